Context: an optimization exercise on an open-source flow, tuned for small area, a short achievable clock period and few clock cycles per item. The choices shown serve that exercise and are no tape-out recipe.
In this exercise RTL edits were held to simulation tests only and were not proved equivalent to the original.
Runs are listed by start time; runs that overlapped did not see each other's results, and the first one shown may already differ from the original design.
Some runs may be left out. An edit can pass the tests and still lose a function that they never use.

## run.sh

```bash
#!/bin/bash
# synth_recipe.tcl (not shown) runs the flow's synth.tcl, then flattens the netlist and writes it again
# the make line also repeats each setting of config.mk as NAME=value (left out here)
make -C /OpenROAD-flow-scripts/flow DESIGN_CONFIG=/design/flow/config.mk WORK_HOME=/design/flow/orfs CLKGATE_MAP_FILE= SYNTH_SCRIPT=/design/flow/synth_recipe.tcl finish
```

## config.mk

```make
export PLATFORM = sky130hd
export DESIGN_NAME = wheel_color_strip_generator_top
export DESIGN_NICKNAME = wheel_color_strip_generator_top
export VERILOG_FILES = /design/flow/design.v
export SDC_FILE = /design/flow/constraint.sdc
export NUM_CORES = 4
export LEC_CHECK = 0
export CAP_MARGIN = 20
export CORE_MARGIN = 2
export CORE_UTILIZATION = 40
export SLEW_MARGIN = 20
export SYNTH_MEMORY_MAX_BITS = 16384
```

## constraint.sdc

```tcl
create_clock -name core_clock -period 22.0 [get_ports {clock}]
set_input_delay 4.4000 -clock core_clock [delete_from_list [all_inputs] [get_ports {clock}]]
set_output_delay 4.4000 -clock core_clock [all_outputs]
set_load 0.01 [all_outputs]
```

## design.v

```verilog
module wcsg_csr
(
   input  logic        clock,
   input  logic        reset,
   input  logic        csr_psel,
   input  logic        csr_penable,
   input  logic        csr_pwrite,
   input  logic [4:0]  csr_paddr,
   input  logic [31:0] csr_pwdata,
   output logic [31:0] csr_prdata,
   output logic        csr_pready,
   output logic [7:0]  pattern_speed,
   output logic [7:0]  fade_speed,
   output logic        fade_synced,
   output logic [7:0]  brightness_scale,
   output logic [1:0]  timing_mode,
   output logic [1:0]  inside_mode,
   output logic [7:0]  own_address,
   output logic [7:0]  node_count
);
   localparam logic [2:0] REG_PATTERN_SPEED = 3'd0;
   localparam logic [2:0] REG_FADE_SPEED    = 3'd1;
   localparam logic [2:0] REG_FADE_SYNCED   = 3'd2;
   localparam logic [2:0] REG_BRIGHTNESS    = 3'd3;
   localparam logic [2:0] REG_TIMING_MODE   = 3'd4;
   localparam logic [2:0] REG_INSIDE_MODE   = 3'd5;
   localparam logic [2:0] REG_OWN_ADDRESS   = 3'd6;
   localparam logic [2:0] REG_NODE_COUNT    = 3'd7;
   logic [2:0] index;
   logic       write;
   assign index = csr_paddr[4:2];
   assign write = csr_psel & csr_penable & csr_pwrite;
   assign csr_pready = 1'b1;
   always_comb begin
      case (index)
         REG_PATTERN_SPEED: csr_prdata = {24'd0, pattern_speed};
         REG_FADE_SPEED:    csr_prdata = {24'd0, fade_speed};
         REG_FADE_SYNCED:   csr_prdata = {31'd0, fade_synced};
         REG_BRIGHTNESS:    csr_prdata = {24'd0, brightness_scale};
         REG_TIMING_MODE:   csr_prdata = {30'd0, timing_mode};
         REG_INSIDE_MODE:   csr_prdata = {30'd0, inside_mode};
         REG_OWN_ADDRESS:   csr_prdata = {24'd0, own_address};
         default:           csr_prdata = {24'd0, node_count};
      endcase
   end
   always_ff @(posedge clock) begin
      if (reset) begin
         pattern_speed    <= 8'd42;
         fade_speed       <= 8'd0;
         fade_synced      <= 1'b0;
         brightness_scale <= 8'd255;
         timing_mode      <= 2'd0;
         inside_mode      <= 2'd0;
         own_address      <= 8'd0;
         node_count       <= 8'd1;
      end else if (write) begin
         case (index)
            REG_PATTERN_SPEED: pattern_speed    <= csr_pwdata[7:0];
            REG_FADE_SPEED:    fade_speed       <= csr_pwdata[7:0];
            REG_FADE_SYNCED:   fade_synced      <= csr_pwdata[0];
            REG_BRIGHTNESS:    brightness_scale <= csr_pwdata[7:0];
            REG_TIMING_MODE:   timing_mode      <= csr_pwdata[1:0];
            REG_INSIDE_MODE:   inside_mode      <= csr_pwdata[1:0];
            REG_OWN_ADDRESS:   own_address      <= csr_pwdata[7:0];
            default:           node_count       <= csr_pwdata[7:0];
         endcase
      end
   end
endmodule
module wcsg_div_stage
(
   input  logic        clock,
   input  logic        reset,
   input  logic        en,
   input  logic        valid_in,
   input  logic [31:0] num_w_in,
   input  logic [31:0] num_f_in,
   input  logic [7:0]  rem_w_in,
   input  logic [7:0]  rem_f_in,
   input  logic [7:0]  q_w_in,
   input  logic [8:0]  q_f_in,
   input  logic [7:0]  ps,
   input  logic [7:0]  fs,
   output logic        valid_out,
   output logic [31:0] num_w_out,
   output logic [31:0] num_f_out,
   output logic [7:0]  rem_w_out,
   output logic [7:0]  rem_f_out,
   output logic [7:0]  q_w_out,
   output logic [8:0]  q_f_out
);
   localparam int DIV_STEPS   = 8;
   localparam int WHEEL_STEPS = 256;
   localparam int FADE_STEPS  = 314;
   logic [31:0] num_w, num_f;
   logic [7:0]  rem_w, rem_f;
   logic [7:0]  q_w;
   logic [8:0]  q_f;
   logic [8:0]  rw;
   logic [8:0]  rf;
   logic [8:0]  qw;
   logic [9:0]  qf;
   logic        bit_w;
   logic        bit_f;
   logic        valid_ff;
   always_comb begin
      num_w = num_w_in;
      num_f = num_f_in;
      rem_w = rem_w_in;
      rem_f = rem_f_in;
      q_w   = q_w_in;
      q_f   = q_f_in;
      rw = 9'd0;
      rf = 9'd0;
      qw = 9'd0;
      qf = 10'd0;
      bit_w = 1'b0;
      bit_f = 1'b0;
      for (int s = 0; s < DIV_STEPS; s++) begin
         rw = {rem_w, num_w[31]};
         bit_w = (rw >= {1'b0, ps});
         if (bit_w) rw = rw - {1'b0, ps};
         rem_w = rw[7:0];
         num_w = {num_w[30:0], 1'b0};
         qw = {q_w, bit_w};
         if (qw >= 9'(WHEEL_STEPS)) qw = qw - 9'(WHEEL_STEPS);
         q_w = qw[7:0];
         rf = {rem_f, num_f[31]};
         bit_f = (rf >= {1'b0, fs});
         if (bit_f) rf = rf - {1'b0, fs};
         rem_f = rf[7:0];
         num_f = {num_f[30:0], 1'b0};
         qf = {q_f, bit_f};
         if (qf >= 10'(FADE_STEPS)) qf = qf - 10'(FADE_STEPS);
         q_f = qf[8:0];
      end
   end
   always_ff @(posedge clock) begin
      if (reset) begin
         valid_ff <= 1'b0;
      end else if (en) begin
         valid_ff <= valid_in;
      end
   end
   always_ff @(posedge clock) begin
      if (en) begin
         num_w_out <= num_w;
         num_f_out <= num_f;
         rem_w_out <= rem_w;
         rem_f_out <= rem_f;
         q_w_out   <= q_w;
         q_f_out   <= q_f;
      end
   end
   assign valid_out = valid_ff;
endmodule
module wcsg_fade_rom
(
   input  logic [8:0] idx,
   output logic [16:0] value
);
   always_comb begin
      case (idx)
         9'd0: value = 17'd65536;
         9'd1: value = 17'd65530;
         9'd2: value = 17'd65515;
         9'd3: value = 17'd65488;
         9'd4: value = 17'd65452;
         9'd5: value = 17'd65405;
         9'd6: value = 17'd65347;
         9'd7: value = 17'd65279;
         9'd8: value = 17'd65201;
         9'd9: value = 17'd65112;
         9'd10: value = 17'd65013;
         9'd11: value = 17'd64904;
         9'd12: value = 17'd64784;
         9'd13: value = 17'd64654;
         9'd14: value = 17'd64515;
         9'd15: value = 17'd64365;
         9'd16: value = 17'd64205;
         9'd17: value = 17'd64035;
         9'd18: value = 17'd63855;
         9'd19: value = 17'd63665;
         9'd20: value = 17'd63466;
         9'd21: value = 17'd63257;
         9'd22: value = 17'd63039;
         9'd23: value = 17'd62811;
         9'd24: value = 17'd62573;
         9'd25: value = 17'd62326;
         9'd26: value = 17'd62070;
         9'd27: value = 17'd61805;
         9'd28: value = 17'd61531;
         9'd29: value = 17'd61248;
         9'd30: value = 17'd60957;
         9'd31: value = 17'd60656;
         9'd32: value = 17'd60348;
         9'd33: value = 17'd60030;
         9'd34: value = 17'd59705;
         9'd35: value = 17'd59371;
         9'd36: value = 17'd59029;
         9'd37: value = 17'd58680;
         9'd38: value = 17'd58322;
         9'd39: value = 17'd57957;
         9'd40: value = 17'd57585;
         9'd41: value = 17'd57205;
         9'd42: value = 17'd56818;
         9'd43: value = 17'd56424;
         9'd44: value = 17'd56024;
         9'd45: value = 17'd55616;
         9'd46: value = 17'd55202;
         9'd47: value = 17'd54782;
         9'd48: value = 17'd54356;
         9'd49: value = 17'd53923;
         9'd50: value = 17'd53485;
         9'd51: value = 17'd53041;
         9'd52: value = 17'd52591;
         9'd53: value = 17'd52137;
         9'd54: value = 17'd51677;
         9'd55: value = 17'd51212;
         9'd56: value = 17'd50742;
         9'd57: value = 17'd50268;
         9'd58: value = 17'd49790;
         9'd59: value = 17'd49307;
         9'd60: value = 17'd48820;
         9'd61: value = 17'd48330;
         9'd62: value = 17'd47835;
         9'd63: value = 17'd47338;
         9'd64: value = 17'd46837;
         9'd65: value = 17'd46333;
         9'd66: value = 17'd45827;
         9'd67: value = 17'd45318;
         9'd68: value = 17'd44806;
         9'd69: value = 17'd44292;
         9'd70: value = 17'd43777;
         9'd71: value = 17'd43259;
         9'd72: value = 17'd42740;
         9'd73: value = 17'd42220;
         9'd74: value = 17'd41698;
         9'd75: value = 17'd41175;
         9'd76: value = 17'd40652;
         9'd77: value = 17'd40128;
         9'd78: value = 17'd39604;
         9'd79: value = 17'd39080;
         9'd80: value = 17'd38556;
         9'd81: value = 17'd38032;
         9'd82: value = 17'd37508;
         9'd83: value = 17'd36986;
         9'd84: value = 17'd36464;
         9'd85: value = 17'd35944;
         9'd86: value = 17'd35424;
         9'd87: value = 17'd34907;
         9'd88: value = 17'd34391;
         9'd89: value = 17'd33877;
         9'd90: value = 17'd33365;
         9'd91: value = 17'd32856;
         9'd92: value = 17'd32349;
         9'd93: value = 17'd31845;
         9'd94: value = 17'd31344;
         9'd95: value = 17'd30846;
         9'd96: value = 17'd30352;
         9'd97: value = 17'd29861;
         9'd98: value = 17'd29374;
         9'd99: value = 17'd28891;
         9'd100: value = 17'd28412;
         9'd101: value = 17'd27938;
         9'd102: value = 17'd27468;
         9'd103: value = 17'd27002;
         9'd104: value = 17'd26542;
         9'd105: value = 17'd26087;
         9'd106: value = 17'd25637;
         9'd107: value = 17'd25193;
         9'd108: value = 17'd24754;
         9'd109: value = 17'd24321;
         9'd110: value = 17'd23894;
         9'd111: value = 17'd23473;
         9'd112: value = 17'd23059;
         9'd113: value = 17'd22651;
         9'd114: value = 17'd22250;
         9'd115: value = 17'd21855;
         9'd116: value = 17'd21468;
         9'd117: value = 17'd21087;
         9'd118: value = 17'd20714;
         9'd119: value = 17'd20349;
         9'd120: value = 17'd19991;
         9'd121: value = 17'd19641;
         9'd122: value = 17'd19298;
         9'd123: value = 17'd18964;
         9'd124: value = 17'd18638;
         9'd125: value = 17'd18320;
         9'd126: value = 17'd18010;
         9'd127: value = 17'd17709;
         9'd128: value = 17'd17417;
         9'd129: value = 17'd17133;
         9'd130: value = 17'd16858;
         9'd131: value = 17'd16593;
         9'd132: value = 17'd16336;
         9'd133: value = 17'd16088;
         9'd134: value = 17'd15850;
         9'd135: value = 17'd15621;
         9'd136: value = 17'd15402;
         9'd137: value = 17'd15192;
         9'd138: value = 17'd14992;
         9'd139: value = 17'd14802;
         9'd140: value = 17'd14621;
         9'd141: value = 17'd14451;
         9'd142: value = 17'd14290;
         9'd143: value = 17'd14139;
         9'd144: value = 17'd13999;
         9'd145: value = 17'd13868;
         9'd146: value = 17'd13748;
         9'd147: value = 17'd13638;
         9'd148: value = 17'd13538;
         9'd149: value = 17'd13448;
         9'd150: value = 17'd13369;
         9'd151: value = 17'd13300;
         9'd152: value = 17'd13242;
         9'd153: value = 17'd13194;
         9'd154: value = 17'd13156;
         9'd155: value = 17'd13129;
         9'd156: value = 17'd13113;
         9'd157: value = 17'd13107;
         9'd158: value = 17'd13111;
         9'd159: value = 17'd13126;
         9'd160: value = 17'd13151;
         9'd161: value = 17'd13187;
         9'd162: value = 17'd13234;
         9'd163: value = 17'd13290;
         9'd164: value = 17'd13357;
         9'd165: value = 17'd13435;
         9'd166: value = 17'd13523;
         9'd167: value = 17'd13621;
         9'd168: value = 17'd13729;
         9'd169: value = 17'd13848;
         9'd170: value = 17'd13977;
         9'd171: value = 17'd14116;
         9'd172: value = 17'd14265;
         9'd173: value = 17'd14424;
         9'd174: value = 17'd14593;
         9'd175: value = 17'd14772;
         9'd176: value = 17'd14961;
         9'd177: value = 17'd15160;
         9'd178: value = 17'd15368;
         9'd179: value = 17'd15586;
         9'd180: value = 17'd15813;
         9'd181: value = 17'd16050;
         9'd182: value = 17'd16296;
         9'd183: value = 17'd16551;
         9'd184: value = 17'd16815;
         9'd185: value = 17'd17089;
         9'd186: value = 17'd17371;
         9'd187: value = 17'd17662;
         9'd188: value = 17'd17962;
         9'd189: value = 17'd18270;
         9'd190: value = 17'd18586;
         9'd191: value = 17'd18911;
         9'd192: value = 17'd19244;
         9'd193: value = 17'd19585;
         9'd194: value = 17'd19934;
         9'd195: value = 17'd20291;
         9'd196: value = 17'd20656;
         9'd197: value = 17'd21027;
         9'd198: value = 17'd21407;
         9'd199: value = 17'd21793;
         9'd200: value = 17'd22186;
         9'd201: value = 17'd22586;
         9'd202: value = 17'd22993;
         9'd203: value = 17'd23407;
         9'd204: value = 17'd23826;
         9'd205: value = 17'd24252;
         9'd206: value = 17'd24684;
         9'd207: value = 17'd25122;
         9'd208: value = 17'd25566;
         9'd209: value = 17'd26015;
         9'd210: value = 17'd26469;
         9'd211: value = 17'd26929;
         9'd212: value = 17'd27393;
         9'd213: value = 17'd27862;
         9'd214: value = 17'd28336;
         9'd215: value = 17'd28814;
         9'd216: value = 17'd29297;
         9'd217: value = 17'd29783;
         9'd218: value = 17'd30273;
         9'd219: value = 17'd30767;
         9'd220: value = 17'd31265;
         9'd221: value = 17'd31765;
         9'd222: value = 17'd32269;
         9'd223: value = 17'd32775;
         9'd224: value = 17'd33284;
         9'd225: value = 17'd33795;
         9'd226: value = 17'd34309;
         9'd227: value = 17'd34824;
         9'd228: value = 17'd35342;
         9'd229: value = 17'd35861;
         9'd230: value = 17'd36381;
         9'd231: value = 17'd36903;
         9'd232: value = 17'd37425;
         9'd233: value = 17'd37948;
         9'd234: value = 17'd38472;
         9'd235: value = 17'd38996;
         9'd236: value = 17'd39521;
         9'd237: value = 17'd40045;
         9'd238: value = 17'd40569;
         9'd239: value = 17'd41092;
         9'd240: value = 17'd41615;
         9'd241: value = 17'd42137;
         9'd242: value = 17'd42657;
         9'd243: value = 17'd43177;
         9'd244: value = 17'd43694;
         9'd245: value = 17'd44210;
         9'd246: value = 17'd44724;
         9'd247: value = 17'd45236;
         9'd248: value = 17'd45746;
         9'd249: value = 17'd46253;
         9'd250: value = 17'd46757;
         9'd251: value = 17'd47258;
         9'd252: value = 17'd47756;
         9'd253: value = 17'd48251;
         9'd254: value = 17'd48742;
         9'd255: value = 17'd49230;
         9'd256: value = 17'd49713;
         9'd257: value = 17'd50192;
         9'd258: value = 17'd50667;
         9'd259: value = 17'd51137;
         9'd260: value = 17'd51603;
         9'd261: value = 17'd52064;
         9'd262: value = 17'd52519;
         9'd263: value = 17'd52970;
         9'd264: value = 17'd53414;
         9'd265: value = 17'd53854;
         9'd266: value = 17'd54287;
         9'd267: value = 17'd54715;
         9'd268: value = 17'd55136;
         9'd269: value = 17'd55551;
         9'd270: value = 17'd55959;
         9'd271: value = 17'd56361;
         9'd272: value = 17'd56756;
         9'd273: value = 17'd57144;
         9'd274: value = 17'd57525;
         9'd275: value = 17'd57898;
         9'd276: value = 17'd58265;
         9'd277: value = 17'd58623;
         9'd278: value = 17'd58974;
         9'd279: value = 17'd59317;
         9'd280: value = 17'd59652;
         9'd281: value = 17'd59979;
         9'd282: value = 17'd60298;
         9'd283: value = 17'd60608;
         9'd284: value = 17'd60910;
         9'd285: value = 17'd61203;
         9'd286: value = 17'd61487;
         9'd287: value = 17'd61762;
         9'd288: value = 17'd62029;
         9'd289: value = 17'd62286;
         9'd290: value = 17'd62534;
         9'd291: value = 17'd62773;
         9'd292: value = 17'd63003;
         9'd293: value = 17'd63223;
         9'd294: value = 17'd63434;
         9'd295: value = 17'd63634;
         9'd296: value = 17'd63826;
         9'd297: value = 17'd64007;
         9'd298: value = 17'd64178;
         9'd299: value = 17'd64340;
         9'd300: value = 17'd64491;
         9'd301: value = 17'd64633;
         9'd302: value = 17'd64764;
         9'd303: value = 17'd64885;
         9'd304: value = 17'd64996;
         9'd305: value = 17'd65097;
         9'd306: value = 17'd65187;
         9'd307: value = 17'd65267;
         9'd308: value = 17'd65337;
         9'd309: value = 17'd65396;
         9'd310: value = 17'd65445;
         9'd311: value = 17'd65483;
         9'd312: value = 17'd65511;
         9'd313: value = 17'd65528;
         default: value = 17'd0;
      endcase
   end
endmodule
module wcsg_scale_rom
(
   input  logic [7:0] idx,
   output logic [16:0] value
);
   always_comb begin
      case (idx)
         8'd0: value = 17'd13107;
         8'd1: value = 17'd13303;
         8'd2: value = 17'd13500;
         8'd3: value = 17'd13697;
         8'd4: value = 17'd13893;
         8'd5: value = 17'd14090;
         8'd6: value = 17'd14286;
         8'd7: value = 17'd14483;
         8'd8: value = 17'd14745;
         8'd9: value = 17'd14942;
         8'd10: value = 17'd15138;
         8'd11: value = 17'd15335;
         8'd12: value = 17'd15532;
         8'd13: value = 17'd15728;
         8'd14: value = 17'd15925;
         8'd15: value = 17'd16187;
         8'd16: value = 17'd16384;
         8'd17: value = 17'd16580;
         8'd18: value = 17'd16777;
         8'd19: value = 17'd16973;
         8'd20: value = 17'd17170;
         8'd21: value = 17'd17367;
         8'd22: value = 17'd17629;
         8'd23: value = 17'd17825;
         8'd24: value = 17'd18022;
         8'd25: value = 17'd18219;
         8'd26: value = 17'd18415;
         8'd27: value = 17'd18612;
         8'd28: value = 17'd18808;
         8'd29: value = 17'd19005;
         8'd30: value = 17'd19267;
         8'd31: value = 17'd19464;
         8'd32: value = 17'd19660;
         8'd33: value = 17'd19857;
         8'd34: value = 17'd20054;
         8'd35: value = 17'd20250;
         8'd36: value = 17'd20447;
         8'd37: value = 17'd20709;
         8'd38: value = 17'd20905;
         8'd39: value = 17'd21102;
         8'd40: value = 17'd21299;
         8'd41: value = 17'd21495;
         8'd42: value = 17'd21692;
         8'd43: value = 17'd21889;
         8'd44: value = 17'd22151;
         8'd45: value = 17'd22347;
         8'd46: value = 17'd22544;
         8'd47: value = 17'd22740;
         8'd48: value = 17'd22937;
         8'd49: value = 17'd23134;
         8'd50: value = 17'd23330;
         8'd51: value = 17'd23592;
         8'd52: value = 17'd23789;
         8'd53: value = 17'd23986;
         8'd54: value = 17'd24182;
         8'd55: value = 17'd24379;
         8'd56: value = 17'd24576;
         8'd57: value = 17'd24772;
         8'd58: value = 17'd24969;
         8'd59: value = 17'd25231;
         8'd60: value = 17'd25427;
         8'd61: value = 17'd25624;
         8'd62: value = 17'd25821;
         8'd63: value = 17'd26017;
         8'd64: value = 17'd26214;
         8'd65: value = 17'd26411;
         8'd66: value = 17'd26673;
         8'd67: value = 17'd26869;
         8'd68: value = 17'd27066;
         8'd69: value = 17'd27262;
         8'd70: value = 17'd27459;
         8'd71: value = 17'd27656;
         8'd72: value = 17'd27852;
         8'd73: value = 17'd28114;
         8'd74: value = 17'd28311;
         8'd75: value = 17'd28508;
         8'd76: value = 17'd28704;
         8'd77: value = 17'd28901;
         8'd78: value = 17'd29097;
         8'd79: value = 17'd29294;
         8'd80: value = 17'd29491;
         8'd81: value = 17'd29753;
         8'd82: value = 17'd29949;
         8'd83: value = 17'd30146;
         8'd84: value = 17'd30343;
         8'd85: value = 17'd30539;
         8'd86: value = 17'd30736;
         8'd87: value = 17'd30932;
         8'd88: value = 17'd31195;
         8'd89: value = 17'd31391;
         8'd90: value = 17'd31588;
         8'd91: value = 17'd31784;
         8'd92: value = 17'd31981;
         8'd93: value = 17'd32178;
         8'd94: value = 17'd32374;
         8'd95: value = 17'd32636;
         8'd96: value = 17'd32833;
         8'd97: value = 17'd33030;
         8'd98: value = 17'd33226;
         8'd99: value = 17'd33423;
         8'd100: value = 17'd33619;
         8'd101: value = 17'd33816;
         8'd102: value = 17'd34078;
         8'd103: value = 17'd34275;
         8'd104: value = 17'd34471;
         8'd105: value = 17'd34668;
         8'd106: value = 17'd34865;
         8'd107: value = 17'd35061;
         8'd108: value = 17'd35258;
         8'd109: value = 17'd35454;
         8'd110: value = 17'd35717;
         8'd111: value = 17'd35913;
         8'd112: value = 17'd36110;
         8'd113: value = 17'd36306;
         8'd114: value = 17'd36503;
         8'd115: value = 17'd36700;
         8'd116: value = 17'd36896;
         8'd117: value = 17'd37158;
         8'd118: value = 17'd37355;
         8'd119: value = 17'd37552;
         8'd120: value = 17'd37748;
         8'd121: value = 17'd37945;
         8'd122: value = 17'd38141;
         8'd123: value = 17'd38338;
         8'd124: value = 17'd38600;
         8'd125: value = 17'd38797;
         8'd126: value = 17'd38993;
         8'd127: value = 17'd39190;
         8'd128: value = 17'd39387;
         8'd129: value = 17'd39583;
         8'd130: value = 17'd39780;
         8'd131: value = 17'd39976;
         8'd132: value = 17'd40239;
         8'd133: value = 17'd40435;
         8'd134: value = 17'd40632;
         8'd135: value = 17'd40828;
         8'd136: value = 17'd41025;
         8'd137: value = 17'd41222;
         8'd138: value = 17'd41418;
         8'd139: value = 17'd41680;
         8'd140: value = 17'd41877;
         8'd141: value = 17'd42074;
         8'd142: value = 17'd42270;
         8'd143: value = 17'd42467;
         8'd144: value = 17'd42663;
         8'd145: value = 17'd42860;
         8'd146: value = 17'd43122;
         8'd147: value = 17'd43319;
         8'd148: value = 17'd43515;
         8'd149: value = 17'd43712;
         8'd150: value = 17'd43909;
         8'd151: value = 17'd44105;
         8'd152: value = 17'd44302;
         8'd153: value = 17'd44564;
         8'd154: value = 17'd44761;
         8'd155: value = 17'd44957;
         8'd156: value = 17'd45154;
         8'd157: value = 17'd45350;
         8'd158: value = 17'd45547;
         8'd159: value = 17'd45744;
         8'd160: value = 17'd45940;
         8'd161: value = 17'd46202;
         8'd162: value = 17'd46399;
         8'd163: value = 17'd46596;
         8'd164: value = 17'd46792;
         8'd165: value = 17'd46989;
         8'd166: value = 17'd47185;
         8'd167: value = 17'd47382;
         8'd168: value = 17'd47644;
         8'd169: value = 17'd47841;
         8'd170: value = 17'd48037;
         8'd171: value = 17'd48234;
         8'd172: value = 17'd48431;
         8'd173: value = 17'd48627;
         8'd174: value = 17'd48824;
         8'd175: value = 17'd49086;
         8'd176: value = 17'd49283;
         8'd177: value = 17'd49479;
         8'd178: value = 17'd49676;
         8'd179: value = 17'd49872;
         8'd180: value = 17'd50069;
         8'd181: value = 17'd50266;
         8'd182: value = 17'd50462;
         8'd183: value = 17'd50724;
         8'd184: value = 17'd50921;
         8'd185: value = 17'd51118;
         8'd186: value = 17'd51314;
         8'd187: value = 17'd51511;
         8'd188: value = 17'd51707;
         8'd189: value = 17'd51904;
         8'd190: value = 17'd52166;
         8'd191: value = 17'd52363;
         8'd192: value = 17'd52559;
         8'd193: value = 17'd52756;
         8'd194: value = 17'd52953;
         8'd195: value = 17'd53149;
         8'd196: value = 17'd53346;
         8'd197: value = 17'd53608;
         8'd198: value = 17'd53805;
         8'd199: value = 17'd54001;
         8'd200: value = 17'd54198;
         8'd201: value = 17'd54394;
         8'd202: value = 17'd54591;
         8'd203: value = 17'd54788;
         8'd204: value = 17'd55050;
         8'd205: value = 17'd55246;
         8'd206: value = 17'd55443;
         8'd207: value = 17'd55640;
         8'd208: value = 17'd55836;
         8'd209: value = 17'd56033;
         8'd210: value = 17'd56229;
         8'd211: value = 17'd56426;
         8'd212: value = 17'd56688;
         8'd213: value = 17'd56885;
         8'd214: value = 17'd57081;
         8'd215: value = 17'd57278;
         8'd216: value = 17'd57475;
         8'd217: value = 17'd57671;
         8'd218: value = 17'd57868;
         8'd219: value = 17'd58130;
         8'd220: value = 17'd58327;
         8'd221: value = 17'd58523;
         8'd222: value = 17'd58720;
         8'd223: value = 17'd58916;
         8'd224: value = 17'd59113;
         8'd225: value = 17'd59310;
         8'd226: value = 17'd59572;
         8'd227: value = 17'd59768;
         8'd228: value = 17'd59965;
         8'd229: value = 17'd60162;
         8'd230: value = 17'd60358;
         8'd231: value = 17'd60555;
         8'd232: value = 17'd60751;
         8'd233: value = 17'd60948;
         8'd234: value = 17'd61210;
         8'd235: value = 17'd61407;
         8'd236: value = 17'd61603;
         8'd237: value = 17'd61800;
         8'd238: value = 17'd61997;
         8'd239: value = 17'd62193;
         8'd240: value = 17'd62390;
         8'd241: value = 17'd62652;
         8'd242: value = 17'd62849;
         8'd243: value = 17'd63045;
         8'd244: value = 17'd63242;
         8'd245: value = 17'd63438;
         8'd246: value = 17'd63635;
         8'd247: value = 17'd63832;
         8'd248: value = 17'd64094;
         8'd249: value = 17'd64290;
         8'd250: value = 17'd64487;
         8'd251: value = 17'd64684;
         8'd252: value = 17'd64880;
         8'd253: value = 17'd65077;
         8'd254: value = 17'd65273;
         8'd255: value = 17'd65536;
      endcase
   end
endmodule
module wcsg_step_rom
(
   input  logic [7:0] idx,
   output logic [8:0] value
);
   always_comb begin
      case (idx)
         8'd0: value = 9'd256;
         8'd1: value = 9'd256;
         8'd2: value = 9'd128;
         8'd3: value = 9'd85;
         8'd4: value = 9'd64;
         8'd5: value = 9'd51;
         8'd6: value = 9'd42;
         8'd7: value = 9'd36;
         8'd8: value = 9'd32;
         8'd9: value = 9'd28;
         8'd10: value = 9'd25;
         8'd11: value = 9'd23;
         8'd12: value = 9'd21;
         8'd13: value = 9'd19;
         8'd14: value = 9'd18;
         8'd15: value = 9'd17;
         8'd16: value = 9'd16;
         8'd17: value = 9'd15;
         8'd18: value = 9'd14;
         8'd19: value = 9'd13;
         8'd20: value = 9'd12;
         8'd21: value = 9'd12;
         8'd22: value = 9'd11;
         8'd23: value = 9'd11;
         8'd24: value = 9'd10;
         8'd25: value = 9'd10;
         8'd26: value = 9'd9;
         8'd27: value = 9'd9;
         8'd28: value = 9'd9;
         8'd29: value = 9'd8;
         8'd30: value = 9'd8;
         8'd31: value = 9'd8;
         8'd32: value = 9'd8;
         8'd33: value = 9'd7;
         8'd34: value = 9'd7;
         8'd35: value = 9'd7;
         8'd36: value = 9'd7;
         8'd37: value = 9'd6;
         8'd38: value = 9'd6;
         8'd39: value = 9'd6;
         8'd40: value = 9'd6;
         8'd41: value = 9'd6;
         8'd42: value = 9'd6;
         8'd43: value = 9'd5;
         8'd44: value = 9'd5;
         8'd45: value = 9'd5;
         8'd46: value = 9'd5;
         8'd47: value = 9'd5;
         8'd48: value = 9'd5;
         8'd49: value = 9'd5;
         8'd50: value = 9'd5;
         8'd51: value = 9'd5;
         8'd52: value = 9'd4;
         8'd53: value = 9'd4;
         8'd54: value = 9'd4;
         8'd55: value = 9'd4;
         8'd56: value = 9'd4;
         8'd57: value = 9'd4;
         8'd58: value = 9'd4;
         8'd59: value = 9'd4;
         8'd60: value = 9'd4;
         8'd61: value = 9'd4;
         8'd62: value = 9'd4;
         8'd63: value = 9'd4;
         8'd64: value = 9'd4;
         8'd65: value = 9'd3;
         8'd66: value = 9'd3;
         8'd67: value = 9'd3;
         8'd68: value = 9'd3;
         8'd69: value = 9'd3;
         8'd70: value = 9'd3;
         8'd71: value = 9'd3;
         8'd72: value = 9'd3;
         8'd73: value = 9'd3;
         8'd74: value = 9'd3;
         8'd75: value = 9'd3;
         8'd76: value = 9'd3;
         8'd77: value = 9'd3;
         8'd78: value = 9'd3;
         8'd79: value = 9'd3;
         8'd80: value = 9'd3;
         8'd81: value = 9'd3;
         8'd82: value = 9'd3;
         8'd83: value = 9'd3;
         8'd84: value = 9'd3;
         8'd85: value = 9'd3;
         8'd86: value = 9'd2;
         8'd87: value = 9'd2;
         8'd88: value = 9'd2;
         8'd89: value = 9'd2;
         8'd90: value = 9'd2;
         8'd91: value = 9'd2;
         8'd92: value = 9'd2;
         8'd93: value = 9'd2;
         8'd94: value = 9'd2;
         8'd95: value = 9'd2;
         8'd96: value = 9'd2;
         8'd97: value = 9'd2;
         8'd98: value = 9'd2;
         8'd99: value = 9'd2;
         8'd100: value = 9'd2;
         8'd101: value = 9'd2;
         8'd102: value = 9'd2;
         8'd103: value = 9'd2;
         8'd104: value = 9'd2;
         8'd105: value = 9'd2;
         8'd106: value = 9'd2;
         8'd107: value = 9'd2;
         8'd108: value = 9'd2;
         8'd109: value = 9'd2;
         8'd110: value = 9'd2;
         8'd111: value = 9'd2;
         8'd112: value = 9'd2;
         8'd113: value = 9'd2;
         8'd114: value = 9'd2;
         8'd115: value = 9'd2;
         8'd116: value = 9'd2;
         8'd117: value = 9'd2;
         8'd118: value = 9'd2;
         8'd119: value = 9'd2;
         8'd120: value = 9'd2;
         8'd121: value = 9'd2;
         8'd122: value = 9'd2;
         8'd123: value = 9'd2;
         8'd124: value = 9'd2;
         8'd125: value = 9'd2;
         8'd126: value = 9'd2;
         8'd127: value = 9'd2;
         8'd128: value = 9'd2;
         8'd129: value = 9'd1;
         8'd130: value = 9'd1;
         8'd131: value = 9'd1;
         8'd132: value = 9'd1;
         8'd133: value = 9'd1;
         8'd134: value = 9'd1;
         8'd135: value = 9'd1;
         8'd136: value = 9'd1;
         8'd137: value = 9'd1;
         8'd138: value = 9'd1;
         8'd139: value = 9'd1;
         8'd140: value = 9'd1;
         8'd141: value = 9'd1;
         8'd142: value = 9'd1;
         8'd143: value = 9'd1;
         8'd144: value = 9'd1;
         8'd145: value = 9'd1;
         8'd146: value = 9'd1;
         8'd147: value = 9'd1;
         8'd148: value = 9'd1;
         8'd149: value = 9'd1;
         8'd150: value = 9'd1;
         8'd151: value = 9'd1;
         8'd152: value = 9'd1;
         8'd153: value = 9'd1;
         8'd154: value = 9'd1;
         8'd155: value = 9'd1;
         8'd156: value = 9'd1;
         8'd157: value = 9'd1;
         8'd158: value = 9'd1;
         8'd159: value = 9'd1;
         8'd160: value = 9'd1;
         8'd161: value = 9'd1;
         8'd162: value = 9'd1;
         8'd163: value = 9'd1;
         8'd164: value = 9'd1;
         8'd165: value = 9'd1;
         8'd166: value = 9'd1;
         8'd167: value = 9'd1;
         8'd168: value = 9'd1;
         8'd169: value = 9'd1;
         8'd170: value = 9'd1;
         8'd171: value = 9'd1;
         8'd172: value = 9'd1;
         8'd173: value = 9'd1;
         8'd174: value = 9'd1;
         8'd175: value = 9'd1;
         8'd176: value = 9'd1;
         8'd177: value = 9'd1;
         8'd178: value = 9'd1;
         8'd179: value = 9'd1;
         8'd180: value = 9'd1;
         8'd181: value = 9'd1;
         8'd182: value = 9'd1;
         8'd183: value = 9'd1;
         8'd184: value = 9'd1;
         8'd185: value = 9'd1;
         8'd186: value = 9'd1;
         8'd187: value = 9'd1;
         8'd188: value = 9'd1;
         8'd189: value = 9'd1;
         8'd190: value = 9'd1;
         8'd191: value = 9'd1;
         8'd192: value = 9'd1;
         8'd193: value = 9'd1;
         8'd194: value = 9'd1;
         8'd195: value = 9'd1;
         8'd196: value = 9'd1;
         8'd197: value = 9'd1;
         8'd198: value = 9'd1;
         8'd199: value = 9'd1;
         8'd200: value = 9'd1;
         8'd201: value = 9'd1;
         8'd202: value = 9'd1;
         8'd203: value = 9'd1;
         8'd204: value = 9'd1;
         8'd205: value = 9'd1;
         8'd206: value = 9'd1;
         8'd207: value = 9'd1;
         8'd208: value = 9'd1;
         8'd209: value = 9'd1;
         8'd210: value = 9'd1;
         8'd211: value = 9'd1;
         8'd212: value = 9'd1;
         8'd213: value = 9'd1;
         8'd214: value = 9'd1;
         8'd215: value = 9'd1;
         8'd216: value = 9'd1;
         8'd217: value = 9'd1;
         8'd218: value = 9'd1;
         8'd219: value = 9'd1;
         8'd220: value = 9'd1;
         8'd221: value = 9'd1;
         8'd222: value = 9'd1;
         8'd223: value = 9'd1;
         8'd224: value = 9'd1;
         8'd225: value = 9'd1;
         8'd226: value = 9'd1;
         8'd227: value = 9'd1;
         8'd228: value = 9'd1;
         8'd229: value = 9'd1;
         8'd230: value = 9'd1;
         8'd231: value = 9'd1;
         8'd232: value = 9'd1;
         8'd233: value = 9'd1;
         8'd234: value = 9'd1;
         8'd235: value = 9'd1;
         8'd236: value = 9'd1;
         8'd237: value = 9'd1;
         8'd238: value = 9'd1;
         8'd239: value = 9'd1;
         8'd240: value = 9'd1;
         8'd241: value = 9'd1;
         8'd242: value = 9'd1;
         8'd243: value = 9'd1;
         8'd244: value = 9'd1;
         8'd245: value = 9'd1;
         8'd246: value = 9'd1;
         8'd247: value = 9'd1;
         8'd248: value = 9'd1;
         8'd249: value = 9'd1;
         8'd250: value = 9'd1;
         8'd251: value = 9'd1;
         8'd252: value = 9'd1;
         8'd253: value = 9'd1;
         8'd254: value = 9'd1;
         8'd255: value = 9'd1;
      endcase
   end
endmodule
module wcsg_serializer
(
   input  logic        clock,
   input  logic        reset,
   input  logic [1:0]  inside_mode,
   input  logic        item_valid,
   input  logic [7:0]  item_base,
   input  logic [16:0] item_bright,
   output logic        item_ready,
   output logic        rsp_tvalid,
   input  logic        rsp_tready,
   output logic [31:0] rsp_tdata,    
   output logic        rsp_tlast     
);
   localparam int LED_COUNT    = 6;
   localparam int RAINBOW_COLS = 6;
   localparam int LAST_LED     = LED_COUNT - 1;
   localparam int IDX_W        = 3;
   localparam int HALF_GROUP   = 3;
   localparam int GCNT_W       = 2;
   localparam logic [7:0] STEP_HALF  = 8'd128;
   localparam logic [7:0] STEP_SIXTH = 8'd42;
   localparam logic [1:0] STRIPE_SOLID   = 2'd0;
   localparam logic [1:0] STRIPE_CANDY   = 2'd1;
   localparam logic [1:0] STRIPE_HALF    = 2'd2;
   localparam logic [1:0] STRIPE_RAINBOW = 2'd3;
   logic              busy_ff, busy_in;
   logic [IDX_W-1:0]  idx_ff, idx_in;
   logic [2:0]        col_ff, col_in;
   logic [1:0]        grp_ff, grp_in;
   logic [GCNT_W-1:0] gcnt_ff, gcnt_in;
   logic [7:0]        base_ff, base_in;
   logic [16:0]       bright_ff, bright_in;
   logic              rsp_valid_ff, rsp_valid_in;
   logic [2:0]        led_ff, led_in;
   logic [7:0]        red_ff, red_in;
   logic [7:0]        green_ff, green_in;
   logic [7:0]        blue_ff, blue_in;
   logic              last_ff, last_in;
   logic        load;
   logic        emit;
   logic        at_last;
   logic [7:0]  led_off;
   logic [7:0]  pos;
   logic [8:0]  pos_sum;
   logic [7:0]  wr, wg, wb;
   logic [7:0]  q;
   logic [24:0] pr, pg, pb;
   assign load    = !rsp_valid_ff || rsp_tready;
   assign emit    = busy_ff && load;
   assign at_last = (idx_ff == IDX_W'(LAST_LED));
   assign item_ready = !busy_ff || (load && at_last);
   always_comb begin
      case (inside_mode)
         STRIPE_CANDY:   led_off = idx_ff[0] ? STEP_HALF : 8'd0;
         STRIPE_HALF:    led_off = 8'(STEP_HALF * grp_ff);
         STRIPE_RAINBOW: led_off = 8'(STEP_SIXTH * col_ff);
         default:        led_off = 8'd0;
      endcase
      pos_sum = {1'b0, base_ff} + {1'b0, led_off};
      pos = pos_sum[7:0];
   end
   always_comb begin
      q = 8'd0;
      if (pos < 8'd85) begin
         wr = 8'(pos * 3);
         wg = 8'd255 - 8'(pos * 3);
         wb = 8'd0;
      end else if (pos < 8'd170) begin
         q = pos - 8'd85;
         wr = 8'd255 - 8'(q * 3);
         wg = 8'd0;
         wb = 8'(q * 3);
      end else begin
         q = pos - 8'd170;
         wr = 8'd0;
         wg = 8'(q * 3);
         wb = 8'd255 - 8'(q * 3);
      end
      pr = 25'(wr) * 25'(bright_ff);
      pg = 25'(wg) * 25'(bright_ff);
      pb = 25'(wb) * 25'(bright_ff);
   end
   always_comb begin
      busy_in   = busy_ff;
      idx_in    = idx_ff;
      col_in    = col_ff;
      grp_in    = grp_ff;
      gcnt_in   = gcnt_ff;
      base_in   = base_ff;
      bright_in = bright_ff;
      if (item_ready) begin
         busy_in   = item_valid;
         idx_in    = '0;
         col_in    = 3'd0;
         grp_in    = 2'd0;
         gcnt_in   = '0;
         base_in   = item_base;
         bright_in = item_bright;
      end else if (emit) begin
         idx_in = idx_ff + 1'b1;
         col_in = (col_ff == 3'(RAINBOW_COLS - 1)) ? 3'd0 : col_ff + 3'd1;
         if (gcnt_ff == GCNT_W'(HALF_GROUP - 1)) begin
            gcnt_in = '0;
            grp_in = grp_ff + 2'd1;
         end else begin
            gcnt_in = gcnt_ff + 1'b1;
         end
      end
   end
   always_comb begin
      rsp_valid_in = rsp_valid_ff;
      led_in   = led_ff;
      red_in   = red_ff;
      green_in = green_ff;
      blue_in  = blue_ff;
      last_in  = last_ff;
      if (emit) begin
         rsp_valid_in = 1'b1;
         led_in   = 3'(idx_ff);
         red_in   = pr[23:16];
         green_in = pg[23:16];
         blue_in  = pb[23:16];
         last_in  = at_last;
      end else if (load) begin
         rsp_valid_in = 1'b0;
      end
   end
   always_ff @(posedge clock) begin
      if (reset) begin
         busy_ff      <= 1'b0;
         rsp_valid_ff <= 1'b0;
         idx_ff       <= '0;
         col_ff       <= 3'd0;
         grp_ff       <= 2'd0;
         gcnt_ff      <= '0;
      end else begin
         busy_ff      <= busy_in;
         rsp_valid_ff <= rsp_valid_in;
         idx_ff       <= idx_in;
         col_ff       <= col_in;
         grp_ff       <= grp_in;
         gcnt_ff      <= gcnt_in;
      end
   end
   always_ff @(posedge clock) begin
      base_ff   <= base_in;
      bright_ff <= bright_in;
      led_ff    <= led_in;
      red_ff    <= red_in;
      green_ff  <= green_in;
      blue_ff   <= blue_in;
      last_ff   <= last_in;
   end
   assign rsp_tvalid = rsp_valid_ff;
   assign rsp_tdata  = {5'd0, blue_ff, green_ff, red_ff, led_ff};
   assign rsp_tlast  = last_ff;
endmodule
module wheel_color_strip_generator_top
(
   input  logic        clock,
   input  logic        reset,
   input  logic        req_tvalid,
   output logic        req_tready,
   input  logic [63:0] req_tdata,    
   output logic        rsp_tvalid,
   input  logic        rsp_tready,
   output logic [31:0] rsp_tdata,    
   output logic        rsp_tlast,    
   input  logic        csr_psel,
   input  logic        csr_penable,
   input  logic        csr_pwrite,
   input  logic [4:0]  csr_paddr,
   input  logic [31:0] csr_pwdata,
   output logic [31:0] csr_prdata,
   output logic        csr_pready
);
   localparam int DIV_STAGES = 4;
   localparam logic [1:0] TIMING_SYNCED    = 2'd0;
   localparam logic [1:0] TIMING_STAGGERED = 2'd1;
   localparam logic [1:0] TIMING_LOCAL     = 2'd2;
   localparam logic [1:0] TIMING_ALTERNATE = 2'd3;
   localparam logic [16:0] BRIGHT_ONE = 17'd65536;
   logic [7:0] pattern_speed;
   logic [7:0] fade_speed;
   logic       fade_synced;
   logic [7:0] brightness_scale;
   logic [1:0] timing_mode;
   logic [1:0] inside_mode;
   logic [7:0] own_address;
   logic [7:0] node_count;
   logic       en;
   logic       ser_ready;
   logic [7:0] ps_eff;
   logic [7:0] fs_eff;
   logic [32*(DIV_STAGES+1)-1:0] num_w_bus, num_f_bus;
   logic [8*(DIV_STAGES+1)-1:0]  rem_w_bus, rem_f_bus, q_w_bus;
   logic [9*(DIV_STAGES+1)-1:0]  q_f_bus;
   logic [DIV_STAGES:0]          v_bus;
   logic [7:0]                   q_w_last;
   logic [8:0]                   q_f_last;
   logic        rom_valid_ff;
   logic [16:0] fade_ff, fade_in, fade_rom_value;
   logic [16:0] scale_ff, scale_in;
   logic [7:0]  base_ff, base_in;
   logic        bright_valid_ff;
   logic [16:0] bright_ff, bright_in;
   logic [7:0]  base2_ff;
   logic [7:0]  offset;
   logic [8:0]  step_val;
   logic [15:0] stag_prod;
   logic [8:0]  base_sum;
   logic [33:0] bright_prod;
   wcsg_csr u_csr (
      .clock            (clock),
      .reset            (reset),
      .csr_psel         (csr_psel),
      .csr_penable      (csr_penable),
      .csr_pwrite       (csr_pwrite),
      .csr_paddr        (csr_paddr),
      .csr_pwdata       (csr_pwdata),
      .csr_prdata       (csr_prdata),
      .csr_pready       (csr_pready),
      .pattern_speed    (pattern_speed),
      .fade_speed       (fade_speed),
      .fade_synced      (fade_synced),
      .brightness_scale (brightness_scale),
      .timing_mode      (timing_mode),
      .inside_mode      (inside_mode),
      .own_address      (own_address),
      .node_count       (node_count)
   );
   assign en = !bright_valid_ff || ser_ready;
   assign req_tready = en;
   assign ps_eff = (pattern_speed == 8'd0) ? 8'd1 : pattern_speed;
   assign fs_eff = (fade_speed == 8'd0) ? 8'd1 : fade_speed;
   assign num_w_bus[31:0] = (timing_mode == TIMING_LOCAL) ? req_tdata[31:0] : req_tdata[63:32];
   assign num_f_bus[31:0] = fade_synced ? req_tdata[63:32] : req_tdata[31:0];
   assign rem_w_bus[7:0]  = 8'd0;
   assign rem_f_bus[7:0]  = 8'd0;
   assign q_w_bus[7:0]    = 8'd0;
   assign q_f_bus[8:0]    = 9'd0;
   assign v_bus[0]        = req_tvalid;
   for (genvar g = 0; g < DIV_STAGES; g++) begin : g_div
      wcsg_div_stage u_div (
         .clock     (clock),
         .reset     (reset),
         .en        (en),
         .valid_in  (v_bus[g]),
         .num_w_in  (num_w_bus[32*g +: 32]),
         .num_f_in  (num_f_bus[32*g +: 32]),
         .rem_w_in  (rem_w_bus[8*g +: 8]),
         .rem_f_in  (rem_f_bus[8*g +: 8]),
         .q_w_in    (q_w_bus[8*g +: 8]),
         .q_f_in    (q_f_bus[9*g +: 9]),
         .ps        (ps_eff),
         .fs        (fs_eff),
         .valid_out (v_bus[g+1]),
         .num_w_out (num_w_bus[32*(g+1) +: 32]),
         .num_f_out (num_f_bus[32*(g+1) +: 32]),
         .rem_w_out (rem_w_bus[8*(g+1) +: 8]),
         .rem_f_out (rem_f_bus[8*(g+1) +: 8]),
         .q_w_out   (q_w_bus[8*(g+1) +: 8]),
         .q_f_out   (q_f_bus[9*(g+1) +: 9])
      );
   end
   assign q_w_last = q_w_bus[8*DIV_STAGES +: 8];
   assign q_f_last = q_f_bus[9*DIV_STAGES +: 9];
   wcsg_step_rom u_step_rom (
      .idx   (node_count),
      .value (step_val)
   );
   wcsg_fade_rom u_fade_rom (
      .idx   (q_f_last),
      .value (fade_rom_value)
   );
   wcsg_scale_rom u_scale_rom (
      .idx   (brightness_scale),
      .value (scale_in)
   );
   always_comb begin
      stag_prod = own_address * step_val[7:0];
      case (timing_mode)
         TIMING_STAGGERED: offset = stag_prod[7:0];
         TIMING_ALTERNATE: offset = own_address[0] ? 8'd0 : 8'd128;
         default:          offset = 8'd0;
      endcase
      base_sum = {1'b0, q_w_last} + {1'b0, offset};
      base_in  = base_sum[7:0];
      fade_in  = (fade_speed == 8'd0) ? BRIGHT_ONE : fade_rom_value;
   end
   assign bright_prod = 34'(fade_ff) * 34'(scale_ff);
   assign bright_in   = bright_prod[32:16];
   always_ff @(posedge clock) begin
      if (reset) begin
         rom_valid_ff    <= 1'b0;
         bright_valid_ff <= 1'b0;
      end else if (en) begin
         rom_valid_ff    <= v_bus[DIV_STAGES];
         bright_valid_ff <= rom_valid_ff;
      end
   end
   always_ff @(posedge clock) begin
      if (en) begin
         fade_ff   <= fade_in;
         scale_ff  <= scale_in;
         base_ff   <= base_in;
         bright_ff <= bright_in;
         base2_ff  <= base_ff;
      end
   end
   wcsg_serializer u_ser (
      .clock       (clock),
      .reset       (reset),
      .inside_mode (inside_mode),
      .item_valid  (bright_valid_ff),
      .item_base   (base2_ff),
      .item_bright (bright_ff),
      .item_ready  (ser_ready),
      .rsp_tvalid  (rsp_tvalid),
      .rsp_tready  (rsp_tready),
      .rsp_tdata   (rsp_tdata),
      .rsp_tlast   (rsp_tlast)
   );
endmodule
```

==> flow_summary.yaml, run 1 <==
outcome:
  status: "finished clean"
worst_setup_path:
  regToRegEndpoint: "g_div[2].u_div.rem_w_out[3]"
  crit_type: "input port to flop"
  reg2reg_slack_ps: 1590
  rr_worst_depth: 102
  start_kind: "input port"
  arrival_ps: 21170
  worst_path_max_delay_cell: "clkdlybuf4s50_1"
  path_common_cell: "a21o_1"
  cp.required_ps: 22440
  reg2reg_from: "u_csr.pattern_speed[2]"
  cpPeakStageDelay_ps: 490
  path_max_fanout: 14
  end_kind: "flop"
floorplanning:
  core_area_sq_um: 190000
  die_x_microns: 442
  ios: 176
  initial_core_util_pct: 40.3
  std_cell_rows: 160
  die_area_sq_um: 195000
  die_h_microns: 442
logic_synthesis:
  yosysWarnings: 7
  syn_inst: 9430
  synthAdderAreaFrac_pct: 29.1
  async_flop_share_pct: 0
  yosys.cell_types.count: 122
  synthSimpleGateAreaFrac_pct: 17.5
  synth-edff-count: 307
  synth_top_area_share_pct: 14.7
  yosysTopAreaCell: "fa_1"
  ys_seq_elements: 377
  synth_compound_area_share_pct: 21.0
  synth_comb_area_leader: "adder cells"
  ys_seq_area_share_pct: 13.9
  synth_area_sq_um: 76600
  synthTopCellsByArea: "fa_1 (15%), ha_1 (14%), edfxtp_1 (12%)"
  yosys.area_share.xor_xnor_pct: 5.99
  synth.mux.area_fraction_pct: 5.65
  synth-main-ff-cell: "edfxtp_1"
  avgSynthCellArea_sq_um: 8.13
detailed_routing:
  drt-total-wl_microns: 236000
  wl_per_cell_microns: 19.8
  num_vias: 69021
  ant_nets: 0
  drt-met1-wl_microns: 103000
  drc: 0
  vias_per_cell: 5.80
  highest_layer: "met5"
  met3WireLength_microns: 13400
  drt-initial-drc-count: 5647
  firstDrtPassIters: 8
  route.met2.wl_microns: 110000
worst_hold_path:
  min_path_cells: 0
  worstHoldStart: "g_div[0].u_div.num_w_out[18]"
  hold_path.class: "flop to flop"
  hold_end: "g_div[1].u_div.num_w_out[26]"
clock_network:
  cts_root_buf: "clkbuf_16"
  clk_path_buf_depth: 3
  cts_tree: "built"
  clock_latency_ps: 700
  cts_max_level: 2
  cts_buffers: 50
  numClockSinks: 377
  clk_pin_slew_ps: 70
global_routing:
  globalRouteOverflowTotal: 0
  grt_usage_pct: 23.5
  grt_antenna_before_repair: 6
  grt_max_degree: 148
  grt_pass1_vias: 67743
  grt_pass1_wl_microns: 375000
layout:
  drive_above_1_share_pct: 7.06
  area_growth_pct: 7.79
  n_antenna_cell: 0
  fillers: 18833
  seqCellArea_sq_um: 10600
  multiInputGateArea_sq_um: 61000
  nNetsFinal: 10888
timing:
  finalSetupViolCount: 0
  period_minus_slack_ps: 20720
  worst_pin_slew_ps: 1140
  final_max_slew_viol_count: 0
  relSlewSlack_pct: 23.7
  hold_viol_final: 0
  skew_ps: 67.9
  layout_worst_path_cycle_share_pct: 94.2
  clock.fmax_mhz: 48.3
  setup_tns_ps: 0
place:
  dp.final_hpwl_microns: 176000
  port_buffers: 119
  finalWeightedCongestion: 0.991
flow_run:
  maxCapViolCount: 0
[routing by layer]
metal  vias to the layer above  GRT usage [%]
met2                      2095           39.3
met3                       452           2.92
met4                        10           8.97
met1                     33588           30.9
li1                      32876              -
met5                         -              0
[synthesized netlist by cell type (21+ instances only)]
library cell	n
clkbuf_1	364
a211oi_1	88
o21a_1	57
o21ai_0	621
fa_1	561
nand3_1	147
mux2_2	200
nor3_1	141
mux2i_1	165
dfxtp_1	70
buf_4	30
o211ai_1	91
a21boi_0	24
o311ai_0	34
xnor2_1	382
nand2_1	1014
or3_1	32
a211o_1	33
nor2_1	610
nor4_1	27
xor2_1	137
and2_1	305
edfxtp_1	307
o22ai_1	39
o21bai_1	57
o31ai_1	65
and3_1	37
or2_2	24
nand4_1	91
nor2b_1	160
ha_1	881
a21oi_1	720
nand2b_1	146
inv_1	890
o2111ai_1	25
o221ai_1	21
a21o_1	219
a31oi_1	71
a311oi_1	39
a221oi_1	24
buf_1	73
[timing repair]
| item | in CTS | in global routing |
|---|---|---|
| setup buffers | 0 | 17 |
| setup endpoints to repair | 0 | 55 |
| gates resized for setup | 0 | 58 |
| hold buffers | 0 | 0 |
[registers in the layout, indices dropped and copies added (netlist names), 4 cells and up]
signal                  flops
u_ser.bright_ff            17
g_div.u_div.rem_f_out      24
fade_ff                    17
base_ff                     8
g_div.u_div.rem_w_out      24
u_csr.fade_speed            8
bright_ff                  17
base2_ff                    8
u_csr.own_address           8
u_ser.blue_ff               8
g_div.u_div.num_f_out      48
u_ser.base_ff               8
scale_ff                   17
g_div.u_div.q_f_out        35
g_div.u_div.q_w_out         8
g_div.u_div.num_w_out      48
u_csr.brightness_scale      8
u_ser.red_ff                8
u_csr.node_count            8
g_div.u_div.valid_ff        4
u_ser.green_ff              8
u_csr.pattern_speed         8
step_val                    8
[placed cells by master, fill, tap and decap left out, types with 62 or more instances in the layout]
cell type,netlist,layout
a31oi_1,71,71
ha_1,881,880
buf_4,30,194
and2_1,305,305
a211oi_1,88,81
a21o_1,219,218
nand2b_1,146,145
a21oi_1,720,712
nand4_1,91,91
nand2_1,1014,1008
clkdlybuf4s50_1,0,117
mux2i_1,165,158
xor2_1,137,137
edfxtp_1,307,307
mux2_2,200,200
o31ai_1,65,65
nor2_1,610,608
fa_1,561,561
xnor2_1,382,382
nor2b_1,160,160
o211ai_1,91,91
nor3_1,141,140
o21ai_0,621,607
nand3_1,147,147
dfxtp_1,70,62
inv_1,890,883
[stage by stage]
stage | setup slack (ps) | hold WS (ps) | instances | utilization (%) | area [sq um]
6_report | 1280 | 413 | 11891 | 43.4 | 82600
5_1_grt | -46.0 | 419 | 11891 | 43.4 | 82600
4_1_cts | 155 | 412 | 11871 | 43.2 | 82300
3_5_place_dp | -103 | 405 | 11777 | 42.3 | 80500
3_3_place_gp | -27.1 | 401 | 11777 | 42.3 | 80500
2_1_floorplan | 561 | 400 | 9458 | - | 76700
[kinds of logic after synthesis]
logic type | Yosys count
adders and majority gates | 1444
xor gates and xnor gates | 521
AOI/OAI and AO/OA | 2493
DFF | 377
buffers and inverters | 1391
muxes | 385
and+or+nand+nor | 2817
other | 2
[area by class of cell]
class | count | share of cell area (%)
sequential | 377 | 12.9
clock buffer | 67 | 1.69
multi-input combinational | 7692 | 73.9
inverter | 902 | 4.11
clock inverter | 27 | 0.411
timing repair buffer | 315 | 3.23
tap | 2511 | 3.80
[worst max-delay path by stage]
stage                      startpoint                          end  slack (ps)
2_1_floorplan           req_tdata[63]  g_div[0].u_div.rem_f_out[2]         560
3_3_place_gp            req_tdata[63]  g_div[0].u_div.rem_w_out[1]         -30
3_5_place_dp            req_tdata[63]  g_div[0].u_div.rem_w_out[1]        -100
4_1_cts        u_csr.pattern_speed[3]  g_div[1].u_div.rem_w_out[6]         160
5_1_grt                 req_tdata[31]  g_div[0].u_div.rem_f_out[4]         -50
6_report                req_tdata[31]  g_div[0].u_div.rem_f_out[7]        1280
[critical path: cells and delay by family]
family	cells	cell delay, ps
compound gates	51	8780
buf+inv	12	1740
simple gates	16	1860
fa+ha+maj	9	2390
mux	7	2010
Testbench counts, summed over its fixed seeds: cycles 18,944, items 3,072.
Power of run 1 is left out: the tool's default activity adds up to more than one toggle a clock period on the data nets, which glitch-free logic cannot reach.
==> run 2, diff against run 1 <==
--- a/design.v
+++ b/design.v
@@ -72,86 +72,102 @@
    input  logic        clock,
    input  logic        reset,
-   input  logic        en,
-   input  logic        valid_in,
+   input  logic        load,        
+   input  logic        adv_last,    
    input  logic [31:0] num_w_in,
    input  logic [31:0] num_f_in,
-   input  logic [7:0]  rem_w_in,
-   input  logic [7:0]  rem_f_in,
-   input  logic [7:0]  q_w_in,
-   input  logic [8:0]  q_f_in,
-   input  logic [7:0]  ps,
-   input  logic [7:0]  fs,
-   output logic        valid_out,
-   output logic [31:0] num_w_out,
-   output logic [31:0] num_f_out,
-   output logic [7:0]  rem_w_out,
-   output logic [7:0]  rem_f_out,
-   output logic [7:0]  q_w_out,
-   output logic [8:0]  q_f_out
+   input  logic [7:0]  ps,          
+   input  logic [7:0]  fs,          
+   output logic        busy,
+   output logic        last,        
+   output logic [7:0]  q_w,
+   output logic [8:0]  q_f
 );
-   localparam int DIV_STEPS   = 8;
-   localparam int WHEEL_STEPS = 256;
-   localparam int FADE_STEPS  = 314;
-   logic [31:0] num_w, num_f;
-   logic [7:0]  rem_w, rem_f;
-   logic [7:0]  q_w;
-   logic [8:0]  q_f;
-   logic [8:0]  rw;
-   logic [8:0]  rf;
-   logic [8:0]  qw;
-   logic [9:0]  qf;
-   logic        bit_w;
-   logic        bit_f;
-   logic        valid_ff;
+   localparam int STEPS = 5;
+   logic [31:0] sw_ff, sf_ff;
+   logic [7:0]  rw_ff, rf_ff;
+   logic [8:0]  qf_ff;
+   logic [2:0]  cnt_ff;
+   logic        busy_ff;
+   logic [31:0] sw, sf, sw0, sf0;
+   logic [7:0]  rw, rf, rw0, rf0;
+   logic [8:0]  qf, qf0;
+   function automatic logic [8:0] step(input logic [7:0] rem, input logic nb, input logic [7:0] d);
+      logic [8:0] r;
+      logic       b;
+      r = {rem, nb};
+      b = (r >= {1'b0, d});
+      if (b) r = r - {1'b0, d};
+      step = {b, r[7:0]};
+   endfunction
+   function automatic logic [8:0] qstep(input logic [8:0] q, input logic b);
+      logic [9:0] t;
+      t = {q, 1'b0};
+      if (t >= 10'd314) t = t - 10'd314;
+      qstep = t[8:0] | {8'd0, b};
+   endfunction
    always_comb begin
-      num_w = num_w_in;
-      num_f = num_f_in;
-      rem_w = rem_w_in;
-      rem_f = rem_f_in;
-      q_w   = q_w_in;
-      q_f   = q_f_in;
-      rw = 9'd0;
-      rf = 9'd0;
-      qw = 9'd0;
-      qf = 10'd0;
-      bit_w = 1'b0;
-      bit_f = 1'b0;
-      for (int s = 0; s < DIV_STEPS; s++) begin
-         rw = {rem_w, num_w[31]};
-         bit_w = (rw >= {1'b0, ps});
-         if (bit_w) rw = rw - {1'b0, ps};
-         rem_w = rw[7:0];
-         num_w = {num_w[30:0], 1'b0};
-         qw = {q_w, bit_w};
-         if (qw >= 9'(WHEEL_STEPS)) qw = qw - 9'(WHEEL_STEPS);
-         q_w = qw[7:0];
-         rf = {rem_f, num_f[31]};
-         bit_f = (rf >= {1'b0, fs});
-         if (bit_f) rf = rf - {1'b0, fs};
-         rem_f = rf[7:0];
-         num_f = {num_f[30:0], 1'b0};
-         qf = {q_f, bit_f};
-         if (qf >= 10'(FADE_STEPS)) qf = qf - 10'(FADE_STEPS);
-         q_f = qf[8:0];
+      logic [8:0] s;
+      sw0 = num_w_in;
+      sf0 = num_f_in;
+      rw0 = 8'd0;
+      rf0 = 8'd0;
+      qf0 = 9'd0;
+      for (int i = 0; i < 2; i++) begin
+         s = step(rw0, sw0[31], ps);
+         rw0 = s[7:0];
+         sw0 = {sw0[30:0], s[8]};
+         s = step(rf0, sf0[31], fs);
+         rf0 = s[7:0];
+         sf0 = {sf0[30:0], 1'b0};
+         qf0 = qstep(qf0, s[8]);
       end
    end
+   always_comb begin
+      logic [8:0] s;
+      sw = sw_ff;
+      sf = sf_ff;
+      rw = rw_ff;
+      rf = rf_ff;
+      qf = qf_ff;
+      for (int i = 0; i < STEPS; i++) begin
+         s = step(rw, sw[31], ps);
+         rw = s[7:0];
+         sw = {sw[30:0], s[8]};
+         s = step(rf, sf[31], fs);
+         rf = s[7:0];
+         sf = {sf[30:0], 1'b0};
+         qf = qstep(qf, s[8]);
+      end
+   end
+   assign busy = busy_ff;
+   assign last = busy_ff && (cnt_ff == 3'd5);
+   assign q_w  = sw[7:0];
+   assign q_f  = qf;
    always_ff @(posedge clock) begin
       if (reset) begin
-         valid_ff <= 1'b0;
-      end else if (en) begin
-         valid_ff <= valid_in;
+         busy_ff <= 1'b0;
+      end else if (load) begin
+         busy_ff <= 1'b1;
+      end else if (adv_last) begin
+         busy_ff <= 1'b0;
       end
    end
    always_ff @(posedge clock) begin
-      if (en) begin
-         num_w_out <= num_w;
-         num_f_out <= num_f;
-         rem_w_out <= rem_w;
-         rem_f_out <= rem_f;
-         q_w_out   <= q_w;
-         q_f_out   <= q_f;
+      if (load) begin
+         cnt_ff <= 3'd0;
+         sw_ff  <= sw0;
+         sf_ff  <= sf0;
+         rw_ff  <= rw0;
+         rf_ff  <= rf0;
+         qf_ff  <= qf0;
+      end else if (busy_ff && !last) begin
+         cnt_ff <= cnt_ff + 3'd1;
+         sw_ff  <= sw;
+         sf_ff  <= sf;
+         rw_ff  <= rw;
+         rf_ff  <= rf;
+         qf_ff  <= qf;
       end
    end
-   assign valid_out = valid_ff;
 endmodule
 module wcsg_fade_rom
@@ -1020,5 +1036,5 @@
    input  logic [7:0]  item_base,
    input  logic [16:0] item_bright,
-   output logic        item_ready,
+   output logic        item_take,    
    output logic        rsp_tvalid,
    input  logic        rsp_tready,
@@ -1026,147 +1042,75 @@
    output logic        rsp_tlast     
 );
-   localparam int LED_COUNT    = 6;
-   localparam int RAINBOW_COLS = 6;
-   localparam int LAST_LED     = LED_COUNT - 1;
-   localparam int IDX_W        = 3;
-   localparam int HALF_GROUP   = 3;
-   localparam int GCNT_W       = 2;
-   localparam logic [7:0] STEP_HALF  = 8'd128;
-   localparam logic [7:0] STEP_SIXTH = 8'd42;
-   localparam logic [1:0] STRIPE_SOLID   = 2'd0;
-   localparam logic [1:0] STRIPE_CANDY   = 2'd1;
-   localparam logic [1:0] STRIPE_HALF    = 2'd2;
-   localparam logic [1:0] STRIPE_RAINBOW = 2'd3;
-   logic              busy_ff, busy_in;
-   logic [IDX_W-1:0]  idx_ff, idx_in;
-   logic [2:0]        col_ff, col_in;
-   logic [1:0]        grp_ff, grp_in;
-   logic [GCNT_W-1:0] gcnt_ff, gcnt_in;
-   logic [7:0]        base_ff, base_in;
-   logic [16:0]       bright_ff, bright_in;
-   logic              rsp_valid_ff, rsp_valid_in;
-   logic [2:0]        led_ff, led_in;
-   logic [7:0]        red_ff, red_in;
-   logic [7:0]        green_ff, green_in;
-   logic [7:0]        blue_ff, blue_in;
-   logic              last_ff, last_in;
-   logic        load;
+   logic        busy_ff;
+   logic [7:0]  base_ff;
+   logic [16:0] bright_ff;
+   logic        ov_ff;
+   logic [2:0]  led_ff;
+   logic [7:0]  red_ff, green_ff, blue_ff;
+   logic        out_load;
    logic        emit;
    logic        at_last;
+   logic [2:0]  idx;
    logic [7:0]  led_off;
    logic [7:0]  pos;
-   logic [8:0]  pos_sum;
-   logic [7:0]  wr, wg, wb;
-   logic [7:0]  q;
-   logic [24:0] pr, pg, pb;
-   assign load    = !rsp_valid_ff || rsp_tready;
-   assign emit    = busy_ff && load;
-   assign at_last = (idx_ff == IDX_W'(LAST_LED));
-   assign item_ready = !busy_ff || (load && at_last);
+   logic [1:0]  region;
+   logic [7:0]  u;
+   logic [24:0] x, y;
+   logic [7:0]  xh, yh;
+   assign idx      = (led_ff == 3'd5) ? 3'd0 : led_ff + 3'd1;
+   assign at_last  = (led_ff == 3'd4);
+   assign out_load = !ov_ff || rsp_tready;
+   assign emit     = busy_ff && out_load;
+   assign item_take = !busy_ff || (at_last && out_load);
    always_comb begin
       case (inside_mode)
-         STRIPE_CANDY:   led_off = idx_ff[0] ? STEP_HALF : 8'd0;
-         STRIPE_HALF:    led_off = 8'(STEP_HALF * grp_ff);
-         STRIPE_RAINBOW: led_off = 8'(STEP_SIXTH * col_ff);
-         default:        led_off = 8'd0;
+         2'd1:    led_off = idx[0] ? 8'd128 : 8'd0;
+         2'd2:    led_off = (idx >= 3'd3) ? 8'd128 : 8'd0;
+         2'd3:    led_off = 8'(8'd42 * idx);
+         default: led_off = 8'd0;
       endcase
-      pos_sum = {1'b0, base_ff} + {1'b0, led_off};
-      pos = pos_sum[7:0];
-   end
-   always_comb begin
-      q = 8'd0;
-      if (pos < 8'd85) begin
-         wr = 8'(pos * 3);
-         wg = 8'd255 - 8'(pos * 3);
-         wb = 8'd0;
-      end else if (pos < 8'd170) begin
-         q = pos - 8'd85;
-         wr = 8'd255 - 8'(q * 3);
-         wg = 8'd0;
-         wb = 8'(q * 3);
-      end else begin
-         q = pos - 8'd170;
-         wr = 8'd0;
-         wg = 8'(q * 3);
-         wb = 8'd255 - 8'(q * 3);
-      end
-      pr = 25'(wr) * 25'(bright_ff);
-      pg = 25'(wg) * 25'(bright_ff);
-      pb = 25'(wb) * 25'(bright_ff);
-   end
-   always_comb begin
-      busy_in   = busy_ff;
-      idx_in    = idx_ff;
-      col_in    = col_ff;
-      grp_in    = grp_ff;
-      gcnt_in   = gcnt_ff;
-      base_in   = base_ff;
-      bright_in = bright_ff;
-      if (item_ready) begin
-         busy_in   = item_valid;
-         idx_in    = '0;
-         col_in    = 3'd0;
-         grp_in    = 2'd0;
-         gcnt_in   = '0;
-         base_in   = item_base;
-         bright_in = item_bright;
-      end else if (emit) begin
-         idx_in = idx_ff + 1'b1;
-         col_in = (col_ff == 3'(RAINBOW_COLS - 1)) ? 3'd0 : col_ff + 3'd1;
-         if (gcnt_ff == GCNT_W'(HALF_GROUP - 1)) begin
-            gcnt_in = '0;
-            grp_in = grp_ff + 2'd1;
-         end else begin
-            gcnt_in = gcnt_ff + 1'b1;
-         end
-      end
-   end
-   always_comb begin
-      rsp_valid_in = rsp_valid_ff;
-      led_in   = led_ff;
-      red_in   = red_ff;
-      green_in = green_ff;
-      blue_in  = blue_ff;
-      last_in  = last_ff;
-      if (emit) begin
-         rsp_valid_in = 1'b1;
-         led_in   = 3'(idx_ff);
-         red_in   = pr[23:16];
-         green_in = pg[23:16];
-         blue_in  = pb[23:16];
-         last_in  = at_last;
-      end else if (load) begin
-         rsp_valid_in = 1'b0;
-      end
+      pos = base_ff + led_off;
+      if (pos < 8'd85)       region = 2'd0;
+      else if (pos < 8'd170) region = 2'd1;
+      else                   region = 2'd2;
+      u  = 8'(pos + {pos[6:0], 1'b0} + {6'd0, region});
+      x  = 25'(u) * 25'(bright_ff);
+      y  = 25'({bright_ff, 8'd0}) - 25'(bright_ff) - x;
+      xh = x[23:16];
+      yh = y[23:16];
    end
    always_ff @(posedge clock) begin
       if (reset) begin
-         busy_ff      <= 1'b0;
-         rsp_valid_ff <= 1'b0;
-         idx_ff       <= '0;
-         col_ff       <= 3'd0;
-         grp_ff       <= 2'd0;
-         gcnt_ff      <= '0;
+         busy_ff <= 1'b0;
+         ov_ff   <= 1'b0;
+         led_ff  <= 3'd5;
       end else begin
-         busy_ff      <= busy_in;
-         rsp_valid_ff <= rsp_valid_in;
-         idx_ff       <= idx_in;
-         col_ff       <= col_in;
-         grp_ff       <= grp_in;
-         gcnt_ff      <= gcnt_in;
+         if (item_take) begin
+            busy_ff <= item_valid;
+         end
+         if (emit) begin
+            ov_ff  <= 1'b1;
+            led_ff <= idx;
+         end else if (out_load) begin
+            ov_ff  <= 1'b0;
+         end
       end
    end
    always_ff @(posedge clock) begin
-      base_ff   <= base_in;
-      bright_ff <= bright_in;
-      led_ff    <= led_in;
-      red_ff    <= red_in;
-      green_ff  <= green_in;
-      blue_ff   <= blue_in;
-      last_ff   <= last_in;
+      if (item_take) begin
+         base_ff   <= item_base;
+         bright_ff <= item_bright;
+      end
+      if (emit) begin
+         case (region)
+            2'd0:    begin red_ff <= xh;   green_ff <= yh;   blue_ff <= 8'd0; end
+            2'd1:    begin red_ff <= yh;   green_ff <= 8'd0; blue_ff <= xh;   end
+            default: begin red_ff <= 8'd0; green_ff <= xh;   blue_ff <= yh;   end
+         endcase
+      end
    end
-   assign rsp_tvalid = rsp_valid_ff;
+   assign rsp_tvalid = ov_ff;
    assign rsp_tdata  = {5'd0, blue_ff, green_ff, red_ff, led_ff};
-   assign rsp_tlast  = last_ff;
+   assign rsp_tlast  = (led_ff == 3'd5);
 endmodule
 module wheel_color_strip_generator_top
@@ -1189,10 +1133,7 @@
    output logic        csr_pready
 );
-   localparam int DIV_STAGES = 4;
-   localparam logic [1:0] TIMING_SYNCED    = 2'd0;
    localparam logic [1:0] TIMING_STAGGERED = 2'd1;
    localparam logic [1:0] TIMING_LOCAL     = 2'd2;
    localparam logic [1:0] TIMING_ALTERNATE = 2'd3;
-   localparam logic [16:0] BRIGHT_ONE = 17'd65536;
    logic [7:0] pattern_speed;
    logic [7:0] fade_speed;
@@ -1203,26 +1144,24 @@
    logic [7:0] own_address;
    logic [7:0] node_count;
-   logic       en;
-   logic       ser_ready;
-   logic [7:0] ps_eff;
-   logic [7:0] fs_eff;
-   logic [32*(DIV_STAGES+1)-1:0] num_w_bus, num_f_bus;
-   logic [8*(DIV_STAGES+1)-1:0]  rem_w_bus, rem_f_bus, q_w_bus;
-   logic [9*(DIV_STAGES+1)-1:0]  q_f_bus;
-   logic [DIV_STAGES:0]          v_bus;
-   logic [7:0]                   q_w_last;
-   logic [8:0]                   q_f_last;
-   logic        rom_valid_ff;
-   logic [16:0] fade_ff, fade_in, fade_rom_value;
-   logic [16:0] scale_ff, scale_in;
-   logic [7:0]  base_ff, base_in;
-   logic        bright_valid_ff;
-   logic [16:0] bright_ff, bright_in;
-   logic [7:0]  base2_ff;
-   logic [7:0]  offset;
+   logic [7:0]  ps_eff;
+   logic        d_busy, d_last, d_adv, d_load;
+   logic [7:0]  d_qw;
+   logic [8:0]  d_qf;
+   logic        ser_take;
+   logic        m_take, m_done;
+   logic        m_busy_ff;
+   logic [2:0]  m_cnt_ff;
+   logic [7:0]  m_qw_ff;
+   logic [8:0]  m_qf_ff;
+   logic [16:0] acc_ff;
+   logic [20:0] acc_sum;
+   logic [3:0]  nib;
+   logic [16:0] fade_rom_value;
+   logic [16:0] scale;
+   logic        fade_one;
    logic [8:0]  step_val;
-   logic [15:0] stag_prod;
-   logic [8:0]  base_sum;
-   logic [33:0] bright_prod;
+   logic [7:0]  offset;
+   logic [7:0]  item_base;
+   logic [16:0] item_bright;
    wcsg_csr u_csr (
       .clock            (clock),
@@ -1244,91 +1183,83 @@
       .node_count       (node_count)
    );
-   assign en = !bright_valid_ff || ser_ready;
-   assign req_tready = en;
    assign ps_eff = (pattern_speed == 8'd0) ? 8'd1 : pattern_speed;
-   assign fs_eff = (fade_speed == 8'd0) ? 8'd1 : fade_speed;
-   assign num_w_bus[31:0] = (timing_mode == TIMING_LOCAL) ? req_tdata[31:0] : req_tdata[63:32];
-   assign num_f_bus[31:0] = fade_synced ? req_tdata[63:32] : req_tdata[31:0];
-   assign rem_w_bus[7:0]  = 8'd0;
-   assign rem_f_bus[7:0]  = 8'd0;
-   assign q_w_bus[7:0]    = 8'd0;
-   assign q_f_bus[8:0]    = 9'd0;
-   assign v_bus[0]        = req_tvalid;
-   for (genvar g = 0; g < DIV_STAGES; g++) begin : g_div
-      wcsg_div_stage u_div (
-         .clock     (clock),
-         .reset     (reset),
-         .en        (en),
-         .valid_in  (v_bus[g]),
-         .num_w_in  (num_w_bus[32*g +: 32]),
-         .num_f_in  (num_f_bus[32*g +: 32]),
-         .rem_w_in  (rem_w_bus[8*g +: 8]),
-         .rem_f_in  (rem_f_bus[8*g +: 8]),
-         .q_w_in    (q_w_bus[8*g +: 8]),
-         .q_f_in    (q_f_bus[9*g +: 9]),
-         .ps        (ps_eff),
-         .fs        (fs_eff),
-         .valid_out (v_bus[g+1]),
-         .num_w_out (num_w_bus[32*(g+1) +: 32]),
-         .num_f_out (num_f_bus[32*(g+1) +: 32]),
-         .rem_w_out (rem_w_bus[8*(g+1) +: 8]),
-         .rem_f_out (rem_f_bus[8*(g+1) +: 8]),
-         .q_w_out   (q_w_bus[8*(g+1) +: 8]),
-         .q_f_out   (q_f_bus[9*(g+1) +: 9])
-      );
-   end
-   assign q_w_last = q_w_bus[8*DIV_STAGES +: 8];
-   assign q_f_last = q_f_bus[9*DIV_STAGES +: 9];
-   wcsg_step_rom u_step_rom (
-      .idx   (node_count),
-      .value (step_val)
+   assign m_done     = (m_cnt_ff == 3'd4);
+   assign m_take     = !m_busy_ff || (m_done && ser_take);
+   assign d_adv      = d_last && m_take;
+   assign req_tready = !d_busy || d_adv;
+   assign d_load     = req_tvalid && req_tready;
+   wcsg_div_stage u_div (
+      .clock    (clock),
+      .reset    (reset),
+      .load     (d_load),
+      .adv_last (d_adv),
+      .num_w_in ((timing_mode == TIMING_LOCAL) ? req_tdata[31:0] : req_tdata[63:32]),
+      .num_f_in (fade_synced ? req_tdata[63:32] : req_tdata[31:0]),
+      .ps       (ps_eff),
+      .fs       (fade_speed),
+      .busy     (d_busy),
+      .last     (d_last),
+      .q_w      (d_qw),
+      .q_f      (d_qf)
    );
    wcsg_fade_rom u_fade_rom (
-      .idx   (q_f_last),
+      .idx   (m_qf_ff),
       .value (fade_rom_value)
    );
    wcsg_scale_rom u_scale_rom (
       .idx   (brightness_scale),
-      .value (scale_in)
+      .value (scale)
    );
+   assign fade_one = (fade_speed == 8'd0) || fade_rom_value[16];
    always_comb begin
-      stag_prod = own_address * step_val[7:0];
-      case (timing_mode)
-         TIMING_STAGGERED: offset = stag_prod[7:0];
-         TIMING_ALTERNATE: offset = own_address[0] ? 8'd0 : 8'd128;
-         default:          offset = 8'd0;
+      case (m_cnt_ff[1:0])
+         2'd0:    nib = fade_rom_value[3:0];
+         2'd1:    nib = fade_rom_value[7:4];
+         2'd2:    nib = fade_rom_value[11:8];
+         default: nib = fade_rom_value[15:12];
       endcase
-      base_sum = {1'b0, q_w_last} + {1'b0, offset};
-      base_in  = base_sum[7:0];
-      fade_in  = (fade_speed == 8'd0) ? BRIGHT_ONE : fade_rom_value;
+      acc_sum = 21'(acc_ff) + 21'(scale) * 21'(nib);
    end
-   assign bright_prod = 34'(fade_ff) * 34'(scale_ff);
-   assign bright_in   = bright_prod[32:16];
    always_ff @(posedge clock) begin
       if (reset) begin
-         rom_valid_ff    <= 1'b0;
-         bright_valid_ff <= 1'b0;
-      end else if (en) begin
-         rom_valid_ff    <= v_bus[DIV_STAGES];
-         bright_valid_ff <= rom_valid_ff;
+         m_busy_ff <= 1'b0;
+      end else if (m_take) begin
+         m_busy_ff <= d_last;
       end
    end
    always_ff @(posedge clock) begin
-      if (en) begin
-         fade_ff   <= fade_in;
-         scale_ff  <= scale_in;
-         base_ff   <= base_in;
-         bright_ff <= bright_in;
-         base2_ff  <= base_ff;
+      if (m_take) begin
+         m_cnt_ff <= 3'd0;
+         acc_ff   <= 17'd0;
+         m_qw_ff  <= d_qw;
+         m_qf_ff  <= d_qf;
+      end else if (!m_done) begin
+         m_cnt_ff <= m_cnt_ff + 3'd1;
+         acc_ff   <= acc_sum[20:4];
       end
    end
+   wcsg_step_rom u_step_rom (
+      .idx   (node_count),
+      .value (step_val)
+   );
+   always_comb begin
+      logic [15:0] stag_prod;
+      stag_prod = own_address * step_val[7:0];
+      case (timing_mode)
+         TIMING_STAGGERED: offset = stag_prod[7:0];
+         TIMING_ALTERNATE: offset = own_address[0] ? 8'd0 : 8'd128;
+         default:          offset = 8'd0;
+      endcase
+      item_base   = m_qw_ff + offset;
+      item_bright = fade_one ? scale : acc_ff;
+   end
    wcsg_serializer u_ser (
       .clock       (clock),
       .reset       (reset),
       .inside_mode (inside_mode),
-      .item_valid  (bright_valid_ff),
-      .item_base   (base2_ff),
-      .item_bright (bright_ff),
-      .item_ready  (ser_ready),
+      .item_valid  (m_busy_ff && m_done),
+      .item_base   (item_base),
+      .item_bright (item_bright),
+      .item_take   (ser_take),
       .rsp_tvalid  (rsp_tvalid),
       .rsp_tready  (rsp_tready),
--- a/config.mk
+++ b/config.mk
@@ -6,4 +6,5 @@
 export NUM_CORES = 4
 export LEC_CHECK = 0
+export ABC_AREA = 1
 export CAP_MARGIN = 20
 export CORE_MARGIN = 2
==> run 2 against run 1 <==
  * Largest cell class unchanged
  * Via count decreased by 47%
  * Critical path depth decreased by 20
  * Routed wire length decreased by 45%
  * Synthesized cell count decreased by 44%
  * Clock-buffer cell count decreased by 21
==> flow_summary.yaml, run 2 <==
outcome:
  status: "finished clean"
timing:
  skew_ps: 60.6
  finalSetupViolCount: 0
  setup_tns_ps: 0
  worst_pin_slew_ps: 1130
  final_max_slew_viol_count: 0
  hold_ws_ps: 474
  relSlewSlack_pct: 24.1
  clock.fmax_mhz: 69.0
  layout_worst_path_cycle_share_pct: 65.9
  period_minus_slack_ps: 14490
  hold_viol_final: 0
  rsz0062_at_grt: "no"
clock_network:
  cts_root_buf: "clkbuf_16"
  post_cts.repair.setup_buffers: 0
  cts_hold_buf: 0
  numClockSinks: 270
  cts_tree: "built"
  clock_latency_ps: 590
  post_cts_resize_count: 0
  clk_pin_slew_ps: 70
  cts_max_level: 2
  cts_buffers: 37
  clk_path_buf_depth: 3
layout:
  drive_above_1_share_pct: 5.19
  top_register: "u_div.sw_ff"
  fin_cells: 6519
  nNetsFinal: 5927
  layout_common_cells: "nand2_1 (1395), inv_1 (753), nor2_1 (467)"
  area_growth_pct: 9.32
  final_common_cell: "nand2_1"
  largest_register_ffs: 32
  reg_top3: "u_div.sw_ff: 32 flops, u_div.sf_ff: 30 flops"
floorplanning:
  ios: 176
  core_area_sq_um: 88400
  die_x_microns: 303
  std_cell_rows: 109
  die_area_sq_um: 91600
  initial_core_util_pct: 40.4
  die_h_microns: 303
detailed_routing:
  route.met2.wl_microns: 55100
  met3WireLength_microns: 13400
  wl_per_cell_microns: 19.9
  drc: 0
  ant_nets: 0
  drt-initial-drc-count: 4028
  firstDrtPassIters: 8
  vias_per_cell: 5.58
  drt-total-wl_microns: 130000
  highest_layer: "met5"
  num_vias: 36384
  drt-met1-wl_microns: 55100
logic_synthesis:
  yosysMostFrequentCell: "nand2_1"
  synth_area_sq_um: 35700
  async_flop_share_pct: 0
  ys_seq_elements: 270
  synth-edff-count: 153
  synthTopCellsByArea: "nand2_1 (15%), edfxtp_1 (13%), ha_1 (11%)"
  yosys.cell_types.count: 78
  yosysWarnings: 7
  ys_top_cells_by_count: "nand2_1 (1397), inv_1 (755), nor2_1 (471)"
  synth-main-ff-cell: "edfxtp_1"
  ys_seq_area_share_pct: 19.4
  avgSynthCellArea_sq_um: 6.74
  yosysTopAreaCell: "nand2_1"
  synth_top_area_share_pct: 14.7
  syn_inst: 5296
place:
  port_buffers: 119
  finalWeightedCongestion: 1.09
  dp.cells: 6450
  dp.final_hpwl_microns: 96600
worst_setup_path:
  start_kind: "flop"
  cp.required_ps: 22520
  regToRegEndpoint: "fade_rom_value[5]"
  reg2reg_slack_ps: 7510
  cp_num_buf_inv: 10
  cpLargestDelayFamily: "compound AO/OA/AOI/OAI gates"
  worst_path_max_delay_cell: "nand2_1"
  cpPeakStageDelay_ps: 660
  path_common_cell: "nand2_1"
  arrival_ps: 15020
  crit_type: "flop to flop"
  path_max_fanout: 15
  end_kind: "flop"
  reg2reg_from: "u_csr.fade_speed[2]"
  rr_worst_depth: 75
worst_hold_path:
  hold_path.class: "flop to flop"
  worstHoldStart: "u_div.busy_ff"
  hold_end: "m_busy_ff"
  min_path_cells: 2
global_routing:
  globalRouteOverflowTotal: 0
  grt_antenna_before_repair: 2
  grt_usage_pct: 27.8
  grt_max_degree: 83
  grt_pass1_wl_microns: 199000
  grt_pass1_vias: 33841
flow_run:
  maxCapViolCount: 0
[run 2: layout make-up]
| type | count | area (sq um) |
|---|---|---|
| antenna | 1 | 2.50 |
| clock buffer | 46 | 1030 |
| clock inverter | 21 | 161 |
| fill | 9283 | 49400 |
| inverter | 789 | 2960 |
| multi-input combinational | 4046 | 24800 |
| sequential | 270 | 6940 |
| tap | 1165 | 1460 |
| timing repair buffer | 181 | 1680 |
[run 2: metrics by stage]
stage / utilization (%) / setup slack [ps] / area (sq um)
finish: 44.1 / 7510 / 39000
global placement: 42.8 / 7930 / 37800
CTS: 44.1 / 7950 / 39000
global route: 44.1 / 6230 / 39000
detailed placement: 42.8 / 7970 / 37800
floorplan: - / 10400 / 35800
[run 2: worst max path at each step]
stage / from / end / slack [ps] / cells after the start
after floorplan: rsp_tready / req_tready / 10400 / 8
after global placement: u_csr.fade_speed[2] / fade_rom_value[5] / 7930 / 75
after detailed placement: u_csr.fade_speed[2] / fade_rom_value[5] / 7970 / 75
after CTS: u_csr.fade_speed[4] / fade_rom_value[5] / 7950 / 75
after global routing: u_csr.fade_speed[2] / fade_rom_value[1] / 6230 / 78
final: u_csr.fade_speed[2] / fade_rom_value[5] / 7510 / 75
[run 2: kinds of logic after synthesis]
kind of cell,Yosys count,share of synthesized area (%)
XOR/XNOR,154,3.80
flip-flops,270,19.4
buffers and inverters,1008,11.5
multiplexers,33,1.02
other,2,0.0210
adder cells (fa/ha/maj),494,21.0
AO/OA/AOI/OAI,961,15.6
AND/OR/NAND/NOR,2374,27.6
[run 2: per-layer routing]
| layer | global-route usage, % | vias to the layer above |
|---|---|---|
| li1 | - | 17301 |
| met1 | 38.4 | 16827 |
| met2 | 42.6 | 1934 |
| met3 | 5.45 | 320 |
| met4 | 11.1 | 2 |
| met5 | 0 | - |
[run 2: worst reg2reg max path, delay by kind of cell (launching register included)]
kind / cells / cell delay (ps)
adder cells (fa/ha/maj): 6 / 2030
flip-flops: 1 / 340
AND/OR/NAND/NOR: 30 / 4640
AO/OA/AOI/OAI: 29 / 5280
buffers and inverters: 10 / 2160
Testbench counts for the RTL of run 2, summed over its fixed seeds: cycles 19,264, items 3,072.
Power of run 2 is left out for the same reason.
==> run 3, diff against run 2 <==
--- a/config.mk
+++ b/config.mk
@@ -6,5 +6,4 @@
 export NUM_CORES = 4
 export LEC_CHECK = 0
-export ABC_AREA = 1
 export CAP_MARGIN = 20
 export CORE_MARGIN = 2
==> run 3 against run 2 <==
  * Still clean
  * Final area up 5.3%
  * Die area increased by 5.6%
  * Setup slack got worse by 1600 ps
  * Via count is 1.9% higher
  * First-iteration DRC count decreased by 4.3%
  * Clock-buffer cell count fell by 3
  * Clock skew down 36 ps
  * Routed wire length rose by 6.8%
  * Global-route usage down 0.082 points
  * Core utilization down 0.14 points
  * Critical endpoint is now fade_rom_value[4]
==> flow_summary.yaml, run 3 <==
outcome:
  status: "finished clean"
layout:
  multiInputGateArea_sq_um: 28100
  area_growth_pct: 8.93
  drive_above_1_share_pct: 5.64
  nNetsFinal: 5380
  largest_register_ffs: 32
  final_common_cell: "nand2_1"
  layout_common_cells: "nand2_1 (546), nor2_1 (382), inv_1 (374)"
  top_register: "u_div.sw_ff"
  seqCellArea_sq_um: 6940
  reg_top3: "u_div.sw_ff: 32 flops, u_div.sf_ff: 30 flops"
  fillers: 9557
flow_run:
  maxCapViolCount: 0
logic_synthesis:
  yosysWarnings: 7
  avgSynthCellArea_sq_um: 7.77
  synth_comb_area_leader: "compound AO/OA/AOI/OAI gates"
  ys_seq_area_share_pct: 18.4
  synth_area_sq_um: 37700
  yosys.area_share.xor_xnor_pct: 4.13
  syn_inst: 4852
  synthAdderAreaFrac_pct: 19.9
  yosys.cell_types.count: 111
  synth-main-ff-cell: "edfxtp_1"
  ys_top_cells_by_count: "nand2_1 (548), nor2_1 (383), inv_1 (376)"
  synth_compound_area_share_pct: 26.1
  yosysTopAreaCell: "edfxtp_1"
  async_flop_share_pct: 0
  synth-edff-count: 153
  ys_seq_elements: 270
  synth.mux.area_fraction_pct: 5.17
  synthSimpleGateAreaFrac_pct: 18.3
  synth_top_area_share_pct: 12.2
  yosysMostFrequentCell: "nand2_1"
  synthTopCellsByArea: "edfxtp_1 (12%), ha_1 (11%), fa_1 (9.2%)"
global_routing:
  globalRouteOverflowTotal: 0
  grt_pass1_vias: 35273
  grt_max_degree: 98
  grt_usage_pct: 27.7
  grt_antenna_before_repair: 1
  grt_pass1_wl_microns: 213000
timing:
  clock.fmax_mhz: 62.1
  worst_pin_slew_ps: 1250
  finalSetupViolCount: 0
  skew_ps: 24.2
  hold_viol_final: 0
  period_minus_slack_ps: 16110
  relSlewSlack_pct: 16.1
  layout_worst_path_cycle_share_pct: 73.2
  rsz0062_at_grt: "no"
  final_max_slew_viol_count: 0
  setup_tns_ps: 0
  setup_ws_ps: 5890
worst_setup_path:
  regToRegEndpoint: "fade_rom_value[4]"
  worst_path_max_delay_cell: "inv_1"
  path_common_cell: "a21oi_1"
  reg2reg_from: "u_csr.fade_speed[1]"
  arrival_ps: 16500
  cp.required_ps: 22390
  end_kind: "flop"
  path_max_fanout: 21
  rr_worst_depth: 59
  start_kind: "flop"
  crit_type: "flop to flop"
  reg2reg_slack_ps: 5890
  cpPeakStageDelay_ps: 780
floorplanning:
  die_area_sq_um: 96700
  initial_core_util_pct: 40.4
  core_area_sq_um: 93300
  die_x_microns: 311
  std_cell_rows: 112
  die_h_microns: 311
  ios: 176
worst_hold_path:
  hold_end: "acc_ff[3]"
  min_path_cells: 2
  hold_path.class: "flop to flop"
  worstHoldStart: "acc_ff[3]"
clock_network:
  cts_max_level: 2
  cts_buffers: 34
  clk_pin_slew_ps: 60
  cts_root_buf: "clkbuf_16"
  clock_latency_ps: 580
  post_cts_resize_count: 0
  post_cts.repair.setup_buffers: 0
  cts_tree: "built"
  clk_path_buf_depth: 3
  cts_hold_buf: 0
  numClockSinks: 270
detailed_routing:
  drt-initial-drc-count: 3856
  firstDrtPassIters: 6
  ant_nets: 0
  vias_per_cell: 6.12
  num_vias: 37082
  wl_per_cell_microns: 22.9
  drt-total-wl_microns: 139000
  drc: 0
place:
  port_buffers: 119
  dp_slack_ps: 6460
  dp.final_hpwl_microns: 98900
  finalWeightedCongestion: 1.03
[run 3: cell count changes after synthesis, moves of 60 or more]
cell and delta:
nor2_1 -88, inv_1 -379, a21oi_1 +60, nand3_1 -208
a21o_1 +76, a211oi_1 +85, mux2i_1 +137, and2_1 +150
nor3_1 +75, nand2_1 -849, xnor2_1 +80, clkbuf_1 +114
[run 3: cell type report]
cell class	count	share of cell area, %
inverters	388	3.55
clock buffers	43	2.26
repair buffers	217	4.70
diodes	1	0.00609
well taps	1254	3.82
clock inverters	18	0.478
flip-flops and latches	270	16.9
multi-input cells	3867	68.3
[run 3: critical path, delay by kind of cell, from the launching register on]
family | cells | cell delay, ps
AND/OR/NAND/NOR | 12 | 1420
multiplexers | 1 | 400
adder cells (fa/ha/maj) | 6 | 2210
flip-flops | 1 | 680
buffers and inverters | 9 | 2970
AO/OA/AOI/OAI | 31 | 8200
[run 3: metrics by stage]
| step | hold WS, ps | util [%] | cells | cell area (sq um) |
|---|---|---|---|---|
| 2_1_floorplan | 426 | - | 4880 | 37800 |
| 3_3_place_gp | 450 | 42.8 | 5995 | 39900 |
| 3_5_place_dp | 447 | 42.8 | 5995 | 39900 |
| 4_1_cts | 462 | 44.0 | 6056 | 41000 |
| 5_1_grt | 481 | 44.0 | 6057 | 41100 |
| 6_report | 462 | 44.0 | 6058 | 41100 |
[run 3: routing by layer]
metal / routed length, microns / global-route usage [%] / vias to the layer above
li1: - / - / 17214
met1: 59100 / 37.5 / 17735
met2: 62300 / 44.6 / 1768
met3: 11400 / 4.57 / 363
met4: 5680 / 10.1 / 2
met5: 12 / 0 / -
[run 3: logic make-up (layout without fill, tap and decap cells)]
logic type,after synthesis,after routing
and+or+nand+nor,1499,1499
AOI/OAI and AO/OA,1479,1479
buffers and inverters,743,666
adders and majority gates,496,496
DFF,270,270
muxes,185,185
xor gates and xnor gates,178,178
other,2,31
[run 3: how the worst max path moves through the flow]
stage | depth (start not counted) | to | slack, ps | startpoint
floorplan | 64 | fade_rom_value[2] | 9500 | u_csr.fade_speed[1]
global placement | 59 | fade_rom_value[4] | 6490 | u_csr.fade_speed[1]
detailed placement | 59 | fade_rom_value[4] | 6460 | u_csr.fade_speed[1]
CTS | 59 | fade_rom_value[4] | 6370 | u_csr.fade_speed[1]
global route | 59 | fade_rom_value[4] | 4460 | u_csr.fade_speed[1]
finish | 59 | fade_rom_value[4] | 5890 | u_csr.fade_speed[1]
Power of run 3 is left out for the same reason.
==> run 4: too many edits to list; what changed since run 3 <==
design.v: 1269 -> 4384 lines; modules unchanged: 0
  wcsg_csr: edited, 69 -> 74 lines
  wcsg_div_stage: edited, 103 -> 159 lines
  wcsg_fade_rom: edited, 325 -> 2077 lines, shown in part
  wcsg_scale_rom: edited, 266 -> 1631 lines, not shown
  wcsg_step_rom: edited, 266 -> 189 lines
  wcsg_serializer: edited, 86 -> 95 lines
  wheel_color_strip_generator_top: edited, 154 -> 159 lines
==> module wcsg_csr, changes in run 4 <==
@@ -17,5 +17,6 @@
    output logic [1:0]  inside_mode,
    output logic [7:0]  own_address,
-   output logic [7:0]  node_count
+   output logic [7:0]  node_count,
+   output logic        ps_zero       
 );
    localparam logic [2:0] REG_PATTERN_SPEED = 3'd0;
@@ -54,7 +55,11 @@
          own_address      <= 8'd0;
          node_count       <= 8'd1;
+         ps_zero          <= 1'b0;
       end else if (write) begin
          case (index)
-            REG_PATTERN_SPEED: pattern_speed    <= csr_pwdata[7:0];
+            REG_PATTERN_SPEED: begin
+               pattern_speed <= csr_pwdata[7:0];
+               ps_zero       <= (csr_pwdata[7:0] == 8'd0);
+            end
             REG_FADE_SPEED:    fade_speed       <= csr_pwdata[7:0];
             REG_FADE_SYNCED:   fade_synced      <= csr_pwdata[0];
==> module wcsg_div_stage as of run 4 <==
module wcsg_div_stage
(
   input  logic        clock,
   input  logic        reset,
   input  logic        load,        
   input  logic        take_out,    
   input  logic [31:0] num_w_in,
   input  logic [31:0] num_f_in,
   input  logic [7:0]  ps,          
   input  logic [7:0]  fs,          
   output logic        ready,       
   output logic        last,        
   output logic [7:0]  q_w,
   output logic [8:0]  q_f
);
   localparam int STEPS = 3;
   function automatic logic [8:0] step(input logic [7:0] rem, input logic nb, input logic [7:0] d);
      logic [8:0] r;
      logic       b;
      r = {rem, nb};
      b = (r >= {1'b0, d});
      if (b) r = r - {1'b0, d};
      step = {b, r[7:0]};
   endfunction
   function automatic logic [8:0] qstep(input logic [8:0] q, input logic b);
      logic [9:0] t;
      t = {q, 1'b0};
      if (t >= 10'd314) t = t - 10'd314;
      qstep = t[8:0] | {8'd0, b};
   endfunction
   logic        a_busy_ff;
   logic [2:0]  a_cnt_ff;
   logic [29:0] aw_ff, af_ff;
   logic [7:0]  arw_ff, arf_ff;
   logic [8:0]  aqf_ff;
   logic [29:0] aw0, af0, aw, af;
   logic [7:0]  arw0, arf0, arw, arf;
   logic [8:0]  aqf0, aqf;
   logic        a_last, a_adv;
   logic        b_busy_ff;
   logic [2:0]  b_cnt_ff;
   logic [14:0] bw_ff, bf_ff;
   logic [7:0]  brw_ff, brf_ff;
   logic [8:0]  bqf_ff;
   logic [14:0] bw, bf;
   logic [7:0]  brw, brf;
   logic [8:0]  bqf;
   logic        b_take;
   always_comb begin
      logic [8:0]  s;
      logic [31:0] w, f;
      w = num_w_in;
      f = num_f_in;
      arw0 = 8'd0;
      arf0 = 8'd0;
      aqf0 = 9'd0;
      for (int i = 0; i < 2; i++) begin
         s = step(arw0, w[31], ps);
         arw0 = s[7:0];
         w = {w[30:0], 1'b0};
         s = step(arf0, f[31], fs);
         arf0 = s[7:0];
         f = {f[30:0], 1'b0};
         aqf0 = qstep(aqf0, s[8]);
      end
      aw0 = w[31:2];
      af0 = f[31:2];
   end
   always_comb begin
      logic [8:0] s;
      aw  = aw_ff;
      af  = af_ff;
      arw = arw_ff;
      arf = arf_ff;
      aqf = aqf_ff;
      for (int i = 0; i < STEPS; i++) begin
         s = step(arw, aw[29], ps);
         arw = s[7:0];
         aw = {aw[28:0], 1'b0};
         s = step(arf, af[29], fs);
         arf = s[7:0];
         af = {af[28:0], 1'b0};
         aqf = qstep(aqf, s[8]);
      end
   end
   always_comb begin
      logic [8:0] s;
      bw  = bw_ff;
      bf  = bf_ff;
      brw = brw_ff;
      brf = brf_ff;
      bqf = bqf_ff;
      for (int i = 0; i < STEPS; i++) begin
         s = step(brw, bw[14], ps);
         brw = s[7:0];
         bw = {bw[13:0], s[8]};
         s = step(brf, bf[14], fs);
         brf = s[7:0];
         bf = {bf[13:0], 1'b0};
         bqf = qstep(bqf, s[8]);
      end
   end
   assign a_last = a_busy_ff && (a_cnt_ff == 3'd4);
   assign last   = b_busy_ff && (b_cnt_ff == 3'd4);
   assign b_take = !b_busy_ff || (last && take_out);
   assign a_adv  = a_last && b_take;
   assign ready  = !a_busy_ff;
   assign q_w    = bw[7:0];
   assign q_f    = bqf;
   always_ff @(posedge clock) begin
      if (reset) begin
         a_busy_ff <= 1'b0;
         b_busy_ff <= 1'b0;
      end else begin
         if (load) begin
            a_busy_ff <= 1'b1;
         end else if (a_adv) begin
            a_busy_ff <= 1'b0;
         end
         if (b_take) begin
            b_busy_ff <= a_adv;
         end
      end
   end
   always_ff @(posedge clock) begin
      if (load) begin
         a_cnt_ff <= 3'd0;
         aw_ff    <= aw0;
         af_ff    <= af0;
         arw_ff   <= arw0;
         arf_ff   <= arf0;
         aqf_ff   <= aqf0;
      end else if (a_busy_ff && !a_last) begin
         a_cnt_ff <= a_cnt_ff + 3'd1;
         aw_ff    <= aw;
         af_ff    <= af;
         arw_ff   <= arw;
         arf_ff   <= arf;
         aqf_ff   <= aqf;
      end
   end
   always_ff @(posedge clock) begin
      if (b_take) begin
         b_cnt_ff <= 3'd0;
         bw_ff    <= aw[29:15];
         bf_ff    <= af[29:15];
         brw_ff   <= arw;
         brf_ff   <= arf;
         bqf_ff   <= aqf;
      end else if (b_busy_ff && !last) begin
         b_cnt_ff <= b_cnt_ff + 3'd1;
         bw_ff    <= bw;
         bf_ff    <= bf;
         brw_ff   <= brw;
         brf_ff   <= brf;
         bqf_ff   <= bqf;
      end
   end
endmodule
==> module wcsg_fade_rom as of run 4, first 117 of 2077 lines <==
module wcsg_fade_rom(idx, value);
  input [8:0] idx;
  wire [8:0] idx;
  output [16:0] value;
  wire [16:0] value;
  wire _0000_;
  wire _0001_;
  wire _0002_;
  wire _0003_;
  wire _0004_;
  wire _0005_;
  wire _0006_;
  wire _0007_;
  wire _0008_;
  wire _0009_;
  wire _0010_;
  wire _0011_;
  wire _0012_;
  wire _0013_;
  wire _0014_;
  wire _0015_;
  wire _0016_;
  wire _0017_;
  wire _0018_;
  wire _0019_;
  wire _0020_;
  wire _0021_;
  wire _0022_;
  wire _0023_;
  wire _0024_;
  wire _0025_;
  wire _0026_;
  wire _0027_;
  wire _0028_;
  wire _0029_;
  wire _0030_;
  wire _0031_;
  wire _0032_;
  wire _0033_;
  wire _0034_;
  wire _0035_;
  wire _0036_;
  wire _0037_;
  wire _0038_;
  wire _0039_;
  wire _0040_;
  wire _0041_;
  wire _0042_;
  wire _0043_;
  wire _0044_;
  wire _0045_;
  wire _0046_;
  wire _0047_;
  wire _0048_;
  wire _0049_;
  wire _0050_;
  wire _0051_;
  wire _0052_;
  wire _0053_;
  wire _0054_;
  wire _0055_;
  wire _0056_;
  wire _0057_;
  wire _0058_;
  wire _0059_;
  wire _0060_;
  wire _0061_;
  wire _0062_;
  wire _0063_;
  wire _0064_;
  wire _0065_;
  wire _0066_;
  wire _0067_;
  wire _0068_;
  wire _0069_;
  wire _0070_;
  wire _0071_;
  wire _0072_;
  wire _0073_;
  wire _0074_;
  wire _0075_;
  wire _0076_;
  wire _0077_;
  wire _0078_;
  wire _0079_;
  wire _0080_;
  wire _0081_;
  wire _0082_;
  wire _0083_;
  wire _0084_;
  wire _0085_;
  wire _0086_;
  wire _0087_;
  wire _0088_;
  wire _0089_;
  wire _0090_;
  wire _0091_;
  wire _0092_;
  wire _0093_;
  wire _0094_;
  wire _0095_;
  wire _0096_;
  wire _0097_;
  wire _0098_;
  wire _0099_;
  wire _0100_;
  wire _0101_;
  wire _0102_;
  wire _0103_;
  wire _0104_;
  wire _0105_;
  wire _0106_;
  wire _0107_;
  wire _0108_;
  wire _0109_;
  wire _0110_;
  wire _0111_;
==> module wcsg_step_rom as of run 4 <==
module wcsg_step_rom(idx, value);
  input [7:0] idx;
  wire [7:0] idx;
  output [8:0] value;
  wire [8:0] value;
  wire _000_;
  wire _001_;
  wire _002_;
  wire _003_;
  wire _004_;
  wire _005_;
  wire _006_;
  wire _007_;
  wire _008_;
  wire _009_;
  wire _010_;
  wire _011_;
  wire _012_;
  wire _013_;
  wire _014_;
  wire _015_;
  wire _016_;
  wire _017_;
  wire _018_;
  wire _019_;
  wire _020_;
  wire _021_;
  wire _022_;
  wire _023_;
  wire _024_;
  wire _025_;
  wire _026_;
  wire _027_;
  wire _028_;
  wire _029_;
  wire _030_;
  wire _031_;
  wire _032_;
  wire _033_;
  wire _034_;
  wire _035_;
  wire _036_;
  wire _037_;
  wire _038_;
  wire _039_;
  wire _040_;
  wire _041_;
  wire _042_;
  wire _043_;
  wire _044_;
  wire _045_;
  wire _046_;
  wire _047_;
  wire _048_;
  wire _049_;
  wire _050_;
  wire _051_;
  wire _052_;
  wire _053_;
  wire _054_;
  wire _055_;
  wire _056_;
  wire _057_;
  wire _058_;
  wire _059_;
  wire _060_;
  wire _061_;
  wire _062_;
  wire _063_;
  wire _064_;
  wire _065_;
  wire _066_;
  wire _067_;
  wire _068_;
  wire _069_;
  wire _070_;
  wire _071_;
  wire _072_;
  wire _073_;
  wire _074_;
  wire _075_;
  wire _076_;
  wire _077_;
  wire _078_;
  wire _079_;
  wire _080_;
  wire _081_;
  wire _082_;
  wire _083_;
  wire _084_;
  wire _085_;
  wire _086_;
  assign _012_ = idx[1] & ~(idx[0]);
  assign _013_ = ~(idx[6] | idx[7]);
  assign _014_ = ~(idx[5] | idx[4]);
  assign _015_ = _013_ & ~(idx[5]);
  assign _016_ = _013_ & _014_;
  assign _017_ = ~(idx[2] | idx[3]);
  assign _018_ = _016_ & _017_;
  assign value[7] = _012_ & _018_;
  assign _019_ = idx[1] | idx[0];
  assign _020_ = idx[2] & _019_;
  assign _021_ = ~(idx[3] | _020_);
  assign _022_ = idx[1] & idx[0];
  assign _023_ = idx[2] | _022_;
  assign _024_ = _016_ & _023_;
  assign value[6] = _021_ & _024_;
  assign _025_ = idx[2] | idx[1];
  assign _026_ = idx[2] | _019_;
  assign _027_ = ~(idx[3] & _026_);
  assign _028_ = _016_ & _027_;
  assign value[5] = _028_ & ~(_021_);
  assign _029_ = idx[2] & idx[1];
  assign _030_ = ~(idx[3] | _029_);
  assign _031_ = idx[0] & _025_;
  assign _032_ = ~(_030_ & _031_);
  assign _033_ = idx[3] | _026_;
  assign _034_ = ~_033_;
  assign _035_ = ~(_027_ & _032_);
  assign _036_ = idx[4] ? _034_ : _035_;
  assign value[4] = _015_ & _036_;
  assign _037_ = idx[0] | ~(_029_);
  assign _038_ = ~(idx[1] ^ idx[0]);
  assign _039_ = idx[2] | _038_;
  assign _040_ = idx[2] | ~(idx[3]);
  assign _041_ = idx[3] ? _039_ : _037_;
  assign _042_ = idx[5] & _033_;
  assign _043_ = idx[4] | _033_;
  assign _044_ = idx[4] ? _034_ : _041_;
  assign _045_ = idx[5] ? _043_ : _044_;
  assign value[3] = _013_ & ~(_045_);
  assign _046_ = idx[5] | _043_;
  assign _047_ = idx[6] & _046_;
  assign _048_ = ~(idx[7] | _047_);
  assign _049_ = idx[4] & ~(idx[5]);
  assign _050_ = idx[2] & ~(_019_);
  assign _051_ = idx[2] | ~(idx[0]);
  assign _052_ = ~(idx[3] & _051_);
  assign _053_ = _050_ | _052_;
  assign _054_ = idx[3] | _022_;
  assign _055_ = _053_ & _054_;
  assign _056_ = _026_ & _030_;
  assign _057_ = idx[4] ? _056_ : _055_;
  assign _058_ = idx[5] ? _043_ : _057_;
  assign _059_ = idx[6] | _058_;
  assign value[2] = _048_ & _059_;
  assign _060_ = idx[6] | _046_;
  assign _061_ = ~(idx[7] & _060_);
  assign _062_ = ~(_030_ & _039_);
  assign _063_ = idx[3] & _025_;
  assign _064_ = _049_ & ~(_063_);
  assign _065_ = ~(_062_ & _064_);
  assign _066_ = idx[3] & _023_;
  assign _067_ = ~(idx[4] | _066_);
  assign _068_ = ~(_042_ & _067_);
  assign _069_ = ~(_038_ & _040_);
  assign _070_ = _023_ & _069_;
  assign _071_ = ~(_014_ & _070_);
  assign _072_ = _065_ & _071_;
  assign _073_ = _068_ & _072_;
  assign _074_ = idx[6] | _073_;
  assign _075_ = ~(_048_ & _074_);
  assign value[1] = _061_ & _075_;
  assign _076_ = ~(_037_ & _063_);
  assign _077_ = ~(_032_ & _076_);
  assign _078_ = idx[4] | _077_;
  assign _079_ = idx[2] ? idx[1] : idx[0];
  assign _080_ = idx[3] | ~(_079_);
  assign _081_ = _020_ | ~(_063_);
  assign _082_ = idx[4] & _080_;
  assign _083_ = _081_ & _082_;
  assign _084_ = ~(idx[5] | _083_);
  assign _085_ = ~(_078_ & _084_);
  assign _086_ = ~(_021_ & _026_);
  assign _000_ = ~(_067_ & _086_);
  assign _001_ = _017_ | ~(idx[4]);
  assign _002_ = idx[5] & _001_;
  assign _003_ = ~(_000_ & _002_);
  assign _004_ = ~(_085_ & _003_);
  assign _005_ = ~(_013_ & _004_);
  assign _006_ = _030_ | ~(idx[4]);
  assign _007_ = idx[6] & ~(idx[5]);
  assign _008_ = _007_ & ~(idx[7]);
  assign _009_ = _006_ & _008_;
  assign _010_ = ~(_043_ & _009_);
  assign _011_ = _061_ & _010_;
  assign value[0] = ~(_005_ & _011_);
  assign value[8] = _018_ & ~(idx[1]);
endmodule
==> module wcsg_serializer, changes in run 4 <==
@@ -16,4 +16,6 @@
    logic [7:0]  base_ff;
    logic [16:0] bright_ff;
+   logic [7:0]  u_ff;
+   logic [1:0]  region_ff;
    logic        ov_ff;
    logic [2:0]  led_ff;
@@ -22,5 +24,5 @@
    logic        emit;
    logic        at_last;
-   logic [2:0]  idx;
+   logic [2:0]  idx, idx_next;
    logic [7:0]  led_off;
    logic [7:0]  pos;
@@ -30,4 +32,5 @@
    logic [7:0]  xh, yh;
    assign idx      = (led_ff == 3'd5) ? 3'd0 : led_ff + 3'd1;
+   assign idx_next = idx + 3'd1;
    assign at_last  = (led_ff == 3'd4);
    assign out_load = !ov_ff || rsp_tready;
@@ -36,15 +39,17 @@
    always_comb begin
       case (inside_mode)
-         2'd1:    led_off = idx[0] ? 8'd128 : 8'd0;
-         2'd2:    led_off = (idx >= 3'd3) ? 8'd128 : 8'd0;
-         2'd3:    led_off = 8'(8'd42 * idx);
+         2'd1:    led_off = idx_next[0] ? 8'd128 : 8'd0;
+         2'd2:    led_off = (idx_next >= 3'd3) ? 8'd128 : 8'd0;
+         2'd3:    led_off = 8'(8'd42 * idx_next);
          default: led_off = 8'd0;
       endcase
-      pos = base_ff + led_off;
+      pos = item_take ? item_base : base_ff + led_off;
       if (pos < 8'd85)       region = 2'd0;
       else if (pos < 8'd170) region = 2'd1;
       else                   region = 2'd2;
-      u  = 8'(pos + {pos[6:0], 1'b0} + {6'd0, region});
-      x  = 25'(u) * 25'(bright_ff);
+      u = 8'(pos + {pos[6:0], 1'b0} + {6'd0, region});
+   end
+   always_comb begin
+      x  = 25'(u_ff) * 25'(bright_ff);
       y  = 25'({bright_ff, 8'd0}) - 25'(bright_ff) - x;
       xh = x[23:16];
@@ -73,6 +78,10 @@
          bright_ff <= item_bright;
       end
+      if (item_take || emit) begin
+         u_ff      <= u;
+         region_ff <= region;
+      end
       if (emit) begin
-         case (region)
+         case (region_ff)
             2'd0:    begin red_ff <= xh;   green_ff <= yh;   blue_ff <= 8'd0; end
             2'd1:    begin red_ff <= yh;   green_ff <= 8'd0; blue_ff <= xh;   end
==> module wheel_color_strip_generator_top, changes in run 4 <==
@@ -30,5 +30,7 @@
    logic [7:0] node_count;
    logic [7:0]  ps_eff;
-   logic        d_busy, d_last, d_adv, d_load;
+   logic        d_ready, d_last, d_load;
+   logic        ps_zero;
+   logic [7:0]  offset_ff;
    logic [7:0]  d_qw;
    logic [8:0]  d_qf;
@@ -66,22 +68,22 @@
       .inside_mode      (inside_mode),
       .own_address      (own_address),
-      .node_count       (node_count)
+      .node_count       (node_count),
+      .ps_zero          (ps_zero)
    );
-   assign ps_eff = (pattern_speed == 8'd0) ? 8'd1 : pattern_speed;
+   assign ps_eff = {pattern_speed[7:1], pattern_speed[0] | ps_zero};
    assign m_done     = (m_cnt_ff == 3'd4);
    assign m_take     = !m_busy_ff || (m_done && ser_take);
-   assign d_adv      = d_last && m_take;
-   assign req_tready = !d_busy || d_adv;
-   assign d_load     = req_tvalid && req_tready;
+   assign req_tready = d_ready;
+   assign d_load     = req_tvalid && d_ready;
    wcsg_div_stage u_div (
       .clock    (clock),
       .reset    (reset),
       .load     (d_load),
-      .adv_last (d_adv),
+      .take_out (m_take),
       .num_w_in ((timing_mode == TIMING_LOCAL) ? req_tdata[31:0] : req_tdata[63:32]),
       .num_f_in (fade_synced ? req_tdata[63:32] : req_tdata[31:0]),
       .ps       (ps_eff),
       .fs       (fade_speed),
-      .busy     (d_busy),
+      .ready    (d_ready),
       .last     (d_last),
       .q_w      (d_qw),
@@ -136,6 +138,9 @@
          default:          offset = 8'd0;
       endcase
-      item_base   = m_qw_ff + offset;
+      item_base   = m_qw_ff + offset_ff;
       item_bright = fade_one ? scale : acc_ff;
+   end
+   always_ff @(posedge clock) begin
+      offset_ff <= offset;
    end
    wcsg_serializer u_ser (
--- a/config.mk
+++ b/config.mk
@@ -6,7 +6,8 @@
 export NUM_CORES = 4
 export LEC_CHECK = 0
+export ABC_AREA = 1
 export CAP_MARGIN = 20
 export CORE_MARGIN = 2
-export CORE_UTILIZATION = 40
+export CORE_UTILIZATION = 55
 export SLEW_MARGIN = 20
 export SYNTH_MEMORY_MAX_BITS = 16384
==> run 4 against run 3 <==
  * The flow now stops in synthesis
==> flow_summary.yaml, run 4 <==
outcome:
  tool.error: "ERROR: ABC failed with status B"
  status: "stopped before the end"
  haltStage: "synthesis"
logic_synthesis:
  yosysWarnings: 4
Testbench counts for the RTL of run 4, summed over its fixed seeds: cycles 19,520, items 3,072.
==> run 5, diff against run 4 <==
--- a/config.mk
+++ b/config.mk
@@ -6,5 +6,4 @@
 export NUM_CORES = 4
 export LEC_CHECK = 0
-export ABC_AREA = 1
 export CAP_MARGIN = 20
 export CORE_MARGIN = 2
==> run 5 against run 4 <==
  * The run now finishes clean
==> flow_summary.yaml, run 5 <==
worst_hold_path:
  hold_path.class: "flop to flop"
  min_path_cells: 2
  worstHoldStart: "acc_ff[2]"
  hold_end: "acc_ff[2]"
floorplanning:
  die_area_sq_um: 72300
  die_h_microns: 269
  std_cell_rows: 97
  initial_core_util_pct: 55.3
  die_x_microns: 269
  core_area_sq_um: 69800
  ios: 176
timing:
  skew_ps: 21.0
  finalSetupViolCount: 0
  worst_pin_slew_ps: 1350
  setup_tns_ps: 0
  clock.fmax_mhz: 88.7
  final_max_slew_viol_count: 0
  hold_viol_final: 0
  rsz0062_at_grt: "no"
  period_minus_slack_ps: 11270
  relSlewSlack_pct: 9.41
  layout_worst_path_cycle_share_pct: 51.2
layout:
  reg_top3: "u_div.af_ff: 30 flops, u_div.aw_ff: 30 flops"
  drive_above_1_share_pct: 6.01
  nNetsFinal: 5369
  layout_common_cells: "nand2_1 (490), nor2_1 (485), inv_1 (427)"
  area_growth_pct: 7.82
  final_common_cell: "nand2_1"
place:
  dp.final_hpwl_microns: 91000
  finalWeightedCongestion: 1.06
  port_buffers: 119
clock_network:
  cts_max_level: 2
  cts_buffers: 38
  post_cts.repair.setup_buffers: 0
  clock_latency_ps: 590
  cts_hold_buf: 0
  clk_path_buf_depth: 3
  cts_tree: "built"
  post_cts_resize_count: 0
  numClockSinks: 304
  clk_pin_slew_ps: 60
  cts_root_buf: "clkbuf_16"
logic_synthesis:
  synth_area_sq_um: 38600
  avgSynthCellArea_sq_um: 8.01
  ys_top_cells_by_count: "nand2_1 (490), nor2_1 (487), inv_1 (427)"
  ys_seq_elements: 304
  yosysMostFrequentCell: "nand2_1"
  syn_inst: 4817
  yosys.cell_types.count: 116
  async_flop_share_pct: 0
  yosysTopAreaCell: "edfxtp_1"
  synth-edff-count: 216
  synthTopCellsByArea: "edfxtp_1 (17%), ha_1 (11%), fa_1 (9.0%)"
  synth_top_area_share_pct: 16.8
  ys_seq_area_share_pct: 21.4
  yosysWarnings: 4
  synth-main-ff-cell: "edfxtp_1"
global_routing:
  grt_antenna_before_repair: 1
  globalRouteOverflowTotal: 0
  grt_max_degree: 86
  grt_pass1_vias: 34301
  grt_pass1_wl_microns: 195000
  grt_usage_pct: 34.6
worst_setup_path:
  regToRegEndpoint: "u_div.brw_ff[2]"
  cp.required_ps: 17600
  crit_type: "input port to output port"
  start_kind: "input port"
  rr_worst_depth: 36
  arrival_ps: 6870
  path_max_fanout: 21
  reg2reg_from: "u_csr.pattern_speed[1]"
  end_kind: "output port"
  reg2reg_slack_ps: 12380
detailed_routing:
  ant_nets: 0
  num_vias: 36068
  drc: 0
  drt-total-wl_microns: 127000
  vias_per_cell: 6.29
  wl_per_cell_microns: 22.1
  drt-initial-drc-count: 4045
  firstDrtPassIters: 7
outcome:
  status: "finished clean"
flow_run:
  maxCapViolCount: 0
run 5: kinds of logic after synthesis:
group	synth area share, %
buf+inv	7.91
simple gates	18.8
other cells	0.0195
xor+xnor	3.94
compound gates	21.9
flops	21.4
fa+ha+maj	19.6
mux	6.52
run 5: critical path: stages:
cell,delay (ps)
clkdlybuf4s50_1,760
or2_2,510
o21ai_0,290
o21ai_0,140
a21oi_1,200
clkdlybuf4s50_1,570
run 5: worst max-delay path by stage:
stage | cells after the start | startpoint | to
finish | 6 | csr_paddr[3] | csr_prdata[6]
global route | 6 | csr_paddr[3] | csr_prdata[6]
CTS | 6 | csr_paddr[3] | csr_prdata[6]
detailed placement | 6 | csr_paddr[3] | csr_prdata[6]
global placement | 6 | csr_paddr[3] | csr_prdata[6]
floorplan | 7 | csr_paddr[2] | csr_prdata[0]
run 5: layout make-up:
class / instances / area [sq um]
fillers: 6481 / 28200
flip-flops and latches: 304 / 8260
multi-input cells: 3788 / 27500
inverters: 438 / 1650
diodes: 3 / 7.51
clock buffers: 45 / 987
well taps: 940 / 1180
repair buffers: 193 / 1750
clock inverters: 25 / 308
run 5: metal layers:
metal	part of all wire [%]	up-vias	global-route usage, %
li1	-	16872	-
met1	41	17020	45.4
met2	45	1772	55.8
met3	8.5	404	5.83
met4	5.2	0	15.6
met5	0	-	0
run 5: per-stage QoR:
stage               cells  setup slack, ps  cell area (sq um)  hold slack, ps  utilization (%)
finish               5736            10730              41600             470             59.6
global placement     5661            10780              40300             459             57.7
CTS                  5731            10760              41600             471             59.6
global route         5735            10500              41600             497             59.6
floorplan            4845            11820              38700             426                -
detailed placement   5661            10770              40300             464             57.7
Power of run 5 is not shown: the default activity estimate is doubtful for this run.
==> run 6, diff against run 5 <==
--- a/design.v
+++ b/design.v
@@ -34,14 +34,10 @@
    assign csr_pready = 1'b1;
    always_comb begin
-      case (index)
-         REG_PATTERN_SPEED: csr_prdata = {24'd0, pattern_speed};
-         REG_FADE_SPEED:    csr_prdata = {24'd0, fade_speed};
-         REG_FADE_SYNCED:   csr_prdata = {31'd0, fade_synced};
-         REG_BRIGHTNESS:    csr_prdata = {24'd0, brightness_scale};
-         REG_TIMING_MODE:   csr_prdata = {30'd0, timing_mode};
-         REG_INSIDE_MODE:   csr_prdata = {30'd0, inside_mode};
-         REG_OWN_ADDRESS:   csr_prdata = {24'd0, own_address};
-         default:           csr_prdata = {24'd0, node_count};
-      endcase
+      logic [7:0] lo, hi;
+      lo = csr_paddr[3] ? (csr_paddr[2] ? brightness_scale : {7'd0, fade_synced})
+                        : (csr_paddr[2] ? fade_speed : pattern_speed);
+      hi = csr_paddr[3] ? (csr_paddr[2] ? node_count : own_address)
+                        : (csr_paddr[2] ? {6'd0, inside_mode} : {6'd0, timing_mode});
+      csr_prdata = {24'd0, csr_paddr[4] ? hi : lo};
    end
    always_ff @(posedge clock) begin
@@ -92,14 +88,16 @@
       logic [8:0] r;
       logic       b;
+      logic [9:0] t;
       r = {rem, nb};
-      b = (r >= {1'b0, d});
-      if (b) r = r - {1'b0, d};
-      step = {b, r[7:0]};
+      t = {1'b0, r} - {2'b0, d};
+      b = !t[9];
+      step = {b, b ? t[7:0] : r[7:0]};
    endfunction
    function automatic logic [8:0] qstep(input logic [8:0] q, input logic b);
       logic [9:0] t;
+      logic [10:0] u;
       t = {q, 1'b0};
-      if (t >= 10'd314) t = t - 10'd314;
-      qstep = t[8:0] | {8'd0, b};
+      u = {1'b0, t} - 11'd314;
+      qstep = (u[10] ? t[8:0] : u[8:0]) | {8'd0, b};
    endfunction
    logic        a_busy_ff;
--- a/config.mk
+++ b/config.mk
@@ -9,4 +9,5 @@
 export CORE_MARGIN = 2
 export CORE_UTILIZATION = 55
+export CTS_BUF_LIST = sky130_fd_sc_hd__clkbuf_4
 export SLEW_MARGIN = 20
 export SYNTH_MEMORY_MAX_BITS = 16384
==> run 6 against run 5 <==
  * Clock skew grew 47 ps
  * Critical path depth shrank 2
  * Flip-flop and latch count is the same
  * Cell count shrank 0.84%
  * Critical path type unchanged
  * Core utilization shrank 0.26 points
  * Via count shrank 1.8%
  * Setup slack lost 34 ps
  * Register-to-register slack gained 260 ps
==> flow_summary.yaml, run 6 <==
outcome:
  status: "finished clean"
logic_synthesis:
  yosysTopAreaCell: "edfxtp_1"
  ys_seq_area_share_pct: 21.8
  ys_top_cells_by_count: "nor2_1 (526), nand2_1 (436), inv_1 (396)"
  async_flop_share_pct: 0
  synthTopCellsByArea: "edfxtp_1 (17%), ha_1 (11%), fa_1 (9.2%)"
  ys_seq_elements: 304
  synth-edff-count: 216
  yosys.cell_types.count: 102
  avgSynthCellArea_sq_um: 7.97
  yosysMostFrequentCell: "nor2_1"
  synth_top_area_share_pct: 17.2
  synth_area_sq_um: 37800
  yosysWarnings: 4
  synth-main-ff-cell: "edfxtp_1"
  syn_inst: 4742
floorplanning:
  die_x_microns: 266
  ios: 176
  die_h_microns: 266
  core_area_sq_um: 68300
  std_cell_rows: 96
  initial_core_util_pct: 55.3
  die_area_sq_um: 70800
worst_setup_path:
  start_kind: "input port"
  arrival_ps: 6900
  crit_type: "input port to output port"
  end_kind: "output port"
  cp.required_ps: 17600
  path_max_fanout: 21
layout:
  nNetsFinal: 5332
  area_growth_pct: 7.42
  fillers: 6369
  layout_common_cells: "nor2_1 (525), nand2_1 (436), inv_1 (396)"
  fin_cells: 5688
  reg_top3: "u_div.af_ff: 30 flops, u_div.aw_ff: 30 flops"
  final_common_cell: "nor2_1"
  drive_above_1_share_pct: 6.50
place:
  finalWeightedCongestion: 1.09
  dp_slack_ps: 10680
  dp.final_hpwl_microns: 87600
  dp.cells: 5527
  port_buffers: 119
clock_network:
  clk_pin_slew_ps: 70
  cts_hold_buf: 0
  numClockSinks: 304
  cts_tree: "built"
  cts_buffers: 85
  cts_max_level: 3
  clk_path_buf_depth: 3
  clock_latency_ps: 870
  cts_root_buf: "clkbuf_4"
  post_cts_resize_count: 0
  post_cts.repair.setup_buffers: 0
global_routing:
  globalRouteOverflowTotal: 0
  grt_usage_pct: 34.1
  grt_pass1_wl_microns: 190000
  grt_antenna_before_repair: 4
  grt_pass1_vias: 33779
  grt_max_degree: 103
detailed_routing:
  vias_per_cell: 6.23
  drc: 0
  firstDrtPassIters: 7
  ant_nets: 0
  wl_per_cell_microns: 21.5
  num_vias: 35421
  drt-total-wl_microns: 122000
  drt-initial-drc-count: 3731
flow_run:
  maxCapViolCount: 0
timing:
  finalSetupViolCount: 0
  setup_tns_ps: 0
  period_minus_slack_ps: 11300
  relSlewSlack_pct: 15.6
  rsz0062_at_grt: "no"
  hold_viol_final: 0
  layout_worst_path_cycle_share_pct: 51.4
  setup_ws_ps: 10700
  worst_pin_slew_ps: 1260
  clock.fmax_mhz: 88.5
  final_max_slew_viol_count: 0
  skew_ps: 68.2
worst_hold_path:
  hold_path.class: "flop to flop"
==> run 6: critical path: stages <==
cell and delay [ps]:
clkdlybuf4s50_1 1140, mux4_2 600, mux2_2 290, clkdlybuf4s50_1 480
==> run 6: layout make-up <==
type	count	area, sq um	share of cell area [%]
tap	882	1100	2.72
antenna	4	10.0	0.0247
timing repair buffer	190	1720	4.24
inverter	402	1510	3.72
sequential	304	8260	20.3
multi-input combinational	3749	26900	66.2
clock inverter	42	255	0.629
clock buffer	115	863	2.13
==> run 6: worst paths after layout <==
check / cells past startpoint / end / startpoint / slack [ps]
worst min-delay path: 2 / acc_ff[8] / acc_ff[8] / 450
worst max-delay path: 4 / csr_prdata[0] / csr_paddr[2] / 10700
worst max register to register: 30 / acc_ff[14] / m_qf_ff[1] / 12640
worst min register to register: 2 / acc_ff[8] / acc_ff[8] / 450
==> run 6: cells by family (layout without fill, tap and decap cells) <==
family          after synthesis  count (layout)  share of synthesized area (%)
simple gates               1526            1526                           18.6
compound gates             1321            1321                           22.4
buf+inv                     723             749                           7.58
fa+ha+maj                   492             492                           19.8
flops                       304             304                           21.8
mux                         203             203                           5.77
xor+xnor                    171             171                           4.02
other cells                   2              40                         0.0199
==> run 6: per-layer routing <==
metal,vias up,wire length (microns),global-route usage [%]
li1,16679,-,-
met4,2,5460,14.7
met1,16713,50200,44.9
met5,-,8,0
met3,340,10800,6.89
met2,1687,55600,54.4
==> run 6: metrics by stage <==
stage / utilization, % / hold WS (ps) / instance area, sq um
after global placement: 57.7 / 439 / 39400
final: 59.4 / 452 / 40600
after floorplan: - / 426 / 37900
after CTS: 59.4 / 454 / 40600
after global routing: 59.4 / 477 / 40600
after detailed placement: 57.7 / 445 / 39400
Testbench counts for the RTL of run 6, summed over its fixed seeds: cycles 19,520, items 3,072.
Power of run 6 is not shown: the default activity estimate is doubtful for this run.
==> run 7, diff against run 6 <==
--- a/config.mk
+++ b/config.mk
@@ -9,5 +9,5 @@
 export CORE_MARGIN = 2
 export CORE_UTILIZATION = 55
-export CTS_BUF_LIST = sky130_fd_sc_hd__clkbuf_4
+export CTS_BUF_LIST = sky130_fd_sc_hd__clkbuf_2 sky130_fd_sc_hd__clkbuf_4
 export SLEW_MARGIN = 20
 export SYNTH_MEMORY_MAX_BITS = 16384
==> run 7 against run 6 <==
  * Synthesized cell count unchanged
  * Final area unchanged
  * Via count unchanged
  * Core utilization unchanged
  * Hold slack unchanged
  * Largest cell class unchanged
  * Sequential share of layout area unchanged
  * Highest routed layer unchanged
  * Clock-buffer cell count unchanged
  * Die area unchanged
  * First-iteration DRC count unchanged
  * Critical path depth unchanged
  * Clock skew unchanged
==> flow_summary.yaml, run 7 <==
worst_setup_path:
  end_kind: "output port"
  cp_num_buf_inv: 2
  path_max_fanout: 21
  worst_path_max_delay_cell: "clkdlybuf4s50_1"
  cpLargestDelayFamily: "buffers and inverters"
  cp_cell_sequence: "clkdlybuf4s50_1 -> mux4_2 -> mux2_2 -> clkdlybuf4s50_1"
  reg2reg_from: "m_qf_ff[1]"
  start_kind: "input port"
  cp.required_ps: 17600
  cpPeakStageDelay_ps: 1140
  crit_path_start: "csr_paddr[2]"
  crit_type: "input port to output port"
  arrival_ps: 6900
  reg2reg_slack_ps: 12640
  path_common_cell: "clkdlybuf4s50_1"
detailed_routing:
  drt-initial-drc-count: 3731
  num_vias: 35421
  drc: 0
  drt-total-wl_microns: 122000
  wl_per_cell_microns: 21.5
  vias_per_cell: 6.23
  ant_nets: 0
  firstDrtPassIters: 7
logic_synthesis:
  synthSimpleGateAreaFrac_pct: 18.6
  synth-main-ff-cell: "edfxtp_1"
  yosysWarnings: 4
  synthTopCellsByArea: "edfxtp_1 (17%), ha_1 (11%), fa_1 (9.2%)"
  synth-edff-count: 216
  yosysMostFrequentCell: "nor2_1"
  synth_top_area_share_pct: 17.2
  synth.mux.area_fraction_pct: 5.77
  yosys.cell_types.count: 102
  synthAdderAreaFrac_pct: 19.8
  ys_seq_elements: 304
  synth_area_sq_um: 37800
  synth_compound_area_share_pct: 22.4
  avgSynthCellArea_sq_um: 7.97
  yosys.area_share.xor_xnor_pct: 4.02
  async_flop_share_pct: 0
  syn_inst: 4742
  yosysTopAreaCell: "edfxtp_1"
  ys_top_cells_by_count: "nor2_1 (526), nand2_1 (436), inv_1 (396)"
  synth_comb_area_leader: "compound AO/OA/AOI/OAI gates"
  ys_seq_area_share_pct: 21.8
clock_network:
  numClockSinks: 304
  clk_path_buf_depth: 3
  post_cts_resize_count: 0
  cts_max_level: 3
  cts_tree: "built"
  clock_latency_ps: 870
  post_cts.repair.setup_buffers: 0
  clk_pin_slew_ps: 70
  cts_hold_buf: 0
  cts_buffers: 85
  cts_root_buf: "clkbuf_4"
floorplanning:
  initial_core_util_pct: 55.3
  die_x_microns: 266
  ios: 176
  die_h_microns: 266
  std_cell_rows: 96
  die_area_sq_um: 70800
  core_area_sq_um: 68300
place:
  port_buffers: 119
  dp_slack_ps: 10680
  finalWeightedCongestion: 1.09
  dp.final_hpwl_microns: 87600
layout:
  reg_top3: "u_div.af_ff: 30 flops, u_div.aw_ff: 30 flops"
  fin_util_pct: 59.4
  drive_above_1_share_pct: 6.50
  area_growth_pct: 7.42
  layout_common_cells: "nor2_1 (525), nand2_1 (436), inv_1 (396)"
  nNetsFinal: 5332
  final_common_cell: "nor2_1"
flow_run:
  maxCapViolCount: 0
timing:
  setup_ws_ps: 10700
  finalSetupViolCount: 0
  clock.fmax_mhz: 88.5
  worst_pin_slew_ps: 1260
  hold_viol_final: 0
  skew_ps: 68.2
  rsz0062_at_grt: "no"
  final_max_slew_viol_count: 0
  layout_worst_path_cycle_share_pct: 51.4
  relSlewSlack_pct: 15.6
  setup_tns_ps: 0
  period_minus_slack_ps: 11300
global_routing:
  grt_pass1_vias: 33779
  grt_antenna_before_repair: 4
  globalRouteOverflowTotal: 0
  grt_pass1_wl_microns: 190000
  grt_max_degree: 103
  grt_usage_pct: 34.1
worst_hold_path:
  worstHoldStart: "acc_ff[8]"
  hold_path.class: "flop to flop"
outcome:
  status: "finished clean"
run 7: cell counts in the layout (fill, tap and decap cells not counted):
Identical to the previous run, type by type.
run 7: per-stage QoR:
stage               instances  cell area (sq um)  hold slack, ps
global route             5687              40600             477
floorplan                4776              37900             426
global placement         5527              39400             439
CTS                      5684              40600             454
finish                   5688              40600             452
detailed placement       5527              39400             445
run 7: final timing paths:
check / end / depth (start not counted)
setup / recovery: csr_prdata[0] / 4
hold / removal: acc_ff[8] / 2
setup reg to reg: acc_ff[14] / 30
hold reg to reg: acc_ff[8] / 2
run 7: worst register-to-register path: cells and delay by family (launching register included):
kind / cells / cell delay (ps)
xor gates and xnor gates: 1 / 170
DFF: 1 / 320
and+or+nand+nor: 5 / 1010
buffers and inverters: 4 / 1390
adders and majority gates: 5 / 2360
AOI/OAI and AO/OA: 15 / 4030
run 7: layout make-up:
class                           count  area [sq um]
Multi-Input combinational cell   3749         26900
Antenna cell                        4          10.0
Clock inverter                     42           255
Inverter                          402          1510
Clock buffer                      115           863
Fill cell                        6369         27800
Sequential cell                   304          8260
Timing Repair Buffer              190          1720
Tap cell                          882          1100
run 7: cells by family after synthesis:
kind of cell               Yosys count
and+or+nand+nor                   1526
adders and majority gates          492
muxes                              203
DFF                                304
buffers and inverters              723
other                                2
AOI/OAI and AO/OA                 1321
xor gates and xnor gates           171
run 7: layer usage:
layer | up-vias | global-route usage [%] | wire (microns)
met5 | - | 0 | 8
met4 | 2 | 14.7 | 5460
met3 | 340 | 6.89 | 10800
met2 | 1687 | 54.4 | 55600
met1 | 16713 | 44.9 | 50200
li1 | 16679 | - | -
Power of run 7 is not shown: the default activity estimate is doubtful for this run.
==> run 8, diff against run 7 <==
--- a/design.v
+++ b/design.v
@@ -4148,5 +4148,6 @@
    logic        ov_ff;
    logic [2:0]  led_ff;
-   logic [7:0]  red_ff, green_ff, blue_ff;
+   logic [7:0]  xh_ff, yh_ff;      
+   logic [1:0]  oreg_ff;           
    logic        out_load;
    logic        emit;
@@ -4159,4 +4160,5 @@
    logic [24:0] x, y;
    logic [7:0]  xh, yh;
+   logic [7:0]  red, green, blue;
    assign idx      = (led_ff == 3'd5) ? 3'd0 : led_ff + 3'd1;
    assign idx_next = idx + 3'd1;
@@ -4211,13 +4213,18 @@
       end
       if (emit) begin
-         case (region_ff)
-            2'd0:    begin red_ff <= xh;   green_ff <= yh;   blue_ff <= 8'd0; end
-            2'd1:    begin red_ff <= yh;   green_ff <= 8'd0; blue_ff <= xh;   end
-            default: begin red_ff <= 8'd0; green_ff <= xh;   blue_ff <= yh;   end
-         endcase
+         xh_ff   <= xh;
+         yh_ff   <= yh;
+         oreg_ff <= region_ff;
       end
    end
+   always_comb begin
+      case (oreg_ff)
+         2'd0:    begin red = xh_ff; green = yh_ff; blue = 8'd0;  end
+         2'd1:    begin red = yh_ff; green = 8'd0;  blue = xh_ff; end
+         default: begin red = 8'd0;  green = xh_ff; blue = yh_ff; end
+      endcase
+   end
    assign rsp_tvalid = ov_ff;
-   assign rsp_tdata  = {5'd0, blue_ff, green_ff, red_ff, led_ff};
+   assign rsp_tdata  = {5'd0, blue, green, red, led_ff};
    assign rsp_tlast  = (led_ff == 3'd5);
 endmodule
@@ -4256,4 +4263,6 @@
    logic        ps_zero;
    logic [7:0]  offset_ff;
+   logic [2:0]  ocnt_ff;
+   logic [7:0]  oacc_ff, oacc_next;
    logic [7:0]  d_qw;
    logic [8:0]  d_qf;
@@ -4353,9 +4362,16 @@
       .value (step_val)
    );
+   always_ff @(posedge clock) begin
+      if (reset || (csr_psel && csr_penable && csr_pwrite)) begin
+         ocnt_ff <= 3'd0;
+      end else begin
+         ocnt_ff <= ocnt_ff + 3'd1;
+      end
+   end
    always_comb begin
-      logic [15:0] stag_prod;
-      stag_prod = own_address * step_val[7:0];
+      oacc_next = ((ocnt_ff == 3'd0) ? 8'd0 : {oacc_ff[6:0], 1'b0})
+                + (own_address[~ocnt_ff] ? step_val[7:0] : 8'd0);
       case (timing_mode)
-         TIMING_STAGGERED: offset = stag_prod[7:0];
+         TIMING_STAGGERED: offset = oacc_next;
          TIMING_ALTERNATE: offset = own_address[0] ? 8'd0 : 8'd128;
          default:          offset = 8'd0;
@@ -4365,5 +4381,8 @@
    end
    always_ff @(posedge clock) begin
-      offset_ff <= offset;
+      oacc_ff <= oacc_next;
+      if (ocnt_ff == 3'd7) begin
+         offset_ff <= offset;
+      end
    end
    wcsg_serializer u_ser (
--- a/config.mk
+++ b/config.mk
@@ -9,5 +9,5 @@
 export CORE_MARGIN = 2
 export CORE_UTILIZATION = 55
-export CTS_BUF_LIST = sky130_fd_sc_hd__clkbuf_2 sky130_fd_sc_hd__clkbuf_4
-export SLEW_MARGIN = 20
+export CTS_BUF_LIST = sky130_fd_sc_hd__clkbuf_4
+export SLEW_MARGIN = 40
 export SYNTH_MEMORY_MAX_BITS = 16384
==> run 8 against run 7 <==
  * Global-route usage shrank 0.79 points
  * Register-to-register slack lost 260 ps
  * Critical path depth is 1 higher
  * Flip-flop and latch count rose by 4
  * Non-clock buffer count down 6
  * Final area down 0.35%
  * Die area down 0.73%
  * Setup slack better by 380 ps
  * First-iteration DRC count up 3.4%
  * Synthesized cell count shrank 0.76%
  * Critical path type unchanged
  * Critical endpoint unchanged
  * Largest cell class unchanged
  * Highest routed layer is now met4
==> flow_summary.yaml, run 8 <==
outcome:
  status: "finished clean"
layout:
  final_common_cell: "nor2_1"
  drive_above_1_share_pct: 7.45
  multiInputGateArea_sq_um: 26600
  area_growth_pct: 7.84
  fillers: 6220
  fin_util_pct: 60.1
  seqCellArea_sq_um: 8360
  nNetsFinal: 5279
  layout_common_cells: "nor2_1 (501), nand2_1 (492), a21oi_1 (396)"
  reg_top3: "u_div.af_ff: 30 flops, u_div.aw_ff: 30 flops"
worst_setup_path:
  arrival_ps: 6530
  start_kind: "input port"
  reg2reg_slack_ps: 12380
  cpLargestDelayFamily: "buffers and inverters"
  cpPeakStageDelay_ps: 560
  path_depth: 5
  cp_num_buf_inv: 3
  crit_type: "input port to output port"
  path_max_fanout: 24
  rr_worst_depth: 29
  reg2reg_from: "m_qf_ff[2]"
  cp_cell_sequence: "clkdlybuf4s50_1 -> buf_4 -> mux4_2 -> mux2_2 -> clkdlybuf4s50_1"
  worst_path_max_delay_cell: "mux4_2"
  cp.required_ps: 17600
  regToRegEndpoint: "acc_ff[15]"
  path_common_cell: "clkdlybuf4s50_1"
  end_kind: "output port"
timing:
  final_max_slew_viol_count: 0
  period_minus_slack_ps: 10930
  rsz0062_at_grt: "no"
  worst_pin_slew_ps: 892
  finalSetupViolCount: 0
  skew_ps: 64.9
  clock.fmax_mhz: 91.5
  relSlewSlack_pct: 39.8
  setup_tns_ps: 0
  setup_ws_ps: 11070
  layout_worst_path_cycle_share_pct: 49.7
  hold_viol_final: 0
worst_hold_path:
  min_path_cells: 0
  hold_end: "m_qw_ff[3]"
  worstHoldStart: "u_div.bw_ff[0]"
  hold_path.class: "flop to flop"
flow_run:
  maxCapViolCount: 0
clock_network:
  clk_path_buf_depth: 3
  cts_hold_buf: 0
  cts_tree: "built"
  cts_buffers: 89
  cts_root_buf: "clkbuf_4"
  cts_max_level: 3
  post_cts.repair.setup_buffers: 0
  clock_latency_ps: 840
  numClockSinks: 308
  clk_pin_slew_ps: 60
  post_cts_resize_count: 0
logic_synthesis:
  yosysMostFrequentCell: "nor2_1"
  yosysTopAreaCell: "edfxtp_1"
  synth-edff-count: 218
  avgSynthCellArea_sq_um: 7.97
  yosysWarnings: 4
  ys_seq_area_share_pct: 22.3
  synthTopCellsByArea: "edfxtp_1 (17%), ha_1 (11%), fa_1 (8.7%)"
  async_flop_share_pct: 0
  yosys.cell_types.count: 103
  synth-main-ff-cell: "edfxtp_1"
  synth_top_area_share_pct: 17.5
  synth_area_sq_um: 37500
  syn_inst: 4706
  ys_top_cells_by_count: "nor2_1 (508), nand2_1 (493), a21oi_1 (397)"
  ys_seq_elements: 308
place:
  dp_slack_ps: 11080
  dp.final_hpwl_microns: 84900
  port_buffers: 119
  finalWeightedCongestion: 1.04
floorplanning:
  die_h_microns: 265
  die_x_microns: 265
  die_area_sq_um: 70300
  ios: 176
  core_area_sq_um: 67300
  initial_core_util_pct: 55.7
  std_cell_rows: 95
global_routing:
  globalRouteOverflowTotal: 0
  grt_usage_pct: 33.3
  grt_pass1_wl_microns: 187000
  grt_antenna_before_repair: 3
  grt_pass1_vias: 34000
  grt_max_degree: 85
detailed_routing:
  met3WireLength_microns: 10700
  drt-met1-wl_microns: 47900
  firstDrtPassIters: 8
  highest_layer: "met4"
  num_vias: 35270
  drt-total-wl_microns: 118000
  wl_per_cell_microns: 21.0
  drc: 0
  vias_per_cell: 6.25
  route.met2.wl_microns: 55100
  ant_nets: 0
  drt-initial-drc-count: 3859
==> run 8: cell types whose count changed after synthesis, moves of 10 or more <==
cell      before  now
and2_1       137  107
fa_1         174  163
inv_1        396  371
nand2_1      436  493
nand4_1        8   18
nor2_1       526  508
nor3_1        85   74
o211ai_1      42   57
==> run 8: kinds of logic after synthesis <==
kind of cell	after synthesis	synth area share, %
AND/OR/NAND/NOR	1539	18.8
AO/OA/AOI/OAI	1308	22.3
buffers and inverters	701	7.45
adder cells (fa/ha/maj)	480	19.3
flip-flops	308	22.3
multiplexers	206	6.04
XOR/XNOR	162	3.84
other	2	0.0200
==> run 8: layout make-up <==
type	count	area share, %
diodes	4	0.0248
clock buffers	131	2.43
clock inverters	35	0.650
inverters	377	3.50
multi-input cells	3731	65.8
flip-flops and latches	308	20.7
well taps	873	2.70
repair buffers	184	4.21
==> run 8: layer usage <==
layer  vias to the layer above  global-route usage (%)
met3                       341                    7.11
li1                      16607                       -
met1                     16602                    42.9
met4                         0                    13.2
met2                      1720                    54.7
met5                         -                       0
==> run 8: worst max path at each step <==
stage | slack (ps) | from | to
after global placement | 11080 | csr_paddr[2] | csr_prdata[0]
after global routing | 10990 | csr_paddr[3] | csr_prdata[3]
after floorplan | 11640 | csr_paddr[2] | csr_prdata[3]
final | 11070 | csr_paddr[2] | csr_prdata[0]
after detailed placement | 11080 | csr_paddr[2] | csr_prdata[0]
after CTS | 11080 | csr_paddr[2] | csr_prdata[0]
==> run 8: metrics by stage <==
step           cell area [sq um]  hold slack (ps)  instances
2_1_floorplan              37600              400       4740
3_3_place_gp               39100              434       5471
3_5_place_dp               39200              431       5473
4_1_cts                    40400              440       5639
5_1_grt                    40400              459       5643
6_report                   40400              444       5643
Testbench counts for the RTL of run 8, summed over its fixed seeds: cycles 19,520, items 3,072.
Power of run 8 is not shown: the default activity estimate is doubtful for this run.
==> run 9, diff against run 8 <==
--- a/config.mk
+++ b/config.mk
@@ -10,4 +10,5 @@
 export CORE_UTILIZATION = 55
 export CTS_BUF_LIST = sky130_fd_sc_hd__clkbuf_4
-export SLEW_MARGIN = 40
+export CTS_CLUSTER_SIZE = 30
+export SLEW_MARGIN = 60
 export SYNTH_MEMORY_MAX_BITS = 16384
==> run 9 against run 8 <==
  * Fmax is essentially flat
  * Routed wire length grew 0.47%
  * Clock-buffer cell count shrank 3
  * Non-clock buffer count grew 20
  * Core utilization grew 0.78 points
  * Die area is the same
  * First-iteration DRC count grew 2.9%
  * Critical path depth is the same
  * Setup slack gained 1.5 ps
  * Flip-flop and latch count is the same
  * Clock skew grew 10 ps
==> flow_summary.yaml, run 9 <==
outcome:
  status: "finished clean"
layout:
  fillers: 6152
  reg_top3: "u_div.af_ff: 30 flops, u_div.aw_ff: 30 flops"
  nNetsFinal: 5299
  layout_common_cells: "nor2_1 (496), nand2_1 (490), a21oi_1 (393)"
  area_growth_pct: 9.25
  drive_above_1_share_pct: 8.93
  final_common_cell: "nor2_1"
  seqCellArea_sq_um: 8370
  multiInputGateArea_sq_um: 26800
clock_network:
  clk_path_buf_depth: 3
  cts_root_buf: "clkbuf_4"
  cts_hold_buf: 0
  post_cts_resize_count: 0
  numClockSinks: 308
  clk_pin_slew_ps: 60
  clock_latency_ps: 880
  post_cts.repair.setup_buffers: 0
  cts_buffers: 89
  cts_tree: "built"
  cts_max_level: 3
logic_synthesis:
  synth_area_sq_um: 37500
  yosysTopAreaCell: "edfxtp_1"
  synth-main-ff-cell: "edfxtp_1"
  synthTopCellsByArea: "edfxtp_1 (17%), ha_1 (11%), fa_1 (8.7%)"
  ys_top_cells_by_count: "nor2_1 (508), nand2_1 (493), a21oi_1 (397)"
  ys_seq_area_share_pct: 22.3
  syn_inst: 4706
  synth-edff-count: 218
  async_flop_share_pct: 0
  yosys.cell_types.count: 103
  yosysWarnings: 4
  synth_top_area_share_pct: 17.5
  yosysMostFrequentCell: "nor2_1"
  avgSynthCellArea_sq_um: 7.97
  ys_seq_elements: 308
detailed_routing:
  num_vias: 35360
  vias_per_cell: 6.25
  ant_nets: 0
  wl_per_cell_microns: 21.0
  drt-initial-drc-count: 3971
  drc: 0
  firstDrtPassIters: 8
  drt-total-wl_microns: 119000
worst_setup_path:
  regToRegEndpoint: "acc_ff[16]"
  crit_type: "input port to output port"
  rr_worst_depth: 30
  reg2reg_from: "m_qf_ff[1]"
  reg2reg_slack_ps: 12800
  arrival_ps: 6530
  start_kind: "input port"
  path_max_fanout: 24
  cp.required_ps: 17600
  end_kind: "output port"
timing:
  final_max_slew_viol_count: 0
  period_minus_slack_ps: 10930
  worst_pin_slew_ps: 639
  rsz0062_at_grt: "no"
  layout_worst_path_cycle_share_pct: 49.7
  setup_tns_ps: 0
  relSlewSlack_pct: 57.4
  clock.fmax_mhz: 91.5
  hold_viol_final: 0
  finalSetupViolCount: 0
  skew_ps: 75.3
floorplanning:
  std_cell_rows: 95
  die_area_sq_um: 70300
  die_x_microns: 265
  core_area_sq_um: 67300
  die_h_microns: 265
  initial_core_util_pct: 55.7
  ios: 176
place:
  port_buffers: 119
  finalWeightedCongestion: 1.04
  dp.final_hpwl_microns: 85600
global_routing:
  use_met1_pct: 43.2
  use_met2_pct: 54.9
  grt_usage_pct: 33.5
  grt_use_met3_pct: 6.80
  grt_antenna_before_repair: 2
  grt_pass1_wl_microns: 188000
  grt-busiest-layer: "met2"
  globalRouteOverflowTotal: 0
  grt_pass1_vias: 34234
  grt_max_degree: 85
worst_hold_path:
  min_path_cells: 0
  hold_end: "m_qw_ff[3]"
  worstHoldStart: "u_div.bw_ff[0]"
  hold_path.class: "flop to flop"
flow_run:
  maxCapViolCount: 0
[run 9: metal layers]
| metal | vias up | share of wire [%] |
|---|---|---|
| met3 | 427 | 9.0 |
| met2 | 1697 | 46 |
| li1 | 16626 | - |
| met4 | 0 | 4.6 |
| met5 | - | 0 |
| met1 | 16610 | 40 |
[run 9: kinds of logic after synthesis]
family | Yosys count | synth area share, %
AO/OA/AOI/OAI | 1308 | 22.3
flip-flops | 308 | 22.3
adder cells (fa/ha/maj) | 480 | 19.3
XOR/XNOR | 162 | 3.84
buffers and inverters | 701 | 7.45
multiplexers | 206 | 6.04
AND/OR/NAND/NOR | 1539 | 18.8
other | 2 | 0.0200
[run 9: worst max path at each step]
stage | from | endpoint | slack, ps | cells after the start
floorplan | csr_paddr[2] | csr_prdata[3] | 11640 | 7
global placement | csr_paddr[2] | csr_prdata[0] | 11080 | 5
detailed placement | csr_paddr[2] | csr_prdata[0] | 11080 | 5
CTS | csr_paddr[2] | csr_prdata[0] | 11080 | 5
global route | csr_paddr[2] | csr_prdata[0] | 11040 | 5
finish | csr_paddr[2] | csr_prdata[0] | 11070 | 5
[run 9: through the flow]
step	std cells	worst slack, ps	cell area [sq um]	utilization [%]	hold WS, ps
after floorplan	4740	11640	37600	-	400
after global routing	5662	11040	41000	60.9	460
after CTS	5656	11080	40800	60.6	444
after detailed placement	5492	11080	39600	58.8	431
final	5662	11070	41000	60.9	442
after global placement	5471	11080	39100	58.1	434
[run 9: worst max-delay path: stages]
cell and delay (ps):
clkdlybuf4s50_1 450, buf_4 320, mux4_2 570, mux2_2 300
clkdlybuf4s50_1 480
[run 9: layout make-up]
| class | count | share of cell area (%) |
|---|---|---|
| multi-input combinational | 3731 | 65.5 |
| sequential | 308 | 20.4 |
| timing repair buffer | 204 | 4.91 |
| inverter | 377 | 3.46 |
| tap | 873 | 2.67 |
| clock buffer | 128 | 2.35 |
| clock inverter | 36 | 0.629 |
| antenna | 5 | 0.0305 |
Power of run 9 is not shown: the default activity estimate is doubtful for this run.
==> run 10, diff against run 9 <==
--- a/design.v
+++ b/design.v
@@ -2307,1634 +2307,38 @@
   assign value[16] = _0366_ & _0131_;
 endmodule
-module wcsg_scale_rom(idx, value);
-  input [7:0] idx;
-  wire [7:0] idx;
-  output [16:0] value;
-  wire [16:0] value;
-  wire _0000_;
-  wire _0001_;
-  wire _0002_;
-  wire _0003_;
-  wire _0004_;
-  wire _0005_;
-  wire _0006_;
-  wire _0007_;
-  wire _0008_;
-  wire _0009_;
-  wire _0010_;
-  wire _0011_;
-  wire _0012_;
-  wire _0013_;
-  wire _0014_;
-  wire _0015_;
-  wire _0016_;
-  wire _0017_;
-  wire _0018_;
-  wire _0019_;
-  wire _0020_;
-  wire _0021_;
-  wire _0022_;
-  wire _0023_;
-  wire _0024_;
-  wire _0025_;
-  wire _0026_;
-  wire _0027_;
-  wire _0028_;
-  wire _0029_;
-  wire _0030_;
-  wire _0031_;
-  wire _0032_;
-  wire _0033_;
-  wire _0034_;
-  wire _0035_;
-  wire _0036_;
-  wire _0037_;
-  wire _0038_;
-  wire _0039_;
-  wire _0040_;
-  wire _0041_;
-  wire _0042_;
-  wire _0043_;
-  wire _0044_;
-  wire _0045_;
-  wire _0046_;
-  wire _0047_;
-  wire _0048_;
-  wire _0049_;
-  wire _0050_;
-  wire _0051_;
-  wire _0052_;
-  wire _0053_;
-  wire _0054_;
-  wire _0055_;
-  wire _0056_;
-  wire _0057_;
-  wire _0058_;
-  wire _0059_;
-  wire _0060_;
-  wire _0061_;
-  wire _0062_;
-  wire _0063_;
-  wire _0064_;
-  wire _0065_;
-  wire _0066_;
-  wire _0067_;
-  wire _0068_;
-  wire _0069_;
-  wire _0070_;
-  wire _0071_;
-  wire _0072_;
-  wire _0073_;
-  wire _0074_;
-  wire _0075_;
-  wire _0076_;
-  wire _0077_;
-  wire _0078_;
-  wire _0079_;
-  wire _0080_;
-  wire _0081_;
-  wire _0082_;
-  wire _0083_;
-  wire _0084_;
-  wire _0085_;
-  wire _0086_;
-  wire _0087_;
-  wire _0088_;
-  wire _0089_;
-  wire _0090_;
-  wire _0091_;
-  wire _0092_;
-  wire _0093_;
-  wire _0094_;
-  wire _0095_;
-  wire _0096_;
-  wire _0097_;
-  wire _0098_;
-  wire _0099_;
-  wire _0100_;
-  wire _0101_;
-  wire _0102_;
-  wire _0103_;
-  wire _0104_;
-  wire _0105_;
-  wire _0106_;
-  wire _0107_;
-  wire _0108_;
-  wire _0109_;
-  wire _0110_;
-  wire _0111_;
-  wire _0112_;
-  wire _0113_;
-  wire _0114_;
-  wire _0115_;
-  wire _0116_;
-  wire _0117_;
-  wire _0118_;
-  wire _0119_;
-  wire _0120_;
-  wire _0121_;
-  wire _0122_;
-  wire _0123_;
-  wire _0124_;
-  wire _0125_;
-  wire _0126_;
-  wire _0127_;
-  wire _0128_;
-  wire _0129_;
-  wire _0130_;
-  wire _0131_;
-  wire _0132_;
-  wire _0133_;
-  wire _0134_;
-  wire _0135_;
-  wire _0136_;
-  wire _0137_;
-  wire _0138_;
-  wire _0139_;
-  wire _0140_;
-  wire _0141_;
-  wire _0142_;
-  wire _0143_;
-  wire _0144_;
-  wire _0145_;
-  wire _0146_;
-  wire _0147_;
-  wire _0148_;
-  wire _0149_;
-  wire _0150_;
-  wire _0151_;
-  wire _0152_;
-  wire _0153_;
-  wire _0154_;
-  wire _0155_;
-  wire _0156_;
-  wire _0157_;
-  wire _0158_;
-  wire _0159_;
-  wire _0160_;
-  wire _0161_;
-  wire _0162_;
-  wire _0163_;
-  wire _0164_;
-  wire _0165_;
-  wire _0166_;
-  wire _0167_;
-  wire _0168_;
-  wire _0169_;
-  wire _0170_;
-  wire _0171_;
-  wire _0172_;
-  wire _0173_;
-  wire _0174_;
-  wire _0175_;
-  wire _0176_;
-  wire _0177_;
-  wire _0178_;
-  wire _0179_;
-  wire _0180_;
-  wire _0181_;
-  wire _0182_;
-  wire _0183_;
-  wire _0184_;
-  wire _0185_;
-  wire _0186_;
-  wire _0187_;
-  wire _0188_;
-  wire _0189_;
-  wire _0190_;
-  wire _0191_;
-  wire _0192_;
-  wire _0193_;
-  wire _0194_;
-  wire _0195_;
-  wire _0196_;
-  wire _0197_;
-  wire _0198_;
-  wire _0199_;
-  wire _0200_;
-  wire _0201_;
-  wire _0202_;
-  wire _0203_;
-  wire _0204_;
-  wire _0205_;
-  wire _0206_;
-  wire _0207_;
-  wire _0208_;
-  wire _0209_;
-  wire _0210_;
-  wire _0211_;
-  wire _0212_;
-  wire _0213_;
-  wire _0214_;
-  wire _0215_;
-  wire _0216_;
-  wire _0217_;
-  wire _0218_;
-  wire _0219_;
-  wire _0220_;
-  wire _0221_;
-  wire _0222_;
-  wire _0223_;
-  wire _0224_;
-  wire _0225_;
-  wire _0226_;
-  wire _0227_;
-  wire _0228_;
-  wire _0229_;
-  wire _0230_;
-  wire _0231_;
-  wire _0232_;
-  wire _0233_;
-  wire _0234_;
-  wire _0235_;
-  wire _0236_;
-  wire _0237_;
-  wire _0238_;
-  wire _0239_;
-  wire _0240_;
-  wire _0241_;
-  wire _0242_;
-  wire _0243_;
-  wire _0244_;
-  wire _0245_;
-  wire _0246_;
-  wire _0247_;
-  wire _0248_;
-  wire _0249_;
-  wire _0250_;
-  wire _0251_;
-  wire _0252_;
-  wire _0253_;
-  wire _0254_;
-  wire _0255_;
-  wire _0256_;
-  wire _0257_;
-  wire _0258_;
-  wire _0259_;
-  wire _0260_;
-  wire _0261_;
-  wire _0262_;
-  wire _0263_;
-  wire _0264_;
-  wire _0265_;
-  wire _0266_;
-  wire _0267_;
-  wire _0268_;
-  wire _0269_;
-  wire _0270_;
-  wire _0271_;
-  wire _0272_;
-  wire _0273_;
-  wire _0274_;
-  wire _0275_;
-  wire _0276_;
-  wire _0277_;
-  wire _0278_;
-  wire _0279_;
-  wire _0280_;
-  wire _0281_;
-  wire _0282_;
-  wire _0283_;
-  wire _0284_;
-  wire _0285_;
-  wire _0286_;
-  wire _0287_;
-  wire _0288_;
-  wire _0289_;
-  wire _0290_;
-  wire _0291_;
-  wire _0292_;
-  wire _0293_;
-  wire _0294_;
-  wire _0295_;
-  wire _0296_;
-  wire _0297_;
-  wire _0298_;
-  wire _0299_;
-  wire _0300_;
-  wire _0301_;
-  wire _0302_;
-  wire _0303_;
-  wire _0304_;
-  wire _0305_;
-  wire _0306_;
-  wire _0307_;
-  wire _0308_;
-  wire _0309_;
-  wire _0310_;
-  wire _0311_;
-  wire _0312_;
-  wire _0313_;
-  wire _0314_;
-  wire _0315_;
-  wire _0316_;
-  wire _0317_;
-  wire _0318_;
-  wire _0319_;
-  wire _0320_;
-  wire _0321_;
-  wire _0322_;
-  wire _0323_;
-  wire _0324_;
-  wire _0325_;
-  wire _0326_;
-  wire _0327_;
-  wire _0328_;
-  wire _0329_;
-  wire _0330_;
-  wire _0331_;
-  wire _0332_;
-  wire _0333_;
-  wire _0334_;
-  wire _0335_;
-  wire _0336_;
-  wire _0337_;
-  wire _0338_;
-  wire _0339_;
-  wire _0340_;
-  wire _0341_;
-  wire _0342_;
-  wire _0343_;
-  wire _0344_;
-  wire _0345_;
-  wire _0346_;
-  wire _0347_;
-  wire _0348_;
-  wire _0349_;
-  wire _0350_;
-  wire _0351_;
-  wire _0352_;
-  wire _0353_;
-  wire _0354_;
-  wire _0355_;
-  wire _0356_;
-  wire _0357_;
-  wire _0358_;
-  wire _0359_;
-  wire _0360_;
-  wire _0361_;
-  wire _0362_;
-  wire _0363_;
-  wire _0364_;
-  wire _0365_;
-  wire _0366_;
-  wire _0367_;
-  wire _0368_;
-  wire _0369_;
-  wire _0370_;
-  wire _0371_;
-  wire _0372_;
-  wire _0373_;
-  wire _0374_;
-  wire _0375_;
-  wire _0376_;
-  wire _0377_;
-  wire _0378_;
-  wire _0379_;
-  wire _0380_;
-  wire _0381_;
-  wire _0382_;
-  wire _0383_;
-  wire _0384_;
-  wire _0385_;
-  wire _0386_;
-  wire _0387_;
-  wire _0388_;
-  wire _0389_;
-  wire _0390_;
-  wire _0391_;
-  wire _0392_;
-  wire _0393_;
-  wire _0394_;
-  wire _0395_;
-  wire _0396_;
-  wire _0397_;
-  wire _0398_;
-  wire _0399_;
-  wire _0400_;
-  wire _0401_;
-  wire _0402_;
-  wire _0403_;
-  wire _0404_;
-  wire _0405_;
-  wire _0406_;
-  wire _0407_;
-  wire _0408_;
-  wire _0409_;
-  wire _0410_;
-  wire _0411_;
-  wire _0412_;
-  wire _0413_;
-  wire _0414_;
-  wire _0415_;
-  wire _0416_;
-  wire _0417_;
-  wire _0418_;
-  wire _0419_;
-  wire _0420_;
-  wire _0421_;
-  wire _0422_;
-  wire _0423_;
-  wire _0424_;
-  wire _0425_;
-  wire _0426_;
-  wire _0427_;
-  wire _0428_;
-  wire _0429_;
-  wire _0430_;
-  wire _0431_;
-  wire _0432_;
-  wire _0433_;
-  wire _0434_;
-  wire _0435_;
-  wire _0436_;
-  wire _0437_;
-  wire _0438_;
-  wire _0439_;
-  wire _0440_;
-  wire _0441_;
-  wire _0442_;
-  wire _0443_;
-  wire _0444_;
-  wire _0445_;
-  wire _0446_;
-  wire _0447_;
-  wire _0448_;
-  wire _0449_;
-  wire _0450_;
-  wire _0451_;
-  wire _0452_;
-  wire _0453_;
-  wire _0454_;
-  wire _0455_;
-  wire _0456_;
-  wire _0457_;
-  wire _0458_;
-  wire _0459_;
-  wire _0460_;
-  wire _0461_;
-  wire _0462_;
-  wire _0463_;
-  wire _0464_;
-  wire _0465_;
-  wire _0466_;
-  wire _0467_;
-  wire _0468_;
-  wire _0469_;
-  wire _0470_;
-  wire _0471_;
-  wire _0472_;
-  wire _0473_;
-  wire _0474_;
-  wire _0475_;
-  wire _0476_;
-  wire _0477_;
-  wire _0478_;
-  wire _0479_;
-  wire _0480_;
-  wire _0481_;
-  wire _0482_;
-  wire _0483_;
-  wire _0484_;
-  wire _0485_;
-  wire _0486_;
-  wire _0487_;
-  wire _0488_;
-  wire _0489_;
-  wire _0490_;
-  wire _0491_;
-  wire _0492_;
-  wire _0493_;
-  wire _0494_;
-  wire _0495_;
-  wire _0496_;
-  wire _0497_;
-  wire _0498_;
-  wire _0499_;
-  wire _0500_;
-  wire _0501_;
-  wire _0502_;
-  wire _0503_;
-  wire _0504_;
-  wire _0505_;
-  wire _0506_;
-  wire _0507_;
-  wire _0508_;
-  wire _0509_;
-  wire _0510_;
-  wire _0511_;
-  wire _0512_;
-  wire _0513_;
-  wire _0514_;
-  wire _0515_;
-  wire _0516_;
-  wire _0517_;
-  wire _0518_;
-  wire _0519_;
-  wire _0520_;
-  wire _0521_;
-  wire _0522_;
-  wire _0523_;
-  wire _0524_;
-  wire _0525_;
-  wire _0526_;
-  wire _0527_;
-  wire _0528_;
-  wire _0529_;
-  wire _0530_;
-  wire _0531_;
-  wire _0532_;
-  wire _0533_;
-  wire _0534_;
-  wire _0535_;
-  wire _0536_;
-  wire _0537_;
-  wire _0538_;
-  wire _0539_;
-  wire _0540_;
-  wire _0541_;
-  wire _0542_;
-  wire _0543_;
-  wire _0544_;
-  wire _0545_;
-  wire _0546_;
-  wire _0547_;
-  wire _0548_;
-  wire _0549_;
-  wire _0550_;
-  wire _0551_;
-  wire _0552_;
-  wire _0553_;
-  wire _0554_;
-  wire _0555_;
-  wire _0556_;
-  wire _0557_;
-  wire _0558_;
-  wire _0559_;
-  wire _0560_;
-  wire _0561_;
-  wire _0562_;
-  wire _0563_;
-  wire _0564_;
-  wire _0565_;
-  wire _0566_;
-  wire _0567_;
-  wire _0568_;
-  wire _0569_;
-  wire _0570_;
-  wire _0571_;
-  wire _0572_;
-  wire _0573_;
-  wire _0574_;
-  wire _0575_;
-  wire _0576_;
-  wire _0577_;
-  wire _0578_;
-  wire _0579_;
-  wire _0580_;
-  wire _0581_;
-  wire _0582_;
-  wire _0583_;
-  wire _0584_;
-  wire _0585_;
-  wire _0586_;
-  wire _0587_;
-  wire _0588_;
-  wire _0589_;
-  wire _0590_;
-  wire _0591_;
-  wire _0592_;
-  wire _0593_;
-  wire _0594_;
-  wire _0595_;
-  wire _0596_;
-  wire _0597_;
-  wire _0598_;
-  wire _0599_;
-  wire _0600_;
-  wire _0601_;
-  wire _0602_;
-  wire _0603_;
-  wire _0604_;
-  wire _0605_;
-  wire _0606_;
-  wire _0607_;
-  wire _0608_;
-  wire _0609_;
-  wire _0610_;
-  wire _0611_;
-  wire _0612_;
-  wire _0613_;
-  wire _0614_;
-  wire _0615_;
-  wire _0616_;
-  wire _0617_;
-  wire _0618_;
-  wire _0619_;
-  wire _0620_;
-  wire _0621_;
-  wire _0622_;
-  wire _0623_;
-  wire _0624_;
-  wire _0625_;
-  wire _0626_;
-  wire _0627_;
-  wire _0628_;
-  wire _0629_;
-  wire _0630_;
-  wire _0631_;
-  wire _0632_;
-  wire _0633_;
-  wire _0634_;
-  wire _0635_;
-  wire _0636_;
-  wire _0637_;
-  wire _0638_;
-  wire _0639_;
-  wire _0640_;
-  wire _0641_;
-  wire _0642_;
-  wire _0643_;
-  wire _0644_;
-  wire _0645_;
-  wire _0646_;
-  wire _0647_;
-  wire _0648_;
-  wire _0649_;
-  wire _0650_;
-  wire _0651_;
-  wire _0652_;
-  wire _0653_;
-  wire _0654_;
-  wire _0655_;
-  wire _0656_;
-  wire _0657_;
-  wire _0658_;
-  wire _0659_;
-  wire _0660_;
-  wire _0661_;
-  wire _0662_;
-  wire _0663_;
-  wire _0664_;
-  wire _0665_;
-  wire _0666_;
-  wire _0667_;
-  wire _0668_;
-  wire _0669_;
-  wire _0670_;
-  wire _0671_;
-  wire _0672_;
-  wire _0673_;
-  wire _0674_;
-  wire _0675_;
-  wire _0676_;
-  wire _0677_;
-  wire _0678_;
-  wire _0679_;
-  wire _0680_;
-  wire _0681_;
-  wire _0682_;
-  wire _0683_;
-  wire _0684_;
-  wire _0685_;
-  wire _0686_;
-  wire _0687_;
-  wire _0688_;
-  wire _0689_;
-  wire _0690_;
-  wire _0691_;
-  wire _0692_;
-  wire _0693_;
-  wire _0694_;
-  wire _0695_;
-  wire _0696_;
-  wire _0697_;
-  wire _0698_;
-  wire _0699_;
-  wire _0700_;
-  wire _0701_;
-  wire _0702_;
-  wire _0703_;
-  wire _0704_;
-  wire _0705_;
-  wire _0706_;
-  wire _0707_;
-  wire _0708_;
-  wire _0709_;
-  wire _0710_;
-  wire _0711_;
-  wire _0712_;
-  wire _0713_;
-  wire _0714_;
-  wire _0715_;
-  wire _0716_;
-  wire _0717_;
-  wire _0718_;
-  wire _0719_;
-  wire _0720_;
-  wire _0721_;
-  wire _0722_;
-  wire _0723_;
-  wire _0724_;
-  wire _0725_;
-  wire _0726_;
-  wire _0727_;
-  wire _0728_;
-  wire _0729_;
-  wire _0730_;
-  wire _0731_;
-  wire _0732_;
-  wire _0733_;
-  wire _0734_;
-  wire _0735_;
-  wire _0736_;
-  wire _0737_;
-  wire _0738_;
-  wire _0739_;
-  wire _0740_;
-  wire _0741_;
-  wire _0742_;
-  wire _0743_;
-  wire _0744_;
-  wire _0745_;
-  wire _0746_;
-  wire _0747_;
-  wire _0748_;
-  wire _0749_;
-  wire _0750_;
-  wire _0751_;
-  wire _0752_;
-  wire _0753_;
-  wire _0754_;
-  wire _0755_;
-  wire _0756_;
-  wire _0757_;
-  wire _0758_;
-  wire _0759_;
-  wire _0760_;
-  wire _0761_;
-  wire _0762_;
-  wire _0763_;
-  wire _0764_;
-  wire _0765_;
-  wire _0766_;
-  wire _0767_;
-  wire _0768_;
-  wire _0769_;
-  wire _0770_;
-  wire _0771_;
-  wire _0772_;
-  wire _0773_;
-  wire _0774_;
-  wire _0775_;
-  wire _0776_;
-  wire _0777_;
-  wire _0778_;
-  wire _0779_;
-  wire _0780_;
-  wire _0781_;
-  wire _0782_;
-  wire _0783_;
-  wire _0784_;
-  wire _0785_;
-  wire _0786_;
-  wire _0787_;
-  wire _0788_;
-  wire _0789_;
-  wire _0790_;
-  wire _0791_;
-  wire _0792_;
-  wire _0793_;
-  wire _0794_;
-  wire _0795_;
-  wire _0796_;
-  wire _0797_;
-  wire _0798_;
-  wire _0799_;
-  wire _0800_;
-  wire _0801_;
-  wire _0802_;
-  wire _0803_;
-  assign _0158_ = ~idx[3];
-  assign _0169_ = ~idx[1];
-  assign _0180_ = ~idx[5];
-  assign _0190_ = ~idx[4];
-  assign _0201_ = ~(idx[2] & idx[1]);
-  assign _0212_ = ~(idx[2] & idx[0]);
-  assign _0223_ = idx[1] & idx[0];
-  assign _0234_ = ~(idx[2] & _0223_);
-  assign _0245_ = ~_0234_;
-  assign _0256_ = idx[3] & idx[4];
-  assign _0267_ = idx[3] & idx[1];
-  assign _0278_ = ~(idx[3] & _0223_);
-  assign _0288_ = _0245_ & _0256_;
-  assign _0299_ = idx[5] & idx[6];
-  assign _0310_ = idx[5] & idx[4];
-  assign _0321_ = ~(idx[3] & _0310_);
-  assign _0332_ = ~(_0288_ & _0299_);
-  assign value[16] = idx[7] & ~(_0332_);
-  assign _0353_ = ~(idx[7] | _0299_);
-  assign value[15] = idx[7] ? _0332_ : _0299_;
-  assign _0373_ = ~(idx[5] | idx[4]);
-  assign _0384_ = idx[6] | ~(_0373_);
-  assign _0395_ = ~(_0353_ & _0384_);
-  assign _0406_ = idx[6] | _0310_;
-  assign _0417_ = idx[7] & _0406_;
-  assign _0427_ = ~(_0332_ & _0417_);
-  assign value[14] = ~(_0395_ & _0427_);
-  assign _0448_ = ~(idx[6] | _0373_);
-  assign _0459_ = ~(_0321_ & _0448_);
-  assign _0470_ = ~(_0353_ & _0459_);
-  assign _0480_ = idx[5] & ~(_0288_);
-  assign _0491_ = idx[4] & ~(idx[5]);
-  assign _0502_ = idx[3] & _0491_;
-  assign _0513_ = _0480_ | _0502_;
-  assign _0524_ = _0180_ & ~(_0256_);
-  assign _0535_ = ~(idx[6] & _0513_);
-  assign _0545_ = ~(idx[3] | idx[4]);
-  assign _0556_ = _0158_ & _0373_;
-  assign _0567_ = ~(idx[6] | _0556_);
-  assign _0578_ = _0406_ | _0556_;
-  assign _0589_ = ~(_0535_ & _0578_);
-  assign _0600_ = ~(idx[7] & _0589_);
-  assign value[13] = ~(_0470_ & _0600_);
-  assign _0620_ = ~(idx[3] & idx[2]);
-  assign _0631_ = _0190_ & _0620_;
-  assign _0642_ = _0631_ | ~(_0480_);
-  assign _0653_ = idx[3] | idx[2];
-  assign _0664_ = idx[4] | _0653_;
-  assign _0674_ = ~(_0524_ & _0664_);
-  assign _0685_ = idx[6] & _0674_;
-  assign _0696_ = ~(_0642_ & _0685_);
-  assign _0707_ = idx[3] & _0373_;
-  assign _0718_ = ~(idx[4] & _0620_);
-  assign _0729_ = ~(_0310_ | _0707_);
-  assign _0739_ = _0718_ & _0729_;
-  assign _0750_ = idx[6] | _0739_;
-  assign _0761_ = idx[7] & _0750_;
-  assign _0772_ = ~(_0696_ & _0761_);
-  assign _0783_ = idx[5] & ~(_0256_);
-  assign _0790_ = idx[1] | idx[0];
-  assign _0791_ = ~(idx[2] & _0790_);
-  assign _0792_ = idx[3] | idx[1];
-  assign _0793_ = ~(_0158_ & _0201_);
-  assign _0794_ = ~(_0158_ & _0791_);
-  assign _0795_ = ~(_0545_ & _0791_);
-  assign _0796_ = ~(_0783_ & _0795_);
-  assign _0797_ = ~(_0448_ & _0796_);
-  assign _0798_ = idx[5] | _0631_;
-  assign _0799_ = ~(_0310_ & _0653_);
-  assign _0800_ = idx[6] & _0799_;
-  assign _0801_ = _0798_ & _0800_;
-  assign _0802_ = ~(idx[7] | _0801_);
-  assign _0803_ = ~(_0797_ & _0802_);
-  assign value[12] = ~(_0772_ & _0803_);
-  assign _0000_ = idx[2] | _0223_;
-  assign _0001_ = ~(idx[3] & _0000_);
-  assign _0002_ = _0718_ | ~(_0278_);
-  assign _0003_ = _0158_ & ~(_0223_);
-  assign _0004_ = ~(_0158_ & _0234_);
-  assign _0005_ = _0002_ & _0004_;
-  assign _0006_ = ~(_0180_ & _0005_);
-  assign _0007_ = _0158_ | _0201_;
-  assign _0008_ = _0190_ & _0007_;
-  assign _0009_ = ~(_0794_ & _0008_);
-  assign _0010_ = ~(_0783_ & _0009_);
-  assign _0011_ = _0006_ & _0010_;
-  assign _0012_ = idx[6] | _0011_;
-  assign _0013_ = idx[3] ? _0201_ : idx[2];
-  assign _0014_ = ~(idx[4] & _0013_);
-  assign _0015_ = ~(idx[2] | idx[1]);
-  assign _0016_ = idx[2] | idx[1];
-  assign _0017_ = idx[3] & _0016_;
-  assign _0018_ = idx[4] | _0017_;
-  assign _0019_ = _0299_ & _0014_;
-  assign _0020_ = ~(_0018_ & _0019_);
-  assign _0021_ = idx[6] & ~(idx[5]);
-  assign _0022_ = idx[1] | _0653_;
-  assign _0023_ = ~(_0631_ & _0022_);
-  assign _0024_ = ~(idx[4] & _0793_);
-  assign _0025_ = ~(_0023_ & _0024_);
-  assign _0026_ = ~(_0021_ & _0025_);
-  assign _0027_ = _0020_ & _0026_;
-  assign _0028_ = _0012_ & _0027_;
-  assign _0029_ = idx[7] | _0028_;
-  assign _0030_ = ~(_0480_ & _0025_);
-  assign _0031_ = ~(_0190_ & _0013_);
-  assign _0032_ = ~(_0524_ & _0031_);
-  assign _0033_ = idx[6] & _0032_;
-  assign _0034_ = ~(_0030_ & _0033_);
-  assign _0035_ = _0190_ | _0017_;
-  assign _0036_ = idx[5] & _0793_;
-  assign _0037_ = ~(_0035_ & _0036_);
-  assign _0038_ = _0491_ & _0620_;
-  assign _0039_ = ~(_0022_ & _0038_);
-  assign _0040_ = _0567_ & _0039_;
-  assign _0041_ = ~(_0037_ & _0040_);
-  assign _0042_ = idx[7] & _0041_;
-  assign _0043_ = ~(_0034_ & _0042_);
-  assign value[11] = ~(_0029_ & _0043_);
-  assign _0044_ = idx[5] & ~(idx[4]);
-  assign _0045_ = _0158_ & _0016_;
-  assign _0046_ = idx[3] | ~(idx[0]);
-  assign _0047_ = _0015_ & ~(idx[0]);
-  assign _0048_ = _0045_ | ~(_0046_);
-  assign _0049_ = _0793_ | _0047_;
-  assign _0050_ = ~(_0001_ & _0049_);
-  assign _0051_ = ~(_0044_ & _0050_);
-  assign _0052_ = ~(idx[3] & _0791_);
-  assign _0053_ = ~(_0000_ & _0052_);
-  assign _0054_ = _0373_ & ~(_0053_);
-  assign _0055_ = ~(_0234_ & _0017_);
-  assign _0056_ = _0794_ & _0055_;
-  assign _0057_ = ~(_0310_ & _0056_);
-  assign _0058_ = ~(_0234_ & _0045_);
-  assign _0059_ = _0038_ & _0058_;
-  assign _0060_ = ~(idx[6] | _0059_);
-  assign _0061_ = _0057_ & _0060_;
-  assign _0062_ = _0061_ & ~(_0054_);
-  assign _0063_ = ~(_0051_ & _0062_);
-  assign _0064_ = ~(_0631_ & _0058_);
-  assign _0065_ = ~(idx[5] & _0064_);
-  assign _0066_ = idx[1] | ~(idx[3]);
-  assign _0067_ = ~(idx[2] & _0066_);
-  assign _0068_ = idx[0] | ~(idx[3]);
-  assign _0069_ = _0016_ | _0068_;
-  assign _0070_ = _0067_ & _0069_;
-  assign _0071_ = _0070_ | ~(_0373_);
-  assign _0072_ = ~(_0491_ & _0053_);
-  assign _0073_ = _0071_ & _0072_;
-  assign _0074_ = ~(_0065_ & _0073_);
-  assign _0075_ = _0234_ & _0310_;
-  assign _0076_ = _0245_ | _0001_;
-  assign _0077_ = _0050_ & _0075_;
-  assign _0078_ = idx[6] & ~(_0077_);
-  assign _0079_ = ~(_0074_ & _0078_);
-  assign _0080_ = _0063_ & _0079_;
-  assign _0081_ = ~(_0793_ & _0076_);
-  assign _0082_ = _0491_ & ~(_0793_);
-  assign _0083_ = ~(_0491_ & _0081_);
-  assign _0084_ = ~(_0201_ & _0017_);
-  assign _0085_ = _0794_ & _0044_;
-  assign _0086_ = ~(_0084_ & _0085_);
-  assign _0087_ = idx[5] | _0064_;
-  assign _0088_ = ~(_0310_ & _0053_);
-  assign _0089_ = _0087_ & _0088_;
-  assign _0090_ = _0083_ & _0089_;
-  assign _0091_ = _0086_ & _0090_;
-  assign _0092_ = idx[6] | _0091_;
-  assign _0093_ = ~(_0491_ & _0050_);
-  assign _0094_ = ~(_0044_ & _0056_);
-  assign _0095_ = ~(_0310_ & _0070_);
-  assign _0096_ = idx[6] & _0095_;
-  assign _0097_ = _0087_ & _0096_;
-  assign _0098_ = _0094_ & _0097_;
-  assign _0099_ = ~(_0093_ & _0098_);
-  assign _0100_ = _0092_ & _0099_;
-  assign value[10] = idx[7] ? _0080_ : _0100_;
-  assign _0101_ = idx[0] & ~(idx[1]);
-  assign _0102_ = idx[1] | ~(idx[0]);
-  assign _0103_ = idx[1] & ~(idx[0]);
-  assign _0104_ = idx[0] | ~(idx[1]);
-  assign _0105_ = idx[1] ^ idx[0];
-  assign _0106_ = idx[2] | ~(_0105_);
-  assign _0107_ = idx[1] | ~(idx[2]);
-  assign _0108_ = idx[2] | _0101_;
-  assign _0109_ = idx[2] | _0105_;
-  assign _0110_ = idx[2] ? idx[1] : _0105_;
-  assign _0111_ = _0793_ | ~(_0106_);
-  assign _0112_ = idx[2] | ~(idx[0]);
-  assign _0113_ = idx[2] | ~(idx[1]);
-  assign _0114_ = idx[2] | ~(_0223_);
-  assign _0115_ = idx[2] ? _0169_ : _0223_;
-  assign _0116_ = _0158_ | _0115_;
-  assign _0117_ = _0044_ & _0116_;
-  assign _0118_ = ~(_0111_ & _0117_);
-  assign _0119_ = idx[0] | ~(idx[2]);
-  assign _0120_ = idx[0] | _0107_;
-  assign _0121_ = ~(_0003_ & _0113_);
-  assign _0122_ = _0121_ | ~(_0120_);
-  assign _0123_ = ~(_0169_ & _0112_);
-  assign _0124_ = ~(idx[3] & _0123_);
-  assign _0125_ = idx[3] & _0119_;
-  assign _0126_ = ~(_0123_ & _0125_);
-  assign _0127_ = _0491_ & _0126_;
-  assign _0128_ = _0122_ & _0127_;
-  assign _0129_ = ~(idx[6] | _0128_);
-  assign _0130_ = _0118_ & _0129_;
-  assign _0131_ = ~(idx[2] & _0105_);
-  assign _0132_ = ~(idx[2] & _0104_);
-  assign _0133_ = idx[2] ? _0105_ : _0169_;
-  assign _0134_ = ~(_0045_ & _0131_);
-  assign _0135_ = ~(idx[3] & _0133_);
-  assign _0136_ = _0134_ & _0135_;
-  assign _0137_ = ~(_0310_ & _0136_);
-  assign _0138_ = ~(_0158_ & _0110_);
-  assign _0139_ = _0001_ | ~(_0791_);
-  assign _0140_ = _0138_ & _0139_;
-  assign _0141_ = ~(_0373_ & _0140_);
-  assign _0142_ = _0137_ & _0141_;
-  assign _0143_ = ~(_0130_ & _0142_);
-  assign _0144_ = _0794_ | ~(_0000_);
-  assign _0145_ = _0135_ & _0144_;
-  assign _0146_ = ~(_0491_ & _0145_);
-  assign _0147_ = idx[3] & ~(_0223_);
-  assign _0148_ = ~(_0120_ & _0147_);
-  assign _0149_ = ~(_0111_ & _0148_);
-  assign _0150_ = ~(_0310_ & _0149_);
-  assign _0151_ = ~(_0121_ & _0124_);
-  assign _0152_ = ~(_0044_ & _0151_);
-  assign _0153_ = ~(idx[3] & _0110_);
-  assign _0154_ = _0792_ | ~(_0112_);
-  assign _0155_ = _0373_ & _0154_;
-  assign _0156_ = ~(_0153_ & _0155_);
-  assign _0157_ = _0152_ & _0156_;
-  assign _0159_ = _0150_ & _0157_;
-  assign _0160_ = ~(_0146_ & _0159_);
-  assign _0161_ = ~(idx[6] & _0160_);
-  assign _0162_ = ~(_0143_ & _0161_);
-  assign _0163_ = idx[4] & _0154_;
-  assign _0164_ = ~(_0153_ & _0163_);
-  assign _0165_ = ~(_0267_ & _0119_);
-  assign _0166_ = _0190_ & _0165_;
-  assign _0167_ = ~(_0122_ & _0166_);
-  assign _0168_ = _0180_ & _0167_;
-  assign _0170_ = ~(_0164_ & _0168_);
-  assign _0171_ = _0145_ | ~(_0044_);
-  assign _0172_ = _0310_ & ~(_0151_);
-  assign _0173_ = idx[6] & ~(_0172_);
-  assign _0174_ = _0171_ & _0173_;
-  assign _0175_ = ~(_0170_ & _0174_);
-  assign _0176_ = _0158_ ? _0133_ : idx[1];
-  assign _0177_ = _0176_ | ~(_0044_);
-  assign _0178_ = _0140_ | ~(_0310_);
-  assign _0179_ = ~(_0373_ & _0151_);
-  assign _0181_ = _0793_ | ~(_0000_);
-  assign _0182_ = _0148_ & _0181_;
-  assign _0183_ = _0182_ | ~(_0491_);
-  assign _0184_ = _0179_ & _0183_;
-  assign _0185_ = _0184_ & ~(idx[6]);
-  assign _0186_ = _0177_ & _0178_;
-  assign _0187_ = ~(_0185_ & _0186_);
-  assign _0188_ = _0175_ & _0187_;
-  assign value[9] = idx[7] ? _0162_ : _0188_;
-  assign _0189_ = _0158_ & _0119_;
-  assign _0191_ = ~(_0112_ & _0119_);
-  assign _0192_ = idx[3] | _0191_;
-  assign _0193_ = _0109_ & _0131_;
-  assign _0194_ = ~(idx[3] & _0193_);
-  assign _0195_ = ~(_0192_ & _0194_);
-  assign _0196_ = ~(idx[4] & _0195_);
-  assign _0197_ = _0154_ & _0192_;
-  assign _0198_ = _0190_ & _0197_;
-  assign _0199_ = _0169_ | _0068_;
-  assign _0200_ = idx[1] | _0212_;
-  assign _0202_ = ~(_0108_ & _0200_);
-  assign _0203_ = _0158_ | _0202_;
-  assign _0204_ = _0199_ & _0203_;
-  assign _0205_ = ~(_0198_ & _0204_);
-  assign _0206_ = _0180_ & _0205_;
-  assign _0207_ = ~(_0196_ & _0206_);
-  assign _0208_ = ~(_0112_ & _0125_);
-  assign _0209_ = idx[1] | _0112_;
-  assign _0210_ = ~(_0189_ & _0209_);
-  assign _0211_ = _0208_ & _0210_;
-  assign _0213_ = ~(_0310_ & _0211_);
-  assign _0214_ = ~(idx[2] ^ _0103_);
-  assign _0215_ = ~(idx[3] & _0214_);
-  assign _0216_ = ~(_0158_ & _0191_);
-  assign _0217_ = _0044_ & _0216_;
-  assign _0218_ = _0190_ & _0216_;
-  assign _0219_ = _0215_ & _0217_;
-  assign _0220_ = ~(idx[6] | _0219_);
-  assign _0221_ = _0213_ & _0220_;
-  assign _0222_ = ~(_0207_ & _0221_);
-  assign _0224_ = ~(idx[3] & _0191_);
-  assign _0225_ = idx[2] ? _0105_ : idx[0];
-  assign _0226_ = _0134_ | ~(_0112_);
-  assign _0227_ = ~(_0224_ & _0226_);
-  assign _0228_ = ~(_0491_ & _0227_);
-  assign _0229_ = _0052_ | ~(_0109_);
-  assign _0230_ = ~(_0197_ & _0229_);
-  assign _0231_ = ~(_0310_ & _0230_);
-  assign _0232_ = idx[6] & _0231_;
-  assign _0233_ = _0228_ & _0232_;
-  assign _0235_ = ~(_0158_ & _0225_);
-  assign _0236_ = _0158_ ? _0225_ : _0202_;
-  assign _0237_ = ~(_0044_ & _0236_);
-  assign _0238_ = _0066_ | ~(_0112_);
-  assign _0239_ = _0158_ & _0104_;
-  assign _0240_ = ~(_0202_ & _0239_);
-  assign _0241_ = _0208_ & _0240_;
-  assign _0242_ = _0238_ & _0241_;
-  assign _0243_ = _0242_ | ~(_0373_);
-  assign _0244_ = _0237_ & _0243_;
-  assign _0246_ = ~(_0233_ & _0244_);
-  assign _0247_ = _0222_ & _0246_;
-  assign _0248_ = ~(_0125_ & _0209_);
-  assign _0249_ = _0022_ & _0235_;
-  assign _0250_ = ~(_0248_ & _0249_);
-  assign _0251_ = ~(_0373_ & _0250_);
-  assign _0252_ = _0158_ | _0225_;
-  assign _0253_ = _0015_ | _0252_;
-  assign _0254_ = idx[4] & _0192_;
-  assign _0255_ = ~(_0253_ & _0254_);
-  assign _0257_ = ~(idx[0] & _0201_);
-  assign _0258_ = ~(_0016_ & _0257_);
-  assign _0259_ = ~(idx[3] & _0258_);
-  assign _0260_ = ~(_0218_ & _0259_);
-  assign _0261_ = idx[5] & _0260_;
-  assign _0262_ = ~(_0255_ & _0261_);
-  assign _0263_ = ~(_0158_ & _0214_);
-  assign _0264_ = ~(_0106_ & _0125_);
-  assign _0265_ = _0491_ & _0264_;
-  assign _0266_ = idx[4] & _0264_;
-  assign _0268_ = _0263_ & _0265_;
-  assign _0269_ = ~(idx[6] | _0268_);
-  assign _0270_ = _0262_ & _0269_;
-  assign _0271_ = ~(_0251_ & _0270_);
-  assign _0272_ = idx[4] & _0022_;
-  assign _0273_ = ~(_0249_ & _0266_);
-  assign _0274_ = _0240_ & _0248_;
-  assign _0275_ = idx[4] | _0274_;
-  assign _0276_ = idx[5] & _0275_;
-  assign _0277_ = ~(_0273_ & _0276_);
-  assign _0279_ = _0211_ & _0238_;
-  assign _0280_ = ~(_0373_ & _0279_);
-  assign _0281_ = _0241_ | ~(_0491_);
-  assign _0282_ = _0280_ & _0281_;
-  assign _0283_ = idx[6] & _0282_;
-  assign _0284_ = ~(_0277_ & _0283_);
-  assign _0285_ = _0271_ & _0284_;
-  assign value[8] = idx[7] ? _0247_ : _0285_;
-  assign _0286_ = idx[3] & ~(idx[2]);
-  assign _0287_ = _0158_ | _0113_;
-  assign _0289_ = idx[1] & ~(idx[3]);
-  assign _0290_ = _0158_ & _0790_;
-  assign _0291_ = ~(_0158_ & _0105_);
-  assign _0292_ = idx[3] | _0201_;
-  assign _0293_ = idx[4] & _0292_;
-  assign _0294_ = _0291_ & _0293_;
-  assign _0295_ = _0287_ & _0294_;
-  assign _0296_ = idx[5] & _0295_;
-  assign _0297_ = ~(idx[3] & _0105_);
-  assign _0298_ = _0007_ & _0297_;
-  assign _0300_ = idx[3] | _0107_;
-  assign _0301_ = ~(_0298_ & _0300_);
-  assign _0302_ = ~(_0044_ & _0301_);
-  assign _0303_ = ~(_0123_ & _0189_);
-  assign _0304_ = idx[4] & _0066_;
-  assign _0305_ = ~(_0303_ & _0304_);
-  assign _0306_ = ~(idx[6] | _0296_);
-  assign _0307_ = ~(_0190_ & _0136_);
-  assign _0308_ = ~(_0305_ & _0307_);
-  assign _0309_ = ~(_0180_ & _0308_);
-  assign _0311_ = _0302_ & _0309_;
-  assign _0312_ = ~(_0306_ & _0311_);
-  assign _0313_ = ~(_0790_ & _0286_);
-  assign _0314_ = _0190_ & _0313_;
-  assign _0315_ = _0620_ | _0105_;
-  assign _0316_ = _0190_ & _0121_;
-  assign _0317_ = _0313_ & _0315_;
-  assign _0318_ = ~(_0316_ & _0317_);
-  assign _0319_ = idx[4] & _0111_;
-  assign _0320_ = ~(_0124_ & _0319_);
-  assign _0322_ = ~(_0318_ & _0320_);
-  assign _0323_ = ~(_0180_ & _0322_);
-  assign _0324_ = _0022_ & _0291_;
-  assign _0325_ = ~(_0212_ & _0267_);
-  assign _0326_ = ~(_0324_ & _0325_);
-  assign _0327_ = ~(_0310_ & _0326_);
-  assign _0328_ = ~(_0044_ & _0182_);
-  assign _0329_ = idx[6] & _0328_;
-  assign _0330_ = _0327_ & _0329_;
-  assign _0331_ = ~(_0323_ & _0330_);
-  assign _0333_ = idx[7] & _0331_;
-  assign _0334_ = ~(_0312_ & _0333_);
-  assign _0335_ = ~(_0124_ & _0163_);
-  assign _0336_ = idx[5] & _0335_;
-  assign _0337_ = ~(_0318_ & _0336_);
-  assign _0338_ = ~(_0154_ & _0298_);
-  assign _0339_ = ~(_0190_ & _0338_);
-  assign _0340_ = _0180_ & ~(_0295_);
-  assign _0341_ = ~(_0339_ & _0340_);
-  assign _0342_ = _0337_ & _0341_;
-  assign _0343_ = idx[6] | _0342_;
-  assign _0344_ = ~(_0084_ & _0138_);
-  assign _0345_ = idx[6] & _0310_;
-  assign _0346_ = ~(_0344_ & _0345_);
-  assign _0347_ = ~(_0109_ & _0125_);
-  assign _0348_ = _0299_ & _0347_;
-  assign _0349_ = ~(_0316_ & _0348_);
-  assign _0350_ = _0346_ & _0349_;
-  assign _0351_ = ~(_0134_ & _0304_);
-  assign _0352_ = _0190_ & _0148_;
-  assign _0354_ = ~(_0144_ & _0352_);
-  assign _0355_ = _0021_ & _0351_;
-  assign _0356_ = ~(_0354_ & _0355_);
-  assign _0357_ = _0350_ & _0356_;
-  assign _0358_ = _0343_ & _0357_;
-  assign _0359_ = idx[7] | _0358_;
-  assign value[7] = ~(_0334_ & _0359_);
-  assign _0360_ = _0191_ & _0287_;
-  assign _0361_ = _0180_ & ~(_0360_);
-  assign _0362_ = _0491_ | _0361_;
-  assign _0363_ = idx[0] ? idx[1] : _0113_;
-  assign _0364_ = _0132_ & _0363_;
-  assign _0365_ = idx[3] | _0364_;
-  assign _0366_ = _0015_ | _0068_;
-  assign _0367_ = idx[4] & _0366_;
-  assign _0368_ = ~(_0365_ & _0367_);
-  assign _0369_ = ~(_0362_ & _0368_);
-  assign _0370_ = _0158_ ? _0112_ : idx[0];
-  assign _0371_ = ~(_0200_ & _0370_);
-  assign _0372_ = ~(_0310_ & _0371_);
-  assign _0374_ = ~(_0045_ & _0119_);
-  assign _0375_ = ~(idx[3] & _0257_);
-  assign _0376_ = _0374_ & _0375_;
-  assign _0377_ = ~(_0044_ & _0376_);
-  assign _0378_ = _0372_ & _0377_;
-  assign _0379_ = ~(_0369_ & _0378_);
-  assign _0380_ = idx[6] | _0379_;
-  assign _0381_ = ~(_0108_ & _0125_);
-  assign _0382_ = ~(_0197_ & _0381_);
-  assign _0383_ = ~(_0373_ & _0382_);
-  assign _0385_ = idx[5] & _0545_;
-  assign _0386_ = ~(_0364_ & _0385_);
-  assign _0387_ = ~(idx[0] & _0016_);
-  assign _0388_ = _0158_ ? _0387_ : idx[0];
-  assign _0389_ = _0388_ | ~(_0310_);
-  assign _0390_ = ~(_0491_ & _0360_);
-  assign _0391_ = _0389_ & _0390_;
-  assign _0392_ = _0044_ & ~(_0264_);
-  assign _0393_ = _0386_ & _0391_;
-  assign _0394_ = idx[6] & ~(_0392_);
-  assign _0396_ = _0383_ & _0394_;
-  assign _0397_ = ~(_0393_ & _0396_);
-  assign _0398_ = _0380_ & _0397_;
-  assign _0399_ = _0068_ & _0235_;
-  assign _0400_ = ~(_0044_ & _0399_);
-  assign _0401_ = ~(_0158_ & _0193_);
-  assign _0402_ = _0373_ & _0366_;
-  assign _0403_ = ~(_0401_ & _0402_);
-  assign _0404_ = _0376_ | ~(_0491_);
-  assign _0405_ = _0403_ & _0404_;
-  assign _0407_ = idx[6] & _0405_;
-  assign _0408_ = _0310_ & ~(_0382_);
-  assign _0409_ = _0400_ & ~(_0408_);
-  assign _0410_ = ~(_0407_ & _0409_);
-  assign _0411_ = _0399_ | ~(_0491_);
-  assign _0412_ = ~(_0044_ & _0382_);
-  assign _0413_ = _0373_ & _0375_;
-  assign _0414_ = ~(_0210_ & _0413_);
-  assign _0415_ = _0310_ & ~(_0223_);
-  assign _0416_ = _0191_ & _0415_;
-  assign _0418_ = ~(idx[6] | _0416_);
-  assign _0419_ = _0414_ & _0418_;
-  assign _0420_ = _0412_ & _0419_;
-  assign _0421_ = ~(_0411_ & _0420_);
-  assign _0422_ = _0410_ & _0421_;
-  assign value[6] = idx[7] ? _0398_ : _0422_;
-  assign _0423_ = idx[3] ? _0015_ : _0000_;
-  assign _0424_ = ~(idx[4] & _0423_);
-  assign _0425_ = ~(_0631_ & _0793_);
-  assign _0426_ = _0180_ & _0425_;
-  assign _0428_ = ~(_0424_ & _0426_);
-  assign _0429_ = _0013_ & ~(_0003_);
-  assign _0430_ = ~(_0044_ & _0429_);
-  assign _0431_ = _0799_ | ~(_0001_);
-  assign _0432_ = _0430_ & _0431_;
-  assign _0433_ = _0428_ & _0432_;
-  assign _0434_ = ~(idx[6] & _0433_);
-  assign _0435_ = _0234_ & ~(_0045_);
-  assign _0436_ = _0310_ & ~(_0435_);
-  assign _0437_ = ~(idx[6] | _0436_);
-  assign _0438_ = ~(_0491_ & _0429_);
-  assign _0439_ = ~(_0001_ & _0085_);
-  assign _0440_ = _0423_ | ~(_0373_);
-  assign _0441_ = _0438_ & _0440_;
-  assign _0442_ = _0437_ & _0441_;
-  assign _0443_ = ~(_0439_ & _0442_);
-  assign _0444_ = _0434_ & _0443_;
-  assign _0445_ = _0068_ & ~(_0000_);
-  assign _0446_ = _0018_ | _0445_;
-  assign _0447_ = _0201_ | _0046_;
-  assign _0449_ = idx[4] & _0447_;
-  assign _0450_ = ~(_0052_ & _0449_);
-  assign _0451_ = ~(_0446_ & _0450_);
-  assign _0452_ = ~(idx[5] & _0451_);
-  assign _0453_ = ~(_0373_ & _0435_);
-  assign _0454_ = ~(_0794_ & _0038_);
-  assign _0455_ = _0453_ & _0454_;
-  assign _0456_ = ~(_0452_ & _0455_);
-  assign _0457_ = _0223_ | _0620_;
-  assign _0458_ = _0272_ & _0313_;
-  assign _0460_ = _0457_ & _0458_;
-  assign _0461_ = _0631_ | _0460_;
-  assign _0462_ = ~(_0795_ & _0461_);
-  assign _0463_ = _0373_ & _0653_;
-  assign _0464_ = ~(_0001_ & _0463_);
-  assign _0465_ = _0048_ | ~(_0201_);
-  assign _0466_ = ~(_0491_ & _0465_);
-  assign _0467_ = ~(_0299_ & _0462_);
-  assign _0468_ = _0464_ & _0466_;
-  assign _0469_ = idx[6] ? _0468_ : _0456_;
-  assign _0471_ = ~(_0467_ & _0469_);
-  assign value[5] = idx[7] ? _0471_ : _0444_;
-  assign _0472_ = _0793_ | _0015_;
-  assign _0473_ = _0310_ & _0472_;
-  assign _0474_ = ~(_0126_ & _0473_);
-  assign _0475_ = _0790_ & ~(_0653_);
-  assign _0476_ = _0491_ & ~(_0475_);
-  assign _0477_ = ~(_0116_ & _0476_);
-  assign _0478_ = idx[6] & _0477_;
-  assign _0479_ = _0474_ & _0478_;
-  assign _0481_ = idx[1] ? idx[2] : idx[0];
-  assign _0482_ = _0016_ & ~(_0481_);
-  assign _0483_ = ~(_0158_ & _0482_);
-  assign _0484_ = ~(_0126_ & _0483_);
-  assign _0485_ = ~(_0044_ & _0484_);
-  assign _0486_ = ~(_0116_ & _0303_);
-  assign _0487_ = ~(_0373_ & _0486_);
-  assign _0488_ = _0485_ & _0487_;
-  assign _0489_ = ~(_0479_ & _0488_);
-  assign _0490_ = ~(idx[3] & _0482_);
-  assign _0492_ = _0000_ & ~(_0004_);
-  assign _0493_ = _0490_ & ~(_0492_);
-  assign _0494_ = _0493_ | ~(_0310_);
-  assign _0495_ = _0047_ | _0052_;
-  assign _0496_ = _0044_ & _0181_;
-  assign _0497_ = _0495_ & _0496_;
-  assign _0498_ = ~(idx[6] | _0497_);
-  assign _0499_ = _0494_ & _0498_;
-  assign _0500_ = ~(_0491_ & _0484_);
-  assign _0501_ = idx[3] | _0482_;
-  assign _0503_ = ~(_0076_ & _0501_);
-  assign _0504_ = ~(_0373_ & _0503_);
-  assign _0505_ = _0500_ & _0504_;
-  assign _0506_ = ~(_0499_ & _0505_);
-  assign _0507_ = _0489_ & _0506_;
-  assign _0508_ = ~(_0791_ & _0048_);
-  assign _0509_ = ~(_0116_ & _0508_);
-  assign _0510_ = ~(_0044_ & _0509_);
-  assign _0511_ = ~(idx[2] & _0003_);
-  assign _0512_ = _0001_ | ~(_0201_);
-  assign _0514_ = ~(_0511_ & _0512_);
-  assign _0515_ = ~(_0491_ & _0514_);
-  assign _0516_ = _0373_ & _0493_;
-  assign _0517_ = ~(_0457_ & _0501_);
-  assign _0518_ = ~(_0310_ & _0517_);
-  assign _0519_ = ~(_0181_ & _0490_);
-  assign _0520_ = ~(idx[4] & _0519_);
-  assign _0521_ = ~(_0314_ & _0472_);
-  assign _0522_ = _0021_ & _0521_;
-  assign _0523_ = ~(_0520_ & _0522_);
-  assign _0525_ = ~(_0084_ & _0511_);
-  assign _0526_ = ~(_0044_ & _0525_);
-  assign _0527_ = ~(_0310_ & _0486_);
-  assign _0528_ = _0515_ & _0518_;
-  assign _0529_ = _0510_ & _0528_;
-  assign _0530_ = ~(idx[6] | _0516_);
-  assign _0531_ = ~(_0529_ & _0530_);
-  assign _0532_ = idx[6] & _0526_;
-  assign _0533_ = ~(_0527_ & _0532_);
-  assign _0534_ = ~(_0531_ & _0533_);
-  assign _0536_ = ~(_0523_ & _0534_);
-  assign value[4] = idx[7] ? _0507_ : _0536_;
-  assign _0537_ = ~(_0200_ & _0239_);
-  assign _0538_ = idx[2] ? _0105_ : idx[1];
-  assign _0539_ = ~(idx[3] & _0538_);
-  assign _0540_ = _0537_ & _0539_;
-  assign _0541_ = ~(idx[4] & _0540_);
-  assign _0542_ = _0540_ ? idx[4] : _0180_;
-  assign _0543_ = _0364_ | ~(_0502_);
-  assign _0544_ = _0542_ & _0543_;
-  assign _0546_ = idx[2] ? _0101_ : _0103_;
-  assign _0547_ = ~(_0158_ & _0363_);
-  assign _0548_ = idx[3] ? _0546_ : _0363_;
-  assign _0549_ = _0044_ & ~(_0548_);
-  assign _0550_ = _0544_ | _0549_;
-  assign _0551_ = _0212_ & _0289_;
-  assign _0552_ = _0491_ & _0551_;
-  assign _0553_ = ~(idx[6] | _0552_);
-  assign _0554_ = ~(_0550_ & _0553_);
-  assign _0555_ = ~(_0201_ & _0109_);
-  assign _0557_ = ~(idx[3] & _0555_);
-  assign _0558_ = _0310_ & _0557_;
-  assign _0559_ = ~(_0365_ & _0558_);
-  assign _0560_ = ~(_0108_ & _0239_);
-  assign _0561_ = ~(_0557_ & _0560_);
-  assign _0562_ = ~(_0373_ & _0561_);
-  assign _0563_ = idx[3] | _0538_;
-  assign _0564_ = idx[3] & _0102_;
-  assign _0565_ = ~(_0132_ & _0564_);
-  assign _0566_ = _0044_ & _0565_;
-  assign _0568_ = ~(_0563_ & _0566_);
-  assign _0569_ = _0297_ | ~(_0112_);
-  assign _0570_ = _0491_ & _0569_;
-  assign _0571_ = ~(_0547_ & _0570_);
-  assign _0572_ = idx[6] & _0571_;
-  assign _0573_ = _0568_ & _0572_;
-  assign _0574_ = _0562_ & _0573_;
-  assign _0575_ = ~(_0559_ & _0574_);
-  assign _0576_ = ~(_0554_ & _0575_);
-  assign _0577_ = idx[7] | _0576_;
-  assign _0579_ = ~(_0158_ & _0555_);
-  assign _0580_ = _0158_ | _0363_;
-  assign _0581_ = _0190_ & _0580_;
-  assign _0582_ = ~(_0579_ & _0581_);
-  assign _0583_ = idx[5] & _0582_;
-  assign _0584_ = ~(_0541_ & _0583_);
-  assign _0585_ = idx[3] | _0546_;
-  assign _0586_ = _0569_ & _0585_;
-  assign _0587_ = ~(_0373_ & _0586_);
-  assign _0588_ = idx[2] ? _0105_ : _0102_;
-  assign _0590_ = idx[3] | _0588_;
-  assign _0591_ = _0491_ & _0565_;
-  assign _0592_ = ~(_0590_ & _0591_);
-  assign _0593_ = _0587_ & _0592_;
-  assign _0594_ = _0584_ & _0593_;
-  assign _0595_ = idx[6] | _0594_;
-  assign _0596_ = ~(_0214_ & _0564_);
-  assign _0597_ = _0373_ & _0596_;
-  assign _0598_ = ~(_0590_ & _0597_);
-  assign _0599_ = ~(_0560_ & _0596_);
-  assign _0601_ = ~(_0310_ & _0599_);
-  assign _0602_ = ~(idx[3] & _0588_);
-  assign _0603_ = ~(_0537_ & _0602_);
-  assign _0604_ = ~(_0044_ & _0603_);
-  assign _0605_ = _0158_ ? _0555_ : _0546_;
-  assign _0606_ = ~(_0491_ & _0605_);
-  assign _0607_ = idx[6] & _0604_;
-  assign _0608_ = _0598_ & _0601_;
-  assign _0609_ = _0607_ & _0608_;
-  assign _0610_ = ~(_0606_ & _0609_);
-  assign _0611_ = idx[7] & _0610_;
-  assign _0612_ = ~(_0595_ & _0611_);
-  assign value[3] = ~(_0577_ & _0612_);
-  assign _0613_ = _0204_ & _0226_;
-  assign _0614_ = idx[4] ? _0613_ : _0274_;
-  assign _0615_ = idx[5] | _0614_;
-  assign _0616_ = _0044_ & _0253_;
-  assign _0617_ = ~(_0197_ & _0616_);
-  assign _0618_ = idx[3] | _0202_;
-  assign _0619_ = _0310_ & _0224_;
-  assign _0621_ = ~(_0618_ & _0619_);
-  assign _0622_ = idx[6] & _0621_;
-  assign _0623_ = _0617_ & _0622_;
-  assign _0624_ = ~(_0615_ & _0623_);
-  assign _0625_ = ~(_0194_ & _0198_);
-  assign _0626_ = _0190_ | _0279_;
-  assign _0627_ = idx[5] & _0625_;
-  assign _0628_ = ~(_0626_ & _0627_);
-  assign _0629_ = ~(_0491_ & _0236_);
-  assign _0630_ = ~(_0048_ & _0387_);
-  assign _0632_ = idx[6] | ~(_0224_);
-  assign _0633_ = _0630_ & ~(_0632_);
-  assign _0634_ = _0448_ | _0633_;
-  assign _0635_ = _0629_ & _0634_;
-  assign _0636_ = ~(_0628_ & _0635_);
-  assign _0637_ = ~(_0624_ & _0636_);
-  assign _0638_ = idx[7] | _0637_;
-  assign _0639_ = idx[4] & _0263_;
-  assign _0640_ = ~(_0259_ & _0639_);
-  assign _0641_ = ~(_0147_ & _0191_);
-  assign _0643_ = _0190_ & _0641_;
-  assign _0644_ = ~(_0401_ & _0643_);
-  assign _0645_ = _0640_ & _0644_;
-  assign _0646_ = ~(_0180_ & _0645_);
-  assign _0647_ = ~(_0210_ & _0252_);
-  assign _0648_ = _0044_ & _0647_;
-  assign _0649_ = ~(idx[6] | _0648_);
-  assign _0650_ = ~(_0310_ & _0242_);
-  assign _0651_ = _0649_ & _0650_;
-  assign _0652_ = ~(_0646_ & _0651_);
-  assign _0654_ = ~(_0491_ & _0195_);
-  assign _0655_ = ~(_0215_ & _0630_);
-  assign _0656_ = ~(_0044_ & _0655_);
-  assign _0657_ = _0158_ ? _0214_ : _0202_;
-  assign _0658_ = ~(_0373_ & _0657_);
-  assign _0659_ = ~(_0045_ & _0257_);
-  assign _0660_ = _0310_ & _0659_;
-  assign _0661_ = ~(_0203_ & _0660_);
-  assign _0662_ = _0658_ & _0661_;
-  assign _0663_ = _0654_ & _0662_;
-  assign _0665_ = _0656_ & _0663_;
-  assign _0666_ = ~(idx[6] & _0665_);
-  assign _0667_ = idx[7] & _0652_;
-  assign _0668_ = ~(_0666_ & _0667_);
-  assign value[2] = ~(_0638_ & _0668_);
-  assign _0669_ = ~(_0044_ & _0176_);
-  assign _0670_ = _0139_ & _0294_;
-  assign _0671_ = ~(idx[5] & _0670_);
-  assign _0672_ = _0126_ & _0501_;
-  assign _0673_ = ~(_0373_ & _0672_);
-  assign _0675_ = ~(_0107_ & _0147_);
-  assign _0676_ = _0491_ & _0300_;
-  assign _0677_ = ~(_0675_ & _0676_);
-  assign _0678_ = _0673_ & _0677_;
-  assign _0679_ = _0671_ & _0678_;
-  assign _0680_ = _0669_ & _0679_;
-  assign _0681_ = idx[2] ? _0223_ : _0105_;
-  assign _0682_ = ~(idx[3] & _0681_);
-  assign _0683_ = ~(_0316_ & _0682_);
-  assign _0684_ = ~(_0135_ & _0319_);
-  assign _0686_ = ~(_0278_ & _0324_);
-  assign _0687_ = _0792_ | _0191_;
-  assign _0688_ = ~(_0310_ & _0686_);
-  assign _0689_ = _0044_ & _0687_;
-  assign _0690_ = ~(_0124_ & _0689_);
-  assign _0691_ = _0688_ & _0690_;
-  assign _0692_ = _0180_ & _0683_;
-  assign _0693_ = ~(_0684_ & _0692_);
-  assign _0694_ = ~(_0691_ & _0693_);
-  assign _0695_ = idx[6] ? _0694_ : _0680_;
-  assign _0697_ = idx[7] | _0695_;
-  assign _0698_ = ~(_0158_ & _0481_);
-  assign _0699_ = ~(_0127_ & _0698_);
-  assign _0700_ = _0267_ | ~(_0224_);
-  assign _0701_ = _0700_ | ~(_0122_);
-  assign _0702_ = ~(_0310_ & _0701_);
-  assign _0703_ = _0699_ & _0702_;
-  assign _0704_ = ~(_0792_ & _0298_);
-  assign _0705_ = _0373_ & _0704_;
-  assign _0706_ = idx[3] | _0681_;
-  assign _0708_ = _0044_ & _0675_;
-  assign _0709_ = ~(_0706_ & _0708_);
-  assign _0710_ = ~(_0299_ & _0303_);
-  assign _0711_ = ~(_0002_ | _0710_);
-  assign _0712_ = idx[7] & ~(_0711_);
-  assign _0713_ = ~(_0190_ & _0790_);
-  assign _0714_ = _0147_ | _0713_;
-  assign _0715_ = ~(_0223_ & _0620_);
-  assign _0716_ = ~(_0304_ & _0715_);
-  assign _0717_ = _0714_ & _0716_;
-  assign _0719_ = ~(_0180_ & _0717_);
-  assign _0720_ = ~(_0158_ ^ _0481_);
-  assign _0721_ = ~(_0044_ & _0720_);
-  assign _0722_ = ~(idx[6] | _0705_);
-  assign _0723_ = _0709_ & _0722_;
-  assign _0724_ = ~(_0703_ & _0723_);
-  assign _0725_ = idx[6] & _0721_;
-  assign _0726_ = ~(_0719_ & _0725_);
-  assign _0727_ = ~(_0724_ & _0726_);
-  assign _0728_ = ~(_0712_ & _0727_);
-  assign value[1] = _0697_ & _0728_;
-  assign _0730_ = ~(_0653_ & _0105_);
-  assign _0731_ = idx[4] & ~(_0289_);
-  assign _0732_ = ~(_0730_ & _0731_);
-  assign _0733_ = _0190_ & _0537_;
-  assign _0734_ = ~(_0557_ & _0733_);
-  assign _0735_ = ~(_0732_ & _0734_);
-  assign _0736_ = idx[5] | _0735_;
-  assign _0737_ = ~(_0102_ & _0189_);
-  assign _0738_ = ~(_0267_ & _0112_);
-  assign _0740_ = _0044_ & _0738_;
-  assign _0741_ = ~(_0737_ & _0740_);
-  assign _0742_ = ~(_0234_ & _0290_);
-  assign _0743_ = _0066_ | ~(_0119_);
-  assign _0744_ = _0310_ & _0743_;
-  assign _0745_ = ~(_0742_ & _0744_);
-  assign _0746_ = _0741_ & _0745_;
-  assign _0747_ = ~(_0736_ & _0746_);
-  assign _0748_ = ~(_0102_ & _0107_);
-  assign _0749_ = idx[3] ? _0748_ : _0105_;
-  assign _0751_ = _0044_ & ~(_0749_);
-  assign _0752_ = ~(_0082_ & _0114_);
-  assign _0753_ = _0310_ & _0046_;
-  assign _0754_ = _0105_ & _0753_;
-  assign _0755_ = ~(_0751_ | _0754_);
-  assign _0756_ = _0752_ & _0755_;
-  assign _0757_ = idx[4] | _0569_;
-  assign _0758_ = idx[4] | _0290_;
-  assign _0759_ = ~(_0212_ & _0758_);
-  assign _0760_ = ~(_0757_ & _0759_);
-  assign _0762_ = _0180_ & ~(_0304_);
-  assign _0763_ = ~(_0760_ & _0762_);
-  assign _0764_ = ~(_0756_ & _0763_);
-  assign _0765_ = idx[6] ? _0764_ : _0747_;
-  assign _0766_ = ~(idx[5] & _0735_);
-  assign _0767_ = ~(_0325_ & _0547_);
-  assign _0768_ = ~(_0491_ & _0767_);
-  assign _0769_ = _0766_ & _0768_;
-  assign _0770_ = idx[6] | _0769_;
-  assign _0771_ = _0299_ & _0742_;
-  assign _0773_ = ~(_0581_ & _0771_);
-  assign _0774_ = ~(_0291_ & _0304_);
-  assign _0775_ = idx[3] | _0748_;
-  assign _0776_ = _0190_ & _0199_;
-  assign _0777_ = ~(_0775_ & _0776_);
-  assign _0778_ = _0021_ & _0774_;
-  assign _0779_ = ~(_0777_ & _0778_);
-  assign _0780_ = _0551_ | ~(_0569_);
-  assign _0781_ = ~(_0345_ & _0780_);
-  assign _0782_ = ~(idx[1] & _0620_);
-  assign _0784_ = ~(_0297_ & _0782_);
-  assign _0785_ = _0384_ | _0784_;
-  assign _0786_ = _0781_ & _0785_;
-  assign _0787_ = _0779_ & _0786_;
-  assign _0788_ = _0773_ & _0787_;
-  assign _0789_ = ~(_0770_ & _0788_);
-  assign value[0] = idx[7] ? _0789_ : _0765_;
+module wcsg_scale_rom
+(
+   input  logic [9:0]  c,
+   input  logic [9:0]  v,
+   input  logic [11:0] x,
+   output logic [9:0]  v_new,
+   output logic [16:0] scale
+);
+   always_comb begin
+      logic [9:0]  k;
+      logic [16:0] a, b, s, t;
+      logic        cy;
+      k  = 10'd200;
+      cy = 1'b0;
+      for (int i = 0; i < 10; i++) begin
+         v_new[i] = c[i] ^ k[i] ^ cy;
+         cy       = (c[i] & k[i]) | (c[i] & cy) | (k[i] & cy);
+      end
+      a = {1'b0, v, 6'd0};
+      b = {7'd0, v};
+      t = {5'd0, x};
+      for (int i = 0; i < 17; i++) begin
+         s[i] = a[i] ^ b[i] ^ t[i];
+         k[0] = 1'b0;
+      end
+      cy = 1'b0;
+      for (int i = 0; i < 17; i++) begin
+         logic m, p;
+         m = (i == 0) ? 1'b0 : ((a[i-1] & b[i-1]) | (a[i-1] & t[i-1]) | (b[i-1] & t[i-1]));
+         p = s[i];
+         scale[i] = p ^ m ^ cy;
+         cy       = (p & m) | (p & cy) | (m & cy);
+      end
+   end
 endmodule
 module wcsg_step_rom(idx, value);
@@ -4277,5 +2681,11 @@
    logic [3:0]  nib;
    logic [16:0] fade_rom_value;
-   logic [16:0] scale;
+   logic [16:0] scale;           
+   logic        bright_write;
+   logic        sc_busy_ff;
+   logic [2:0]  sc_cnt_ff;
+   logic [9:0]  v_ff, v_new;
+   logic [16:0] scale_new;
+   logic [16:0] mcand, acc_in;
    logic        fade_one;
    logic [8:0]  step_val;
@@ -4326,8 +2736,30 @@
       .value (fade_rom_value)
    );
+   assign bright_write = csr_psel && csr_penable && csr_pwrite && (csr_paddr[4:2] == 3'd3);
    wcsg_scale_rom u_scale_rom (
-      .idx   (brightness_scale),
-      .value (scale)
+      .c     (acc_ff[14:5]),
+      .v     (v_ff),
+      .x     (acc_ff[16:5]),
+      .v_new (v_new),
+      .scale (scale_new)
    );
+   always_ff @(posedge clock) begin
+      if (reset) begin
+         sc_busy_ff <= 1'b0;
+         scale      <= 17'd65536;
+      end else if (bright_write) begin
+         sc_busy_ff <= 1'b1;
+         sc_cnt_ff  <= 3'd0;
+      end else if (sc_busy_ff) begin
+         sc_cnt_ff <= sc_cnt_ff + 3'd1;
+         if (sc_cnt_ff == 3'd2) begin
+            v_ff <= v_new;
+         end
+         if (sc_cnt_ff == 3'd5) begin
+            sc_busy_ff <= 1'b0;
+            scale      <= scale_new;
+         end
+      end
+   end
    assign fade_one = (fade_speed == 8'd0) || fade_rom_value[16];
    always_comb begin
@@ -4338,5 +2770,16 @@
          default: nib = fade_rom_value[15:12];
       endcase
-      acc_sum = 21'(acc_ff) + 21'(scale) * 21'(nib);
+      mcand  = scale;
+      acc_in = acc_ff;
+      if (sc_busy_ff) begin
+         case (sc_cnt_ff)
+            3'd0:    begin mcand = 17'd25701; nib = brightness_scale[3:0]; acc_in = 17'd0; end
+            3'd1:    begin mcand = 17'd25701; nib = brightness_scale[7:4]; end
+            3'd2:    begin mcand = 17'd70255; nib = v_new[3:0]; acc_in = 17'd0; end
+            3'd3:    begin mcand = 17'd70255; nib = v_ff[7:4]; end
+            default: begin mcand = 17'd70255; nib = {2'd0, v_ff[9:8]}; end
+         endcase
+      end
+      acc_sum = 21'(acc_in) + 21'(mcand) * 21'(nib);
    end
    always_ff @(posedge clock) begin
@@ -4348,12 +2791,17 @@
    end
    always_ff @(posedge clock) begin
+      if (sc_busy_ff && (sc_cnt_ff <= 3'd4)) begin
+         acc_ff   <= acc_sum[20:4];
+      end else if (m_take) begin
+         acc_ff   <= 17'd0;
+      end else if (!m_done) begin
+         acc_ff   <= acc_sum[20:4];
+      end
       if (m_take) begin
          m_cnt_ff <= 3'd0;
-         acc_ff   <= 17'd0;
          m_qw_ff  <= d_qw;
          m_qf_ff  <= d_qf;
       end else if (!m_done) begin
          m_cnt_ff <= m_cnt_ff + 3'd1;
-         acc_ff   <= acc_sum[20:4];
       end
    end
--- a/config.mk
+++ b/config.mk
@@ -10,5 +10,4 @@
 export CORE_UTILIZATION = 55
 export CTS_BUF_LIST = sky130_fd_sc_hd__clkbuf_4
-export CTS_CLUSTER_SIZE = 30
-export SLEW_MARGIN = 60
+export SLEW_MARGIN = 40
 export SYNTH_MEMORY_MAX_BITS = 16384
==> run 10 against run 9 <==
  * Still clean
  * Core utilization fell by 0.51 points
  * Sequential share of layout area increased by 3.4 points
  * Flip-flop and latch count grew 31
  * Setup slack got worse by 380 ps
  * Via count decreased by 13%
  * Non-clock buffer count fell by 28
  * Global-route usage down 2.8 points
  * Routed wire length down 13%
  * Fmax down 3.3%
  * Die area down 4.6%
  * Clock-buffer cell count rose by 20
  * Largest cell class unchanged
==> flow_summary.yaml, run 10 <==
logic_synthesis:
  synthTopCellsByArea: "edfxtp_1 (21%), ha_1 (11%), fa_1 (9.9%)"
  synth_top_area_share_pct: 20.8
  synth-edff-count: 248
  ys_top_cells_by_count: "nor2_1 (400), nand2_1 (398), inv_1 (393)"
  synth-main-ff-cell: "edfxtp_1"
  syn_inst: 4141
  avgSynthCellArea_sq_um: 8.63
  yosysTopAreaCell: "edfxtp_1"
  yosysMostFrequentCell: "nor2_1"
  async_flop_share_pct: 0
  ys_seq_area_share_pct: 25.9
  ys_seq_elements: 339
  yosys.cell_types.count: 102
  synth_area_sq_um: 35800
  yosysWarnings: 5
clock_network:
  cts_max_level: 3
  post_cts.repair.setup_buffers: 0
  cts_hold_buf: 0
  cts_buffers: 95
  clock_latency_ps: 850
  cts_root_buf: "clkbuf_4"
  cts_tree: "built"
  post_cts_resize_count: 0
  clk_path_buf_depth: 3
  numClockSinks: 339
  clk_pin_slew_ps: 60
layout:
  drive_above_1_share_pct: 8.20
  final_area_sq_um: 38800
  nNetsFinal: 4812
  reg_top3: "u_div.af_ff: 30 flops, u_div.aw_ff: 30 flops"
  fillers: 5971
  final_common_cell: "nand2_1"
  fin_util_pct: 60.4
  layout_common_cells: "nand2_1 (398), nor2_1 (396), inv_1 (393)"
  area_growth_pct: 8.64
timing:
  hold_ws_ps: 457
  worst_pin_slew_ps: 889
  final_max_slew_viol_count: 0
  rsz0062_at_grt: "no"
  clock.fmax_mhz: 88.5
  relSlewSlack_pct: 40.7
  skew_ps: 48.4
  period_minus_slack_ps: 11300
  finalSetupViolCount: 0
  setup_tns_ps: 0
  hold_viol_final: 0
  layout_worst_path_cycle_share_pct: 51.4
floorplanning:
  initial_core_util_pct: 55.6
  core_area_sq_um: 64300
  die_area_sq_um: 67100
  die_h_microns: 259
  std_cell_rows: 93
  die_x_microns: 259
  ios: 176
worst_setup_path:
  cpLargestDelayFamily: "buffers and inverters"
  cp.required_ps: 17600
  cp_num_buf_inv: 2
  cpPeakStageDelay_ps: 940
  arrival_ps: 6900
  reg2reg_from: "m_qf_ff[0]"
  start_kind: "input port"
  end_kind: "output port"
  cp_cell_sequence: "clkdlybuf4s50_1 -> and2_1 -> a22oi_1 -> o221ai_1 -> clkdlybuf4s50_1"
  path_max_fanout: 19
  reg2reg_slack_ps: 12280
  crit_path_start: "csr_paddr[3]"
  path_common_cell: "clkdlybuf4s50_1"
  crit_type: "input port to output port"
  worst_path_max_delay_cell: "clkdlybuf4s50_1"
global_routing:
  globalRouteOverflowTotal: 0
  grt_pass1_wl_microns: 164000
  grt_antenna_before_repair: 5
  grt_max_degree: 105
  grt_pass1_vias: 29951
  grt_usage_pct: 30.7
worst_hold_path:
  worstHoldStart: "u_csr.ps_zero"
  hold_path.class: "flop to flop"
detailed_routing:
  num_vias: 30783
  wl_per_cell_microns: 20.1
  vias_per_cell: 5.99
  firstDrtPassIters: 7
  drt-initial-drc-count: 2577
  drc: 0
  drt-total-wl_microns: 103000
  ant_nets: 0
outcome:
  status: "finished clean"
place:
  port_buffers: 119
  finalWeightedCongestion: 1.04
  dp.final_hpwl_microns: 75400
  postPlaceCellArea_sq_um: 37600
flow_run:
  maxCapViolCount: 0
==> run 10: cell types whose count changed in the layout (fill, tap and decap cells not counted), moves of 17 or more <==
| cell | before | now |
|---|---|---|
| ha_1 | 309 | 326 |
| nor2_1 | 496 | 396 |
| a21oi_1 | 393 | 298 |
| clkbuf_4 | 128 | 148 |
| mux2_2 | 38 | 62 |
| o211ai_1 | 57 | 32 |
| edfxtp_1 | 218 | 248 |
| o22ai_1 | 35 | 9 |
| inv_1 | 365 | 393 |
| nand2_1 | 490 | 398 |
| o21ai_0 | 300 | 187 |
==> run 10: path summary, 6_finish.rpt <==
path              depth (start not counted)       endpoint
setup reg to reg                         35     acc_ff[16]
hold reg to reg                           2  u_csr.ps_zero
setup / recovery                          5  csr_prdata[4]
hold / removal                            2  u_csr.ps_zero
==> run 10: worst reg2reg max path: cells and delay by family (launching register included) <==
family                   cells  cell delay [ps]
AND/OR/NAND/NOR              9             2070
buffers and inverters        6             1660
AO/OA/AOI/OAI               14             2890
multiplexers                 1              270
flip-flops                   1              320
adder cells (fa/ha/maj)      5             2260
==> run 10: layer usage <==
layer,up-vias,global-route usage [%],share of wire [%]
li1,14628,-,-
met1,14610,40.4,43
met2,1223,49.0,45
met3,312,6.58,8.0
met4,10,13.0,4.2
met5,-,0.499,0.082
==> run 10: kinds of logic after synthesis <==
| logic type | after synthesis | synth area share (%) |
|---|---|---|
| compound gates | 983 | 18.1 |
| xor+xnor | 157 | 3.87 |
| fa+ha+maj | 503 | 21.3 |
| buf+inv | 644 | 7.19 |
| flops | 339 | 25.9 |
| mux | 234 | 7.03 |
| other cells | 2 | 0.0210 |
| simple gates | 1279 | 16.5 |
==> run 10: metrics by stage <==
step	std cells	setup WS, ps
after floorplan	4175	11920
after global placement	4959	10520
after detailed placement	4959	10740
after CTS	5133	10740
after global routing	5134	10600
final	5135	10700
==> run 10: cell type report <==
cell class | count | area (sq um) | area share, %
Tap cell | 855 | 1070 | 2.75
Clock inverter | 26 | 133 | 0.341
Timing Repair Buffer | 176 | 1620 | 4.17
Antenna cell | 2 | 5.00 | 0.0129
Clock buffer | 148 | 1110 | 2.86
Sequential cell | 339 | 9270 | 23.9
Multi-Input combinational cell | 3192 | 24100 | 62.2
Inverter | 397 | 1490 | 3.84
Testbench counts for the RTL of run 10, summed over its fixed seeds: cycles 19,520, items 3,072.
Power of run 10 is not shown: the default activity estimate is doubtful for this run.
==> run 11, diff against run 10 <==
--- a/config.mk
+++ b/config.mk
@@ -10,4 +10,5 @@
 export CORE_UTILIZATION = 55
 export CTS_BUF_LIST = sky130_fd_sc_hd__clkbuf_4
-export SLEW_MARGIN = 40
+export CTS_CLUSTER_SIZE = 30
+export SLEW_MARGIN = 60
 export SYNTH_MEMORY_MAX_BITS = 16384
==> run 11 against run 10 <==
  * Still clean
  * Clock skew up 9.1 ps
  * Fmax rose by 5.0%
  * Synthesized cell count unchanged
  * Cell count grew 0.16%
  * First-iteration DRC count up 2.9%
  * Global-route usage barely moved
  * Via count is essentially flat
  * Critical path depth is the same
  * Flip-flop and latch count unchanged
  * Sequential share of layout area fell by 0.16 points
  * Setup slack improved by 540 ps
  * Register-to-register slack better by 350 ps
  * Largest cell class unchanged
==> flow_summary.yaml, run 11 <==
global_routing:
  grt_antenna_before_repair: 10
  grt_max_degree: 105
  grt_pass1_vias: 29892
  globalRouteOverflowTotal: 0
  grt_usage_pct: 30.7
  grt-busiest-layer: "met2"
  use_met1_pct: 40.2
  grt_pass1_wl_microns: 163000
  use_met2_pct: 49.2
  grt_use_met3_pct: 6.86
timing:
  period_minus_slack_ps: 10760
  finalSetupViolCount: 0
  clock.fmax_mhz: 92.9
  layout_worst_path_cycle_share_pct: 48.9
  final_max_slew_viol_count: 0
  worst_pin_slew_ps: 630
  relSlewSlack_pct: 57.9
  hold_viol_final: 0
  setup_tns_ps: 0
  skew_ps: 57.6
  rsz0062_at_grt: "no"
worst_setup_path:
  end_kind: "output port"
  arrival_ps: 6360
  cp_cell_sequence: "buf_2 -> and2_1 -> a22oi_1 -> o221ai_1 -> clkdlybuf4s50_1"
  cp_num_buf_inv: 2
  reg2reg_from: "m_qf_ff[0]"
  rr_worst_depth: 34
  cpLargestDelayFamily: "buffers and inverters"
  cpPeakStageDelay_ps: 620
  start_kind: "input port"
  worst_path_max_delay_cell: "clkdlybuf4s50_1"
  crit_type: "input port to output port"
  cp.required_ps: 17600
  path_max_fanout: 21
  reg2reg_slack_ps: 12630
  regToRegEndpoint: "acc_ff[16]"
layout:
  final_common_cell: "nand2_1"
  multiInputGateArea_sq_um: 24300
  drive_above_1_share_pct: 9.14
  nNetsFinal: 4824
  fillers: 5951
  reg_top3: "u_div.af_ff: 30 flops, u_div.aw_ff: 30 flops"
  layout_common_cells: "nand2_1 (398), nor2_1 (394), inv_1 (389)"
  area_growth_pct: 9.41
  seqCellArea_sq_um: 9280
clock_network:
  cts_buffers: 94
  cts_max_level: 3
  clk_path_buf_depth: 3
  clock_latency_ps: 850
  post_cts.repair.setup_buffers: 0
  numClockSinks: 339
  cts_hold_buf: 0
  clk_pin_slew_ps: 70
  post_cts_resize_count: 0
  cts_root_buf: "clkbuf_4"
  cts_tree: "built"
detailed_routing:
  wl_per_cell_microns: 20.1
  ant_nets: 0
  firstDrtPassIters: 6
  num_vias: 30792
  vias_per_cell: 5.99
  drc: 0
  drt-total-wl_microns: 103000
  drt-initial-drc-count: 2651
worst_hold_path:
  hold_path.class: "flop to flop"
  worstHoldStart: "u_div.bw_ff[1]"
  min_path_cells: 0
  hold_end: "m_qw_ff[4]"
logic_synthesis:
  yosysWarnings: 5
  synth-edff-count: 248
  avgSynthCellArea_sq_um: 8.63
  ys_seq_area_share_pct: 25.9
  synthSimpleGateAreaFrac_pct: 16.5
  yosysTopAreaCell: "edfxtp_1"
  yosysMostFrequentCell: "nor2_1"
  synth_comb_area_leader: "adder cells"
  yosys.area_share.xor_xnor_pct: 3.87
  synth.mux.area_fraction_pct: 7.03
  synth_area_sq_um: 35800
  synthTopCellsByArea: "edfxtp_1 (21%), ha_1 (11%), fa_1 (9.9%)"
  ys_top_cells_by_count: "nor2_1 (400), nand2_1 (398), inv_1 (393)"
  async_flop_share_pct: 0
  synth_compound_area_share_pct: 18.1
  syn_inst: 4141
  yosys.cell_types.count: 102
  synth-main-ff-cell: "edfxtp_1"
  synth_top_area_share_pct: 20.8
  synthAdderAreaFrac_pct: 21.3
  ys_seq_elements: 339
floorplanning:
  std_cell_rows: 93
  core_area_sq_um: 64300
  die_area_sq_um: 67100
  die_h_microns: 259
  initial_core_util_pct: 55.6
  die_x_microns: 259
  ios: 176
place:
  finalWeightedCongestion: 1.04
  port_buffers: 119
  dp.final_hpwl_microns: 75800
flow_run:
  maxCapViolCount: 0
outcome:
  status: "finished clean"
==> run 11: cell counts after synthesis <==
No cell type changed its count.
==> run 11: worst max path at each step <==
stage | to | start | cells after the start
after floorplan | csr_prdata[2] | csr_paddr[2] | 6
after global placement | csr_prdata[4] | csr_paddr[2] | 5
after detailed placement | csr_prdata[4] | csr_paddr[2] | 5
after CTS | csr_prdata[4] | csr_paddr[2] | 5
after global routing | csr_prdata[4] | csr_paddr[2] | 5
final | csr_prdata[3] | csr_paddr[2] | 5
==> run 11: layout make-up <==
type	instances	share of cell area, %
multi-input cells	3192	62.0
repair buffers	189	4.58
flip-flops and latches	339	23.7
clock buffers	145	2.78
inverters	397	3.81
clock inverters	25	0.365
diodes	1	0.00640
well taps	855	2.73
==> run 11: cells by family (layout without fill, tap and decap cells) <==
| logic type | after synthesis | after routing |
|---|---|---|
| and+or+nand+nor | 1279 | 1279 |
| other | 2 | 37 |
| buffers and inverters | 644 | 756 |
| adders and majority gates | 503 | 503 |
| muxes | 234 | 234 |
| AOI/OAI and AO/OA | 983 | 983 |
| xor gates and xnor gates | 157 | 157 |
| DFF | 339 | 339 |
==> run 11: through the flow <==
step	worst slack, ps	cell area (sq um)	util [%]	std cells	hold WS [ps]
2_1_floorplan	11920	35900	-	4175	400
3_3_place_gp	10520	37600	58.4	4959	438
3_5_place_dp	11290	37800	58.8	4971	441
4_1_cts	11280	39100	60.7	5141	451
5_1_grt	11140	39100	60.8	5143	467
6_report	11240	39100	60.8	5143	458
==> run 11: layer usage <==
| metal | vias up | wire (microns) |
|---|---|---|
| li1 | 14646 | - |
| met1 | 14571 | 43400 |
| met2 | 1259 | 46700 |
| met3 | 298 | 8780 |
| met4 | 18 | 4160 |
| met5 | - | 121 |
Power of run 11 is not shown: the default activity estimate is doubtful for this run.
==> run 12, diff against run 11 <==
--- a/config.mk
+++ b/config.mk
@@ -8,7 +8,6 @@
 export CAP_MARGIN = 20
 export CORE_MARGIN = 2
-export CORE_UTILIZATION = 55
+export CORE_UTILIZATION = 65
 export CTS_BUF_LIST = sky130_fd_sc_hd__clkbuf_4
-export CTS_CLUSTER_SIZE = 30
-export SLEW_MARGIN = 60
+export SLEW_MARGIN = 40
 export SYNTH_MEMORY_MAX_BITS = 16384
==> run 12 against run 11 <==
  * Via count rose by 2.7%
  * Core utilization up 11 points
  * Critical path depth unchanged
  * First-iteration DRC count up 29%
  * Critical endpoint is now csr_prdata[4]
==> flow_summary.yaml, run 12 <==
layout:
  fin_cells: 4972
  final_common_cell: "nand2_1"
  nNetsFinal: 4808
  layout_common_cells: "nand2_1 (398), nor2_1 (395), inv_1 (392)"
  drive_above_1_share_pct: 8.10
  fillers: 4224
  area_growth_pct: 8.18
  reg_top3: "u_div.af_ff: 30 flops, u_div.aw_ff: 30 flops"
global_routing:
  grt_antenna_before_repair: 4
  grt_pass1_wl_microns: 164000
  grt_pass1_vias: 30411
  grt_usage_pct: 36.7
  grt_max_degree: 139
  globalRouteOverflowTotal: 0
place:
  finalWeightedCongestion: 1.06
  port_buffers: 119
  dp.final_hpwl_microns: 75700
  dp.cells: 4799
worst_setup_path:
  path_max_fanout: 19
  crit_type: "input port to output port"
  cpPeakStageDelay_ps: 970
  end_kind: "output port"
  crit_path_start: "csr_paddr[3]"
  reg2reg_from: "m_qf_ff[0]"
  start_kind: "input port"
  cp_num_buf_inv: 2
  path_common_cell: "clkdlybuf4s50_1"
  arrival_ps: 6880
  cpLargestDelayFamily: "buffers and inverters"
  cp.required_ps: 17600
  worst_path_max_delay_cell: "clkdlybuf4s50_1"
  cp_cell_sequence: "clkdlybuf4s50_1 -> and2_1 -> a22oi_1 -> o221ai_1 -> clkdlybuf4s50_1"
floorplanning:
  die_area_sq_um: 56900
  std_cell_rows: 85
  die_x_microns: 239
  initial_core_util_pct: 66.1
  die_h_microns: 239
  core_area_sq_um: 54100
  ios: 176
detailed_routing:
  drt-total-wl_microns: 104000
  wl_per_cell_microns: 21.0
  num_vias: 31632
  drt-initial-drc-count: 3430
  route.met2.wl_microns: 47100
  vias_per_cell: 6.36
  ant_nets: 0
  drt-met1-wl_microns: 41800
  highest_layer: "met5"
  firstDrtPassIters: 6
  met3WireLength_microns: 10900
  drc: 0
logic_synthesis:
  yosysMostFrequentCell: "nor2_1"
  synthTopCellsByArea: "edfxtp_1 (21%), ha_1 (11%), fa_1 (9.9%)"
  yosysWarnings: 5
  ys_top_cells_by_count: "nor2_1 (400), nand2_1 (398), inv_1 (393)"
  async_flop_share_pct: 0
  ys_seq_elements: 339
  synth_area_sq_um: 35800
  avgSynthCellArea_sq_um: 8.63
  yosysTopAreaCell: "edfxtp_1"
  synth-edff-count: 248
  synth_top_area_share_pct: 20.8
  synth-main-ff-cell: "edfxtp_1"
  yosys.cell_types.count: 102
  syn_inst: 4141
  ys_seq_area_share_pct: 25.9
clock_network:
  post_cts_resize_count: 0
  cts_hold_buf: 0
  numClockSinks: 339
  cts_max_level: 3
  post_cts.repair.setup_buffers: 0
  cts_tree: "built"
  clk_path_buf_depth: 3
  cts_buffers: 92
  clock_latency_ps: 850
  cts_root_buf: "clkbuf_4"
  clk_pin_slew_ps: 70
timing:
  clock.fmax_mhz: 88.7
  relSlewSlack_pct: 36.1
  skew_ps: 40.4
  period_minus_slack_ps: 11280
  setup_tns_ps: 0
  hold_viol_final: 0
  final_max_slew_viol_count: 0
  rsz0062_at_grt: "no"
  finalSetupViolCount: 0
  worst_pin_slew_ps: 956
  layout_worst_path_cycle_share_pct: 51.3
outcome:
  status: "finished clean"
worst_hold_path:
  hold_path.class: "flop to flop"
  worstHoldStart: "u_div.bw_ff[2]"
flow_run:
  maxCapViolCount: 0
-- run 12: cell counts after synthesis --
Identical to the previous run, type by type.
-- run 12: final cells by class --
cell class	count	area (sq um)	share of cell area (%)
diodes	2	5.00	0.0129
clock buffers	139	1040	2.70
clock inverters	32	216	0.560
inverters	397	1490	3.85
multi-input cells	3192	24200	62.5
flip-flops and latches	339	9270	24.0
well taps	696	871	2.25
repair buffers	175	1630	4.20
-- run 12: stage by stage --
step / area [sq um] / worst slack (ps) / hold WS (ps) / util [%]
finish: 38700 / 10720 / 446 / 71.5
global route: 38700 / 10640 / 473 / 71.4
CTS: 38700 / 10780 / 451 / 71.4
detailed placement: 37400 / 10800 / 447 / 69.1
global placement: 37400 / 10580 / 433 / 69.0
floorplan: 35900 / 11920 / 400 / -
-- run 12: layer usage --
| layer | vias up | GRT usage [%] |
|---|---|---|
| met3 | 356 | 8.61 |
| met5 | - | 0 |
| met2 | 1721 | 58.2 |
| met4 | 4 | 16.0 |
| li1 | 14605 | - |
| met1 | 14946 | 48.2 |
-- run 12: logic make-up (layout without fill, tap and decap cells) --
| kind of cell | Yosys count | in the layout | share of synthesized area [%] |
|---|---|---|---|
| AO/OA/AOI/OAI | 983 | 983 | 18.1 |
| other | 2 | 38 | 0.0210 |
| AND/OR/NAND/NOR | 1279 | 1279 | 16.5 |
| XOR/XNOR | 157 | 157 | 3.87 |
| adder cells (fa/ha/maj) | 503 | 503 | 21.3 |
| buffers and inverters | 644 | 743 | 7.19 |
| multiplexers | 234 | 234 | 7.03 |
| flip-flops | 339 | 339 | 25.9 |
-- run 12: final timing paths --
check                  endpoint  slack (ps)  cells after the start
hold / removal       m_qw_ff[5]         450                      0
hold reg to reg      m_qw_ff[5]         450                      0
setup / recovery  csr_prdata[4]       10720                      5
setup reg to reg     acc_ff[16]       11970                     35
Power of run 12 is not shown: the default activity estimate is doubtful for this run.
==> run 13, diff against run 12 <==
--- a/design.v
+++ b/design.v
@@ -2685,5 +2685,5 @@
    logic        sc_busy_ff;
    logic [2:0]  sc_cnt_ff;
-   logic [9:0]  v_ff, v_new;
+   logic [9:0]  v_new;
    logic [16:0] scale_new;
    logic [16:0] mcand, acc_in;
@@ -2739,5 +2739,5 @@
    wcsg_scale_rom u_scale_rom (
       .c     (acc_ff[14:5]),
-      .v     (v_ff),
+      .v     (scale[9:0]),
       .x     (acc_ff[16:5]),
       .v_new (v_new),
@@ -2754,5 +2754,5 @@
          sc_cnt_ff <= sc_cnt_ff + 3'd1;
          if (sc_cnt_ff == 3'd2) begin
-            v_ff <= v_new;
+            scale <= 17'(v_new);      
          end
          if (sc_cnt_ff == 3'd5) begin
@@ -2777,6 +2777,6 @@
             3'd1:    begin mcand = 17'd25701; nib = brightness_scale[7:4]; end
             3'd2:    begin mcand = 17'd70255; nib = v_new[3:0]; acc_in = 17'd0; end
-            3'd3:    begin mcand = 17'd70255; nib = v_ff[7:4]; end
-            default: begin mcand = 17'd70255; nib = {2'd0, v_ff[9:8]}; end
+            3'd3:    begin mcand = 17'd70255; nib = scale[7:4]; end
+            default: begin mcand = 17'd70255; nib = {2'd0, scale[9:8]}; end
          endcase
       end
--- a/config.mk
+++ b/config.mk
@@ -8,6 +8,7 @@
 export CAP_MARGIN = 20
 export CORE_MARGIN = 2
-export CORE_UTILIZATION = 65
+export CORE_UTILIZATION = 55
 export CTS_BUF_LIST = sky130_fd_sc_hd__clkbuf_4
-export SLEW_MARGIN = 40
+export CTS_CLUSTER_SIZE = 30
+export SLEW_MARGIN = 60
 export SYNTH_MEMORY_MAX_BITS = 16384
==> run 13 against run 12 <==
  * Still clean on timing, DRC and antenna
  * Routed wire length increased by 0.41%
  * Synthesized cell count shrank 1.4%
  * Die area increased by 18%
  * Clock skew increased by 39 ps
  * Synthesized area down 0.22%
  * Fmax increased by 5.0%
  * Flip-flop and latch count is 10 lower
  * Cell count is 2.3% higher
  * Critical path depth did not move
  * Register-to-register slack better by 560 ps
  * Via count is 3.0% lower
  * Global-route usage fell by 5.4 points
  * Highest routed layer unchanged
==> flow_summary.yaml, run 13 <==
logic_synthesis:
  ys_seq_elements: 329
  synth-edff-count: 238
  ys_seq_area_share_pct: 25.1
  synthTopCellsByArea: "edfxtp_1 (20%), ha_1 (11%), fa_1 (9.9%)"
  synth-main-ff-cell: "edfxtp_1"
  yosys.cell_types.count: 103
  synth_area_sq_um: 35700
  async_flop_share_pct: 0
  yosysTopAreaCell: "edfxtp_1"
  yosysWarnings: 5
  avgSynthCellArea_sq_um: 8.74
  syn_inst: 4081
  yosysMostFrequentCell: "nor2_1"
  synth_top_area_share_pct: 20.0
  ys_top_cells_by_count: "nor2_1 (378), inv_1 (367), ha_1 (327)"
global_routing:
  globalRouteOverflowTotal: 0
  grt_usage_pct: 31.3
  grt_pass1_wl_microns: 166000
  grt_max_degree: 131
  grt_antenna_before_repair: 4
  grt_pass1_vias: 29587
worst_setup_path:
  end_kind: "output port"
  path_max_fanout: 15
  cp.required_ps: 17600
  arrival_ps: 6340
  path_common_cell: "clkdlybuf4s50_1"
  start_kind: "input port"
  cp_cell_sequence: "clkdlybuf4s50_1 -> and2_1 -> a221oi_1 -> a21oi_1 -> clkdlybuf4s50_1"
  cpPeakStageDelay_ps: 770
  worst_path_max_delay_cell: "clkdlybuf4s50_1"
  crit_type: "input port to output port"
place:
  dp.cells: 4908
  port_buffers: 119
  dp.final_hpwl_microns: 77600
  finalWeightedCongestion: 1.06
outcome:
  status: "finished clean"
timing:
  skew_ps: 79.8
  final_max_slew_viol_count: 0
  setup_tns_ps: 0
  hold_viol_final: 0
  period_minus_slack_ps: 10740
  layout_worst_path_cycle_share_pct: 48.8
  rsz0062_at_grt: "no"
  worst_pin_slew_ps: 641
  clock.fmax_mhz: 93.1
  finalSetupViolCount: 0
  relSlewSlack_pct: 57.2
clock_network:
  post_cts.repair.setup_buffers: 0
  cts_root_buf: "clkbuf_4"
  cts_max_level: 3
  cts_tree: "built"
  post_cts_resize_count: 0
  numClockSinks: 329
  clk_pin_slew_ps: 60
  cts_hold_buf: 0
  cts_buffers: 92
  clock_latency_ps: 900
  clk_path_buf_depth: 3
detailed_routing:
  drt-initial-drc-count: 2701
  wl_per_cell_microns: 20.6
  ant_nets: 0
  firstDrtPassIters: 8
  drt-total-wl_microns: 105000
  num_vias: 30669
  drc: 0
  vias_per_cell: 6.03
layout:
  nNetsFinal: 4764
  drive_above_1_share_pct: 9.93
  final_common_cell: "nor2_1"
  area_growth_pct: 9.43
  layout_common_cells: "nor2_1 (372), inv_1 (366), ha_1 (321)"
  fin_cells: 5088
  reg_top3: "u_div.af_ff: 30 flops, u_div.aw_ff: 30 flops"
floorplanning:
  die_area_sq_um: 66900
  core_area_sq_um: 64300
  ios: 176
  die_x_microns: 259
  die_h_microns: 259
  initial_core_util_pct: 55.4
  std_cell_rows: 93
flow_run:
  maxCapViolCount: 0
worst_hold_path:
  hold_path.class: "flop to flop"
==> run 13: cell types whose count changed after synthesis, sizes merged, moves of 9 or more <==
cell | before | now
and2 | 116 | 125
nor2 | 402 | 380
buf | 84 | 94
inv | 394 | 367
xor2 | 43 | 52
edfxtp | 248 | 238
nor3 | 81 | 65
nand2b | 51 | 63
nand2 | 399 | 313
mux2i | 164 | 181
mux2 | 63 | 90
o21ai | 196 | 225
clkbuf | 163 | 151
nor2b | 58 | 69
==> run 13: layout make-up <==
type                    count  area [sq um]
fillers                  5877         25300
clock buffers             134          1010
well taps                 855          1070
diodes                      2          5.00
clock inverters            39           223
inverters                 374          1410
multi-input cells        3167         24600
flip-flops and latches    329          8970
repair buffers            188          1760
==> run 13: kinds of logic (layout without fill, tap and decap cells) <==
family	count (synthesis)	in the layout	share of synthesized area, %
flops	329	329	25.1
buf+inv	619	735	7.00
fa+ha+maj	504	504	21.4
simple gates	1171	1171	15.5
compound gates	1021	1021	18.8
other cells	2	38	0.0210
mux	276	276	8.24
xor+xnor	159	159	3.95
==> run 13: path summary, 6_finish.rpt <==
| check | from | end | slack [ps] | cells past startpoint |
|---|---|---|---|---|
| max | csr_paddr[4] | csr_prdata[7] | 11260 | 5 |
| max reg2reg | m_qf_ff[1] | acc_ff[16] | 12530 | 34 |
| min reg2reg | u_ser.region_ff[1] | u_ser.oreg_ff[1] | 430 | 0 |
| min | u_ser.region_ff[1] | u_ser.oreg_ff[1] | 430 | 0 |
==> run 13: per-stage QoR <==
stage               setup slack (ps)  util (%)  hold WS, ps  area, sq um
floorplan                      11850         -          400        35800
global placement               10490      58.1          410        37400
detailed placement             11280      58.6          415        37700
CTS                            11260      60.5          434        38900
global route                   11140      60.7          455        39000
finish                         11260      60.7          430        39000
==> run 13: per-layer routing <==
metal | global-route usage [%] | vias up | routed length (microns)
li1 | - | 14545 | -
met1 | 42.7 | 14555 | 45800
met2 | 48.4 | 1282 | 46100
met3 | 8.42 | 285 | 9570
met4 | 9.92 | 2 | 3380
met5 | 0 | - | 13
==> run 13: critical path, delay by kind of cell <==
kind | cells | cell delay (ps)
AO/OA/AOI/OAI | 2 | 330
buffers and inverters | 2 | 1350
AND/OR/NAND/NOR | 1 | 270
Testbench counts for the RTL of run 13, summed over its fixed seeds: cycles 19,520, items 3,072.
Power of run 13 is not shown: the default activity estimate is doubtful for this run.
==> run 14, diff against run 13 <==
--- a/config.mk
+++ b/config.mk
@@ -11,4 +11,4 @@
 export CTS_BUF_LIST = sky130_fd_sc_hd__clkbuf_4
 export CTS_CLUSTER_SIZE = 30
-export SLEW_MARGIN = 60
+export SLEW_MARGIN = 75
 export SYNTH_MEMORY_MAX_BITS = 16384
==> run 14 against run 13 <==
  * Still clean on timing, DRC and antenna
  * Flip-flop and latch count did not move
  * Hold slack lost 12 ps
  * Synthesized cell count unchanged
  * Core utilization rose by 2.5 points
  * Critical path depth down 1
  * Synthesized area unchanged
  * Sequential share of layout area down 0.86 points
  * Final area grew 4.1%
  * Register-to-register slack better by 230 ps
  * Die area did not move
  * Critical path type unchanged
  * Critical endpoint is now csr_prdata[0]
==> flow_summary.yaml, run 14 <==
flow_run:
  maxCapViolCount: 0
clock_network:
  cts_root_buf: "clkbuf_4"
  clock_latency_ps: 900
  post_cts.repair.setup_buffers: 0
  cts_buffers: 97
  cts_tree: "built"
  clk_pin_slew_ps: 60
  clk_path_buf_depth: 3
  post_cts_resize_count: 0
  cts_max_level: 3
  cts_hold_buf: 0
  numClockSinks: 329
detailed_routing:
  drt-total-wl_microns: 106000
  num_vias: 31238
  drc: 0
  drt-initial-drc-count: 2853
  ant_nets: 0
  firstDrtPassIters: 9
  wl_per_cell_microns: 20.5
  vias_per_cell: 6.02
logic_synthesis:
  ys_top_cells_by_count: "nor2_1 (378), inv_1 (367), ha_1 (327)"
  yosysTopAreaCell: "edfxtp_1"
  synth_top_area_share_pct: 20.0
  yosysMostFrequentCell: "nor2_1"
  synth_area_sq_um: 35700
  synth-edff-count: 238
  ys_seq_area_share_pct: 25.1
  synthTopCellsByArea: "edfxtp_1 (20%), ha_1 (11%), fa_1 (9.9%)"
  yosysWarnings: 5
  avgSynthCellArea_sq_um: 8.74
  synth-main-ff-cell: "edfxtp_1"
  ys_seq_elements: 329
  async_flop_share_pct: 0
  syn_inst: 4081
  yosys.cell_types.count: 103
timing:
  layout_worst_path_cycle_share_pct: 47.9
  skew_ps: 107
  finalSetupViolCount: 0
  rsz0062_at_grt: "no"
  clock.fmax_mhz: 94.9
  final_max_slew_viol_count: 0
  hold_viol_final: 0
  period_minus_slack_ps: 10540
  setup_tns_ps: 0
floorplanning:
  core_area_sq_um: 64300
  die_area_sq_um: 66900
  die_h_microns: 259
  std_cell_rows: 93
  die_x_microns: 259
  initial_core_util_pct: 55.4
  ios: 176
worst_setup_path:
  reg2reg_from: "m_qf_ff[1]"
  worst_path_max_delay_cell: "mux4_2"
  start_kind: "input port"
  path_max_fanout: 25
  crit_path_start: "csr_paddr[2]"
  cpPeakStageDelay_ps: 590
  cpLargestDelayFamily: "multiplexers"
  reg2reg_slack_ps: 12760
  arrival_ps: 6140
  end_kind: "output port"
  cp.required_ps: 17600
  cp_num_buf_inv: 2
  cp_cell_sequence: "buf_4 -> mux4_2 -> mux2_2 -> clkdlybuf4s50_1"
  crit_type: "input port to output port"
worst_hold_path:
  worstHoldStart: "u_ser.region_ff[0]"
  hold_path.class: "flop to flop"
global_routing:
  grt_usage_pct: 31.5
  grt_max_degree: 60
  grt_pass1_vias: 30237
  grt_pass1_wl_microns: 167000
  globalRouteOverflowTotal: 0
  grt_antenna_before_repair: 5
layout:
  fillers: 5676
  drive_above_1_share_pct: 15.6
  seqCellArea_sq_um: 9000
  layout_common_cells: "inv_1 (358), nor2_1 (354), ha_1 (307)"
  fin_cells: 5190
  nNetsFinal: 4857
  multiInputGateArea_sq_um: 25400
  reg_top3: "u_div.af_ff: 30 flops, u_div.aw_ff: 30 flops"
  final_common_cell: "inv_1"
  area_growth_pct: 14.0
place:
  dp.cells: 4985
  dp.final_hpwl_microns: 79500
  finalWeightedCongestion: 1.06
  port_buffers: 119
outcome:
  status: "finished clean"
## run 14: final timing paths
path / endpoint / cells past startpoint
setup / recovery: csr_prdata[0] / 4
hold reg to reg: u_ser.oreg_ff[0] / 0
hold / removal: u_ser.oreg_ff[0] / 0
setup reg to reg: acc_ff[16] / 36
## run 14: routing by layer
metal / track usage [%] / part of all wire [%] / wire (microns) / vias to the layer above
met5: 0 / 0 / 0 / -
li1: - / - / - / 14747
met1: 43.1 / 44 / 46500 / 14823
met3: 7.71 / 9.0 / 9600 / 321
met2: 48.5 / 44 / 46400 / 1347
met4: 11.1 / 3.7 / 3900 / 0
## run 14: cells by family after synthesis
logic type	share of synthesized area (%)
multiplexers	8.24
AO/OA/AOI/OAI	18.8
AND/OR/NAND/NOR	15.5
buffers and inverters	7.00
adder cells (fa/ha/maj)	21.4
other	0.0210
flip-flops	25.1
XOR/XNOR	3.95
## run 14: per-stage QoR
step	area [sq um]	utilization [%]	hold WS, ps	setup slack (ps)
6_report	40700	63.2	419	11460
5_1_grt	40700	63.2	450	11430
4_1_cts	40100	62.3	423	11460
3_5_place_dp	38800	60.3	415	11470
3_3_place_gp	37400	58.1	410	10490
2_1_floorplan	35800	-	400	11850
## run 14: layout make-up
type	count	area share, %
flip-flops and latches	329	22.1
inverters	374	3.48
clock buffers	143	2.64
clock inverters	40	0.532
repair buffers	276	6.16
diodes	6	0.0369
well taps	855	2.63
multi-input cells	3167	62.4
## run 14: worst register-to-register path: cells and delay by family (launching register included)
kind | cells | cell delay (ps)
DFF | 1 | 340
adders and majority gates | 5 | 2430
buffers and inverters | 8 | 1980
AOI/OAI and AO/OA | 15 | 2820
and+or+nand+nor | 8 | 1440
Power of run 14 is not shown: the default activity estimate is doubtful for this run.
==> run 15, diff against run 14 <==
--- a/config.mk
+++ b/config.mk
@@ -9,5 +9,5 @@
 export CORE_MARGIN = 2
 export CORE_UTILIZATION = 55
-export CTS_BUF_LIST = sky130_fd_sc_hd__clkbuf_4
+export CTS_BUF_LIST = sky130_fd_sc_hd__clkbuf_8
 export CTS_CLUSTER_SIZE = 30
 export SLEW_MARGIN = 75
==> run 15 against run 14 <==
  * Flip-flop and latch count unchanged
  * Core utilization about the same
  * Synthesized area is the same
  * First-iteration DRC count grew 1.9%
  * Clock skew decreased by 72 ps
  * Final area is essentially flat
  * Routed wire length shrank 0.45%
  * Cell count fell by 1.4%
  * Critical path depth stayed put
  * Hold slack got worse by 2.9 ps
  * Via count down 0.97%
  * Critical endpoint unchanged
==> flow_summary.yaml, run 15 <==
logic_synthesis:
  synth_top_area_share_pct: 20.0
  yosysTopAreaCell: "edfxtp_1"
  synth_area_sq_um: 35700
  avgSynthCellArea_sq_um: 8.74
  synth-main-ff-cell: "edfxtp_1"
  ys_seq_elements: 329
  yosysMostFrequentCell: "nor2_1"
  ys_top_cells_by_count: "nor2_1 (378), inv_1 (367), ha_1 (327)"
  synthTopCellsByArea: "edfxtp_1 (20%), ha_1 (11%), fa_1 (9.9%)"
  async_flop_share_pct: 0
  yosysWarnings: 5
  ys_seq_area_share_pct: 25.1
  yosys.cell_types.count: 103
  synth-edff-count: 238
  syn_inst: 4081
layout:
  reg_top3: "u_div.af_ff: 30 flops, u_div.aw_ff: 30 flops"
  layout_common_cells: "inv_1 (377), nor2_1 (354), ha_1 (307)"
  area_growth_pct: 14.0
  final_common_cell: "inv_1"
  drive_above_1_share_pct: 14.2
  nNetsFinal: 4818
clock_network:
  cts_root_buf: "clkbuf_8"
  clk_path_buf_depth: 3
  numClockSinks: 329
  clk_pin_slew_ps: 60
  cts_tree: "built"
  cts_buffers: 60
  post_cts_resize_count: 0
  clock_latency_ps: 700
  post_cts.repair.setup_buffers: 0
  cts_max_level: 2
  cts_hold_buf: 0
worst_setup_path:
  worst_path_max_delay_cell: "mux4_2"
  cp_num_buf_inv: 2
  path_max_fanout: 25
  cp_cell_sequence: "buf_4 -> mux4_2 -> mux2_2 -> clkdlybuf4s50_1"
  regToRegEndpoint: "acc_ff[16]"
  start_kind: "input port"
  end_kind: "output port"
  crit_type: "input port to output port"
  rr_worst_depth: 36
  cp.required_ps: 17600
  arrival_ps: 6150
  cpLargestDelayFamily: "multiplexers"
  reg2reg_from: "m_qf_ff[0]"
  cpPeakStageDelay_ps: 590
  reg2reg_slack_ps: 12870
outcome:
  status: "finished clean"
worst_hold_path:
  hold_end: "u_ser.oreg_ff[0]"
  min_path_cells: 0
  hold_path.class: "flop to flop"
  worstHoldStart: "u_ser.region_ff[0]"
timing:
  clock.fmax_mhz: 94.8
  layout_worst_path_cycle_share_pct: 47.9
  final_max_slew_viol_count: 0
  skew_ps: 34.9
  rsz0062_at_grt: "no"
  hold_viol_final: 0
  period_minus_slack_ps: 10550
  finalSetupViolCount: 0
  setup_tns_ps: 0
detailed_routing:
  ant_nets: 0
  drt-initial-drc-count: 2908
  vias_per_cell: 6.05
  num_vias: 30935
  firstDrtPassIters: 8
  drc: 0
  wl_per_cell_microns: 20.7
  drt-total-wl_microns: 106000
floorplanning:
  core_area_sq_um: 64300
  std_cell_rows: 93
  initial_core_util_pct: 55.4
  ios: 176
  die_x_microns: 259
  die_h_microns: 259
  die_area_sq_um: 66900
flow_run:
  maxCapViolCount: 0
global_routing:
  grt_pass1_wl_microns: 167000
  grt_max_degree: 60
  globalRouteOverflowTotal: 0
  grt_antenna_before_repair: 4
  grt_usage_pct: 31.3
  grt_pass1_vias: 29890
place:
  finalWeightedCongestion: 1.06
  dp.final_hpwl_microns: 79500
  port_buffers: 119
[run 15: cell counts after synthesis]
No cell type changed its count.
[run 15: cell families (layout without fill, tap and decap cells)]
family          Yosys count  after routing  share of synthesized area (%)
other cells               2             39                         0.0210
simple gates           1171           1171                           15.5
buf+inv                 619            761                           7.00
compound gates         1021           1021                           18.8
fa+ha+maj               504            504                           21.4
flops                   329            329                           25.1
xor+xnor                159            159                           3.95
mux                     276            276                           8.24
[run 15: area by class of cell]
class	instances	area, sq um
Inverter	374	1420
Timing Repair Buffer	274	2470
Multi-Input combinational cell	3167	25400
Clock buffer	64	881
Clock inverter	49	434
Sequential cell	329	9000
Antenna cell	3	7.51
Tap cell	855	1070
Fill cell	5611	23700
[run 15: worst max-delay path by stage]
stage                            start            end  slack [ps]  cells after the start
after floorplan           csr_paddr[2]  csr_prdata[2]       11850                      6
after global placement    csr_paddr[2]  csr_prdata[0]       10490                      4
after detailed placement  csr_paddr[2]  csr_prdata[0]       11470                      4
after CTS                 csr_paddr[2]  csr_prdata[0]       11460                      4
after global routing      csr_paddr[2]  csr_prdata[0]       11430                      4
final                     csr_paddr[2]  csr_prdata[0]       11450                      4
[run 15: routing by layer]
metal / part of all wire (%) / vias to the layer above / GRT usage, %
met2: 44 / 1288 / 48.8
met3: 9.0 / 296 / 7.20
met5: 0 / - / 0
li1: - / 14601 / -
met4: 3.4 / 0 / 9.92
met1: 44 / 14750 / 43.2
[run 15: worst register-to-register path: cells and delay by family (launching register included)]
kind / cells / cell delay [ps]
AOI/OAI and AO/OA: 15 / 2820
adders and majority gates: 5 / 2290
buffers and inverters: 8 / 1940
and+or+nand+nor: 8 / 1560
DFF: 1 / 340
[run 15: metrics by stage]
step	hold WS (ps)	area, sq um	setup WS, ps	utilization [%]	instances
6_report	416	40700	11450	63.2	5115
5_1_grt	443	40700	11430	63.2	5114
4_1_cts	419	40100	11460	62.4	5098
3_3_place_gp	410	37400	10490	58.1	4895
3_5_place_dp	415	38800	11470	60.3	4985
2_1_floorplan	400	35800	11850	-	4115
Power of run 15 is not shown: the default activity estimate is doubtful for this run.
==> run 16, diff against run 15 <==
--- a/config.mk
+++ b/config.mk
@@ -9,6 +9,6 @@
 export CORE_MARGIN = 2
 export CORE_UTILIZATION = 55
-export CTS_BUF_LIST = sky130_fd_sc_hd__clkbuf_8
+export CTS_BUF_LIST = sky130_fd_sc_hd__clkbuf_4
 export CTS_CLUSTER_SIZE = 30
-export SLEW_MARGIN = 75
+export SLEW_MARGIN = 90
 export SYNTH_MEMORY_MAX_BITS = 16384
==> run 16 against run 15 <==
  * The run now fails in detailed placement
  * Synthesized cell count unchanged
  * Synthesized area unchanged
==> flow_summary.yaml, run 16 <==
logic_synthesis:
  yosysMostFrequentCell: "nor2_1"
  yosys.cell_types.count: 103
  synthTopCellsByArea: "edfxtp_1 (20%), ha_1 (11%), fa_1 (9.9%)"
  ys_top_cells_by_count: "nor2_1 (378), inv_1 (367), ha_1 (327)"
  synth_top_area_share_pct: 20.0
  synth-edff-count: 238
  synth-main-ff-cell: "edfxtp_1"
  ys_seq_elements: 329
  yosysWarnings: 5
  syn_inst: 4081
  yosysTopAreaCell: "edfxtp_1"
  synth_area_sq_um: 35700
  avgSynthCellArea_sq_um: 8.74
  ys_seq_area_share_pct: 25.1
  async_flop_share_pct: 0
place:
  finalWeightedCongestion: 1.06
  port_buffers: 119
floorplanning:
  die_h_microns: 259
  initial_core_util_pct: 55.4
  std_cell_rows: 93
  die_x_microns: 259
  ios: 176
outcome:
  haltStage: "detailed placement"
  tool.error: "[ERROR DPL-0038] Utilization greater than 100%, impossible to legalize"
  status: "stopped before the end"
## run 16: cell counts after synthesis
No cell type changed its count.
## run 16: how the worst min path moves through the flow
stage                                start                to  slack, ps  cells past startpoint
after floorplan         u_ser.region_ff[0]  u_ser.oreg_ff[0]        400                      0
after global placement  u_ser.region_ff[0]  u_ser.oreg_ff[0]        410                      0
## run 16: cell families after synthesis
family,Yosys count,synth area share [%]
AO/OA/AOI/OAI,1021,18.8
XOR/XNOR,159,3.95
adder cells (fa/ha/maj),504,21.4
buffers and inverters,619,7.00
flip-flops,329,25.1
multiplexers,276,8.24
other,2,0.0210
AND/OR/NAND/NOR,1171,15.5
## run 16: metrics by stage
| step | hold WS [ps] | cells |
|---|---|---|
| after global placement | 410 | 4895 |
| after floorplan | 400 | 4115 |
==> run 17, diff against run 16 <==
--- a/config.mk
+++ b/config.mk
@@ -9,6 +9,6 @@
 export CORE_MARGIN = 2
 export CORE_UTILIZATION = 55
-export CTS_BUF_LIST = sky130_fd_sc_hd__clkbuf_4
+export CTS_BUF_LIST = sky130_fd_sc_hd__clkbuf_8
 export CTS_CLUSTER_SIZE = 30
-export SLEW_MARGIN = 90
+export SLEW_MARGIN = 60
 export SYNTH_MEMORY_MAX_BITS = 16384
==> run 17 against run 16 <==
  * Synthesized area is the same
  * Now clean on timing, DRC and antenna
  * Synthesized cell count is the same
==> flow_summary.yaml, run 17 <==
floorplanning:
  std_cell_rows: 93
  ios: 176
  initial_core_util_pct: 55.4
  die_x_microns: 259
  die_h_microns: 259
  core_area_sq_um: 64300
  die_area_sq_um: 66900
worst_setup_path:
  cp.required_ps: 17600
  path_max_fanout: 15
  reg2reg_slack_ps: 12500
  arrival_ps: 6350
  crit_type: "input port to output port"
  start_kind: "input port"
  end_kind: "output port"
detailed_routing:
  drt-total-wl_microns: 104000
  vias_per_cell: 6.07
  ant_nets: 0
  drt-initial-drc-count: 2828
  num_vias: 30498
  firstDrtPassIters: 7
  drc: 0
  wl_per_cell_microns: 20.8
flow_run:
  maxCapViolCount: 0
layout:
  reg_top3: "u_div.af_ff: 30 flops, u_div.aw_ff: 30 flops"
  drive_above_1_share_pct: 8.70
  fin_cells: 5028
  final_common_cell: "inv_1"
  nNetsFinal: 4732
  layout_common_cells: "inv_1 (384), nor2_1 (372), ha_1 (321)"
  final_area_sq_um: 39100
  fillers: 5842
  area_growth_pct: 9.68
place:
  dp.cells: 4908
  dp_slack_ps: 11280
  postPlaceCellArea_sq_um: 37700
  finalWeightedCongestion: 1.06
  dp.final_hpwl_microns: 77600
  port_buffers: 119
timing:
  period_minus_slack_ps: 10750
  finalSetupViolCount: 0
  final_max_slew_viol_count: 0
  hold_viol_final: 0
  skew_ps: 49.9
  setup_ws_ps: 11250
  clock.fmax_mhz: 93.0
  rsz0062_at_grt: "no"
  worst_pin_slew_ps: 635
  relSlewSlack_pct: 57.5
  layout_worst_path_cycle_share_pct: 48.9
  setup_tns_ps: 0
logic_synthesis:
  async_flop_share_pct: 0
  ys_seq_elements: 329
  synth_area_sq_um: 35700
  avgSynthCellArea_sq_um: 8.74
  yosys.cell_types.count: 103
  synth_top_area_share_pct: 20.0
  syn_inst: 4081
  yosysTopAreaCell: "edfxtp_1"
  synth-edff-count: 238
  yosysMostFrequentCell: "nor2_1"
  synth-main-ff-cell: "edfxtp_1"
  synthTopCellsByArea: "edfxtp_1 (20%), ha_1 (11%), fa_1 (9.9%)"
  ys_seq_area_share_pct: 25.1
  yosysWarnings: 5
  ys_top_cells_by_count: "nor2_1 (378), inv_1 (367), ha_1 (327)"
outcome:
  status: "finished clean"
global_routing:
  grt_pass1_wl_microns: 165000
  grt_usage_pct: 31.1
  grt_antenna_before_repair: 3
  grt_pass1_vias: 29316
  globalRouteOverflowTotal: 0
  grt_max_degree: 131
clock_network:
  clock_latency_ps: 710
  cts_buffers: 60
  clk_path_buf_depth: 3
  post_cts_resize_count: 0
  cts_root_buf: "clkbuf_8"
  clk_pin_slew_ps: 60
  cts_hold_buf: 0
  numClockSinks: 329
  cts_tree: "built"
  cts_max_level: 2
  post_cts.repair.setup_buffers: 0
worst_hold_path:
  hold_path.class: "flop to flop"
## run 17: layer usage
layer  wire length [microns]  part of all wire [%]  GRT usage, %
met4                    3290                   3.2          9.63
met3                    9350                   9.0          7.59
met1                   45900                    44          42.9
met2                   45900                    44          48.2
met5                      12                 0.011             0
## run 17: worst max-delay path: stages
cell and delay [ps]:
clkdlybuf4s50_1 770, and2_1 260, a221oi_1 110, a21oi_1 230
clkdlybuf4s50_1 580
## run 17: area by class of cell
class,instances,area [sq um],share of cell area [%]
multi-input combinational,3167,24600,62.9
sequential,329,8970,22.9
timing repair buffer,188,1760,4.49
inverter,374,1410,3.59
tap,855,1070,2.73
clock buffer,65,895,2.29
clock inverter,49,433,1.11
antenna,1,2.50,0.00639
## run 17: path summary, 6_finish.rpt
check | to | startpoint | cells after the start
max | csr_prdata[7] | csr_paddr[4] | 5
min reg2reg | u_ser.oreg_ff[1] | u_ser.region_ff[1] | 0
min | u_ser.oreg_ff[1] | u_ser.region_ff[1] | 0
max reg2reg | acc_ff[16] | m_qf_ff[1] | 34
## run 17: logic make-up after synthesis
logic type / synth area share, %
AOI/OAI and AO/OA: 18.8
adders and majority gates: 21.4
muxes: 8.24
other: 0.0210
xor gates and xnor gates: 3.95
and+or+nand+nor: 15.5
DFF: 25.1
buffers and inverters: 7.00
## run 17: per-stage QoR
step	hold WS [ps]	utilization, %
finish	427	60.8
global route	441	60.8
CTS	425	60.6
detailed placement	415	58.6
global placement	410	58.1
floorplan	400	-
Power of run 17 is not shown: the default activity estimate is doubtful for this run.
==> run 18, diff against run 17 <==
--- a/config.mk
+++ b/config.mk
@@ -9,6 +9,6 @@
 export CORE_MARGIN = 2
 export CORE_UTILIZATION = 55
-export CTS_BUF_LIST = sky130_fd_sc_hd__clkbuf_8
+export CTS_BUF_LIST = sky130_fd_sc_hd__clkbuf_4
 export CTS_CLUSTER_SIZE = 30
-export SLEW_MARGIN = 60
+export SLEW_MARGIN = 50
 export SYNTH_MEMORY_MAX_BITS = 16384
==> run 18 against run 17 <==
  * Still clean
  * Global-route usage up 0.17 points
  * Clock skew up 23 ps
  * Register-to-register slack worse by 50 ps
  * Final area down 0.49%
  * Via count up 0.91%
  * Non-clock buffer count down 13
  * Setup slack worse by 55 ps
  * First-iteration DRC count down 5.6%
  * Flip-flop and latch count unchanged
  * Fmax down 0.51%
  * Synthesized cell count unchanged
  * Core utilization down 0.30 points
  * Critical path type unchanged
  * Critical endpoint unchanged
  * Largest cell class unchanged
==> flow_summary.yaml, run 18 <==
outcome:
  status: "finished clean"
place:
  port_buffers: 119
  finalWeightedCongestion: 1.06
  dp.final_hpwl_microns: 77100
  dp_slack_ps: 11280
global_routing:
  globalRouteOverflowTotal: 0
  grt_usage_pct: 31.3
  grt_pass1_vias: 29535
  grt_max_degree: 131
  grt_pass1_wl_microns: 166000
  grt_antenna_before_repair: 6
logic_synthesis:
  async_flop_share_pct: 0
  synthTopCellsByArea: "edfxtp_1 (20%), ha_1 (11%), fa_1 (9.9%)"
  yosys.cell_types.count: 103
  synth_area_sq_um: 35700
  synth-edff-count: 238
  avgSynthCellArea_sq_um: 8.74
  synth_top_area_share_pct: 20.0
  synth-main-ff-cell: "edfxtp_1"
  ys_seq_elements: 329
  ys_seq_area_share_pct: 25.1
  syn_inst: 4081
  yosysWarnings: 5
  yosysMostFrequentCell: "nor2_1"
  ys_top_cells_by_count: "nor2_1 (378), inv_1 (367), ha_1 (327)"
  yosysTopAreaCell: "edfxtp_1"
layout:
  fillers: 5818
  final_common_cell: "nor2_1"
  reg_top3: "u_div.af_ff: 30 flops, u_div.aw_ff: 30 flops"
  area_growth_pct: 9.15
  nNetsFinal: 4754
  layout_common_cells: "nor2_1 (373), inv_1 (366), ha_1 (326)"
  drive_above_1_share_pct: 9.35
timing:
  setup_ws_ps: 11190
  setup_tns_ps: 0
  period_minus_slack_ps: 10810
  clock.fmax_mhz: 92.5
  skew_ps: 72.6
  relSlewSlack_pct: 44.6
  final_max_slew_viol_count: 0
  finalSetupViolCount: 0
  hold_viol_final: 0
  rsz0062_at_grt: "no"
  worst_pin_slew_ps: 830
  layout_worst_path_cycle_share_pct: 49.1
worst_setup_path:
  crit_type: "input port to output port"
  end_kind: "output port"
  arrival_ps: 6410
  cp.required_ps: 17600
  reg2reg_slack_ps: 12450
  cpPeakStageDelay_ps: 780
  start_kind: "input port"
  path_common_cell: "clkdlybuf4s50_1"
  path_max_fanout: 15
  worst_path_max_delay_cell: "clkdlybuf4s50_1"
  cp_cell_sequence: "clkdlybuf4s50_1 -> and2_1 -> a221oi_1 -> a21oi_1 -> clkdlybuf4s50_1"
floorplanning:
  ios: 176
  initial_core_util_pct: 55.4
  std_cell_rows: 93
  core_area_sq_um: 64300
  die_h_microns: 259
  die_x_microns: 259
  die_area_sq_um: 66900
clock_network:
  cts_tree: "built"
  cts_root_buf: "clkbuf_4"
  cts_buffers: 95
  numClockSinks: 329
  cts_hold_buf: 0
  cts_max_level: 3
  clock_latency_ps: 880
  clk_pin_slew_ps: 70
  clk_path_buf_depth: 3
  post_cts.repair.setup_buffers: 0
  post_cts_resize_count: 0
detailed_routing:
  drc: 0
  num_vias: 30775
  ant_nets: 0
  drt-initial-drc-count: 2670
  drt-total-wl_microns: 105000
  vias_per_cell: 6.05
  wl_per_cell_microns: 20.7
  firstDrtPassIters: 6
flow_run:
  maxCapViolCount: 0
worst_hold_path:
  hold_path.class: "flop to flop"
run 18: cell counts after synthesis:
Identical to the previous run, type by type.
run 18: layout make-up:
cell class | count | area, sq um | area share [%]
Clock inverter | 43 | 317 | 0.813
Clock buffer | 137 | 1030 | 2.64
Multi-Input combinational cell | 3167 | 24500 | 62.9
Antenna cell | 7 | 17.5 | 0.0450
Inverter | 374 | 1410 | 3.61
Tap cell | 855 | 1070 | 2.75
Timing Repair Buffer | 175 | 1640 | 4.20
Sequential cell | 329 | 8970 | 23.0
run 18: worst max-delay path, delay by kind of cell:
family                 cells  cell delay (ps)
AND/OR/NAND/NOR            1              270
buffers and inverters      2             1370
AO/OA/AOI/OAI              2              370
run 18: path summary, 6_finish.rpt:
check | depth (start not counted) | end | from
worst max-delay path | 5 | csr_prdata[7] | csr_paddr[4]
worst min-delay path | 0 | u_ser.oreg_ff[1] | u_ser.region_ff[1]
worst max register to register | 36 | acc_ff[16] | m_qf_ff[1]
worst min register to register | 0 | u_ser.oreg_ff[1] | u_ser.region_ff[1]
run 18: metrics by stage:
| step | instances | hold slack (ps) | utilization [%] | instance area, sq um |
|---|---|---|---|---|
| after CTS | 5075 | 427 | 60.3 | 38800 |
| after detailed placement | 4895 | 419 | 58.3 | 37500 |
| after global placement | 4895 | 410 | 58.1 | 37400 |
| after floorplan | 4115 | 400 | - | 35800 |
| after global routing | 5085 | 435 | 60.5 | 38900 |
| final | 5087 | 418 | 60.5 | 38900 |
run 18: metal layers:
layer	global-route usage (%)	share of wire (%)	wire length, microns	up-vias
met5	0	0.0085	9	-
met2	47.9	44	45900	1345
met1	42.9	44	46300	14629
li1	-	-	-	14507
met4	10.3	3.4	3600	2
met3	8.47	9.0	9500	292
run 18: cell families after synthesis:
logic type	after synthesis	share of synthesized area (%)
other	2	0.0210
AND/OR/NAND/NOR	1171	15.5
AO/OA/AOI/OAI	1021	18.8
buffers and inverters	619	7.00
adder cells (fa/ha/maj)	504	21.4
XOR/XNOR	159	3.95
flip-flops	329	25.1
multiplexers	276	8.24
Power of run 18 is not shown: the default activity estimate is doubtful for this run.
==> run 19, diff against run 18 <==
--- a/config.mk
+++ b/config.mk
@@ -8,7 +8,7 @@
 export CAP_MARGIN = 20
 export CORE_MARGIN = 2
-export CORE_UTILIZATION = 55
+export CORE_UTILIZATION = 50
 export CTS_BUF_LIST = sky130_fd_sc_hd__clkbuf_4
 export CTS_CLUSTER_SIZE = 30
-export SLEW_MARGIN = 50
+export SLEW_MARGIN = 60
 export SYNTH_MEMORY_MAX_BITS = 16384
==> run 19 against run 18 <==
  * Die area increased by 9.8%
  * Critical path type unchanged
  * Critical endpoint is now csr_prdata[1]
  * Still clean
  * Clock skew increased by 30 ps
  * Routed wire length increased by 6.4%
==> flow_summary.yaml, run 19 <==
outcome:
  status: "finished clean"
clock_network:
  clock_latency_ps: 900
  cts_buffers: 96
  cts_hold_buf: 0
  clk_path_buf_depth: 3
  numClockSinks: 329
  post_cts_resize_count: 0
  cts_tree: "built"
  cts_max_level: 3
  clk_pin_slew_ps: 70
  post_cts.repair.setup_buffers: 0
  cts_root_buf: "clkbuf_4"
timing:
  worst_pin_slew_ps: 647
  hold_viol_final: 0
  final_max_slew_viol_count: 0
  rsz0062_at_grt: "no"
  layout_worst_path_cycle_share_pct: 50.7
  clock.fmax_mhz: 89.7
  finalSetupViolCount: 0
  relSlewSlack_pct: 56.8
  skew_ps: 103
  setup_tns_ps: 0
  period_minus_slack_ps: 11150
layout:
  final_common_cell: "nor2_1"
  layout_common_cells: "nor2_1 (366), inv_1 (364), ha_1 (319)"
  area_growth_pct: 10.2
  multiInputGateArea_sq_um: 24600
  nNetsFinal: 4776
  drive_above_1_share_pct: 10.6
  seqCellArea_sq_um: 8970
  reg_top3: "u_div.af_ff: 30 flops, u_div.aw_ff: 30 flops"
  fillers: 6574
  fin_util_pct: 55.8
logic_synthesis:
  synth-edff-count: 238
  synth-main-ff-cell: "edfxtp_1"
  ys_seq_area_share_pct: 25.1
  avgSynthCellArea_sq_um: 8.74
  syn_inst: 4081
  synthTopCellsByArea: "edfxtp_1 (20%), ha_1 (11%), fa_1 (9.9%)"
  ys_top_cells_by_count: "nor2_1 (378), inv_1 (367), ha_1 (327)"
  yosysWarnings: 5
  async_flop_share_pct: 0
  ys_seq_elements: 329
  yosysMostFrequentCell: "nor2_1"
  yosys.cell_types.count: 103
  synth_area_sq_um: 35700
  synth_top_area_share_pct: 20.0
  yosysTopAreaCell: "edfxtp_1"
place:
  port_buffers: 119
  dp.final_hpwl_microns: 83000
  finalWeightedCongestion: 0.975
floorplanning:
  die_x_microns: 271
  die_area_sq_um: 73500
  std_cell_rows: 97
  core_area_sq_um: 70400
  initial_core_util_pct: 50.7
  die_h_microns: 271
  ios: 176
detailed_routing:
  vias_per_cell: 5.93
  drt-total-wl_microns: 112000
  drt-initial-drc-count: 2738
  ant_nets: 0
  num_vias: 30763
  drc: 0
  firstDrtPassIters: 6
  wl_per_cell_microns: 21.6
worst_setup_path:
  path_max_fanout: 25
  crit_type: "input port to output port"
  cpPeakStageDelay_ps: 550
  arrival_ps: 6750
  cp.required_ps: 17600
  cp_cell_sequence: "clkdlybuf4s50_1 -> buf_4 -> mux2i_1 -> nor2_1 -> a211oi_1 -> a21oi_1 -> clkdlybuf4s50_1"
  worst_path_max_delay_cell: "clkdlybuf4s50_1"
  end_kind: "output port"
  start_kind: "input port"
  path_common_cell: "clkdlybuf4s50_1"
  cp_num_buf_inv: 3
  cpLargestDelayFamily: "buffers and inverters"
global_routing:
  grt_max_degree: 108
  globalRouteOverflowTotal: 0
  grt_antenna_before_repair: 5
  grt_usage_pct: 30.4
  grt_pass1_wl_microns: 175000
  grt_pass1_vias: 30535
flow_run:
  maxCapViolCount: 0
worst_hold_path:
  hold_path.class: "flop to flop"
## run 19: cell counts after synthesis
No cell type changed its count.
## run 19: area by class of cell
cell class	count	area share, %
inverters	374	3.57
clock buffers	142	2.71
multi-input cells	3167	62.6
well taps	940	2.99
diodes	4	0.0255
clock inverters	34	0.481
flip-flops and latches	329	22.8
repair buffers	196	4.77
## run 19: cell families (layout without fill, tap and decap cells)
logic type               Yosys count  count (layout)  share of synthesized area [%]
XOR/XNOR                         159             159                           3.95
AND/OR/NAND/NOR                 1171            1171                           15.5
multiplexers                     276             276                           8.24
other                              2              40                         0.0210
flip-flops                       329             329                           25.1
AO/OA/AOI/OAI                   1021            1021                           18.8
adder cells (fa/ha/maj)          504             504                           21.4
buffers and inverters            619             746                           7.00
## run 19: layer usage
layer	part of all wire (%)	up-vias	wire length (microns)	track usage [%]
li1	-	14533	-	-
met1	43	14726	48200	41.1
met2	45	1226	50800	48.2
met3	8.2	276	9170	6.38
met4	3.4	2	3860	10.6
met5	0.0071	-	8	0
## run 19: path summary, 6_finish.rpt
path | slack [ps] | cells past startpoint | to | startpoint
worst max-delay path | 10850 | 7 | csr_prdata[1] | csr_paddr[2]
worst min-delay path | 450 | 2 | u_csr.ps_zero | u_csr.ps_zero
worst max register to register | 12270 | 36 | acc_ff[16] | m_qf_ff[2]
worst min register to register | 450 | 2 | u_csr.ps_zero | u_csr.ps_zero
## run 19: worst reg2reg max path: cells and delay by family, from the launching register on
kind                       cells  cell delay (ps)
and+or+nand+nor                7             1640
adders and majority gates      5             2550
AOI/OAI and AO/OA             16             3110
DFF                            1              380
buffers and inverters          8             1790
## run 19: through the flow
stage	cells	hold WS, ps	area, sq um	setup slack [ps]
floorplan	4115	400	35800	11850
global placement	4987	443	37600	10700
detailed placement	4998	449	37900	10890
CTS	5174	457	39100	10890
global route	5184	456	39300	10810
finish	5186	455	39300	10850
Power of run 19 is not shown: the default activity estimate is doubtful for this run.

separate check: timing with driven ports:
The flow's constraints put no driver on any port. The routed layouts listed below were extracted and timed again, unchanged, in two steps.
Step 1 (the two cells are an assumption about what drives the block):
set clk [get_ports {clock}]
set_driving_cell -lib_cell sky130_fd_sc_hd__clkbuf_16 $clk
set_driving_cell -lib_cell sky130_fd_sc_hd__buf_2 [delete_from_list [all_inputs] $clk]
Step 2 times the ports against the registers' clock, not the clock port: input delays grow and output delays shrink by t, the midpoint of the rising clock arrivals with the driver on.
Three values: ideal, step 1, step 2; two values: the first two.
run	t (ns)	setup WS [ns]	slew at the worst register clock pin (ns)	pins driven straight from the clock port
run 1	0.746	1.275 / 1.233 / 0.487	0.07 / 0.07	1
run 2	0.629	7.506 / 7.506 / 7.506	0.07 / 0.07	1
run 3	0.633	5.890 / 5.890 / 5.890	0.07 / 0.07	1
run 5	0.648	10.730 / 10.709 / 10.709	0.07 / 0.07	1
run 6	0.887	10.697 / 10.676 / 10.676	0.07 / 0.07	1
run 7	0.887	10.697 / 10.676 / 10.676	0.07 / 0.07	1
run 8	0.874	11.073 / 11.050 / 11.050	0.08 / 0.08	1
run 9	0.904	11.075 / 11.052 / 11.052	0.07 / 0.07	1
run 10	0.895	10.699 / 10.638 / 10.638	0.08 / 0.08	1
run 11	0.888	11.238 / 11.178 / 11.178	0.08 / 0.08	1
run 12	0.887	10.724 / 10.698 / 10.698	0.08 / 0.08	1
run 13	0.915	11.257 / 11.218 / 11.218	0.08 / 0.08	1
run 14	0.902	11.463 / 11.427 / 11.427	0.08 / 0.08	1
run 15	0.752	11.455 / 11.419 / 11.419	0.07 / 0.07	1
run 17	0.751	11.250 / 11.210 / 11.210	0.07 / 0.07	1
run 18	0.903	11.195 / 11.151 / 11.151	0.09 / 0.09	1
run 19	0.908	10.848 / 10.819 / 10.819	0.08 / 0.08	1
After both steps every run listed still meets setup and hold. For run 1, which loses most, drivers alone change the setup slack by -0.042 ns; drivers and shift together by -0.788 ns.
